What follows belongs to an exercise in optimizing a design on an open flow for small area, a short achievable clock period and few clock cycles per item; a production flow would make more cautious choices.
At most, simulation tests tie the RTL to the original design; equivalence was not proved.
The runs stand in the order in which they began. Some may have run side by side, so a run need not build on the results above it, and the first need not be the original design.
Not every run is shown, and edits may drop behaviour that the tests do not exercise.
The RTL of runs 3 to 10, 16, 17, 24 and 25 was laid out without a check of its function.

==> design.v <==
package ascon_pkg;
  localparam int unsigned STATE_W   = 320;
  localparam int unsigned WORD_W    = 64;
  localparam int unsigned N_WORDS   = 5;
  localparam int unsigned IDX_W     = 4;
  localparam int unsigned N_RC      = 12;
  localparam int unsigned LIN_STEPS = 6;
  typedef enum logic [IDX_W-1:0] {
    R6  = 4'd6,
    R8  = 4'd8,
    R12 = 4'd12
  } rounds_e;
  function automatic logic [7:0] rc_tab(input logic [IDX_W-1:0] idx);
    case (idx)
      4'd0:    rc_tab = 8'hf0;
      4'd1:    rc_tab = 8'he1;
      4'd2:    rc_tab = 8'hd2;
      4'd3:    rc_tab = 8'hc3;
      4'd4:    rc_tab = 8'hb4;
      4'd5:    rc_tab = 8'ha5;
      4'd6:    rc_tab = 8'h96;
      4'd7:    rc_tab = 8'h87;
      4'd8:    rc_tab = 8'h78;
      4'd9:    rc_tab = 8'h69;
      4'd10:   rc_tab = 8'h5a;
      4'd11:   rc_tab = 8'h4b;
      default: rc_tab = 8'h00;
    endcase
  endfunction
  function automatic logic [4:0] inv_sbox(input logic [4:0] v);
    case (v)
      5'd0:  inv_sbox = 5'h14; 5'd1:  inv_sbox = 5'h1a; 5'd2:  inv_sbox = 5'h07; 5'd3:  inv_sbox = 5'h0d;
      5'd4:  inv_sbox = 5'h00; 5'd5:  inv_sbox = 5'h09; 5'd6:  inv_sbox = 5'h0e; 5'd7:  inv_sbox = 5'h12;
      5'd8:  inv_sbox = 5'h0a; 5'd9:  inv_sbox = 5'h06; 5'd10: inv_sbox = 5'h1d; 5'd11: inv_sbox = 5'h01;
      5'd12: inv_sbox = 5'h19; 5'd13: inv_sbox = 5'h15; 5'd14: inv_sbox = 5'h13; 5'd15: inv_sbox = 5'h1e;
      5'd16: inv_sbox = 5'h18; 5'd17: inv_sbox = 5'h16; 5'd18: inv_sbox = 5'h0b; 5'd19: inv_sbox = 5'h11;
      5'd20: inv_sbox = 5'h03; 5'd21: inv_sbox = 5'h05; 5'd22: inv_sbox = 5'h1c; 5'd23: inv_sbox = 5'h1f;
      5'd24: inv_sbox = 5'h17; 5'd25: inv_sbox = 5'h1b; 5'd26: inv_sbox = 5'h04; 5'd27: inv_sbox = 5'h08;
      5'd28: inv_sbox = 5'h0f; 5'd29: inv_sbox = 5'h0c; 5'd30: inv_sbox = 5'h10; default: inv_sbox = 5'h02;
    endcase
  endfunction
  function automatic int unsigned rot_r1(input int unsigned i);
    case (i)
      0: rot_r1 = 19; 1: rot_r1 = 61; 2: rot_r1 = 1; 3: rot_r1 = 10; default: rot_r1 = 7;
    endcase
  endfunction
  function automatic int unsigned rot_r2(input int unsigned i);
    case (i)
      0: rot_r2 = 28; 1: rot_r2 = 39; 2: rot_r2 = 6; 3: rot_r2 = 17; default: rot_r2 = 41;
    endcase
  endfunction
  function automatic logic [7:0] rc_of(input logic [IDX_W-1:0] idx);
    rc_of = rc_tab(idx);
  endfunction
  function automatic logic [WORD_W-1:0] ror(input logic [WORD_W-1:0] w, input int unsigned s);
    ror = WORD_W'({w, w} >> s);
  endfunction
  function automatic logic [WORD_W-1:0] inv_linear(input logic [WORD_W-1:0] w,
                                                   input int unsigned r1,
                                                   input int unsigned r2);
    logic [WORD_W-1:0] acc;
    acc = w;
    for (int unsigned k = 0; k < LIN_STEPS; k++) begin
      acc = acc ^ ror(acc, (r1 << k) % WORD_W) ^ ror(acc, (r2 << k) % WORD_W);
    end
    inv_linear = acc;
  endfunction
endpackage
module ascon_inv_round
(
  input  logic [ascon_pkg::STATE_W-1:0] i_state,
  input  logic [ascon_pkg::IDX_W-1:0]   i_idx,
  output logic [ascon_pkg::STATE_W-1:0] o_state
);
  logic [ascon_pkg::N_WORDS-1:0][ascon_pkg::WORD_W-1:0] w_lin;
  logic [ascon_pkg::N_WORDS-1:0][ascon_pkg::WORD_W-1:0] w_sub;
  for (genvar i = 0; i < ascon_pkg::N_WORDS; i++) begin : g_lin
    assign w_lin[i] = ascon_pkg::inv_linear(i_state[ascon_pkg::STATE_W-1-ascon_pkg::WORD_W*i -: ascon_pkg::WORD_W], ascon_pkg::rot_r1(i), ascon_pkg::rot_r2(i));
  end
  for (genvar b = 0; b < ascon_pkg::WORD_W; b++) begin : g_slice
    logic [4:0] w_in;
    logic [4:0] w_out;
    assign w_in       = {w_lin[0][b], w_lin[1][b], w_lin[2][b], w_lin[3][b], w_lin[4][b]};
    assign w_out      = ascon_pkg::inv_sbox(w_in);
    assign w_sub[0][b] = w_out[4];
    assign w_sub[1][b] = w_out[3];
    assign w_sub[2][b] = w_out[2];
    assign w_sub[3][b] = w_out[1];
    assign w_sub[4][b] = w_out[0];
  end
  assign o_state = {w_sub[0], w_sub[1], w_sub[2] ^ ascon_pkg::WORD_W'(ascon_pkg::rc_of(i_idx)), w_sub[3], w_sub[4]};
endmodule
module ascon_inv_permutation
#(
  parameter int unsigned UNROLL = 1
) (
  input  logic               clk,
  input  logic               rst,
  input  logic               in_valid,
  output logic               in_ready,
  input  logic [ascon_pkg::STATE_W-1:0] in_state,
  input  logic [ascon_pkg::IDX_W-1:0]   in_rounds,
  output logic               out_valid,
  input  logic               out_ready,
  output logic [ascon_pkg::STATE_W-1:0] out_state,
  output logic               busy
);
  typedef enum logic [1:0] {S_IDLE, S_RUN, S_DONE} state_e;
  localparam logic [ascon_pkg::IDX_W-1:0] IDX_FIRST = ascon_pkg::IDX_W'(ascon_pkg::N_RC - 1);
  localparam logic [ascon_pkg::IDX_W-1:0] STEP      = ascon_pkg::IDX_W'(UNROLL);
  localparam logic [ascon_pkg::IDX_W-1:0] LAST_OFS  = ascon_pkg::IDX_W'(UNROLL - 1);
  if (UNROLL != 1 && UNROLL != 2) begin : g_bad_unroll
    $error("ascon_inv_permutation: UNROLL must be 1 or 2");
  end
  state_e             r_state, w_state_nxt;
  logic [ascon_pkg::STATE_W-1:0] r_data, w_data_nxt;
  logic [ascon_pkg::IDX_W-1:0]   r_idx, w_idx_nxt;
  logic [ascon_pkg::IDX_W-1:0]   r_stop, w_stop_nxt;
  logic [ascon_pkg::IDX_W-1:0]   w_stop_dec;
  logic               r_in_ready, r_out_valid, r_busy;
  logic               w_in_ready_nxt, w_out_valid_nxt, w_busy_nxt;
  logic [ascon_pkg::STATE_W-1:0] w_chain [UNROLL+1];
  assign w_chain[0] = r_data;
  for (genvar u = 0; u < UNROLL; u++) begin : g_round
    ascon_inv_round u_round (
      .i_state (w_chain[u]),
      .i_idx   (r_idx - ascon_pkg::IDX_W'(u)),
      .o_state (w_chain[u+1])
    );
  end
  always_comb begin
    w_stop_dec = '0;
    case (in_rounds)
      ascon_pkg::R6:      w_stop_dec = ascon_pkg::IDX_W'(ascon_pkg::N_RC - 6);
      ascon_pkg::R8:      w_stop_dec = ascon_pkg::IDX_W'(ascon_pkg::N_RC - 8);
      ascon_pkg::R12:     w_stop_dec = '0;
      default: begin
        w_stop_dec = '0;
      end
    endcase
  end
  always_comb begin
    w_state_nxt = r_state;
    w_data_nxt  = r_data;
    w_idx_nxt   = r_idx;
    w_stop_nxt  = r_stop;
    case (r_state)
      S_IDLE: begin
        if (in_valid) begin
          w_data_nxt  = in_state;
          w_idx_nxt   = IDX_FIRST;
          w_stop_nxt  = w_stop_dec;
          w_state_nxt = S_RUN;
        end
      end
      S_RUN: begin
        w_data_nxt = w_chain[UNROLL];
        w_idx_nxt  = r_idx - STEP;
        if (r_idx - LAST_OFS == r_stop) w_state_nxt = S_DONE;
      end
      S_DONE: begin
        if (out_ready) begin
          w_state_nxt = S_IDLE;
        end
      end
      default: w_state_nxt = S_IDLE;
    endcase
    w_in_ready_nxt  = (w_state_nxt == S_IDLE);
    w_out_valid_nxt = (w_state_nxt == S_DONE);
    w_busy_nxt      = (w_state_nxt != S_IDLE);
  end
  always_ff @(posedge clk or posedge rst) begin
    if (rst) begin
      r_state     <= S_IDLE;
      r_data      <= '0;
      r_idx       <= '0;
      r_stop      <= '0;
      r_in_ready  <= 1'b1;
      r_out_valid <= 1'b0;
      r_busy      <= 1'b0;
    end else begin
      r_state     <= w_state_nxt;
      r_data      <= w_data_nxt;
      r_idx       <= w_idx_nxt;
      r_stop      <= w_stop_nxt;
      r_in_ready  <= w_in_ready_nxt;
      r_out_valid <= w_out_valid_nxt;
      r_busy      <= w_busy_nxt;
    end
  end
  assign in_ready  = r_in_ready;
  assign out_valid = r_out_valid;
  assign busy      = r_busy;
  assign out_state = r_data;
endmodule
==> run.sh <==
#!/bin/bash
# synth_recipe.tcl (not shown) runs the flow's synth.tcl, then flattens the netlist and writes it again
# the make line also repeats each setting of config.mk as NAME=value (left out here)
make -C /OpenROAD-flow-scripts/flow DESIGN_CONFIG=/design/flow/config.mk WORK_HOME=/design/flow/orfs CLKGATE_MAP_FILE= SYNTH_SCRIPT=/design/flow/synth_recipe.tcl finish
==> config.mk <==
export PLATFORM = sky130hd
export DESIGN_NAME = ascon_inv_permutation
export DESIGN_NICKNAME = ascon_inv_permutation
export VERILOG_FILES = /design/flow/design.v
export SDC_FILE = /design/flow/constraint.sdc
export NUM_CORES = 4
export LEC_CHECK = 0
export CAP_MARGIN = 20
export CORE_MARGIN = 2
export CORE_UTILIZATION = 40
export SLEW_MARGIN = 20
==> constraint.sdc <==
create_clock -name core_clock -period 7.0 [get_ports {clk}]
set_input_delay 1.4000 -clock core_clock [delete_from_list [all_inputs] [get_ports {clk}]]
set_output_delay 1.4000 -clock core_clock [all_outputs]
set_load 0.01 [all_outputs]
==> flow_metrics.tcl, run 1 <==
set metrics [dict create \
    initial_core_util 0.402 \
    maximum_number_of_pins_on_one_net_before_global_route_repair 119 \
    cap_violations 0 \
    cts_tree "built" \
    finalCriticalPeriod_ns 6.10 \
    flip_flop_and_latch_count_after_synthesis 331 \
    port_buffer_cells 650 \
    hold_viol_final 0 \
    critPathMaxFanout 10 \
    worst_slew_margin_rel 0.0972 \
    setup.worst_path.start_class "flop" \
    async_reset_ff_frac 1.00 \
    numCtsBuffers 51 \
    drt_wl_total_um 363000 \
    grt_usage 0.412 \
    yosys_most_used_dff "sky130_fd_sc_hd__dfrtp_1" \
    synth.yosys.seq_area_share 0.123 \
    critPathKind "flop to flop" \
    crit_arrival_ns 6.65 \
    period_share 0.872 \
    cts.root.buffer_cell "sky130_fd_sc_hd__clkbuf_16" \
    netlist_top_cells_area "sky130_fd_sc_hd__xnor3_1 18%, sky130_fd_sc_hd__xnor2_1 16%, sky130_fd_sc_hd__dfrtp_1 12%, sky130_fd_sc_hd__ha_1 8.2%, sky130_fd_sc_hd__xor2_1 6.2%" \
    avgSynthCellArea_um2 9.51 \
    cell_type_contributing_the_most_total_cell_area_after_synthesis "sky130_fd_sc_hd__xnor3_1" \
    final_layout_size_suffix_gt1_frac 0.0880 \
    holdCritPathClass "flop to flop" \
    fp.dieH_um 414 \
    synth_common_cells "1,193 x sky130_fd_sc_hd__xnor2_1, 675 x sky130_fd_sc_hd__nand2_1, 526 x sky130_fd_sc_hd__xnor3_1" \
    design.core.area_mm2 0.167 \
    grt_overflow_total 0 \
    final_non_filler_cell_area_mm2 0.0798 \
    remaining_drc_errors 0 \
    post_cts.resized_instances 0 \
    detail_route.wl_per_cell_um 36.3 \
    seq_area_mm2 0.00828 \
    first_global_vias 54950 \
    final_max_slew_viol_count 0 \
    routed-via-count 59989 \
    hold_buffers 0 \
    clk_pin_slew_ns 0.07 \
    finalSetupTns_ns 0 \
    dpl_cell_area_mm2 0.0779 \
    multiInputGateArea_mm2 0.0567 \
    insertion_delay_of_the_later_clocked_pin_in_the_worst_skew_pair_ns 0.71 \
    final_nets 8501 \
    highest_achievable_clock_rate_ghz 0.164 \
    post_synth_num_cell_types 87 \
    synth.yosys.warnings 4 \
    cp.required_ns 7.55 \
    synth_enable_flop_cells 0 \
    numPlacedInstances 9882 \
    area_delta_synth_final_pct 18.8 \
    hold_ws_ns 0.507 \
    drtAntennaViolNets 0 \
    dp_hpwl_um 303000 \
    setup_viol_count_final 0 \
    syn_nets 7833 \
    slowest_delay_ns 0.76 \
    worst_path_buffer_plus_inverter_count 1 \
    worstMarginPinSlew_ns 1.35 \
    num_rows 150 \
    yosys.cell_count.top_type "sky130_fd_sc_hd__xnor2_1" \
    io_pins 651 \
    critical_path.cell_chain "xor3_1, xor3_1, xor2_2, xor2_1, xnor3_1, xor2_2, xnor2_1, inv_1, ha_1, mux4_2, mux2i_2, a21oi_1" \
    layout.cells.non_filler 9996 \
    die_footprint_mm2 0.171 \
    fillerInstances 15902 \
    antenna_found_initial 45 \
    kind_of_end_point_of_the_critical_path "flop" \
    cell_family_with_the_largest_share_of_critical_path_delay "XOR/XNOR gates" \
    fin_worst_skew_ns 0.0511 \
    die_width_um 414 \
    synthesized_area_mm2 0.0672 \
    cts.sinks 331 \
    post-synth-top-area-fraction 0.176 \
    post_cts.repair.setup_buffers 0 \
    status "complete, no violations" \
    drt-initial-drc-count 7755 \
    drt-pass1-iter-count 6 \
    postSynthCellCount 7063 \
    detail_route.vias_per_cell 6.00 \
    cts-htree-levels 2 \
    grt_pass1_wl_um 480000 \
    grt_setup_unrepaired "no" \
    place_congestion 1.06 \
    critical-path-slowest-cell "sky130_fd_sc_hd__dfrtp_1" \
    cts_max_path_buffers 3 \
]
worst paths after layout:
path	startpoint	to	slack [ns]	cells past startpoint
min in group asynchronous	rst	r_data[173]$_DFFE_PP0P_	1.08	2
worst min-delay path	r_stop[1]$_DFFE_PP0P_	r_stop[1]$_DFFE_PP0P_	0.51	2
max in group asynchronous	rst	r_data[99]$_DFFE_PP0P_	4.10	4
worst max register to register	r_data[23]$_DFFE_PP0P_	r_data[170]$_DFFE_PP0P_	0.90	12
worst min register to register	r_stop[1]$_DFFE_PP0P_	r_stop[1]$_DFFE_PP0P_	0.51	2
worst max-delay path	r_data[23]$_DFFE_PP0P_	r_data[170]$_DFFE_PP0P_	0.90	12
logic make-up after synthesis:
| group | after synthesis | synth area share |
|---|---|---|
| buffers and inverters | 666 | 0.0385 |
| xor gates and xnor gates | 2394 | 0.461 |
| AOI/OAI and AO/OA | 1429 | 0.131 |
| adders and majority gates | 442 | 0.0823 |
| and+or+nand+nor | 1392 | 0.0889 |
| muxes | 409 | 0.0747 |
| DFF | 331 | 0.123 |
cell usage in the layout, fill, tap and decap left out, drive strengths merged, types with 15 or more instances in the layout:
cell type      Yosys  final
xnor2           1223   1223
nand2            675    675
clkdlybuf4s50      0    650
xnor3            536    536
xor2             483    483
o21ai            453    453
ha               442    442
nor2             390    390
a21oi            349    349
buf               77    342
dfrtp            330    330
mux2i            307    307
inv              285    288
xor3             152    152
a31oi             99     99
a211oi            98     98
a22oi             87     87
mux4              70     70
o211ai            64     64
clkbuf           300     64
nor3              60     60
nand2b            44     44
nor2b             42     42
nand3             37     37
and3              37     37
o22ai             32     32
mux2              32     32
a21o              28     28
or2               28     28
or3               23     23
diode              0     22
and2              21     21
o31ai             20     20
o21a              20     20
a211o             20     20
nor3b             18     18
o311ai            18     18
a311oi            17     17
clkinv             4     16
o21bai            15     15
routing by layer:
layer / wire (um) / GRT usage / vias up / part of all wire
met1: 142000 / 0.534 / 30073 / 0.39
li1: - / - / 25730 / -
met2: 149000 / 0.589 / 3456 / 0.41
met5: 131 / 0 / - / 0.00036
met3: 37100 / 0.0972 / 710 / 0.10
met4: 34100 / 0.317 / 20 / 0.094
stage by stage:
stage               utilization  worst slack [ns]
floorplan                     -              1.18
global placement          0.466             0.439
detailed placement        0.466             0.737
CTS                       0.477             0.711
global route              0.478             0.743
finish                    0.478             0.899
worst min-delay path, stage by stage (launching register included):
cell                      delay [ns]
sky130_fd_sc_hd__dfrtp_1        0.36
sky130_fd_sc_hd__nand2_1        0.05
sky130_fd_sc_hd__o21ai_0        0.06
sequential cells by signal (all words and copies together), names as in the netlist:
register and count:
r_data 320, r_idx 4, r_state 2, r_stop 2, r_busy 1, r_in_ready 1
r_out_valid 1
final cells by class:
class,instances,area share
Timing Repair Buffer,992,0.115
Inverter,289,0.0136
Clock inverter,28,0.00461
Multi-Input combinational cell,6066,0.710
Antenna cell,22,0.000690
Clock buffer,64,0.0179
Tap cell,2204,0.0345
Sequential cell,331,0.104
Testbench counts, summed over its fixed seeds: cycles 10,956, items 960.
Power of run 1 is not shown: default switching activity piles up to over one toggle a cycle in this logic, so the estimate is an artifact.
==> run 2: changes to the inputs <==
==> design.v (replaced) <==
package ascon_pkg;
  localparam int unsigned STATE_W = 320;
  localparam int unsigned WORD_W  = 64;
  localparam int unsigned IDX_W   = 4;
  localparam int unsigned N_RC    = 12;
  function automatic logic [7:0] rc_tab(input logic [IDX_W-1:0] idx);
    case (idx)
      4'd0:    rc_tab = 8'hf0;
      4'd1:    rc_tab = 8'he1;
      4'd2:    rc_tab = 8'hd2;
      4'd3:    rc_tab = 8'hc3;
      4'd4:    rc_tab = 8'hb4;
      4'd5:    rc_tab = 8'ha5;
      4'd6:    rc_tab = 8'h96;
      4'd7:    rc_tab = 8'h87;
      4'd8:    rc_tab = 8'h78;
      4'd9:    rc_tab = 8'h69;
      4'd10:   rc_tab = 8'h5a;
      4'd11:   rc_tab = 8'h4b;
      default: rc_tab = 8'h00;
    endcase
  endfunction
endpackage
module ascon_inv_lin
(
  input  logic [319:0] i_state,
  output logic [319:0] o_state
);
  logic [63:0] w0_0, w0_1, w0_2, w0_3, w0_4;
  logic [63:0] w1_0, w1_1, w1_2, w1_3, w1_4, w1_5;
  logic [63:0] w2_0, w2_1, w2_2, w2_3, w2_4, w2_5;
  logic [63:0] w3_0, w3_1, w3_2, w3_3, w3_4, w3_5;
  logic [63:0] w4_0, w4_1, w4_2, w4_3, w4_4, w4_5;
  assign w0_0 = i_state[319:256];
  assign w0_1 = w0_0 ^ {w0_0[7:0], w0_0[63:8]} ^ {w0_0[39:0], w0_0[63:40]};
  assign w0_2 = w0_1 ^ {w0_1[7:0], w0_1[63:8]} ^ {w0_1[45:0], w0_1[63:46]};
  assign w0_3 = w0_2 ^ {w0_2[8:0], w0_2[63:9]} ^ {w0_2[44:0], w0_2[63:45]};
  assign w0_4 = w0_3 ^ {w0_3[11:0], w0_3[63:12]} ^ {w0_3[47:0], w0_3[63:48]};
  assign o_state[319:256] = {w0_4[50:0], w0_4[63:51]};
  assign w1_0 = i_state[255:192];
  assign w1_1 = w1_0 ^ {w1_0[2:0], w1_0[63:3]} ^ {w1_0[41:0], w1_0[63:42]};
  assign w1_2 = w1_1 ^ {w1_1[3:0], w1_1[63:4]} ^ {w1_1[7:0], w1_1[63:8]};
  assign w1_3 = w1_2 ^ {w1_2[3:0], w1_2[63:4]} ^ {w1_2[31:0], w1_2[63:32]};
  assign w1_4 = w1_3 ^ {w1_3[5:0], w1_3[63:6]} ^ {w1_3[19:0], w1_3[63:20]};
  assign w1_5 = w1_4 ^ {w1_4[11:0], w1_4[63:12]} ^ {w1_4[47:0], w1_4[63:48]};
  assign o_state[255:192] = {w1_5[18:0], w1_5[63:19]};
  assign w2_0 = i_state[191:128];
  assign w2_1 = w2_0 ^ {w2_0[0:0], w2_0[63:1]} ^ {w2_0[5:0], w2_0[63:6]};
  assign w2_2 = w2_1 ^ {w2_1[1:0], w2_1[63:2]} ^ {w2_1[11:0], w2_1[63:12]};
  assign w2_3 = w2_2 ^ {w2_2[3:0], w2_2[63:4]} ^ {w2_2[19:0], w2_2[63:20]};
  assign w2_4 = w2_3 ^ {w2_3[3:0], w2_3[63:4]} ^ {w2_3[31:0], w2_3[63:32]};
  assign w2_5 = w2_4 ^ {w2_4[7:0], w2_4[63:8]} ^ {w2_4[35:0], w2_4[63:36]};
  assign o_state[191:128] = {w2_5[3:0], w2_5[63:4]};
  assign w3_0 = i_state[127:64];
  assign w3_1 = w3_0 ^ {w3_0[3:0], w3_0[63:4]} ^ {w3_0[11:0], w3_0[63:12]};
  assign w3_2 = w3_1 ^ {w3_1[6:0], w3_1[63:7]} ^ {w3_1[53:0], w3_1[63:54]};
  assign w3_3 = w3_2 ^ {w3_2[7:0], w3_2[63:8]} ^ {w3_2[19:0], w3_2[63:20]};
  assign w3_4 = w3_3 ^ {w3_3[7:0], w3_3[63:8]} ^ {w3_3[43:0], w3_3[63:44]};
  assign w3_5 = w3_4 ^ {w3_4[13:0], w3_4[63:14]} ^ {w3_4[43:0], w3_4[63:44]};
  assign o_state[127:64] = {w3_5[25:0], w3_5[63:26]};
  assign w4_0 = i_state[63:0];
  assign w4_1 = w4_0 ^ {w4_0[3:0], w4_0[63:4]} ^ {w4_0[11:0], w4_0[63:12]};
  assign w4_2 = w4_1 ^ {w4_1[3:0], w4_1[63:4]} ^ {w4_1[49:0], w4_1[63:50]};
  assign w4_3 = w4_2 ^ {w4_2[3:0], w4_2[63:4]} ^ {w4_2[55:0], w4_2[63:56]};
  assign w4_4 = w4_3 ^ {w4_3[6:0], w4_3[63:7]} ^ {w4_3[40:0], w4_3[63:41]};
  assign w4_5 = w4_4 ^ {w4_4[19:0], w4_4[63:20]} ^ {w4_4[39:0], w4_4[63:40]};
  assign o_state[63:0] = {w4_5[53:0], w4_5[63:54]};
endmodule
module ascon_inv_sbox
(
  input  logic [319:0] i_state,
  input  logic [7:0]   i_rc,
  output logic [319:0] o_state
);
  logic [63:0] l0, l1, l2, l3, l4;
  logic [63:0] y0, y1, y2, y3, y4;
  logic [63:0] z0, z1, z2, z3, z4;
  logic [63:0] u2, u4;
  assign {l0, l1, l2, l3, l4} = i_state;
  assign y2 = ~l2;
  assign y3 = l3 ^ y2;
  assign y0 = l0 ^ l4;
  assign y1 = l1 ^ y0;
  assign y4 = l4;
  assign z0 = y0 ^ (~y1 & (y2 ^ (~y3 & y4)));
  assign z1 = y1 ^ (~y2 & (y3 ^ (~y4 & y0)));
  assign z2 = y2 ^ (~y3 & (y4 ^ (~y0 & y1)));
  assign z3 = y3 ^ (~y4 & (y0 ^ (~y1 & y2)));
  assign z4 = y4 ^ (~y0 & (y1 ^ (~y2 & y3)));
  assign u2 = z2 ^ z1;
  assign u4 = z4 ^ z3;
  assign o_state = {z0 ^ u4, z1, u2 ^ {56'd0, i_rc}, z3, u4};
endmodule
module ascon_inv_round
(
  input  logic [319:0] i_state,
  input  logic [7:0]   i_rc,
  output logic [319:0] o_state
);
  logic [319:0] w_lin;
  ascon_inv_lin  u_lin  (.i_state(i_state), .o_state(w_lin));
  ascon_inv_sbox u_sbox (.i_state(w_lin), .i_rc(i_rc), .o_state(o_state));
endmodule
module ascon_inv_permutation
(
  input  logic         clk,
  input  logic         rst,
  input  logic         in_valid,
  output logic         in_ready,
  input  logic [319:0] in_state,
  input  logic [3:0]   in_rounds,
  output logic         out_valid,
  input  logic         out_ready,
  output logic [319:0] out_state,
  output logic         busy
);
  logic [319:0] r_data;
  logic [319:0] w_round;
  logic [3:0]   r_idx;     
  logic [3:0]   r_stop;    
  logic [3:0]   w_stop;
  logic         r_full;    
  logic         r_done;    
  logic         w_take, w_load, w_run;
  assign w_take   = r_done & out_ready;
  assign in_ready = ~r_full | w_take;
  assign w_load   = in_valid & in_ready;
  assign w_run    = r_full & ~r_done;
  always_comb begin
    case (in_rounds)
      4'd6:    w_stop = 4'd6;
      4'd8:    w_stop = 4'd4;
      default: w_stop = 4'd0;
    endcase
  end
  ascon_inv_round u_round (
    .i_state (r_data),
    .i_rc    (ascon_pkg::rc_tab(r_idx)),
    .o_state (w_round)
  );
  always_ff @(posedge clk) begin
    if (w_load)     r_data <= in_state;
    else if (w_run) r_data <= w_round;
  end
  always_ff @(posedge clk or posedge rst) begin
    if (rst) begin
      r_full <= 1'b0;
      r_done <= 1'b0;
      r_idx  <= 4'd0;
      r_stop <= 4'd0;
    end else if (w_load) begin
      r_full <= 1'b1;
      r_done <= 1'b0;
      r_idx  <= 4'd11;
      r_stop <= w_stop;
    end else begin
      if (w_take) begin
        r_full <= 1'b0;
        r_done <= 1'b0;
      end
      if (w_run) begin
        r_idx <= r_idx - 4'd1;
        if (r_idx == r_stop) r_done <= 1'b1;
      end
    end
  end
  assign out_valid = r_done;
  assign busy      = r_full;
  assign out_state = r_data;
endmodule
==> run 2 against run 1 <==
- still clean
- critical path depth rose by 1
- area after synthesis fell by 11%
- hold slack improved by 0.030 ns
- maximum frequency fell by 5.8%
- via count fell by 24%
- cell count fell by 19%
- clock skew fell by 0.0023 ns
- first-iteration DRC count fell by 24%
- worst setup slack got worse by 0.38 ns
- highest routed layer unchanged
==> flow_metrics.tcl, run 2 <==
set metrics [dict create \
    status "complete, no violations" \
    critical-path-slowest-cell "sky130_fd_sc_hd__edfxtp_1" \
    worst_slew_margin_rel 0.195 \
    insertion_delay_of_the_later_clocked_pin_in_the_worst_skew_pair_ns 0.68 \
    critPathKind "flop to flop" \
    syn_nets 5773 \
    detail_route.wl_per_cell_um 35.7 \
    drt-initial-drc-count 5924 \
    grt_setup_unrepaired "no" \
    grt_usage 0.367 \
    clk_pin_slew_ns 0.07 \
    drtAntennaViolNets 0 \
    kind_of_end_point_of_the_critical_path "flop" \
    fillerInstances 13718 \
    layout.cells.non_filler 8055 \
    first_global_vias 43738 \
    register_containing_the_most_flip_flops_in_the_final_layout "r_data" \
    synthesized_area_mm2 0.0597 \
    post_cts.repair.setup_buffers 0 \
    cts_max_path_buffers 3 \
    yosys.cell_count.top_type "sky130_fd_sc_hd__xnor2_1" \
    final_layout_size_suffix_gt1_frac 0.0811 \
    mostFrequentLayoutCells "1,502 x sky130_fd_sc_hd__xnor2_1, 691 x sky130_fd_sc_hd__xor2_1, 650 x sky130_fd_sc_hd__clkdlybuf4s50_1" \
    cp.required_ns 7.38 \
    multiInputGateArea_mm2 0.0489 \
    dp_hpwl_um 248000 \
    post-route-util 0.482 \
    flip_flop_and_latch_count_after_synthesis 328 \
    numPlacedInstances 7955 \
    drt-pass1-iter-count 6 \
    antenna_found_initial 29 \
    synth_common_cells "1,511 x sky130_fd_sc_hd__xnor2_1, 691 x sky130_fd_sc_hd__xor2_1, 621 x sky130_fd_sc_hd__xnor3_1" \
    largest_register_ff_count 320 \
    hold_buffers 0 \
    maximum_number_of_pins_on_one_net_before_global_route_repair 103 \
    cell_family_with_the_largest_share_of_critical_path_delay "XOR/XNOR gates" \
    cts_tree "built" \
    routed-via-count 45579 \
    setup.worst_path.start_class "flop" \
    design.core.area_mm2 0.148 \
    synth.yosys.seq_area_share 0.164 \
    finalCriticalPeriod_ns 6.48 \
    drt_wl_total_um 287000 \
    hold_viol_final 0 \
    crit_arrival_ns 6.86 \
    yosys_most_used_dff "sky130_fd_sc_hd__edfxtp_1" \
    critPathMaxFanout 6 \
    synth_enable_flop_cells 320 \
    fin_worst_skew_ns 0.0488 \
    detail_route.vias_per_cell 5.66 \
    die_footprint_mm2 0.152 \
    netlist_top_cells_area "sky130_fd_sc_hd__xnor3_1 23%, sky130_fd_sc_hd__xnor2_1 22%, sky130_fd_sc_hd__edfxtp_1 16%, sky130_fd_sc_hd__xor2_1 10%, sky130_fd_sc_hd__mux2i_1 4.9%" \
    final_max_slew_viol_count 0 \
    largest_registers "r_data x320, r_idx x4, r_stop x2" \
    period_share 0.925 \
    post_cts.resized_instances 0 \
    cts.root.buffer_cell "sky130_fd_sc_hd__clkbuf_16" \
    holdCritPathClass "flop to flop" \
    async_reset_ff_frac 0.0244 \
    grt_overflow_total 0 \
    cap_violations 0 \
    numCtsBuffers 48 \
    cts-htree-levels 2 \
    finalSetupTns_ns 0 \
    avgSynthCellArea_um2 11.2 \
    worst_path_buffer_plus_inverter_count 0 \
    num_rows 141 \
    setup_viol_count_final 0 \
    final_nets 6532 \
    die_width_um 390 \
    port_buffer_cells 650 \
    post-synth-top-area-fraction 0.234 \
    final_common_cell "sky130_fd_sc_hd__xnor2_1" \
    critical_path.cell_chain "xnor3_1, xnor2_1, xnor3_1, xor3_1, xnor3_1, xor2_1, ha_1, nand2_1, o211ai_1, xor2_1, xor2_1, xnor2_1, a21oi_1" \
    remaining_drc_errors 0 \
    area_delta_synth_final_pct 19.6 \
    place_congestion 1.04 \
    synth.yosys.warnings 1 \
    initial_core_util 0.403 \
    io_pins 651 \
    worstMarginPinSlew_ns 1.20 \
    highest_achievable_clock_rate_ghz 0.154 \
    seq_area_mm2 0.00981 \
    grt_pass1_wl_um 378000 \
    post_synth_num_cell_types 72 \
    postSynthCellCount 5316 \
    slowest_delay_ns 0.82 \
    fp.dieH_um 390 \
    cell_type_contributing_the_most_total_cell_area_after_synthesis "sky130_fd_sc_hd__xnor3_1" \
    cts.sinks 328 \
]
## run 2: changes by cell type after synthesis, sizes merged, moves of 100 or more
cell    before   now
xor2       483   703
inv        285   113
ha         442   129
clkbuf     300   110
xnor3      536   636
xnor2     1223  1561
dfrtp      330     8
edfxtp       0   320
nand2      675   450
nor2       390   206
a21oi      349   191
o21ai      453   129
## run 2: cell families (layout without fill, tap and decap cells)
kind of cell | after synthesis | count (layout) | share of synthesized area
xor gates and xnor gates | 3024 | 3024 | 0.631
adders and majority gates | 129 | 129 | 0.0270
AOI/OAI and AO/OA | 443 | 443 | 0.0444
other | 0 | 10 | 0
muxes | 377 | 377 | 0.0651
buffers and inverters | 269 | 1068 | 0.0180
DFF | 328 | 328 | 0.164
and+or+nand+nor | 746 | 746 | 0.0505
## run 2: metal layers
layer	vias to the layer above	global-route usage	wire length (um)
met5	-	0	55
met4	8	0.195	17800
met3	427	0.0666	27700
met2	2550	0.560	126000
met1	22999	0.495	116000
li1	19595	-	-
## run 2: area by class of cell
cell class	count	share of cell area
multi-input combinational	4719	0.685
inverter	113	0.00594
clock buffer	54	0.0174
timing repair buffer	865	0.115
tap	1930	0.0338
antenna	10	0.000350
sequential	328	0.137
clock inverter	36	0.00534
## run 2: stage by stage
stage	instance area (um2)	hold WS (ns)	setup WS, ns
after floorplan	59700	0.464	0.147
after global placement	69800	0.526	0.767
after detailed placement	69800	0.525	0.762
after CTS	71400	0.547	0.707
after global routing	71400	0.569	0.453
final	71400	0.537	0.523
## run 2: path summary, 6_finish.rpt
| check | start | endpoint | slack, ns | cells past startpoint |
|---|---|---|---|---|
| max | r_data[36]$_DFFE_PP_ | r_data[306]$_DFFE_PP_ | 0.52 | 13 |
| min | r_stop[2]$_DFFE_PP0P_ | r_stop[2]$_DFFE_PP0P_ | 0.54 | 2 |
| max reg2reg | r_data[36]$_DFFE_PP_ | r_data[306]$_DFFE_PP_ | 0.52 | 13 |
| min reg2reg | r_stop[2]$_DFFE_PP0P_ | r_stop[2]$_DFFE_PP0P_ | 0.54 | 2 |
| max in group asynchronous | rst | r_idx[2]$_DFFE_PP0P_ | 5.76 | 2 |
| min in group asynchronous | rst | r_idx[3]$_DFFE_PP0P_ | 0.98 | 2 |
## run 2: worst min-delay path, stage by stage, from the launching register on
cell and delay (ns):
sky130_fd_sc_hd__dfrtp_1 0.38, sky130_fd_sc_hd__nand2_1 0.06, sky130_fd_sc_hd__o31ai_1 0.06
Testbench counts for the RTL of run 2, summed over its fixed seeds: cycles 10,004, items 960.
Power of run 2 is left out for the same reason.
==> run 3: changes to the inputs <==
--- a/design.v
+++ b/design.v
@@ -116,29 +116,51 @@
 );
-  logic [319:0] r_data;
-  logic [319:0] w_round;
-  logic [3:0]   r_idx;     
-  logic [3:0]   r_stop;    
-  logic [3:0]   w_stop;
-  logic         r_full;    
-  logic         r_done;    
-  logic         w_take, w_load, w_run;
-  assign w_take   = r_done & out_ready;
-  assign in_ready = ~r_full | w_take;
-  assign w_load   = in_valid & in_ready;
-  assign w_run    = r_full & ~r_done;
+  logic [319:0] r_a, r_b;
+  logic [319:0] w_lin, w_sbox;
+  logic         r_va, r_da;
+  logic [3:0]   r_ia, r_sa;
+  logic         r_vb;
+  logic [3:0]   r_ib, r_sb;
+  logic         r_ready;
+  logic [3:0]   w_stop, w_a;
+  logic         w_stall, w_acc;
+  logic         n_va, n_da, n_vb;
+  logic [3:0]   n_ia, n_sa, n_rem;
+  assign w_stall = r_va & r_da & ~out_ready;
+  assign w_acc   = in_valid & r_ready;
   always_comb begin
     case (in_rounds)
-      4'd6:    w_stop = 4'd6;
-      4'd8:    w_stop = 4'd4;
-      default: w_stop = 4'd0;
+      4'd6:    begin w_stop = 4'd6; w_a = 4'd6;  end
+      4'd8:    begin w_stop = 4'd4; w_a = 4'd8;  end
+      default: begin w_stop = 4'd0; w_a = 4'd12; end
     endcase
   end
-  ascon_inv_round u_round (
-    .i_state (r_data),
-    .i_rc    (ascon_pkg::rc_tab(r_idx)),
-    .o_state (w_round)
+  ascon_inv_lin u_lin (
+    .i_state (r_a),
+    .o_state (w_lin)
+  );
+  ascon_inv_sbox u_sbox (
+    .i_state (r_b),
+    .i_rc    (ascon_pkg::rc_tab(r_ib)),
+    .o_state (w_sbox)
   );
   always_ff @(posedge clk) begin
-    if (w_load)     r_data <= in_state;
-    else if (w_run) r_data <= w_round;
+    if (!w_stall) begin
+      r_b <= w_lin;
+      r_a <= r_vb ? w_sbox : in_state;
+    end
+  end
+  always_comb begin
+    n_vb = r_va & ~r_da;
+    if (r_vb) begin
+      n_va = 1'b1;
+      n_da = (r_ib == r_sb);
+      n_ia = r_ib - 4'd1;
+      n_sa = r_sb;
+    end else begin
+      n_va = w_acc;
+      n_da = 1'b0;
+      n_ia = 4'd11;
+      n_sa = w_stop;
+    end
+    n_rem = n_ia - n_sa + 4'd1;
   end
@@ -146,19 +168,23 @@
     if (rst) begin
-      r_full <= 1'b0;
-      r_done <= 1'b0;
-      r_idx  <= 4'd0;
-      r_stop <= 4'd0;
-    end else if (w_load) begin
-      r_full <= 1'b1;
-      r_done <= 1'b0;
-      r_idx  <= 4'd11;
-      r_stop <= w_stop;
+      r_va     <= 1'b0;
+      r_da     <= 1'b0;
+      r_ia     <= 4'd0;
+      r_sa     <= 4'd0;
+      r_vb     <= 1'b0;
+      r_ib     <= 4'd0;
+      r_sb     <= 4'd0;
+      r_ready  <= 1'b0;
     end else begin
-      if (w_take) begin
-        r_full <= 1'b0;
-        r_done <= 1'b0;
-      end
-      if (w_run) begin
-        r_idx <= r_idx - 4'd1;
-        if (r_idx == r_stop) r_done <= 1'b1;
+      if (!w_stall) begin
+        r_va    <= n_va;
+        r_da    <= n_da;
+        r_ia    <= n_ia;
+        r_sa    <= n_sa;
+        r_vb    <= n_vb;
+        r_ib    <= r_ia;
+        r_sb    <= r_sa;
+        r_ready <= ~n_vb & (~n_va | (~n_da & ((n_rem <= 4'd6) |
+                   (in_valid & ~w_acc & (n_rem <= w_a)))));
+      end else begin
+        r_ready <= 1'b0;
       end
@@ -166,5 +192,6 @@
   end
-  assign out_valid = r_done;
-  assign busy      = r_full;
-  assign out_state = r_data;
+  assign in_ready  = r_ready;
+  assign out_valid = r_va & r_da;
+  assign busy      = r_va | r_vb;
+  assign out_state = r_a;
 endmodule
==> run 3 against run 2 <==
- worst setup slack better by 2.3 ns
- critical path depth up 3
- hold slack got worse by 0.063 ns
- sequential share of layout area up 11 points
- final area rose by 9.5%
- count of clock-buffer cells in the layout is 50 higher
- synthesized cell count grew 0.17%
- largest cell class unchanged
- clock skew decreased by 0.021 ns
- sequential cell count is 332 higher
- area after synthesis is 11% higher
- highest routed layer unchanged
==> flow_metrics.tcl, run 3 <==
set metrics [dict create \
    status "complete, no violations" \
    holdCritPathClass "flop to flop" \
    detail_route.wl_per_cell_um 34.3 \
    maximum_number_of_pins_on_one_net_before_global_route_repair 144 \
    async_reset_ff_frac 0.0303 \
    worstMarginPinSlew_ns 1.35 \
    postSynthCellCount 5325 \
    timing.reg2reg.setup_slack_ns 2.96 \
    port_buffer_cells 650 \
    finalCriticalPeriod_ns 4.13 \
    synth_common_cells "1,754 x sky130_fd_sc_hd__xnor2_1, 737 x sky130_fd_sc_hd__xor2_1, 640 x sky130_fd_sc_hd__edfxtp_1" \
    cts.sinks 660 \
    grt_pass1_wl_um 373000 \
    grt_setup_unrepaired "no" \
    post_cts.repair.setup_buffers 0 \
    kind_of_end_point_of_the_critical_path "flop" \
    worst_slew_margin_rel 0.101 \
    area_delta_synth_final_pct 17.8 \
    drt-initial-drc-count 5466 \
    highest_achievable_clock_rate_ghz 0.242 \
    dpl_cell_area_mm2 0.0754 \
    num_rows 149 \
    worstHoldStart "r_ia[2]$_DFFE_PP0N_" \
    worst_hold_path_depth 2 \
    initial_core_util 0.403 \
    post_synth_num_cell_types 41 \
    cts.root.buffer_cell "sky130_fd_sc_hd__clkbuf_16" \
    timing.reg2reg.worst_path_depth 7 \
    final_layout_size_suffix_gt1_frac 0.0806 \
    critical_path.cell_chain "clkdlybuf4s50_1, nor4bb_1, mux2_2, ha_1, inv_1, ha_1, inv_1, fa_1, xnor2_1, xnor2_1, ha_1, o21a_1, o21ai_0, and3b_1, o21bai_1, a21oi_1" \
    layout.cells.non_filler 8225 \
    design.core.area_mm2 0.165 \
    hold_buffers 0 \
    critPathMaxFanout 3 \
    grt_overflow_total 0 \
    drt-pass1-iter-count 7 \
    setup.worst_path.start_class "primary input" \
    numCtsBuffers 84 \
    crit_arrival_ns 4.76 \
    post_cts.resized_instances 0 \
    mostFrequentLayoutCells "1,745 x sky130_fd_sc_hd__xnor2_1, 734 x sky130_fd_sc_hd__xor2_1, 650 x sky130_fd_sc_hd__clkdlybuf4s50_1" \
    dp_hpwl_um 240000 \
    cts_max_path_buffers 3 \
    largest_registers "r_a x320, r_b x320" \
    period_share 0.590 \
    netlist_top_cells_area "sky130_fd_sc_hd__edfxtp_1 29%, sky130_fd_sc_hd__xnor2_1 23%, sky130_fd_sc_hd__xnor3_1 16%, sky130_fd_sc_hd__xor2_1 9.7%, sky130_fd_sc_hd__mux2i_1 3.9%" \
    cts-htree-levels 3 \
    synth.yosys.warnings 1 \
    yosys_most_used_dff "sky130_fd_sc_hd__edfxtp_1" \
    io_pins 651 \
    hold_viol_final 0 \
    finalSetupTns_ns 0 \
    numPlacedInstances 8064 \
    place_congestion 1.04 \
    routed-via-count 44059 \
    final_non_filler_cell_area_mm2 0.0782 \
    first_global_vias 42920 \
    fp.dieH_um 411 \
    hold_ws_ns 0.474 \
    die_width_um 411 \
    rr_endpoint "r_b[44]$_DFFE_PN_" \
    final_common_cell "sky130_fd_sc_hd__xnor2_1" \
    cts_tree "built" \
    drt_wl_total_um 282000 \
    critical-path-top-cell-by-count "sky130_fd_sc_hd__ha_1" \
    final_nets 6426 \
    insertion_delay_of_the_later_clocked_pin_in_the_worst_skew_pair_ns 0.72 \
    synthesized_area_mm2 0.0663 \
    slowest_delay_ns 0.48 \
    syn_nets 5790 \
    remaining_drc_errors 0 \
    hold_path_end "r_ib[2]$_DFFE_PP0N_" \
    post-synth-top-area-fraction 0.290 \
    setup_viol_count_final 0 \
    grt_usage 0.327 \
    synth_enable_flop_cells 640 \
    cap_violations 0 \
    avgSynthCellArea_um2 12.5 \
    critPathKind "primary input to flop" \
    worst_r2r_startpoint "r_a[51]$_DFFE_PN_" \
    drtAntennaViolNets 0 \
    cell_type_contributing_the_most_total_cell_area_after_synthesis "sky130_fd_sc_hd__edfxtp_1" \
    flip_flop_and_latch_count_after_synthesis 660 \
    critical-path-slowest-cell "sky130_fd_sc_hd__clkdlybuf4s50_1" \
    antenna_found_initial 36 \
    clk_pin_slew_ns 0.06 \
    die_footprint_mm2 0.169 \
    fin_worst_skew_ns 0.0277 \
    final_max_slew_viol_count 0 \
    detail_route.vias_per_cell 5.36 \
    synth.yosys.seq_area_share 0.297 \
    yosys.cell_count.top_type "sky130_fd_sc_hd__xnor2_1" \
    cp.required_ns 7.63 \
    startpoint "in_rounds[1]" \
]
-- run 3: cell count changes after synthesis, moves of 32 or more --
cell and change:
sky130_fd_sc_hd__xor2_1 +46, sky130_fd_sc_hd__mux2_2 +101, sky130_fd_sc_hd__o21ai_0 -54, sky130_fd_sc_hd__xor3_1 -62, sky130_fd_sc_hd__mux2i_1 -32, sky130_fd_sc_hd__inv_1 -38, sky130_fd_sc_hd__nand2_1 -226, sky130_fd_sc_hd__xnor3_1 -146
sky130_fd_sc_hd__clkbuf_1 -35, sky130_fd_sc_hd__edfxtp_1 +320, sky130_fd_sc_hd__xnor2_1 +243
-- run 3: layer usage --
metal	global-route usage	share of wire	vias up	wire [um]
met2	0.500	0.44	2087	124000
met3	0.0427	0.072	358	20200
li1	-	-	19296	-
met4	0.178	0.066	10	18600
met1	0.451	0.42	22308	119000
met5	0	0.00023	-	66
-- run 3: worst max-delay path, delay by kind of cell --
kind	cells	cell delay, ns
adders and majority gates	4	1.06
muxes	1	0.26
AOI/OAI and AO/OA	4	0.43
buffers and inverters	3	0.59
xor gates and xnor gates	2	0.36
and+or+nand+nor	2	0.65
-- run 3: kinds of logic after synthesis --
group,synth area share
and+or+nand+nor,0.0260
xor gates and xnor gates,0.546
muxes,0.0707
buffers and inverters,0.0132
DFF,0.297
AOI/OAI and AO/OA,0.0213
adders and majority gates,0.0260
-- run 3: worst max-delay path by stage --
stage          cells past startpoint  slack [ns]                   to
2_1_floorplan                      4        0.33  r_ia[1]$_DFFE_PP0N_
3_3_place_gp                      16        2.07    r_ready$_DFF_PP0_
3_5_place_dp                      16        2.06    r_ready$_DFF_PP0_
4_1_cts                           16        2.84    r_ready$_DFF_PP0_
5_1_grt                           16        2.54    r_ready$_DFF_PP0_
6_report                          16        2.87    r_ready$_DFF_PP0_
-- run 3: area by class of cell --
class                      instances  area [um2]
sequential                       660       19700
clock buffer                     104        2230
antenna                            6        15.0
fill                           14984       86600
timing repair buffer             687        6850
inverter                          75         289
clock inverter                    51         500
multi-input combinational       4453       45800
tap                             2189        2740
-- run 3: per-stage QoR --
step	setup WS, ns	utilization
final	2.87	0.474
after global routing	2.54	0.474
after CTS	2.84	0.474
after detailed placement	2.06	0.458
after global placement	2.07	0.457
after floorplan	0.325	-
Power of run 3 is left out for the same reason.
==> run 4: changes to the inputs <==
--- a/design.v
+++ b/design.v
@@ -119,19 +119,17 @@
   logic         r_va, r_da;
-  logic [3:0]   r_ia, r_sa;
+  logic [3:0]   r_ra, r_ia;
   logic         r_vb;
-  logic [3:0]   r_ib, r_sb;
-  logic         r_ready;
-  logic [3:0]   w_stop, w_a;
+  logic [3:0]   r_rb, r_ib;
+  logic         r_rb_is1, r_rb_le7, r_rb_le9;
+  logic         r_ready, r_ov, r_busy;
+  logic         w_is6, w_is8, w_is12;
+  logic [3:0]   w_a;
   logic         w_stall, w_acc;
-  logic         n_va, n_da, n_vb;
-  logic [3:0]   n_ia, n_sa, n_rem;
-  assign w_stall = r_va & r_da & ~out_ready;
+  logic         n_va, n_da, n_vb, n_ready;
+  assign w_stall = r_ov & ~out_ready;
   assign w_acc   = in_valid & r_ready;
-  always_comb begin
-    case (in_rounds)
-      4'd6:    begin w_stop = 4'd6; w_a = 4'd6;  end
-      4'd8:    begin w_stop = 4'd4; w_a = 4'd8;  end
-      default: begin w_stop = 4'd0; w_a = 4'd12; end
-    endcase
-  end
+  assign w_is6  = (in_rounds == 4'd6);
+  assign w_is8  = (in_rounds == 4'd8);
+  assign w_is12 = ~w_is6 & ~w_is8;
+  assign w_a    = w_is6 ? 4'd6 : (w_is8 ? 4'd8 : 4'd12);
   ascon_inv_lin u_lin (
@@ -151,16 +149,11 @@
   end
+  assign n_vb = r_va & ~r_da;
+  assign n_va = r_vb | w_acc;
+  assign n_da = r_vb & r_rb_is1;
   always_comb begin
-    n_vb = r_va & ~r_da;
-    if (r_vb) begin
-      n_va = 1'b1;
-      n_da = (r_ib == r_sb);
-      n_ia = r_ib - 4'd1;
-      n_sa = r_sb;
-    end else begin
-      n_va = w_acc;
-      n_da = 1'b0;
-      n_ia = 4'd11;
-      n_sa = w_stop;
-    end
-    n_rem = n_ia - n_sa + 4'd1;
+    if (r_vb)
+      n_ready = ~n_vb & ~r_rb_is1 &
+                (r_rb_le7 | (in_valid & w_is8 & r_rb_le9) | (in_valid & w_is12));
+    else
+      n_ready = ~n_vb & (~w_acc | w_is6);
   end
@@ -170,22 +163,32 @@
       r_da     <= 1'b0;
+      r_ra     <= 4'd0;
       r_ia     <= 4'd0;
-      r_sa     <= 4'd0;
       r_vb     <= 1'b0;
+      r_rb     <= 4'd0;
       r_ib     <= 4'd0;
-      r_sb     <= 4'd0;
+      r_rb_is1 <= 1'b0;
+      r_rb_le7 <= 1'b0;
+      r_rb_le9 <= 1'b0;
       r_ready  <= 1'b0;
-    end else begin
-      if (!w_stall) begin
-        r_va    <= n_va;
-        r_da    <= n_da;
-        r_ia    <= n_ia;
-        r_sa    <= n_sa;
-        r_vb    <= n_vb;
-        r_ib    <= r_ia;
-        r_sb    <= r_sa;
-        r_ready <= ~n_vb & (~n_va | (~n_da & ((n_rem <= 4'd6) |
-                   (in_valid & ~w_acc & (n_rem <= w_a)))));
+      r_ov     <= 1'b0;
+      r_busy   <= 1'b0;
+    end else if (!w_stall) begin
+      r_va     <= n_va;
+      r_da     <= n_da;
+      r_vb     <= n_vb;
+      r_rb     <= r_ra;
+      r_ib     <= r_ia;
+      r_rb_is1 <= (r_ra == 4'd1);
+      r_rb_le7 <= (r_ra <= 4'd7);
+      r_rb_le9 <= (r_ra <= 4'd9);
+      if (r_vb) begin
+        r_ra <= r_rb - 4'd1;
+        r_ia <= r_ib - 4'd1;
       end else begin
-        r_ready <= 1'b0;
+        r_ra <= w_a;
+        r_ia <= 4'd11;
       end
+      r_ready  <= n_ready;
+      r_ov     <= n_da;
+      r_busy   <= n_va | n_vb;
     end
@@ -193,4 +196,4 @@
   assign in_ready  = r_ready;
-  assign out_valid = r_va & r_da;
-  assign busy      = r_va | r_vb;
+  assign out_valid = r_ov;
+  assign busy      = r_busy;
   assign out_state = r_a;
==> run 4 against run 3 <==
- global-route usage rose by 1.0 points
- cell count rose by 0.19%
- wire length up 3.0%
- hold slack better by 0.0086 ns
- sequential cell count is 4 higher
- highest routed layer unchanged
==> flow_metrics.tcl, run 4 <==
set metrics [dict create \
    critical-path-slowest-cell "sky130_fd_sc_hd__xor2_1" \
    final_layout_size_suffix_gt1_frac 0.0705 \
    design.core.area_mm2 0.165 \
    synth.yosys.seq_area_share 0.300 \
    status "complete, no violations" \
    critical-path-top-cell-by-count "sky130_fd_sc_hd__xor2_1" \
    avgSynthCellArea_um2 12.4 \
    hold_path_end "r_ib[3]$_DFFE_PP0N_" \
    fillerInstances 14933 \
    drt-initial-drc-count 5119 \
    worstHoldStart "r_ia[3]$_DFFE_PP0N_" \
    final_max_slew_viol_count 0 \
    synthesized_area_mm2 0.0662 \
    critPathMaxFanout 6 \
    post-synth-top-area-fraction 0.291 \
    drtAntennaViolNets 0 \
    drt-pass1-iter-count 5 \
    final_non_filler_cell_area_mm2 0.0782 \
    cts.sinks 664 \
    grt_overflow_total 0 \
    netlist_top_cells_area "sky130_fd_sc_hd__edfxtp_1 29%, sky130_fd_sc_hd__xnor2_1 23%, sky130_fd_sc_hd__xnor3_1 16%, sky130_fd_sc_hd__xor2_1 9.9%, sky130_fd_sc_hd__mux2i_1 3.9%" \
    worst_slew_margin_rel 0.0607 \
    detail_route.wl_per_cell_um 35.3 \
    grt_usage 0.338 \
    first_global_vias 43219 \
    yosys_most_used_dff "sky130_fd_sc_hd__edfxtp_1" \
    post_synth_num_cell_types 42 \
    fp.dieH_um 411 \
    grt_setup_unrepaired "no" \
    syn_nets 5784 \
    cts.root.buffer_cell "sky130_fd_sc_hd__clkbuf_16" \
    final_common_cell "sky130_fd_sc_hd__xnor2_1" \
    kind_of_end_point_of_the_critical_path "flop" \
    remaining_drc_errors 0 \
    slowest_delay_ns 0.65 \
    cap_violations 0 \
    highest_achievable_clock_rate_ghz 0.247 \
    period_share 0.578 \
    finalSetupTns_ns 0 \
    worst_hold_path_depth 2 \
    holdCritPathClass "flop to flop" \
    synth_common_cells "1,763 x sky130_fd_sc_hd__xnor2_1, 749 x sky130_fd_sc_hd__xor2_1, 640 x sky130_fd_sc_hd__edfxtp_1" \
    cell_type_contributing_the_most_total_cell_area_after_synthesis "sky130_fd_sc_hd__edfxtp_1" \
    seq_area_mm2 0.0198 \
    yosys.cell_count.top_type "sky130_fd_sc_hd__xnor2_1" \
    timing.reg2reg.setup_slack_ns 2.96 \
    cts_tree "built" \
    io_pins 651 \
    clk_pin_slew_ns 0.06 \
    worst_r2r_startpoint "r_a[24]$_DFFE_PN_" \
    setup_viol_count_final 0 \
    hold_viol_final 0 \
    grt_pass1_wl_um 382000 \
    area_delta_synth_final_pct 18.2 \
    worstMarginPinSlew_ns 1.40 \
    worst_path_buffer_plus_inverter_count 0 \
    setup.worst_path.start_class "flop" \
    synth_enable_flop_cells 640 \
    critPathKind "flop to flop" \
    cp.required_ns 7.42 \
    flip_flop_and_latch_count_after_synthesis 664 \
    finalCriticalPeriod_ns 4.04 \
    hold_buffers 0 \
    die_footprint_mm2 0.169 \
    largest_registers "r_a x320, r_b x320" \
    cell_family_with_the_largest_share_of_critical_path_delay "XOR/XNOR gates" \
    dpl_cell_area_mm2 0.0752 \
    dp_hpwl_um 246000 \
    cts_max_path_buffers 3 \
    crit_arrival_ns 4.47 \
    detail_route.vias_per_cell 5.40 \
    final_nets 6426 \
    die_width_um 411 \
    mostFrequentLayoutCells "1,757 x sky130_fd_sc_hd__xnor2_1, 747 x sky130_fd_sc_hd__xor2_1, 650 x sky130_fd_sc_hd__clkdlybuf4s50_1" \
    routed-via-count 44493 \
    initial_core_util 0.402 \
    numCtsBuffers 87 \
    postSynthCellCount 5326 \
    num_rows 149 \
    maximum_number_of_pins_on_one_net_before_global_route_repair 157 \
    place_congestion 1.03 \
    insertion_delay_of_the_later_clocked_pin_in_the_worst_skew_pair_ns 0.73 \
    post_cts.resized_instances 0 \
    port_buffer_cells 650 \
    antenna_found_initial 35 \
    pre_cts_slack_ns 2.79 \
    drt_wl_total_um 291000 \
    timing.reg2reg.worst_path_depth 7 \
    async_reset_ff_frac 0.0361 \
    rr_endpoint "r_b[9]$_DFFE_PN_" \
    synth.yosys.warnings 1 \
    cts-htree-levels 3 \
    multiInputGateArea_mm2 0.0455 \
    postLayoutSetupSlackWorst_ns 2.96 \
    critical_path.cell_chain "xnor3_1, xnor2_1, xor2_1, xnor2_1, xor2_1, xnor3_1, xor2_1" \
    post_cts.repair.setup_buffers 0 \
    fin_worst_skew_ns 0.0288 \
]
[run 4: worst max-delay path by stage]
stage / from / end / slack [ns] / depth (start not counted)
floorplan: out_ready / r_rb_le7$_DFFE_PP0N_ / 0.33 / 4
global placement: out_ready / r_b[267]$_DFFE_PN_ / 2.86 / 4
detailed placement: out_ready / r_b[267]$_DFFE_PN_ / 2.79 / 4
CTS: r_a[24]$_DFFE_PN_ / r_b[9]$_DFFE_PN_ / 3.00 / 7
global route: r_a[8]$_DFFE_PN_ / r_b[27]$_DFFE_PN_ / 2.92 / 7
finish: r_a[24]$_DFFE_PN_ / r_b[9]$_DFFE_PN_ / 2.96 / 7
[run 4: worst min-delay path, delay by kind of cell (launching register included)]
kind          cells  cell delay (ns)
simple gates      2             0.11
flops             1             0.34
[run 4: per-layer routing]
metal,global-route usage,part of all wire
met1,0.451,0.41
met2,0.525,0.45
met3,0.0602,0.078
met4,0.173,0.061
met5,0,0.00021
[run 4: logic make-up (layout without fill, tap and decap cells)]
| group | Yosys count | in the layout | synth area share |
|---|---|---|---|
| other | 0 | 13 | 0 |
| XOR/XNOR | 3136 | 3136 | 0.544 |
| AO/OA/AOI/OAI | 291 | 291 | 0.0225 |
| flip-flops | 664 | 664 | 0.300 |
| AND/OR/NAND/NOR | 440 | 440 | 0.0254 |
| adder cells (fa/ha/maj) | 130 | 130 | 0.0246 |
| multiplexers | 442 | 442 | 0.0704 |
| buffers and inverters | 223 | 936 | 0.0138 |
[run 4: through the flow]
stage                     hold slack [ns]  utilization  instances
after global placement              0.467        0.457       8067
final                               0.483        0.475       8241
after floorplan                     0.439            -       5326
after global routing                0.505        0.475       8233
after CTS                           0.489        0.475       8228
after detailed placement            0.472        0.457       8068
[run 4: layout make-up]
class,count,area share
multi-input cells,4439,0.582
flip-flops and latches,664,0.253
repair buffers,699,0.0889
well taps,2189,0.0350
clock buffers,103,0.0294
clock inverters,57,0.00746
inverters,77,0.00379
diodes,13,0.000416
Power of run 4 is left out for the same reason.
==> run 5: changes to the inputs <==
--- a/config.mk
+++ b/config.mk
@@ -10,2 +10,3 @@
 export CORE_UTILIZATION = 40
+export SETUP_SLACK_MARGIN = 2
 export SLEW_MARGIN = 20
==> run 5 against run 4 <==
- critical path depth down 1
- global-route usage up 0.22 points
- hold slack worse by 0.0013 ns
- highest routed layer unchanged
- via count up 0.71%
- critical path type unchanged
- worst setup slack better by 0.015 ns
- count of clock-buffer cells in the layout up 3
==> flow_metrics.tcl, run 5 <==
set metrics [dict create \
    status "complete, no violations" \
    adder_cell_share_of_the_synthesized_area 0.0246 \
    synth.yosys.warnings 1 \
    grt_usage 0.340 \
    critical_path.cell_chain "xnor3_2, xnor3_1, xnor2_1, xnor2_1, xor2_1, xnor3_1" \
    cts.sinks 664 \
    yosys.area_share.xor_xnor 0.544 \
    cts_tree "built" \
    grt_setup_unrepaired "no" \
    fillerInstances 14825 \
    hold_viol_final 0 \
    finalCriticalPeriod_ns 4.03 \
    cts.root.buffer_cell "sky130_fd_sc_hd__clkbuf_16" \
    cp.required_ns 7.46 \
    synth_common_cells "1,763 x sky130_fd_sc_hd__xnor2_1, 749 x sky130_fd_sc_hd__xor2_1, 640 x sky130_fd_sc_hd__edfxtp_1" \
    setup.worst_path.start_class "flop" \
    area_delta_synth_final_pct 18.4 \
    worst_slew_margin_rel 0.107 \
    initial_core_util 0.402 \
    kind_of_end_point_of_the_critical_path "flop" \
    post_synth_and_or_nand_nor_area_fraction 0.0254 \
    routed-via-count 44808 \
    async_reset_ff_frac 0.0361 \
    detail_route.vias_per_cell 5.43 \
    synth.yosys.seq_area_share 0.300 \
    syn_nets 5784 \
    port_buffer_cells 650 \
    grt_pass1_wl_um 385000 \
    post-route-util 0.476 \
    die_footprint_mm2 0.169 \
    post_cts.resized_instances 0 \
    netlist_top_cells_area "sky130_fd_sc_hd__edfxtp_1 29%, sky130_fd_sc_hd__xnor2_1 23%, sky130_fd_sc_hd__xnor3_1 16%, sky130_fd_sc_hd__xor2_1 9.9%, sky130_fd_sc_hd__mux2i_1 3.9%" \
    holdCritPathClass "flop to flop" \
    synth_enable_flop_cells 640 \
    critPathKind "flop to flop" \
    num_rows 149 \
    post_synthesis_compound_gate_area_fraction 0.0225 \
    post-synth-top-area-fraction 0.291 \
    grt_overflow_total 0 \
    setup_viol_count_final 0 \
    post_cts.repair.setup_buffers 0 \
    clk_pin_slew_ns 0.06 \
    synthesized_area_mm2 0.0662 \
    io_pins 651 \
    worstMarginPinSlew_ns 1.33 \
    hold_buffers 0 \
    drt_wl_total_um 293000 \
    highest_achievable_clock_rate_ghz 0.248 \
    multiInputGateArea_mm2 0.0455 \
    cell_type_contributing_the_most_total_cell_area_after_synthesis "sky130_fd_sc_hd__edfxtp_1" \
    mostFrequentLayoutCells "1,756 x sky130_fd_sc_hd__xnor2_1, 746 x sky130_fd_sc_hd__xor2_1, 650 x sky130_fd_sc_hd__clkdlybuf4s50_1" \
    hold_ws_ns 0.481 \
    final_nets 6430 \
    yosys.cell_count.top_type "sky130_fd_sc_hd__xnor2_1" \
    synth_mux_area_frac 0.0704 \
    detail_route.wl_per_cell_um 35.5 \
    cell_family_with_the_largest_share_of_critical_path_delay "XOR/XNOR gates" \
    period_share 0.575 \
    fin_worst_skew_ns 0.0467 \
    dp_hpwl_um 247000 \
    yosys_most_used_dff "sky130_fd_sc_hd__edfxtp_1" \
    first_global_vias 43297 \
    final_common_cell "sky130_fd_sc_hd__xnor2_1" \
    drt-pass1-iter-count 5 \
    avgSynthCellArea_um2 12.4 \
    postSynthCellCount 5326 \
    cap_violations 0 \
    drtAntennaViolNets 0 \
    cts-htree-levels 3 \
    cts_max_path_buffers 3 \
    drt-initial-drc-count 5471 \
    fp.dieH_um 411 \
    critical-path-slowest-cell "sky130_fd_sc_hd__xnor2_1" \
    insertion_delay_of_the_later_clocked_pin_in_the_worst_skew_pair_ns 0.76 \
    finalSetupTns_ns 0 \
    die_width_um 411 \
    largest_registers "r_a x320, r_b x320" \
    place_congestion 1.03 \
    worst_path_buffer_plus_inverter_count 0 \
    final_layout_size_suffix_gt1_frac 0.0728 \
    synth_comb_area_leader "XOR/XNOR gates" \
    crit_arrival_ns 4.49 \
    final_max_slew_viol_count 0 \
    critPathMaxFanout 6 \
    numCtsBuffers 87 \
    design.core.area_mm2 0.165 \
    post_synth_num_cell_types 42 \
    flip_flop_and_latch_count_after_synthesis 664 \
    maximum_number_of_pins_on_one_net_before_global_route_repair 156 \
    remaining_drc_errors 0 \
    seq_area_mm2 0.0198 \
    slowest_delay_ns 0.73 \
    antenna_found_initial 42 \
]
run 5: area by class of cell:
class                   count  share of cell area
multi-input cells        4439               0.581
flip-flops and latches    664               0.253
repair buffers            703              0.0891
well taps                2189              0.0350
clock buffers             106              0.0301
clock inverters            54             0.00714
inverters                  77             0.00379
diodes                     23            0.000735
run 5: logic make-up after synthesis:
family	count (synthesis)
simple gates	440
xor+xnor	3136
fa+ha+maj	130
mux	442
compound gates	291
flops	664
buf+inv	223
run 5: path summary, 6_finish.rpt:
check | start | endpoint | slack, ns | cells past startpoint
max | r_a[10]$_DFFE_PN_ | r_b[30]$_DFFE_PN_ | 2.97 | 6
min | r_rb_is1$_DFFE_PP0N_ | r_da$_DFFE_PP0N_ | 0.48 | 2
max reg2reg | r_a[10]$_DFFE_PN_ | r_b[30]$_DFFE_PN_ | 2.97 | 6
min reg2reg | r_rb_is1$_DFFE_PP0N_ | r_da$_DFFE_PP0N_ | 0.48 | 2
max in group asynchronous | rst | r_vb$_DFFE_PP0N_ | 5.17 | 2
min in group asynchronous | rst | r_va$_DFFE_PP0N_ | 1.16 | 2
run 5: layer usage:
metal / vias up / track usage / part of all wire
met3: 350 / 0.0435 / 0.072
li1: 19376 / - / -
met2: 2202 / 0.527 / 0.45
met4: 12 / 0.168 / 0.058
met5: - / 0 / 0.00026
met1: 22868 / 0.468 / 0.42
run 5: stage by stage:
step | instance area, um2 | std cells | setup WS, ns
finish | 78300 | 8255 | 2.97
global route | 78300 | 8239 | 2.93
CTS | 78200 | 8231 | 3.00
detailed placement | 75300 | 8071 | 2.87
global placement | 75300 | 8071 | 2.95
floorplan | 66200 | 5326 | 2.31
run 5: tightest hold or removal path: cells and delay by family, from the launching register on:
| kind | cells | cell delay [ns] |
|---|---|---|
| DFF | 1 | 0.34 |
| and+or+nand+nor | 2 | 0.11 |
Power of run 5 is left out for the same reason.
==> run 6: changes to the inputs <==
--- a/config.mk
+++ b/config.mk
@@ -10,3 +10,3 @@
 export CORE_UTILIZATION = 40
-export SETUP_SLACK_MARGIN = 2
+export SETUP_SLACK_MARGIN = 3.5
 export SLEW_MARGIN = 20
==> run 6 against run 5 <==
- sequential share of layout area is 0.72 points lower
- cell count grew 1.2%
- non-clock buffer count rose by 107
- worst setup slack gained 0.48 ns
- via count rose by 0.39%
- critical endpoint is now r_b[274]$_DFFE_PN_
- highest routed layer unchanged
==> flow_metrics.tcl, run 6 <==
set metrics [dict create \
    critPathMaxFanout 5 \
    cts_tree "built" \
    async_reset_ff_frac 0.0361 \
    crit_arrival_ns 3.96 \
    status "complete, no violations" \
    hold_path_end "r_da$_DFFE_PP0N_" \
    synth.yosys.seq_area_share 0.300 \
    cap_violations 0 \
    post-synth-top-area-fraction 0.291 \
    cts.root.buffer_cell "sky130_fd_sc_hd__clkbuf_16" \
    drtAntennaViolNets 0 \
    drt-initial-drc-count 5278 \
    final_non_filler_cell_area_mm2 0.0806 \
    synth_common_cells "1,763 x sky130_fd_sc_hd__xnor2_1, 749 x sky130_fd_sc_hd__xor2_1, 640 x sky130_fd_sc_hd__edfxtp_1" \
    worst_slew_margin_rel 0.132 \
    design.core.area_mm2 0.165 \
    final_common_cell "sky130_fd_sc_hd__xnor2_1" \
    antenna_found_initial 33 \
    setup_viol_count_final 0 \
    worstMarginPinSlew_ns 1.29 \
    met2_wirelength_um 128000 \
    io_pins 651 \
    period_share 0.508 \
    initial_core_util 0.402 \
    hold_ws_ns 0.476 \
    netlist_top_cells_area "sky130_fd_sc_hd__edfxtp_1 29%, sky130_fd_sc_hd__xnor2_1 23%, sky130_fd_sc_hd__xnor3_1 16%, sky130_fd_sc_hd__xor2_1 9.9%, sky130_fd_sc_hd__mux2i_1 3.9%" \
    grt_usage 0.339 \
    final_max_slew_viol_count 0 \
    yosys_most_used_dff "sky130_fd_sc_hd__edfxtp_1" \
    avgSynthCellArea_um2 12.4 \
    slowest_delay_ns 0.71 \
    postLayoutSetupSlackWorst_ns 3.45 \
    worst_r2r_startpoint "r_a[282]$_DFFE_PN_" \
    num_rows 149 \
    final_layout_size_suffix_gt1_frac 0.118 \
    pre_cts_slack_ns 2.85 \
    place_congestion 1.02 \
    grt_pass1_wl_um 383000 \
    drt_wl_total_um 293000 \
    detail_route.wl_per_cell_um 35.0 \
    remaining_drc_errors 0 \
    timing.reg2reg.setup_slack_ns 3.45 \
    met3RoutedLength_um 24800 \
    yosys.cell_count.top_type "sky130_fd_sc_hd__xnor2_1" \
    die_footprint_mm2 0.169 \
    grt_setup_unrepaired "yes" \
    synthesized_area_mm2 0.0662 \
    cts_max_path_buffers 3 \
    dr.max_layer_used "met5" \
    final_nets 6539 \
    grt_overflow_total 0 \
    met1Wirelength_um 119000 \
    cell_type_contributing_the_most_total_cell_area_after_synthesis "sky130_fd_sc_hd__edfxtp_1" \
    synth.yosys.warnings 1 \
    area_delta_synth_final_pct 21.8 \
    highest_achievable_clock_rate_ghz 0.281 \
    hold_buffers 0 \
    fin_worst_skew_ns 0.0523 \
    numCtsBuffers 89 \
    finalSetupTns_ns 0 \
    syn_nets 5784 \
    critPathKind "flop to flop" \
    dpl_cell_area_mm2 0.0753 \
    port_buffer_cells 650 \
    setup.worst_path.start_class "flop" \
    postSynthCellCount 5326 \
    cp.required_ns 7.41 \
    fp.dieH_um 411 \
    mostFrequentLayoutCells "1,620 x sky130_fd_sc_hd__xnor2_1, 728 x sky130_fd_sc_hd__xor2_1, 646 x sky130_fd_sc_hd__clkdlybuf4s50_1" \
    insertion_delay_of_the_later_clocked_pin_in_the_worst_skew_pair_ns 0.74 \
    kind_of_end_point_of_the_critical_path "flop" \
    cts-htree-levels 3 \
    rr_endpoint "r_b[274]$_DFFE_PN_" \
    die_width_um 411 \
    critical-path-slowest-cell "sky130_fd_sc_hd__xnor2_1" \
    startpoint "r_a[282]$_DFFE_PN_" \
    critical_path.cell_chain "xor2_1, xnor2_1, xnor3_1, xor2_1, xor2_1, xnor2_1" \
    timing.reg2reg.worst_path_depth 6 \
    drt-pass1-iter-count 8 \
    synth_enable_flop_cells 640 \
    first_global_vias 43519 \
    holdCritPathClass "flop to flop" \
    post_synth_num_cell_types 42 \
    worstHoldStart "r_rb_is1$_DFFE_PP0N_" \
    cts.sinks 664 \
    maximum_number_of_pins_on_one_net_before_global_route_repair 135 \
    hold_viol_final 0 \
    detail_route.vias_per_cell 5.38 \
    worst_hold_path_depth 2 \
    flip_flop_and_latch_count_after_synthesis 664 \
    finalCriticalPeriod_ns 3.55 \
    largest_registers "r_a x320, r_b x320" \
    dp_hpwl_um 246000 \
    clk_pin_slew_ns 0.06 \
    routed-via-count 44981 \
    critical-path-top-cell-by-count "sky130_fd_sc_hd__xor2_1" \
]
==> run 6: cell counts after synthesis <==
Identical to the previous run, type by type.
==> run 6: what timing repair did <==
item | in CTS | in global routing
pin swaps | 4 | 5
resized for setup | 99 | 97
setup endpoints to repair | 136 | 122
setup buffers | 74 | 34
==> run 6: critical path, delay by kind of cell (launching register included) <==
family / cells / cell delay, ns
xor+xnor: 6 / 2.64
flops: 1 / 0.61
==> run 6: routing by layer <==
layer	vias to the layer above	track usage
met2	2341	0.516
met3	407	0.0667
met1	22627	0.449
met4	8	0.194
met5	-	0
li1	19598	-
==> run 6: logic make-up after synthesis <==
family,after synthesis,share of synthesized area
xor gates and xnor gates,3136,0.544
DFF,664,0.300
muxes,442,0.0704
and+or+nand+nor,440,0.0254
AOI/OAI and AO/OA,291,0.0225
buffers and inverters,223,0.0138
adders and majority gates,130,0.0246
==> run 6: worst max path at each step <==
stage | to | slack [ns] | depth (start not counted)
2_1_floorplan | r_a[0]$_DFFE_PN_ | 3.44 | 3
3_3_place_gp | r_a[14]$_DFFE_PN_ | 2.88 | 4
3_5_place_dp | r_a[14]$_DFFE_PN_ | 2.85 | 4
4_1_cts | r_b[155]$_DFFE_PN_ | 3.39 | 7
5_1_grt | out_state[31] | 3.47 | 1
6_report | r_b[274]$_DFFE_PN_ | 3.45 | 6
==> run 6: layout make-up <==
type / instances / area, um2
Fill cell: 14603 / 84000
Sequential cell: 664 / 19800
Antenna cell: 16 / 40.0
Clock buffer: 105 / 2390
Timing Repair Buffer: 810 / 7880
Inverter: 77 / 297
Multi-Input combinational cell: 4439 / 46900
Tap cell: 2189 / 2740
Clock inverter: 56 / 546
==> run 6: per-stage QoR <==
step / cells / util
2_1_floorplan: 5326 / -
3_3_place_gp: 8070 / 0.457
3_5_place_dp: 8071 / 0.458
4_1_cts: 8306 / 0.483
5_1_grt: 8348 / 0.489
6_report: 8356 / 0.490
Power of run 6 is left out for the same reason.
==> run 7: changes to the inputs <==
--- a/config.mk
+++ b/config.mk
@@ -10,3 +10,3 @@
 export CORE_UTILIZATION = 40
-export SETUP_SLACK_MARGIN = 3.5
+export SETUP_SLACK_MARGIN = 4.5
 export SLEW_MARGIN = 20
==> run 7 against run 6 <==
- die area stayed put
- first-iteration DRC count increased by 30%
- global-route usage grew 3.3 points
- maximum frequency grew 6.7%
- still clean on timing, DRC and antenna
- sequential cell count unchanged
- sequential share of layout area fell by 7.9 points
- highest routed layer unchanged
- critical endpoint is now r_b[53]$_DFFE_PN_
- critical path type unchanged
- largest cell class unchanged
==> flow_metrics.tcl, run 7 <==
set metrics [dict create \
    avgSynthCellArea_um2 12.4 \
    netlist_top_cells_area "sky130_fd_sc_hd__edfxtp_1 29%, sky130_fd_sc_hd__xnor2_1 23%, sky130_fd_sc_hd__xnor3_1 16%, sky130_fd_sc_hd__xor2_1 9.9%, sky130_fd_sc_hd__mux2i_1 3.9%" \
    num_rows 149 \
    post_synth_num_cell_types 42 \
    drtAntennaViolNets 0 \
    area_delta_synth_final_pct 79.9 \
    maximum_number_of_pins_on_one_net_before_global_route_repair 105 \
    mostFrequentLayoutCells "1,361 x sky130_fd_sc_hd__buf_4, 957 x sky130_fd_sc_hd__buf_6, 795 x sky130_fd_sc_hd__xnor2_2" \
    synthesized_area_mm2 0.0662 \
    yosys_most_used_dff "sky130_fd_sc_hd__edfxtp_1" \
    fp.dieH_um 411 \
    io_pins 651 \
    post-synth-top-area-fraction 0.291 \
    worstMarginPinSlew_ns 0.912 \
    slowest_delay_ns 0.52 \
    critical-path-slowest-cell "sky130_fd_sc_hd__xnor3_2" \
    kind_of_end_point_of_the_critical_path "flop" \
    final_nets 8584 \
    drt-initial-drc-count 6854 \
    cap_violations 0 \
    period_share 0.476 \
    async_reset_ff_frac 0.0361 \
    finalCriticalPeriod_ns 3.33 \
    synth.yosys.warnings 1 \
    finalSetupTns_ns 0 \
    dp_hpwl_um 243000 \
    cell_type_contributing_the_most_total_cell_area_after_synthesis "sky130_fd_sc_hd__edfxtp_1" \
    final_max_slew_viol_count 0 \
    fillerInstances 9904 \
    cp.required_ns 7.50 \
    status "complete, no violations" \
    design.core.area_mm2 0.165 \
    critical-path-top-cell-by-count "sky130_fd_sc_hd__xnor3_2" \
    critPathMaxFanout 4 \
    cts.root.buffer_cell "sky130_fd_sc_hd__clkbuf_16" \
    postSynthCellCount 5326 \
    initial_core_util 0.402 \
    insertion_delay_of_the_later_clocked_pin_in_the_worst_skew_pair_ns 0.75 \
    grt_usage 0.372 \
    worst_path_buffer_plus_inverter_count 2 \
    grt_pass1_wl_um 428000 \
    hold_viol_final 0 \
    cts-htree-levels 3 \
    seq_area_mm2 0.0198 \
    final_common_cell "sky130_fd_sc_hd__buf_4" \
    setup_viol_count_final 0 \
    grt_setup_unrepaired "yes" \
    synth_common_cells "1,763 x sky130_fd_sc_hd__xnor2_1, 749 x sky130_fd_sc_hd__xor2_1, 640 x sky130_fd_sc_hd__edfxtp_1" \
    remaining_drc_errors 0 \
    flip_flop_and_latch_count_after_synthesis 664 \
    worst_slew_margin_rel 0.391 \
    cell_family_with_the_largest_share_of_critical_path_delay "XOR/XNOR gates" \
    critical_path.cell_chain "buf_6, xnor3_2, xnor3_2, xnor3_2, xnor2_4, buf_6, xnor3_1, xnor2_1, xnor2_1" \
    drt_wl_total_um 342000 \
    syn_nets 5784 \
    port_buffer_cells 650 \
    drt-pass1-iter-count 5 \
    detail_route.vias_per_cell 5.42 \
    grt_overflow_total 0 \
    clk_pin_slew_ns 0.07 \
    place_congestion 1.03 \
    fin_worst_skew_ns 0.0534 \
    die_width_um 411 \
    first_global_vias 52573 \
    setup.worst_path.start_class "flop" \
    crit_arrival_ns 3.83 \
    yosys.cell_count.top_type "sky130_fd_sc_hd__xnor2_1" \
    cts_max_path_buffers 3 \
    highest_achievable_clock_rate_ghz 0.300 \
    numCtsBuffers 87 \
    synth.yosys.seq_area_share 0.300 \
    antenna_found_initial 46 \
    timing.reg2reg.setup_slack_ns 3.67 \
    die_footprint_mm2 0.169 \
    largest_registers "r_a x320, r_b x320" \
    detail_route.wl_per_cell_um 32.9 \
    synth_enable_flop_cells 640 \
    final_layout_size_suffix_gt1_frac 0.623 \
    holdCritPathClass "flop to flop" \
    routed-via-count 56383 \
    multiInputGateArea_mm2 0.0657 \
    post-route-util 0.723 \
    critPathKind "flop to flop" \
    cts_tree "built" \
    cts.sinks 664 \
]
## run 7: cell counts after synthesis
Identical to the previous run, type by type.
## run 7: final timing paths
check                                    start                   to  cells past startpoint
setup reg to reg             r_a[17]$_DFFE_PN_    r_b[53]$_DFFE_PN_                      9
hold reg to reg            r_ia[2]$_DFFE_PP0N_  r_ia[2]$_DFFE_PP0N_                      2
max in group asynchronous                  rst     r_vb$_DFFE_PP0N_                      2
min in group asynchronous                  rst  r_ra[2]$_DFFE_PP0N_                      2
hold / removal             r_ia[2]$_DFFE_PP0N_  r_ia[2]$_DFFE_PP0N_                      2
setup / recovery             r_a[17]$_DFFE_PN_    r_b[53]$_DFFE_PN_                      9
## run 7: cells by family after synthesis
group / Yosys count / synth area share
fa+ha+maj: 130 / 0.0246
flops: 664 / 0.300
buf+inv: 223 / 0.0138
xor+xnor: 3136 / 0.544
mux: 442 / 0.0704
simple gates: 440 / 0.0254
compound gates: 291 / 0.0225
## run 7: repair_timing
item,in CTS,in global routing
pin swaps,768,880
setup buffers,1497,652
hold buffers,0,0
hold endpoints to repair,0,0
gates resized for setup,3764,1291
cloned,7,4
endpoints found under the setup margin,1484,1114
## run 7: worst register-to-register path: stages, from the launching register on
cell and delay, ns:
sky130_fd_sc_hd__edfxtp_1 0.51, sky130_fd_sc_hd__buf_6 0.17, sky130_fd_sc_hd__xnor3_2 0.36, sky130_fd_sc_hd__xnor3_2 0.44, sky130_fd_sc_hd__xnor3_2 0.52, sky130_fd_sc_hd__xnor2_4 0.27
sky130_fd_sc_hd__buf_6 0.16, sky130_fd_sc_hd__xnor3_1 0.24, sky130_fd_sc_hd__xnor2_1 0.16, sky130_fd_sc_hd__xnor2_1 0.27
## run 7: cell type report
type                       count  share of cell area
tap                         2189              0.0230
clock buffer                  92              0.0186
timing repair inverter         2            0.000147
multi-input combinational   4439               0.552
antenna                       19            0.000400
timing repair buffer        2855               0.230
sequential                   664               0.167
inverter                      77             0.00265
clock inverter                68             0.00618
## run 7: layer usage
layer | wire (um) | GRT usage | up-vias
met5 | 118 | 0 | -
met3 | 33600 | 0.0666 | 952
met1 | 124000 | 0.482 | 28536
met4 | 33000 | 0.248 | 18
li1 | - | - | 23402
met2 | 152000 | 0.571 | 3475
## run 7: through the flow
step / instance area (um2) / instances / hold WS [ns] / setup WS, ns
finish: 119000 / 10405 / 0.487 / 3.67
global route: 119000 / 10390 / 0.521 / 3.65
CTS: 106000 / 9730 / 0.481 / 3.75
detailed placement: 76200 / 8066 / 0.462 / 2.87
global placement: 76200 / 8066 / 0.465 / 2.81
floorplan: 67300 / 5326 / 0.439 / 3.44
Power of run 7 is left out for the same reason.
==> run 8: changes to the inputs <==
--- a/design.v
+++ b/design.v
@@ -29,39 +29,68 @@
   logic [63:0] w0_0, w0_1, w0_2, w0_3, w0_4;
+  logic [63:0] h0_0, h0_1, h0_2, h0_3;
   logic [63:0] w1_0, w1_1, w1_2, w1_3, w1_4, w1_5;
+  logic [63:0] h1_0, h1_1, h1_2, h1_3, h1_4;
   logic [63:0] w2_0, w2_1, w2_2, w2_3, w2_4, w2_5;
+  logic [63:0] h2_0, h2_1, h2_2, h2_3, h2_4;
   logic [63:0] w3_0, w3_1, w3_2, w3_3, w3_4, w3_5;
+  logic [63:0] h3_0, h3_1, h3_2, h3_3, h3_4;
   logic [63:0] w4_0, w4_1, w4_2, w4_3, w4_4, w4_5;
+  logic [63:0] h4_0, h4_1, h4_2, h4_3, h4_4;
   assign w0_0 = i_state[319:256];
-  assign w0_1 = w0_0 ^ {w0_0[7:0], w0_0[63:8]} ^ {w0_0[39:0], w0_0[63:40]};
-  assign w0_2 = w0_1 ^ {w0_1[7:0], w0_1[63:8]} ^ {w0_1[45:0], w0_1[63:46]};
-  assign w0_3 = w0_2 ^ {w0_2[8:0], w0_2[63:9]} ^ {w0_2[44:0], w0_2[63:45]};
-  assign w0_4 = w0_3 ^ {w0_3[11:0], w0_3[63:12]} ^ {w0_3[47:0], w0_3[63:48]};
+  ascon_xor2 #(.W(64)) u_x0_0a (.a(w0_0), .b({w0_0[7:0], w0_0[63:8]}), .y(h0_0));
+  ascon_xor2 #(.W(64)) u_x0_0b (.a(h0_0), .b({w0_0[39:0], w0_0[63:40]}), .y(w0_1));
+  ascon_xor2 #(.W(64)) u_x0_1a (.a(w0_1), .b({w0_1[7:0], w0_1[63:8]}), .y(h0_1));
+  ascon_xor2 #(.W(64)) u_x0_1b (.a(h0_1), .b({w0_1[45:0], w0_1[63:46]}), .y(w0_2));
+  ascon_xor2 #(.W(64)) u_x0_2a (.a(w0_2), .b({w0_2[8:0], w0_2[63:9]}), .y(h0_2));
+  ascon_xor2 #(.W(64)) u_x0_2b (.a(h0_2), .b({w0_2[44:0], w0_2[63:45]}), .y(w0_3));
+  ascon_xor2 #(.W(64)) u_x0_3a (.a(w0_3), .b({w0_3[11:0], w0_3[63:12]}), .y(h0_3));
+  ascon_xor2 #(.W(64)) u_x0_3b (.a(h0_3), .b({w0_3[47:0], w0_3[63:48]}), .y(w0_4));
   assign o_state[319:256] = {w0_4[50:0], w0_4[63:51]};
   assign w1_0 = i_state[255:192];
-  assign w1_1 = w1_0 ^ {w1_0[2:0], w1_0[63:3]} ^ {w1_0[41:0], w1_0[63:42]};
-  assign w1_2 = w1_1 ^ {w1_1[3:0], w1_1[63:4]} ^ {w1_1[7:0], w1_1[63:8]};
-  assign w1_3 = w1_2 ^ {w1_2[3:0], w1_2[63:4]} ^ {w1_2[31:0], w1_2[63:32]};
-  assign w1_4 = w1_3 ^ {w1_3[5:0], w1_3[63:6]} ^ {w1_3[19:0], w1_3[63:20]};
-  assign w1_5 = w1_4 ^ {w1_4[11:0], w1_4[63:12]} ^ {w1_4[47:0], w1_4[63:48]};
+  ascon_xor2 #(.W(64)) u_x1_0a (.a(w1_0), .b({w1_0[2:0], w1_0[63:3]}), .y(h1_0));
+  ascon_xor2 #(.W(64)) u_x1_0b (.a(h1_0), .b({w1_0[41:0], w1_0[63:42]}), .y(w1_1));
+  ascon_xor2 #(.W(64)) u_x1_1a (.a(w1_1), .b({w1_1[3:0], w1_1[63:4]}), .y(h1_1));
+  ascon_xor2 #(.W(64)) u_x1_1b (.a(h1_1), .b({w1_1[7:0], w1_1[63:8]}), .y(w1_2));
+  ascon_xor2 #(.W(64)) u_x1_2a (.a(w1_2), .b({w1_2[3:0], w1_2[63:4]}), .y(h1_2));
+  ascon_xor2 #(.W(64)) u_x1_2b (.a(h1_2), .b({w1_2[31:0], w1_2[63:32]}), .y(w1_3));
+  ascon_xor2 #(.W(64)) u_x1_3a (.a(w1_3), .b({w1_3[5:0], w1_3[63:6]}), .y(h1_3));
+  ascon_xor2 #(.W(64)) u_x1_3b (.a(h1_3), .b({w1_3[19:0], w1_3[63:20]}), .y(w1_4));
+  ascon_xor2 #(.W(64)) u_x1_4a (.a(w1_4), .b({w1_4[11:0], w1_4[63:12]}), .y(h1_4));
+  ascon_xor2 #(.W(64)) u_x1_4b (.a(h1_4), .b({w1_4[47:0], w1_4[63:48]}), .y(w1_5));
   assign o_state[255:192] = {w1_5[18:0], w1_5[63:19]};
   assign w2_0 = i_state[191:128];
-  assign w2_1 = w2_0 ^ {w2_0[0:0], w2_0[63:1]} ^ {w2_0[5:0], w2_0[63:6]};
-  assign w2_2 = w2_1 ^ {w2_1[1:0], w2_1[63:2]} ^ {w2_1[11:0], w2_1[63:12]};
-  assign w2_3 = w2_2 ^ {w2_2[3:0], w2_2[63:4]} ^ {w2_2[19:0], w2_2[63:20]};
-  assign w2_4 = w2_3 ^ {w2_3[3:0], w2_3[63:4]} ^ {w2_3[31:0], w2_3[63:32]};
-  assign w2_5 = w2_4 ^ {w2_4[7:0], w2_4[63:8]} ^ {w2_4[35:0], w2_4[63:36]};
+  ascon_xor2 #(.W(64)) u_x2_0a (.a(w2_0), .b({w2_0[0:0], w2_0[63:1]}), .y(h2_0));
+  ascon_xor2 #(.W(64)) u_x2_0b (.a(h2_0), .b({w2_0[5:0], w2_0[63:6]}), .y(w2_1));
+  ascon_xor2 #(.W(64)) u_x2_1a (.a(w2_1), .b({w2_1[1:0], w2_1[63:2]}), .y(h2_1));
+  ascon_xor2 #(.W(64)) u_x2_1b (.a(h2_1), .b({w2_1[11:0], w2_1[63:12]}), .y(w2_2));
+  ascon_xor2 #(.W(64)) u_x2_2a (.a(w2_2), .b({w2_2[3:0], w2_2[63:4]}), .y(h2_2));
+  ascon_xor2 #(.W(64)) u_x2_2b (.a(h2_2), .b({w2_2[19:0], w2_2[63:20]}), .y(w2_3));
+  ascon_xor2 #(.W(64)) u_x2_3a (.a(w2_3), .b({w2_3[3:0], w2_3[63:4]}), .y(h2_3));
+  ascon_xor2 #(.W(64)) u_x2_3b (.a(h2_3), .b({w2_3[31:0], w2_3[63:32]}), .y(w2_4));
+  ascon_xor2 #(.W(64)) u_x2_4a (.a(w2_4), .b({w2_4[7:0], w2_4[63:8]}), .y(h2_4));
+  ascon_xor2 #(.W(64)) u_x2_4b (.a(h2_4), .b({w2_4[35:0], w2_4[63:36]}), .y(w2_5));
   assign o_state[191:128] = {w2_5[3:0], w2_5[63:4]};
   assign w3_0 = i_state[127:64];
-  assign w3_1 = w3_0 ^ {w3_0[3:0], w3_0[63:4]} ^ {w3_0[11:0], w3_0[63:12]};
-  assign w3_2 = w3_1 ^ {w3_1[6:0], w3_1[63:7]} ^ {w3_1[53:0], w3_1[63:54]};
-  assign w3_3 = w3_2 ^ {w3_2[7:0], w3_2[63:8]} ^ {w3_2[19:0], w3_2[63:20]};
-  assign w3_4 = w3_3 ^ {w3_3[7:0], w3_3[63:8]} ^ {w3_3[43:0], w3_3[63:44]};
-  assign w3_5 = w3_4 ^ {w3_4[13:0], w3_4[63:14]} ^ {w3_4[43:0], w3_4[63:44]};
+  ascon_xor2 #(.W(64)) u_x3_0a (.a(w3_0), .b({w3_0[3:0], w3_0[63:4]}), .y(h3_0));
+  ascon_xor2 #(.W(64)) u_x3_0b (.a(h3_0), .b({w3_0[11:0], w3_0[63:12]}), .y(w3_1));
+  ascon_xor2 #(.W(64)) u_x3_1a (.a(w3_1), .b({w3_1[6:0], w3_1[63:7]}), .y(h3_1));
+  ascon_xor2 #(.W(64)) u_x3_1b (.a(h3_1), .b({w3_1[53:0], w3_1[63:54]}), .y(w3_2));
+  ascon_xor2 #(.W(64)) u_x3_2a (.a(w3_2), .b({w3_2[7:0], w3_2[63:8]}), .y(h3_2));
+  ascon_xor2 #(.W(64)) u_x3_2b (.a(h3_2), .b({w3_2[19:0], w3_2[63:20]}), .y(w3_3));
+  ascon_xor2 #(.W(64)) u_x3_3a (.a(w3_3), .b({w3_3[7:0], w3_3[63:8]}), .y(h3_3));
+  ascon_xor2 #(.W(64)) u_x3_3b (.a(h3_3), .b({w3_3[43:0], w3_3[63:44]}), .y(w3_4));
+  ascon_xor2 #(.W(64)) u_x3_4a (.a(w3_4), .b({w3_4[13:0], w3_4[63:14]}), .y(h3_4));
+  ascon_xor2 #(.W(64)) u_x3_4b (.a(h3_4), .b({w3_4[43:0], w3_4[63:44]}), .y(w3_5));
   assign o_state[127:64] = {w3_5[25:0], w3_5[63:26]};
   assign w4_0 = i_state[63:0];
-  assign w4_1 = w4_0 ^ {w4_0[3:0], w4_0[63:4]} ^ {w4_0[11:0], w4_0[63:12]};
-  assign w4_2 = w4_1 ^ {w4_1[3:0], w4_1[63:4]} ^ {w4_1[49:0], w4_1[63:50]};
-  assign w4_3 = w4_2 ^ {w4_2[3:0], w4_2[63:4]} ^ {w4_2[55:0], w4_2[63:56]};
-  assign w4_4 = w4_3 ^ {w4_3[6:0], w4_3[63:7]} ^ {w4_3[40:0], w4_3[63:41]};
-  assign w4_5 = w4_4 ^ {w4_4[19:0], w4_4[63:20]} ^ {w4_4[39:0], w4_4[63:40]};
+  ascon_xor2 #(.W(64)) u_x4_0a (.a(w4_0), .b({w4_0[3:0], w4_0[63:4]}), .y(h4_0));
+  ascon_xor2 #(.W(64)) u_x4_0b (.a(h4_0), .b({w4_0[11:0], w4_0[63:12]}), .y(w4_1));
+  ascon_xor2 #(.W(64)) u_x4_1a (.a(w4_1), .b({w4_1[3:0], w4_1[63:4]}), .y(h4_1));
+  ascon_xor2 #(.W(64)) u_x4_1b (.a(h4_1), .b({w4_1[49:0], w4_1[63:50]}), .y(w4_2));
+  ascon_xor2 #(.W(64)) u_x4_2a (.a(w4_2), .b({w4_2[3:0], w4_2[63:4]}), .y(h4_2));
+  ascon_xor2 #(.W(64)) u_x4_2b (.a(h4_2), .b({w4_2[55:0], w4_2[63:56]}), .y(w4_3));
+  ascon_xor2 #(.W(64)) u_x4_3a (.a(w4_3), .b({w4_3[6:0], w4_3[63:7]}), .y(h4_3));
+  ascon_xor2 #(.W(64)) u_x4_3b (.a(h4_3), .b({w4_3[40:0], w4_3[63:41]}), .y(w4_4));
+  ascon_xor2 #(.W(64)) u_x4_4a (.a(w4_4), .b({w4_4[19:0], w4_4[63:20]}), .y(h4_4));
+  ascon_xor2 #(.W(64)) u_x4_4b (.a(h4_4), .b({w4_4[39:0], w4_4[63:40]}), .y(w4_5));
   assign o_state[63:0] = {w4_5[53:0], w4_5[63:54]};
@@ -92,2 +121,10 @@
   assign o_state = {z0 ^ u4, z1, u2 ^ {56'd0, i_rc}, z3, u4};
+endmodule
+module ascon_xor2 #(parameter int W = 64)
+(
+  input  logic [W-1:0] a,
+  input  logic [W-1:0] b,
+  output logic [W-1:0] y
+);
+  assign y = a ^ b;
 endmodule
--- a/config.mk
+++ b/config.mk
@@ -10,3 +10,4 @@
 export CORE_UTILIZATION = 40
-export SETUP_SLACK_MARGIN = 4.5
+export SETUP_SLACK_MARGIN = 3.5
 export SLEW_MARGIN = 20
+export SYNTH_HIERARCHICAL = 1
==> run 8 against run 7 <==
- hold slack worse by 0.014 ns
- register-to-register slack got worse by 0.51 ns
- clock skew down 0.016 ns
- critical path depth grew 4
- count of clock-buffer cells in the layout is 6 higher
- sequential cell count is the same
- global-route usage down 0.84 points
- critical endpoint is now r_b[194]$_DFFE_PN_
- largest cell class unchanged
==> flow_metrics.tcl, run 8 <==
set metrics [dict create \
    syn_nets 5931 \
    area_delta_synth_final_pct 66.7 \
    antenna_found_initial 50 \
    final_common_cell "sky130_fd_sc_hd__buf_4" \
    yosys.cell_count.top_type "sky130_fd_sc_hd__xor2_1" \
    timing.reg2reg.worst_path_depth 13 \
    clk_pin_slew_ns 0.06 \
    synth_common_cells "3,371 x sky130_fd_sc_hd__xor2_1, 640 x sky130_fd_sc_hd__edfxtp_1, 336 x sky130_fd_sc_hd__mux2_2" \
    worst_r2r_startpoint "r_a[217]$_DFFE_PN_" \
    insertion_delay_of_the_later_clocked_pin_in_the_worst_skew_pair_ns 0.73 \
    synth.yosys.warnings 7 \
    layout.cells.non_filler 10193 \
    grt_usage 0.364 \
    final_layout_size_suffix_gt1_frac 0.530 \
    status "complete, no violations" \
    cts.sinks 664 \
    worst_hold_path_depth 2 \
    flip_flop_and_latch_count_after_synthesis 664 \
    netlist_top_cells_area "sky130_fd_sc_hd__xor2_1 47%, sky130_fd_sc_hd__edfxtp_1 31%, sky130_fd_sc_hd__mux2_2 6.0%, sky130_fd_sc_hd__mux2i_1 3.9%, sky130_fd_sc_hd__ha_1 2.6%" \
    post_synth_num_cell_types 35 \
    finalSetupTns_ns 0 \
    synth.yosys.seq_area_share 0.315 \
    detail_route.wl_per_cell_um 32.0 \
    period_share 0.549 \
    drt-initial-drc-count 5558 \
    place_congestion 1.03 \
    grt_setup_unrepaired "yes" \
    drt-pass1-iter-count 8 \
    hold_buffers 0 \
    cp.required_ns 7.54 \
    fillerInstances 10872 \
    multiInputGateArea_mm2 0.0581 \
    numPlacedInstances 8172 \
    cts_max_path_buffers 3 \
    crit_arrival_ns 4.38 \
    drt_wl_total_um 326000 \
    critPathKind "flop to flop" \
    worst_slew_margin_rel 0.116 \
    finalCriticalPeriod_ns 3.84 \
    die_footprint_mm2 0.160 \
    post-synth-top-area-fraction 0.469 \
    synthesized_area_mm2 0.0629 \
    fin_worst_skew_ns 0.0375 \
    numCtsBuffers 88 \
    cell_type_contributing_the_most_total_cell_area_after_synthesis "sky130_fd_sc_hd__xor2_1" \
    final_nets 8497 \
    seq_area_mm2 0.0198 \
    postSynthCellCount 5473 \
    kind_of_end_point_of_the_critical_path "flop" \
    mostFrequentLayoutCells "1,791 x sky130_fd_sc_hd__buf_4, 1,781 x sky130_fd_sc_hd__xor2_2, 1,479 x sky130_fd_sc_hd__xor2_1" \
    cts.root.buffer_cell "sky130_fd_sc_hd__clkbuf_16" \
    grt_overflow_total 0 \
    first_global_vias 49381 \
    routed-via-count 52682 \
    maximum_number_of_pins_on_one_net_before_global_route_repair 137 \
    yosys_most_used_dff "sky130_fd_sc_hd__edfxtp_1" \
    drtAntennaViolNets 0 \
    cap_violations 0 \
    dp_hpwl_um 241000 \
    avgSynthCellArea_um2 11.5 \
    num_rows 145 \
    hold_path_end "r_ib[3]$_DFFE_PP0N_" \
    rr_endpoint "r_b[194]$_DFFE_PN_" \
    pre_cts_slack_ns 2.66 \
    cts-htree-levels 3 \
    worstHoldStart "r_ia[3]$_DFFE_PP0N_" \
    synth_enable_flop_cells 640 \
    design.core.area_mm2 0.156 \
    cts_tree "built" \
    io_pins 651 \
    final_max_slew_viol_count 0 \
    die_width_um 401 \
    critPathMaxFanout 4 \
    detail_route.vias_per_cell 5.17 \
    port_buffer_cells 650 \
    setup.worst_path.start_class "flop" \
    postLayoutSetupSlackWorst_ns 3.16 \
    holdCritPathClass "flop to flop" \
    setup_viol_count_final 0 \
    fp.dieH_um 401 \
    grt_pass1_wl_um 401000 \
    largest_registers "r_a x320, r_b x320" \
    initial_core_util 0.403 \
    async_reset_ff_frac 0.0361 \
    worstMarginPinSlew_ns 1.32 \
    timing.reg2reg.setup_slack_ns 3.16 \
    highest_achievable_clock_rate_ghz 0.260 \
    hold_viol_final 0 \
    remaining_drc_errors 0 \
]
[run 8: cells by family after synthesis]
| group | Yosys count | synth area share |
|---|---|---|
| AND/OR/NAND/NOR | 233 | 0.0143 |
| AO/OA/AOI/OAI | 99 | 0.00865 |
| flip-flops | 664 | 0.315 |
| buffers and inverters | 119 | 0.00784 |
| adder cells (fa/ha/maj) | 130 | 0.0259 |
| multiplexers | 640 | 0.113 |
| XOR/XNOR | 3588 | 0.515 |
[run 8: area by class of cell]
class                   instances  share of cell area
diodes                         23            0.000549
clock inverters                65             0.00619
clock buffers                  98              0.0214
well taps                    2058              0.0246
multi-input cells            4690               0.554
flip-flops and latches        664               0.189
repair buffers               2519               0.202
inverters                      76             0.00297
[run 8: critical path, stage by stage, from the launching register on]
cell and delay, ns:
sky130_fd_sc_hd__edfxtp_1 0.58, sky130_fd_sc_hd__xor2_2 0.42, sky130_fd_sc_hd__xor2_2 0.33, sky130_fd_sc_hd__xor2_2 0.25, sky130_fd_sc_hd__xor2_2 0.26, sky130_fd_sc_hd__buf_4 0.17
sky130_fd_sc_hd__xor2_2 0.20, sky130_fd_sc_hd__xor2_2 0.19, sky130_fd_sc_hd__buf_6 0.16, sky130_fd_sc_hd__xor2_4 0.19, sky130_fd_sc_hd__xor2_2 0.22, sky130_fd_sc_hd__buf_6 0.19
sky130_fd_sc_hd__xor2_4 0.22, sky130_fd_sc_hd__xor2_4 0.25
[run 8: how the worst max path moves through the flow]
stage / from / end / slack [ns] / depth (start not counted)
2_1_floorplan: out_ready / r_a[0]$_DFFE_PN_ / 3.33 / 4
3_3_place_gp: r_a[88]$_DFFE_PN_ / r_b[106]$_DFFE_PN_ / 2.56 / 10
3_5_place_dp: r_a[232]$_DFFE_PN_ / r_b[192]$_DFFE_PN_ / 2.66 / 10
4_1_cts: r_a[173]$_DFFE_PN_ / r_b[163]$_DFFE_PN_ / 3.39 / 13
5_1_grt: r_a[154]$_DFFE_PN_ / r_b[133]$_DFFE_PN_ / 3.18 / 11
6_report: r_a[217]$_DFFE_PN_ / r_b[194]$_DFFE_PN_ / 3.16 / 13
[run 8: layer usage]
metal | GRT usage | wire, um | share of wire | vias up
met1 | 0.473 | 123000 | 0.38 | 27380
met5 | 0 | 115 | 0.00035 | -
li1 | - | - | - | 21422
met2 | 0.566 | 147000 | 0.45 | 2966
met3 | 0.0685 | 28400 | 0.087 | 896
met4 | 0.215 | 27300 | 0.084 | 18
[run 8: per-module statistics from Yosys (local to each module, per instance), a selection]
module / copies in the design / cell area (um2)
ascon_inv_permutation: 1 / 24100
ascon_inv_sbox: 1 / 11900
[run 8: what timing repair did]
action                      CTS  global route
setup buffers              1000           834
setup endpoints to repair   299           296
gates resized for setup    1171           867
pin swaps                   279           697
[run 8: through the flow]
step	area (um2)	util	hold slack [ns]
CTS	91700	0.587	0.471
floorplan	62900	-	0.439
global placement	72200	0.462	0.449
finish	105000	0.671	0.473
detailed placement	72200	0.462	0.465
global route	105000	0.671	0.486
Power of run 8 is left out for the same reason.
==> run 9: changes to the inputs <==
==> design.v: back to that of run 4 <==
==> flow/run.sh (new file) <==
#!/bin/bash
# The standard ORFS layout (standard.sh, all steps, standard synthesis),
# with one change: the buffers that buffer_ports puts on every input and output
# port are buf_2 cells instead of the default delay-buffer cell.
set -euo pipefail
export BUFFER_PORTS_ARGS="-buffer_cell sky130_fd_sc_hd__buf_2"
bash standard.sh finish > standard_flow.log 2>&1
==> standard.sh (new file) <==
#!/bin/bash
# synth_recipe.tcl (not shown) runs the flow's synth.tcl, then flattens the netlist and writes it again
# the make line also repeats each setting of config.mk as NAME=value (left out here)
make -C /OpenROAD-flow-scripts/flow DESIGN_CONFIG=/design/flow/config.mk WORK_HOME=/design/flow/orfs CLKGATE_MAP_FILE= SYNTH_SCRIPT=/design/flow/synth_recipe.tcl "${@:-finish}"
--- a/config.mk
+++ b/config.mk
@@ -12,2 +12 @@
 export SLEW_MARGIN = 20
-export SYNTH_HIERARCHICAL = 1
removed: run.sh
==> run 9 against run 8 <==
- final area shrank 26%
- area after synthesis grew 5.2%
- hold slack worse by 0.026 ns
- sequential cell count unchanged
- critical path depth is 6 lower
- sequential share of layout area up 6.7 points
- non-clock buffer count is 1706 lower
- cell count decreased by 18%
- utilization shrank 20 points
- global-route usage shrank 2.9 points
- critical endpoint is now r_b[59]$_DFFE_PN_
- largest cell class unchanged
==> flow_metrics.tcl, run 9 <==
set metrics [dict create \
    status "complete, no violations" \
    remaining_drc_errors 0 \
    postSynthCellCount 5326 \
    cts_tree "built" \
    fillerInstances 14973 \
    holdCritPathClass "flop to flop" \
    period_share 0.536 \
    kind_of_end_point_of_the_critical_path "flop" \
    place_congestion 1.04 \
    detail_route.wl_per_cell_um 34.6 \
    port_buffer_cells 650 \
    cell_type_contributing_the_most_total_cell_area_after_synthesis "sky130_fd_sc_hd__edfxtp_1" \
    drtAntennaViolNets 0 \
    area_delta_synth_final_pct 16.9 \
    worstMarginPinSlew_ns 1.25 \
    hold_ws_ns 0.447 \
    cts_max_path_buffers 3 \
    drt-initial-drc-count 5419 \
    numCtsBuffers 89 \
    post-synth-top-area-fraction 0.291 \
    grt_setup_unrepaired "yes" \
    drt_wl_total_um 289000 \
    final_nets 6542 \
    io_pins 651 \
    hold_viol_final 0 \
    cts.sinks 664 \
    cts.root.buffer_cell "sky130_fd_sc_hd__clkbuf_16" \
    fp.dieH_um 411 \
    seq_area_mm2 0.0198 \
    synth_common_cells "1,763 x sky130_fd_sc_hd__xnor2_1, 749 x sky130_fd_sc_hd__xor2_1, 640 x sky130_fd_sc_hd__edfxtp_1" \
    avgSynthCellArea_um2 12.4 \
    clk_pin_slew_ns 0.06 \
    antenna_found_initial 35 \
    critical-path-slowest-cell "sky130_fd_sc_hd__edfxtp_1" \
    cell_family_with_the_largest_share_of_critical_path_delay "XOR/XNOR gates" \
    design.core.area_mm2 0.165 \
    yosys.cell_count.top_type "sky130_fd_sc_hd__xnor2_1" \
    finalCriticalPeriod_ns 3.75 \
    final_max_slew_viol_count 0 \
    setup_viol_count_final 0 \
    num_rows 149 \
    critPathMaxFanout 5 \
    numPlacedInstances 8070 \
    setup.worst_path.start_class "flop" \
    grt_overflow_total 0 \
    layout.cells.non_filler 8361 \
    first_global_vias 43396 \
    flip_flop_and_latch_count_after_synthesis 664 \
    maximum_number_of_pins_on_one_net_before_global_route_repair 145 \
    synthesized_area_mm2 0.0662 \
    highest_achievable_clock_rate_ghz 0.267 \
    worst_slew_margin_rel 0.161 \
    fin_worst_skew_ns 0.0589 \
    critPathKind "flop to flop" \
    yosys_most_used_dff "sky130_fd_sc_hd__edfxtp_1" \
    finalSetupTns_ns 0 \
    cap_violations 0 \
    initial_core_util 0.402 \
    cp.required_ns 7.46 \
    grt_usage 0.334 \
    syn_nets 5784 \
    netlist_top_cells_area "sky130_fd_sc_hd__edfxtp_1 29%, sky130_fd_sc_hd__xnor2_1 23%, sky130_fd_sc_hd__xnor3_1 16%, sky130_fd_sc_hd__xor2_1 9.9%, sky130_fd_sc_hd__mux2i_1 3.9%" \
    synth.yosys.seq_area_share 0.300 \
    worst_path_buffer_plus_inverter_count 0 \
    final_common_cell "sky130_fd_sc_hd__xnor2_1" \
    die_width_um 411 \
    detail_route.vias_per_cell 5.43 \
    slowest_delay_ns 0.59 \
    crit_arrival_ns 4.22 \
    final_layout_size_suffix_gt1_frac 0.223 \
    synth_enable_flop_cells 640 \
    async_reset_ff_frac 0.0361 \
    hold_buffers 0 \
    multiInputGateArea_mm2 0.0469 \
    critical_path.cell_chain "xnor2_2, xnor3_1, xnor2_4, xnor3_1, xnor2_1, xnor2_1, xnor2_2" \
    cts-htree-levels 3 \
    die_footprint_mm2 0.169 \
    insertion_delay_of_the_later_clocked_pin_in_the_worst_skew_pair_ns 0.76 \
    largest_registers "r_a x320, r_b x320" \
    mostFrequentLayoutCells "1,629 x sky130_fd_sc_hd__xnor2_1, 728 x sky130_fd_sc_hd__xor2_1, 650 x sky130_fd_sc_hd__buf_2" \
    synth.yosys.warnings 1 \
    dp_hpwl_um 242000 \
    drt-pass1-iter-count 5 \
    grt_pass1_wl_um 380000 \
    post_synth_num_cell_types 42 \
    routed-via-count 45400 \
]
## run 9: cell count changes after synthesis, moves of 29 or more
cell,change
sky130_fd_sc_hd__a21oi_1,+133
sky130_fd_sc_hd__clkbuf_1,+86
sky130_fd_sc_hd__mux2_2,-152
sky130_fd_sc_hd__mux2_4,-56
sky130_fd_sc_hd__nand2_1,+72
sky130_fd_sc_hd__nor2_1,+132
sky130_fd_sc_hd__o21ai_0,+62
sky130_fd_sc_hd__xnor2_1,+1618
sky130_fd_sc_hd__xnor2_2,+29
sky130_fd_sc_hd__xnor3_1,+408
sky130_fd_sc_hd__xor2_1,-2622
sky130_fd_sc_hd__xor3_1,+91
## run 9: through the flow
step	setup WS, ns	instance area (um2)	utilization
after CTS	3.28	76300	0.463
after detailed placement	2.69	72000	0.438
final	3.25	77400	0.470
after floorplan	3.44	66200	-
after global routing	3.29	77300	0.470
after global placement	2.69	72000	0.437
## run 9: what timing repair did
action	CTS	global route
pin swaps	10	10
setup buffers	64	47
resized for setup	95	94
setup endpoints to repair	96	99
## run 9: cell type report
class	count	area share
Multi-Input combinational cell	4439	0.606
Inverter	77	0.00383
Clock inverter	56	0.00775
Clock buffer	109	0.0311
Sequential cell	664	0.256
Timing Repair Buffer	813	0.0595
Tap cell	2189	0.0354
Antenna cell	14	0.000453
## run 9: cell families after synthesis
kind of cell / Yosys count / share of synthesized area
muxes: 442 / 0.0704
AOI/OAI and AO/OA: 291 / 0.0225
adders and majority gates: 130 / 0.0246
DFF: 664 / 0.300
xor gates and xnor gates: 3136 / 0.544
buffers and inverters: 223 / 0.0138
and+or+nand+nor: 440 / 0.0254
## run 9: per-layer routing
layer | share of wire | vias to the layer above | track usage
met5 | 0.00015 | - | 0
met4 | 0.067 | 6 | 0.184
met3 | 0.081 | 431 | 0.0541
met2 | 0.44 | 2324 | 0.509
met1 | 0.41 | 23054 | 0.455
li1 | - | 19585 | -
## run 9: path summary, 6_finish.rpt
path                                          start                   to  slack (ns)  depth (start not counted)
worst max-delay path              r_a[58]$_DFFE_PN_    r_b[59]$_DFFE_PN_        3.25                          7
min in group asynchronous                       rst   r_busy$_DFFE_PP0N_        0.84                          2
max in group asynchronous                       rst     r_vb$_DFFE_PP0N_        5.50                          2
worst max register to register    r_a[58]$_DFFE_PN_    r_b[59]$_DFFE_PN_        3.25                          7
worst min register to register  r_ia[0]$_DFFE_PP0N_  r_ib[0]$_DFFE_PP0N_        0.45                          2
worst min-delay path            r_ia[0]$_DFFE_PP0N_  r_ib[0]$_DFFE_PP0N_        0.45                          2
## run 9: tightest hold or removal path: cells and delay by family (launching register included)
| kind | cells | cell delay, ns |
|---|---|---|
| AO/OA/AOI/OAI | 1 | 0.06 |
| flip-flops | 1 | 0.34 |
| AND/OR/NAND/NOR | 1 | 0.04 |
Power of run 9 is left out for the same reason.
==> run 10: changes to the inputs <==
==> run.sh (new file) <==
#!/bin/bash
# synth_recipe.tcl (not shown) runs the flow's synth.tcl, then flattens the netlist and writes it again
# the make line also repeats each setting of config.mk as NAME=value (left out here)
make -C /OpenROAD-flow-scripts/flow DESIGN_CONFIG=/design/flow/config.mk WORK_HOME=/design/flow/orfs CLKGATE_MAP_FILE= SYNTH_SCRIPT=/design/flow/synth_recipe.tcl finish
--- a/config.mk
+++ b/config.mk
@@ -9,3 +9,3 @@
 export CORE_MARGIN = 2
-export CORE_UTILIZATION = 40
+export CORE_UTILIZATION = 55
 export SETUP_SLACK_MARGIN = 3.5
removed: flow/run.sh
removed: standard.sh
==> run 10 against run 9 <==
- critical path type unchanged
- critical path depth unchanged
- area after synthesis unchanged
- via count increased by 1.6%
- first-iteration DRC count increased by 21%
- utilization increased by 19 points
- sequential share of layout area decreased by 0.58 points
- critical endpoint is now r_a[271]$_DFFE_PN_
- synthesized cell count unchanged
- global-route usage increased by 11 points
- still clean
- count of clock-buffer cells in the layout decreased by 20
- hold slack improved by 0.023 ns
- cell count decreased by 7.8%
==> flow_metrics.tcl, run 10 <==
set metrics [dict create \
    status "complete, no violations" \
    synth.yosys.seq_area_share 0.300 \
    grt_overflow_total 0 \
    critical-path-slowest-cell "sky130_fd_sc_hd__xnor2_1" \
    place_congestion 1.07 \
    synth_enable_flop_cells 640 \
    clk_pin_slew_ns 0.07 \
    worst_hold_path_depth 2 \
    worstMarginPinSlew_ns 1.30 \
    post-route-util 0.662 \
    finalCriticalPeriod_ns 3.63 \
    drt_wl_total_um 278000 \
    dp_hpwl_um 231000 \
    hold_viol_final 0 \
    dpl_cell_area_mm2 0.0744 \
    numCtsBuffers 82 \
    synth.yosys.warnings 1 \
    cap_violations 0 \
    period_share 0.519 \
    avgSynthCellArea_um2 12.4 \
    final_nets 6476 \
    postSynthCellCount 5326 \
    async_reset_ff_frac 0.0361 \
    cp.required_ns 7.54 \
    die_width_um 351 \
    worstHoldStart "r_ia[2]$_DFFE_PP0N_" \
    met3RoutedLength_um 32900 \
    rr_endpoint "r_a[271]$_DFFE_PN_" \
    dr.max_layer_used "met5" \
    drtAntennaViolNets 0 \
    worst_slew_margin_rel 0.128 \
    first_global_vias 43189 \
    highest_achievable_clock_rate_ghz 0.275 \
    synth_common_cells "1,763 x sky130_fd_sc_hd__xnor2_1, 749 x sky130_fd_sc_hd__xor2_1, 640 x sky130_fd_sc_hd__edfxtp_1" \
    syn_nets 5784 \
    cts.root.buffer_cell "sky130_fd_sc_hd__clkbuf_16" \
    cts_max_path_buffers 3 \
    antenna_found_initial 27 \
    fp.dieH_um 351 \
    post_synthesis_compound_gate_area_fraction 0.0225 \
    num_rows 127 \
    area_delta_synth_final_pct 19.7 \
    final_max_slew_viol_count 0 \
    design.core.area_mm2 0.120 \
    drt-pass1-iter-count 6 \
    setup_viol_count_final 0 \
    mostFrequentLayoutCells "1,650 x sky130_fd_sc_hd__xnor2_1, 733 x sky130_fd_sc_hd__xor2_1, 650 x sky130_fd_sc_hd__clkdlybuf4s50_1" \
    final_common_cell "sky130_fd_sc_hd__xnor2_1" \
    hold_ws_ns 0.470 \
    adder_cell_share_of_the_synthesized_area 0.0246 \
    grt_usage 0.444 \
    critPathKind "flop to flop" \
    crit_arrival_ns 4.17 \
    netlist_top_cells_area "sky130_fd_sc_hd__edfxtp_1 29%, sky130_fd_sc_hd__xnor2_1 23%, sky130_fd_sc_hd__xnor3_1 16%, sky130_fd_sc_hd__xor2_1 9.9%, sky130_fd_sc_hd__mux2i_1 3.9%" \
    synth_comb_area_leader "XOR/XNOR gates" \
    kind_of_end_point_of_the_critical_path "flop" \
    port_buffer_cells 650 \
    grt_pass1_wl_um 367000 \
    final_layout_size_suffix_gt1_frac 0.103 \
    initial_core_util 0.553 \
    flip_flop_and_latch_count_after_synthesis 664 \
    synth_mux_area_frac 0.0704 \
    final_non_filler_cell_area_mm2 0.0792 \
    hold_buffers 0 \
    critPathMaxFanout 3 \
    finalSetupTns_ns 0 \
    largest_registers "r_a x320, r_b x320" \
    met1Wirelength_um 107000 \
    timing.reg2reg.worst_path_depth 7 \
    remaining_drc_errors 0 \
    die_footprint_mm2 0.123 \
    yosys_most_used_dff "sky130_fd_sc_hd__edfxtp_1" \
    setup.worst_path.start_class "flop" \
    io_pins 651 \
    hold_path_end "r_ia[2]$_DFFE_PP0N_" \
    startpoint "r_b[271]$_DFFE_PN_" \
    slowest_delay_ns 0.99 \
    maximum_number_of_pins_on_one_net_before_global_route_repair 163 \
    cell_type_contributing_the_most_total_cell_area_after_synthesis "sky130_fd_sc_hd__edfxtp_1" \
    detail_route.wl_per_cell_um 36.0 \
    grt_setup_unrepaired "yes" \
    synthesized_area_mm2 0.0662 \
    drt-initial-drc-count 6566 \
    timing.reg2reg.setup_slack_ns 3.37 \
    worst_r2r_startpoint "r_b[271]$_DFFE_PN_" \
    cts-htree-levels 3 \
    post_synth_and_or_nand_nor_area_fraction 0.0254 \
    holdCritPathClass "flop to flop" \
    critical_path.cell_chain "ha_1, mux2i_1, nand2_1, xor2_1, xnor2_2, xnor2_1, mux2_2" \
    routed-via-count 46140 \
    fin_worst_skew_ns 0.0415 \
    yosys.area_share.xor_xnor 0.544 \
    cts_tree "built" \
    post-synth-top-area-fraction 0.291 \
    yosys.cell_count.top_type "sky130_fd_sc_hd__xnor2_1" \
    met2_wirelength_um 116000 \
    cts.sinks 664 \
    post_synth_num_cell_types 42 \
    detail_route.vias_per_cell 5.99 \
    insertion_delay_of_the_later_clocked_pin_in_the_worst_skew_pair_ns 0.70 \
]
==> run 10: cell families (layout without fill, tap and decap cells) <==
| kind of cell | after synthesis | after routing |
|---|---|---|
| DFF | 664 | 664 |
| buffers and inverters | 223 | 979 |
| and+or+nand+nor | 440 | 440 |
| muxes | 442 | 442 |
| xor gates and xnor gates | 3136 | 3136 |
| adders and majority gates | 130 | 130 |
| other | 0 | 11 |
| AOI/OAI and AO/OA | 291 | 291 |
==> run 10: final cells by class <==
type,instances,area (um2)
diodes,11,27.5
multi-input cells,4439,46600
fillers,9144,40500
well taps,1612,2020
flip-flops and latches,664,19800
repair buffers,754,7470
inverters,77,297
clock buffers,89,2130
clock inverters,59,779
==> run 10: how the worst max path moves through the flow <==
stage                                    end  slack, ns
final                     r_a[271]$_DFFE_PN_       3.37
after global routing       r_b[60]$_DFFE_PN_       3.31
after CTS                   r_b[0]$_DFFE_PN_       3.42
after detailed placement    r_b[0]$_DFFE_PN_       3.04
after global placement      r_b[0]$_DFFE_PN_       3.01
after floorplan             r_a[0]$_DFFE_PN_       3.44
==> run 10: what timing repair did <==
action | in CTS | in global routing
setup buffers | 40 | 37
resized for setup | 73 | 84
pin swaps | 5 | 4
setup endpoints to repair | 100 | 117
==> run 10: critical path, delay by kind of cell (launching register included) <==
family	cells	cell delay (ns)
DFF	1	0.70
and+or+nand+nor	1	0.08
adders and majority gates	1	0.38
xor gates and xnor gates	3	1.76
muxes	2	0.54
==> run 10: metal layers <==
| layer | up-vias | track usage |
|---|---|---|
| li1 | 19441 | - |
| met1 | 22998 | 0.599 |
| met2 | 3115 | 0.642 |
| met3 | 572 | 0.114 |
| met4 | 14 | 0.277 |
| met5 | - | 0 |
==> run 10: per-stage QoR <==
step,setup slack [ns],cells
5_1_grt,3.31,7694
4_1_cts,3.42,7657
6_report,3.37,7705
3_5_place_dp,3.04,7469
3_3_place_gp,3.01,7469
2_1_floorplan,3.44,5326
Power of run 10 is left out for the same reason.
==> run 11: changes to the inputs <==
--- a/design.v
+++ b/design.v
@@ -129,3 +129,3 @@
   assign w_stall = r_ov & ~out_ready;
-  assign w_acc   = in_valid & r_ready;
+  assign w_acc   = in_valid & in_ready;
   assign w_is6  = (in_rounds == 4'd6);
@@ -195,3 +195,3 @@
   end
-  assign in_ready  = r_ready;
+  assign in_ready  = r_ready | (r_ov & ~r_vb & out_ready);
   assign out_valid = r_ov;
==> flow/run.sh (new file) <==
#!/bin/bash
# The standard ORFS layout (standard.sh, all steps, standard synthesis),
# with one change: the buffers that buffer_ports puts on every input and output
# port are buf_2 cells instead of the default delay-buffer cell.
set -euo pipefail
export BUFFER_PORTS_ARGS="-buffer_cell sky130_fd_sc_hd__buf_2"
bash standard.sh finish > standard_flow.log 2>&1
==> standard.sh (new file) <==
#!/bin/bash
# synth_recipe.tcl (not shown) runs the flow's synth.tcl, then flattens the netlist and writes it again
# the make line also repeats each setting of config.mk as NAME=value (left out here)
make -C /OpenROAD-flow-scripts/flow DESIGN_CONFIG=/design/flow/config.mk WORK_HOME=/design/flow/orfs CLKGATE_MAP_FILE= SYNTH_SCRIPT=/design/flow/synth_recipe.tcl "${@:-finish}"
--- a/config.mk
+++ b/config.mk
@@ -9,3 +9,3 @@
 export CORE_MARGIN = 2
-export CORE_UTILIZATION = 55
+export CORE_UTILIZATION = 40
 export SETUP_SLACK_MARGIN = 3.5
removed: run.sh
==> run 11 against run 10 <==
- wire length rose by 2.3%
- final area fell by 3.0%
- count of clock-buffer cells in the layout rose by 13
- register-to-register slack improved by 0.02 ns
- highest routed layer unchanged
- utilization fell by 19 points
- non-clock buffer count rose by 52
- hold slack barely moved
- via count fell by 2.1%
- first-iteration DRC count fell by 15%
- synthesized cell count fell by 0.36%
- critical endpoint is now r_a[292]$_DFFE_PN_
- critical path depth rose by 1
==> flow_metrics.tcl, run 11 <==
set metrics [dict create \
    status "complete, no violations" \
    die_width_um 409 \
    period_share 0.516 \
    highest_achievable_clock_rate_ghz 0.277 \
    post_synth_num_cell_types 40 \
    worst_slew_margin_rel 0.109 \
    num_rows 148 \
    grt_pass1_wl_um 373000 \
    met2_wirelength_um 126000 \
    holdCritPathClass "flop to flop" \
    final_common_cell "sky130_fd_sc_hd__xnor2_1" \
    numCtsBuffers 87 \
    setup_viol_count_final 0 \
    startpoint "r_b[36]$_DFFE_PN_" \
    cts-htree-levels 3 \
    clk_pin_slew_ns 0.07 \
    post-route-util 0.471 \
    place_congestion 1.05 \
    hold_ws_ns 0.470 \
    final_layout_size_suffix_gt1_frac 0.214 \
    crit_arrival_ns 4.18 \
    worst_r2r_startpoint "r_b[36]$_DFFE_PN_" \
    synth_enable_flop_cells 640 \
    initial_core_util 0.403 \
    drt-pass1-iter-count 5 \
    maximum_number_of_pins_on_one_net_before_global_route_repair 145 \
    yosys.cell_count.top_type "sky130_fd_sc_hd__xnor2_1" \
    fin_worst_skew_ns 0.0517 \
    dp_hpwl_um 239000 \
    async_reset_ff_frac 0.0361 \
    postLayoutSetupSlackWorst_ns 3.39 \
    first_global_vias 42887 \
    dr.max_layer_used "met5" \
    final_max_slew_viol_count 0 \
    met1Wirelength_um 114000 \
    synth.yosys.warnings 1 \
    detail_route.wl_per_cell_um 34.1 \
    routed-via-count 45190 \
    detail_route.vias_per_cell 5.42 \
    worstMarginPinSlew_ns 1.33 \
    critPathKind "flop to flop" \
    cell_type_contributing_the_most_total_cell_area_after_synthesis "sky130_fd_sc_hd__edfxtp_1" \
    fillerInstances 14922 \
    pre_cts_slack_ns 2.66 \
    finalCriticalPeriod_ns 3.61 \
    postSynthCellCount 5307 \
    setup.worst_path.start_class "flop" \
    endpoint "r_a[292]$_DFFE_PN_" \
    drt-initial-drc-count 5578 \
    flip_flop_and_latch_count_after_synthesis 664 \
    timing.reg2reg.worst_path_depth 8 \
    port_buffer_cells 650 \
    synth.yosys.seq_area_share 0.302 \
    cp.required_ns 7.57 \
    cts.sinks 664 \
    cap_violations 0 \
    grt_usage 0.329 \
    met3RoutedLength_um 26400 \
    area_delta_synth_final_pct 16.8 \
    remaining_drc_errors 0 \
    drtAntennaViolNets 0 \
    cts_tree "built" \
    grt_setup_unrepaired "yes" \
    post-synth-top-area-fraction 0.292 \
    avgSynthCellArea_um2 12.4 \
    die_footprint_mm2 0.168 \
    yosys_most_used_dff "sky130_fd_sc_hd__edfxtp_1" \
    io_pins 651 \
    final_nets 6533 \
    insertion_delay_of_the_later_clocked_pin_in_the_worst_skew_pair_ns 0.74 \
    cts.root.buffer_cell "sky130_fd_sc_hd__clkbuf_16" \
    rr_endpoint "r_a[292]$_DFFE_PN_" \
    antenna_found_initial 41 \
    drt_wl_total_um 284000 \
    largest_registers "r_a x320, r_b x320" \
    syn_nets 5765 \
    kind_of_end_point_of_the_critical_path "flop" \
    timing.reg2reg.setup_slack_ns 3.39 \
    netlist_top_cells_area "sky130_fd_sc_hd__edfxtp_1 29%, sky130_fd_sc_hd__xnor2_1 24%, sky130_fd_sc_hd__xnor3_1 17%, sky130_fd_sc_hd__xor2_1 9.8%, sky130_fd_sc_hd__mux2i_1 3.9%" \
    synth_common_cells "1,801 x sky130_fd_sc_hd__xnor2_1, 738 x sky130_fd_sc_hd__xor2_1, 640 x sky130_fd_sc_hd__edfxtp_1" \
    fp.dieH_um 409 \
    design.core.area_mm2 0.163 \
    cts_max_path_buffers 3 \
    hold_viol_final 0 \
    finalSetupTns_ns 0 \
    synthesized_area_mm2 0.0657 \
    grt_overflow_total 0 \
    critPathMaxFanout 4 \
    mostFrequentLayoutCells "1,699 x sky130_fd_sc_hd__xnor2_1, 717 x sky130_fd_sc_hd__xor2_1, 650 x sky130_fd_sc_hd__buf_2" \
]
## run 11: changes by cell type after synthesis, sizes merged, moves of 3 or more
cell    change
xor3       -31
xnor2      +25
clkbuf     -16
xnor3      +13
inv         -5
xor2        -5
nand2       +4
buf         -3
nor3b       +3
## run 11: repair_timing
item | CTS | global route
endpoints found under the setup margin | 85 | 78
setup buffers | 34 | 71
pin swaps | 1 | 13
hold buffers | 0 | 0
resized for setup | 70 | 78
## run 11: cells by family after synthesis
kind of cell / synth area share
adder cells (fa/ha/maj): 0.0248
XOR/XNOR: 0.542
buffers and inverters: 0.0122
AND/OR/NAND/NOR: 0.0262
flip-flops: 0.302
AO/OA/AOI/OAI: 0.0223
multiplexers: 0.0708
## run 11: per-layer routing
layer	up-vias	GRT usage
met5	-	0
met2	2432	0.504
met1	22732	0.437
li1	19557	-
met4	24	0.176
met3	445	0.0694
## run 11: worst min path at each step
stage | slack (ns) | startpoint | cells after the start | endpoint
after floorplan | 0.44 | r_ia[2]$_DFFE_PP0N_ | 2 | r_ia[2]$_DFFE_PP0N_
after global placement | 0.45 | r_ia[2]$_DFFE_PP0N_ | 2 | r_ia[2]$_DFFE_PP0N_
after detailed placement | 0.46 | r_ia[2]$_DFFE_PP0N_ | 2 | r_ia[2]$_DFFE_PP0N_
after CTS | 0.47 | r_ia[2]$_DFFE_PP0N_ | 2 | r_ia[2]$_DFFE_PP0N_
after global routing | 0.49 | r_ia[2]$_DFFE_PP0N_ | 2 | r_ia[2]$_DFFE_PP0N_
final | 0.47 | r_ia[2]$_DFFE_PP0N_ | 2 | r_ia[2]$_DFFE_PP0N_
## run 11: final cells by class
class / instances / area (um2) / area share
Multi-Input combinational cell: 4444 / 46200 / 0.602
Sequential cell: 664 / 19800 / 0.258
Timing Repair Buffer: 806 / 4560 / 0.0594
Tap cell: 2175 / 2720 / 0.0354
Clock buffer: 102 / 2360 / 0.0308
Clock inverter: 55 / 777 / 0.0101
Inverter: 72 / 278 / 0.00362
Antenna cell: 18 / 45.0 / 0.000587
## run 11: through the flow
stage	std cells	cell area (um2)
finish	8336	76800
CTS	8247	75600
floorplan	5307	65700
global route	8319	76700
detailed placement	8056	71700
global placement	8055	71600
## run 11: critical path, cell delays in order, from the launching register on
cell,delay (ns)
sky130_fd_sc_hd__edfxtp_1,0.58
sky130_fd_sc_hd__inv_1,0.12
sky130_fd_sc_hd__ha_1,0.36
sky130_fd_sc_hd__mux2i_1,0.16
sky130_fd_sc_hd__nand2_1,0.08
sky130_fd_sc_hd__xor2_1,0.92
sky130_fd_sc_hd__xnor2_1,0.32
sky130_fd_sc_hd__xnor2_1,0.66
sky130_fd_sc_hd__mux2_2,0.27
Testbench counts for the RTL of run 11, summed over its fixed seeds: cycles 10,530, items 960.
Power of run 11 is left out for the same reason.
==> run 12: changes to the inputs <==
==> flow/run.sh (replaced) <==
#!/bin/bash
# The standard ORFS layout (standard.sh, all steps, standard synthesis),
# with one change: the buffers that buffer_ports puts on every input and output
# port are buf_1 cells instead of the default delay-buffer cell.
set -euo pipefail
export BUFFER_PORTS_ARGS="-buffer_cell sky130_fd_sc_hd__buf_1"
bash standard.sh finish > standard_flow.log 2>&1
--- a/config.mk
+++ b/config.mk
@@ -10,2 +10,3 @@
 export CORE_UTILIZATION = 40
+export CTS_BUF_LIST = sky130_fd_sc_hd__clkbuf_8
 export SETUP_SLACK_MARGIN = 3.5
==> run 12 against run 11 <==
- still clean
- utilization fell by 0.82 points
- maximum frequency rose by 0.17%
- critical path depth did not move
- die area did not move
- cell count rose by 1.1%
- clock skew fell by 0.0012 ns
- global-route usage rose by 0.66 points
- via count rose by 0.53%
- wire length rose by 1.4%
- sequential share of layout area rose by 0.46 points
- count of clock-buffer cells in the layout rose by 40
- worst setup slack improved by 0.0061 ns
==> flow_metrics.tcl, run 12 <==
set metrics [dict create \
    routed-via-count 45430 \
    hold_viol_final 0 \
    grt_pass1_wl_um 380000 \
    dp_hpwl_um 242000 \
    maximum_number_of_pins_on_one_net_before_global_route_repair 161 \
    grt_usage 0.336 \
    worst_r2r_startpoint "r_b[49]$_DFFE_PN_" \
    seq_area_mm2 0.0198 \
    crit_arrival_ns 4.27 \
    hold_path_end "r_ia[2]$_DFFE_PP0N_" \
    yosys.cell_count.top_type "sky130_fd_sc_hd__xnor2_1" \
    drt_wl_total_um 288000 \
    final_nets 6585 \
    first_global_vias 43736 \
    detail_route.wl_per_cell_um 34.2 \
    worstMarginPinSlew_ns 1.34 \
    finalSetupTns_ns 0 \
    num_rows 148 \
    final_max_slew_viol_count 0 \
    setup_viol_count_final 0 \
    cts-htree-levels 4 \
    cell_type_contributing_the_most_total_cell_area_after_synthesis "sky130_fd_sc_hd__edfxtp_1" \
    avgSynthCellArea_um2 12.4 \
    final_layout_size_suffix_gt1_frac 0.114 \
    initial_core_util 0.403 \
    timing.reg2reg.worst_path_depth 8 \
    fp.dieH_um 409 \
    port_buffer_cells 650 \
    post-synth-top-area-fraction 0.292 \
    place_congestion 1.05 \
    cts.sinks 664 \
    die_width_um 409 \
    postSynthCellCount 5307 \
    detail_route.vias_per_cell 5.39 \
    critPathMaxFanout 4 \
    worstHoldStart "r_ia[2]$_DFFE_PP0N_" \
    grt_overflow_total 0 \
    numCtsBuffers 138 \
    cts_max_path_buffers 3 \
    multiInputGateArea_mm2 0.0462 \
    clk_pin_slew_ns 0.07 \
    die_footprint_mm2 0.168 \
    postLayoutSetupSlackWorst_ns 3.39 \
    yosys_most_used_dff "sky130_fd_sc_hd__edfxtp_1" \
    remaining_drc_errors 0 \
    layout.cells.non_filler 8424 \
    drt-initial-drc-count 5591 \
    area_delta_synth_final_pct 14.8 \
    grt_setup_unrepaired "yes" \
    fin_worst_skew_ns 0.0505 \
    drtAntennaViolNets 0 \
    cp.required_ns 7.66 \
    flip_flop_and_latch_count_after_synthesis 664 \
    numPlacedInstances 8061 \
    setup.worst_path.start_class "flop" \
    design.core.area_mm2 0.163 \
    netlist_top_cells_area "sky130_fd_sc_hd__edfxtp_1 29%, sky130_fd_sc_hd__xnor2_1 24%, sky130_fd_sc_hd__xnor3_1 17%, sky130_fd_sc_hd__xor2_1 9.8%, sky130_fd_sc_hd__mux2i_1 3.9%" \
    post_synth_num_cell_types 40 \
    io_pins 651 \
    synth_enable_flop_cells 640 \
    highest_achievable_clock_rate_ghz 0.277 \
    final_common_cell "sky130_fd_sc_hd__xnor2_1" \
    syn_nets 5765 \
    insertion_delay_of_the_later_clocked_pin_in_the_worst_skew_pair_ns 0.92 \
    worst_slew_margin_rel 0.103 \
    finalCriticalPeriod_ns 3.61 \
    timing.reg2reg.setup_slack_ns 3.39 \
    status "complete, no violations" \
    fillerInstances 15117 \
    cts.root.buffer_cell "sky130_fd_sc_hd__clkbuf_8" \
    synth_common_cells "1,801 x sky130_fd_sc_hd__xnor2_1, 738 x sky130_fd_sc_hd__xor2_1, 640 x sky130_fd_sc_hd__edfxtp_1" \
    synth.yosys.warnings 1 \
    worst_hold_path_depth 2 \
    pre_cts_slack_ns 2.61 \
    synthesized_area_mm2 0.0657 \
    mostFrequentLayoutCells "1,701 x sky130_fd_sc_hd__xnor2_1, 722 x sky130_fd_sc_hd__xor2_1, 649 x sky130_fd_sc_hd__buf_1" \
    critPathKind "flop to flop" \
    cap_violations 0 \
    rr_endpoint "r_a[305]$_DFFE_PN_" \
    synth.yosys.seq_area_share 0.302 \
    drt-pass1-iter-count 5 \
    cts_tree "built" \
    async_reset_ff_frac 0.0361 \
    hold_buffers 0 \
    largest_registers "r_a x320, r_b x320" \
    holdCritPathClass "flop to flop" \
    kind_of_end_point_of_the_critical_path "flop" \
    antenna_found_initial 32 \
    period_share 0.515 \
]
[run 12: cell type report]
type	instances	share of cell area
sequential	664	0.263
inverter	72	0.00368
clock buffer	142	0.0259
tap	2175	0.0361
antenna	17	0.000564
timing repair buffer	807	0.0495
clock inverter	103	0.00957
multi-input combinational	4444	0.612
[run 12: critical path, stage by stage (launching register included)]
cell and delay [ns]:
sky130_fd_sc_hd__edfxtp_1 0.63, sky130_fd_sc_hd__inv_1 0.12, sky130_fd_sc_hd__ha_1 0.36, sky130_fd_sc_hd__xor2_1 0.27
sky130_fd_sc_hd__xor2_1 0.21, sky130_fd_sc_hd__o21ai_0 0.12, sky130_fd_sc_hd__xnor2_1 1.02, sky130_fd_sc_hd__xnor2_1 0.27
sky130_fd_sc_hd__mux2_2 0.33
[run 12: how the worst max path moves through the flow]
stage                             from  slack [ns]            endpoint  cells after the start
global placement     r_a[39]$_DFFE_PN_        2.56   r_b[59]$_DFFE_PN_                      6
floorplan                    out_ready        3.44    r_a[0]$_DFFE_PN_                      3
finish               r_b[49]$_DFFE_PN_        3.39  r_a[305]$_DFFE_PN_                      8
CTS                  r_a[30]$_DFFE_PN_        3.36   r_b[39]$_DFFE_PN_                      7
detailed placement   r_a[39]$_DFFE_PN_        2.61   r_b[59]$_DFFE_PN_                      6
global route        r_a[189]$_DFFE_PN_        3.41  r_b[178]$_DFFE_PN_                      7
[run 12: per-layer routing]
metal  GRT usage  vias to the layer above  part of all wire
li1            -                    19664                 -
met1       0.438                    22975              0.40
met2       0.507                     2287              0.44
met3      0.0808                      490             0.093
met4       0.200                       14             0.069
met5           0                        -           0.00034
[run 12: logic make-up after synthesis]
kind of cell             Yosys count  share of synthesized area
adder cells (fa/ha/maj)          130                     0.0248
XOR/XNOR                        3138                      0.542
flip-flops                       664                      0.302
buffers and inverters            199                     0.0122
AO/OA/AOI/OAI                    287                     0.0223
multiplexers                     442                     0.0708
AND/OR/NAND/NOR                  447                     0.0262
[run 12: stage by stage]
| step | hold WS (ns) | util | area [um2] |
|---|---|---|---|
| 6_report | 0.474 | 0.463 | 75400 |
| 5_1_grt | 0.514 | 0.463 | 75400 |
| 4_1_cts | 0.476 | 0.456 | 74200 |
| 3_5_place_dp | 0.463 | 0.435 | 70900 |
| 3_3_place_gp | 0.451 | 0.435 | 70900 |
| 2_1_floorplan | 0.439 | - | 65700 |
[run 12: what timing repair did]
action	in CTS	in global routing
setup buffers	35	66
endpoints found under the hold margin	0	0
gates cloned	0	0
endpoints found under the setup margin	74	99
gates resized for setup	58	84
pin swaps	2	15
Power of run 12 is left out for the same reason.
==> run 13: changes to the inputs <==
--- a/config.mk
+++ b/config.mk
@@ -9,3 +9,3 @@
 export CORE_MARGIN = 2
-export CORE_UTILIZATION = 40
+export CORE_UTILIZATION = 50
 export CTS_BUF_LIST = sky130_fd_sc_hd__clkbuf_8
==> run 13 against run 12 <==
- via count grew 0.61%
- non-clock buffer count down 37
- hold slack got worse by 0.015 ns
- final area is 0.74% lower
- worst setup slack worse by 0.043 ns
- die area is 20% lower
- maximum frequency shrank 1.2%
- critical path depth unchanged
- clock skew fell by 0.00095 ns
- utilization up 11 points
- critical path type unchanged
- cell count fell by 5.6%
- sequential share of layout area increased by 0.20 points
==> flow_metrics.tcl, run 13 <==
set metrics [dict create \
    cts_tree "built" \
    cap_violations 0 \
    final_common_cell "sky130_fd_sc_hd__xnor2_1" \
    async_reset_ff_frac 0.0361 \
    num_rows 133 \
    cts_max_path_buffers 3 \
    highest_achievable_clock_rate_ghz 0.274 \
    cts-htree-levels 4 \
    io_pins 651 \
    synth_comb_area_leader "XOR/XNOR gates" \
    detail_route.vias_per_cell 5.75 \
    drt-pass1-iter-count 6 \
    period_share 0.522 \
    die_width_um 367 \
    numCtsBuffers 135 \
    netlist_top_cells_area "sky130_fd_sc_hd__edfxtp_1 29%, sky130_fd_sc_hd__xnor2_1 24%, sky130_fd_sc_hd__xnor3_1 17%, sky130_fd_sc_hd__xor2_1 9.8%, sky130_fd_sc_hd__mux2i_1 3.9%" \
    setup.worst_path.start_class "flop" \
    final_max_slew_viol_count 0 \
    fp.dieH_um 367 \
    status "complete, no violations" \
    critPathMaxFanout 4 \
    worst_slew_margin_rel 0.148 \
    grt_pass1_wl_um 377000 \
    drtAntennaViolNets 0 \
    grt_usage 0.416 \
    mostFrequentLayoutCells "1,648 x sky130_fd_sc_hd__xnor2_1, 715 x sky130_fd_sc_hd__xor2_1, 649 x sky130_fd_sc_hd__buf_1" \
    post_synthesis_compound_gate_area_fraction 0.0223 \
    holdCritPathClass "primary input to async pin" \
    clk_pin_slew_ns 0.07 \
    design.core.area_mm2 0.131 \
    post_synth_and_or_nand_nor_area_fraction 0.0262 \
    synth.yosys.warnings 1 \
    insertion_delay_of_the_later_clocked_pin_in_the_worst_skew_pair_ns 0.90 \
    drt_wl_total_um 285000 \
    cp.required_ns 7.75 \
    finalCriticalPeriod_ns 3.65 \
    setup_viol_count_final 0 \
    grt_setup_unrepaired "yes" \
    postSynthCellCount 5307 \
    adder_cell_share_of_the_synthesized_area 0.0248 \
    flip_flop_and_latch_count_after_synthesis 664 \
    syn_nets 5765 \
    critPathKind "flop to flop" \
    grt_overflow_total 0 \
    synth_enable_flop_cells 640 \
    finalSetupTns_ns 0 \
    remaining_drc_errors 0 \
    maximum_number_of_pins_on_one_net_before_global_route_repair 146 \
    post_synth_num_cell_types 40 \
    first_global_vias 43704 \
    port_buffer_cells 650 \
    final_nets 6545 \
    yosys_most_used_dff "sky130_fd_sc_hd__edfxtp_1" \
    worstMarginPinSlew_ns 1.27 \
    place_congestion 1.04 \
    synthesized_area_mm2 0.0657 \
    cell_type_contributing_the_most_total_cell_area_after_synthesis "sky130_fd_sc_hd__edfxtp_1" \
    yosys.area_share.xor_xnor 0.542 \
    initial_core_util 0.502 \
    hold_viol_final 0 \
    yosys.cell_count.top_type "sky130_fd_sc_hd__xnor2_1" \
    synth.yosys.seq_area_share 0.302 \
    routed-via-count 45708 \
    fin_worst_skew_ns 0.0495 \
    kind_of_end_point_of_the_critical_path "flop" \
    final_layout_size_suffix_gt1_frac 0.118 \
    synth_common_cells "1,801 x sky130_fd_sc_hd__xnor2_1, 738 x sky130_fd_sc_hd__xor2_1, 640 x sky130_fd_sc_hd__edfxtp_1" \
    dp_hpwl_um 239000 \
    antenna_found_initial 36 \
    crit_arrival_ns 4.40 \
    largest_registers "r_a x320, r_b x320" \
    post-synth-top-area-fraction 0.292 \
    area_delta_synth_final_pct 14.0 \
    detail_route.wl_per_cell_um 35.8 \
    cts.root.buffer_cell "sky130_fd_sc_hd__clkbuf_8" \
    drt-initial-drc-count 5825 \
    die_footprint_mm2 0.134 \
    avgSynthCellArea_um2 12.4 \
    cts.sinks 664 \
    synth_mux_area_frac 0.0708 \
]
-- run 13: worst max-delay path, cell delays in order, from the launching register on --
cell                       delay [ns]
sky130_fd_sc_hd__edfxtp_1        0.53
sky130_fd_sc_hd__inv_1           0.12
sky130_fd_sc_hd__ha_1            0.35
sky130_fd_sc_hd__mux2i_1         0.15
sky130_fd_sc_hd__nand2_1         0.08
sky130_fd_sc_hd__xor2_1          0.69
sky130_fd_sc_hd__xnor2_1         0.49
sky130_fd_sc_hd__xnor2_1         0.80
sky130_fd_sc_hd__mux2_2          0.29
-- run 13: cell families after synthesis --
kind of cell	Yosys count
xor+xnor	3138
flops	664
simple gates	447
mux	442
compound gates	287
buf+inv	199
fa+ha+maj	130
-- run 13: final cells by class --
class | instances | area, um2
Multi-Input combinational cell | 4444 | 46600
Timing Repair Buffer | 770 | 3440
Clock buffer | 141 | 1940
Clock inverter | 93 | 520
Antenna cell | 15 | 37.5
Sequential cell | 664 | 19800
Inverter | 72 | 278
Fill cell | 11321 | 56100
Tap cell | 1755 | 2200
-- run 13: layer usage --
metal / global-route usage / part of all wire / up-vias
met4: 0.263 / 0.074 / 18
li1: - / - / 19580
met5: 0 / 0.00046 / -
met3: 0.104 / 0.10 / 565
met2: 0.617 / 0.43 / 2671
met1: 0.545 / 0.39 / 22874
-- run 13: metrics by stage --
stage | worst slack (ns) | hold slack, ns | cells | cell area [um2] | util
final | 3.35 | 0.458 | 7954 | 74900 | 0.572
after global placement | 2.82 | 0.452 | 7638 | 70400 | 0.538
after global routing | 3.33 | 0.456 | 7945 | 74900 | 0.572
after detailed placement | 2.84 | 0.457 | 7638 | 70400 | 0.538
after CTS | 3.43 | 0.469 | 7905 | 73800 | 0.563
after floorplan | 3.44 | 0.439 | 5307 | 65700 | -
-- run 13: worst paths after layout --
path                                      from             endpoint  slack [ns]  cells after the start
min in group core_clock    r_ia[2]$_DFFE_PP0N_  r_ia[2]$_DFFE_PP0N_        0.47                      2
hold / removal                             rst  r_ia[3]$_DFFE_PP0N_        0.46                      2
hold reg to reg            r_ia[2]$_DFFE_PP0N_  r_ia[2]$_DFFE_PP0N_        0.47                      2
setup / recovery             r_b[13]$_DFFE_PN_   r_a[269]$_DFFE_PN_        3.35                      8
setup reg to reg             r_b[13]$_DFFE_PN_   r_a[269]$_DFFE_PN_        3.35                      8
max in group asynchronous                  rst  r_ra[1]$_DFFE_PP0N_        6.12                      3
-- run 13: timing repair --
item | 4_1_cts | 5_1_grt
resized for setup | 91 | 107
setup endpoints to repair | 98 | 110
setup buffers | 33 | 33
pin swaps | 1 | 6
hold buffers | 0 | 0
Power of run 13 is left out for the same reason.
==> run 14: changes to the inputs <==
--- a/config.mk
+++ b/config.mk
@@ -9,5 +9,5 @@
 export CORE_MARGIN = 2
-export CORE_UTILIZATION = 50
+export CORE_UTILIZATION = 40
 export CTS_BUF_LIST = sky130_fd_sc_hd__clkbuf_8
-export SETUP_SLACK_MARGIN = 3.5
+export SETUP_SLACK_MARGIN = 4.0
 export SLEW_MARGIN = 20
==> run 14 against run 13 <==
- still clean on timing, DRC and antenna
- highest routed layer unchanged
- worst setup slack better by 0.41 ns
- cell count increased by 21%
- count of clock-buffer cells in the layout fell by 1
==> flow_metrics.tcl, run 14 <==
set metrics [dict create \
    synthesized_area_mm2 0.0657 \
    critical_path_depth 9 \
    drt-initial-drc-count 6173 \
    period_share 0.463 \
    num_rows 148 \
    final_max_slew_viol_count 0 \
    antenna_found_initial 23 \
    met2_wirelength_um 137000 \
    first_global_vias 48335 \
    io_pins 651 \
    post-route-util 0.592 \
    crit_arrival_ns 3.95 \
    dp_hpwl_um 239000 \
    grt_usage 0.349 \
    worstMarginPinSlew_ns 1.28 \
    cts.root.buffer_cell "sky130_fd_sc_hd__clkbuf_8" \
    finalCriticalPeriod_ns 3.24 \
    design.core.area_mm2 0.163 \
    flip_flop_and_latch_count_after_synthesis 664 \
    kind_of_end_point_of_the_critical_path "flop" \
    final_nets 7757 \
    cell_family_with_the_largest_share_of_critical_path_delay "XOR/XNOR gates" \
    insertion_delay_of_the_later_clocked_pin_in_the_worst_skew_pair_ns 0.96 \
    dr.max_layer_used "met5" \
    drt_wl_total_um 312000 \
    cell_type_contributing_the_most_total_cell_area_after_synthesis "sky130_fd_sc_hd__edfxtp_1" \
    critical-path-slowest-cell "sky130_fd_sc_hd__edfxtp_1" \
    cts-htree-levels 4 \
    largest_registers "r_a x320, r_b x320" \
    finalSetupTns_ns 0 \
    met1Wirelength_um 118000 \
    cp.required_ns 7.71 \
    grt_setup_unrepaired "yes" \
    cap_violations 0 \
    met3RoutedLength_um 29800 \
    initial_core_util 0.403 \
    holdCritPathClass "flop to flop" \
    slowest_delay_ns 0.57 \
    worst_path_buffer_plus_inverter_count 2 \
    area_delta_synth_final_pct 46.8 \
    avgSynthCellArea_um2 12.4 \
    post_synth_num_cell_types 40 \
    fp.dieH_um 409 \
    worst_slew_margin_rel 0.141 \
    maximum_number_of_pins_on_one_net_before_global_route_repair 155 \
    cts.sinks 664 \
    detail_route.wl_per_cell_um 32.5 \
    worst_hold_path_depth 2 \
    final_common_cell "sky130_fd_sc_hd__xnor2_1" \
    syn_nets 5765 \
    cts_max_path_buffers 3 \
    die_footprint_mm2 0.168 \
    timing.reg2reg.worst_path_depth 9 \
    hold_viol_final 0 \
    netlist_top_cells_area "sky130_fd_sc_hd__edfxtp_1 29%, sky130_fd_sc_hd__xnor2_1 24%, sky130_fd_sc_hd__xnor3_1 17%, sky130_fd_sc_hd__xor2_1 9.8%, sky130_fd_sc_hd__mux2i_1 3.9%" \
    die_width_um 409 \
    critPathMaxFanout 4 \
    numCtsBuffers 136 \
    drtAntennaViolNets 0 \
    yosys_most_used_dff "sky130_fd_sc_hd__edfxtp_1" \
    status "complete, no violations" \
    synth_enable_flop_cells 640 \
    critical_path.cell_chain "buf_6, xnor3_2, xnor3_1, xnor3_2, xor2_2, xnor2_2, buf_4, xor2_2, xnor2_1" \
    setup.worst_path.start_class "flop" \
    clk_pin_slew_ns 0.06 \
    postSynthCellCount 5307 \
    routed-via-count 51765 \
    synth.yosys.seq_area_share 0.302 \
    mostFrequentLayoutCells "1,058 x sky130_fd_sc_hd__xnor2_1, 1,051 x sky130_fd_sc_hd__buf_4, 640 x sky130_fd_sc_hd__edfxtp_1" \
    port_buffer_cells 650 \
    grt_overflow_total 0 \
    detail_route.vias_per_cell 5.40 \
    grt_pass1_wl_um 398000 \
    yosys.cell_count.top_type "sky130_fd_sc_hd__xnor2_1" \
    drt-pass1-iter-count 6 \
    cts_tree "built" \
    setup_viol_count_final 0 \
    async_reset_ff_frac 0.0361 \
    synth_common_cells "1,801 x sky130_fd_sc_hd__xnor2_1, 738 x sky130_fd_sc_hd__xor2_1, 640 x sky130_fd_sc_hd__edfxtp_1" \
    synth.yosys.warnings 1 \
    post-synth-top-area-fraction 0.292 \
    hold_buffers 0 \
    critPathKind "flop to flop" \
    place_congestion 1.04 \
    final_layout_size_suffix_gt1_frac 0.455 \
    fin_worst_skew_ns 0.0709 \
    remaining_drc_errors 0 \
    highest_achievable_clock_rate_ghz 0.309 \
]
run 14: stage by stage:
step	setup WS [ns]	cells	hold WS [ns]	cell area (um2)
floorplan	3.44	5307	0.439	65900
CTS	3.77	9084	0.479	87600
global placement	3.16	8058	0.452	71000
detailed placement	3.19	8059	0.467	71000
global route	3.72	9573	0.491	96400
finish	3.76	9585	0.478	96400
run 14: cells by family after synthesis:
logic type,count (synthesis),share of synthesized area
DFF,664,0.302
buffers and inverters,199,0.0122
and+or+nand+nor,447,0.0262
adders and majority gates,130,0.0248
AOI/OAI and AO/OA,287,0.0223
xor gates and xnor gates,3138,0.542
muxes,442,0.0708
run 14: cell type report:
class                   instances  area (um2)
diodes                         13        32.5
clock buffers                 140        1930
clock inverters                96         707
fillers                     12529       66500
inverters                      72         278
multi-input cells            4444       55600
flip-flops and latches        664       19800
well taps                    2175        2720
repair buffers               1981       15300
run 14: routing by layer:
layer  vias to the layer above  global-route usage
li1                      21848                   -
met1                     26004               0.457
met2                      3141               0.525
met3                       758              0.0672
met4                        14               0.237
met5                         -                   0
run 14: path summary, 6_finish.rpt:
kind,from,end,slack (ns)
max in group asynchronous,rst,r_vb$_DFFE_PP0N_,5.69
max,r_a[247]$_DFFE_PN_,r_b[196]$_DFFE_PN_,3.76
min in group asynchronous,rst,r_rb_is1$_DFFE_PP0N_,0.65
min reg2reg,r_ia[2]$_DFFE_PP0N_,r_ia[2]$_DFFE_PP0N_,0.48
max reg2reg,r_a[247]$_DFFE_PN_,r_b[196]$_DFFE_PN_,3.76
min,r_ia[2]$_DFFE_PP0N_,r_ia[2]$_DFFE_PP0N_,0.48
run 14: tightest hold or removal path: stages, from the launching register on:
cell and delay, ns:
sky130_fd_sc_hd__dfrtp_1 0.34, sky130_fd_sc_hd__nand2_1 0.05, sky130_fd_sc_hd__nand2_1 0.05
run 14: repair_timing:
action	in CTS	in global routing
setup buffers	789	488
setup endpoints to repair	747	533
pin swaps	279	527
gates resized for setup	1446	796
Power of run 14 is left out for the same reason.
==> run 15: changes to the inputs <==
--- a/config.mk
+++ b/config.mk
@@ -11,3 +11,4 @@
 export CTS_BUF_LIST = sky130_fd_sc_hd__clkbuf_8
-export SETUP_SLACK_MARGIN = 4.0
+export PLACE_DENSITY = 0.72
+export SETUP_SLACK_MARGIN = 3.8
 export SLEW_MARGIN = 20
==> run 15 against run 14 <==
- utilization is 8.9 points lower
- maximum frequency is 5.7% lower
- global-route usage is 1.4 points lower
- sequential share of layout area is 3.7 points higher
- worst setup slack worse by 0.20 ns
- synthesized cell count stayed put
- critical path depth is 3 lower
- count of clock-buffer cells in the layout is 2 lower
==> flow_metrics.tcl, run 15 <==
set metrics [dict create \
    cts.root.buffer_cell "sky130_fd_sc_hd__clkbuf_8" \
    dp_hpwl_um 237000 \
    post-synth-top-area-fraction 0.292 \
    rr_endpoint "r_a[155]$_DFFE_PN_" \
    synth_common_cells "1,801 x sky130_fd_sc_hd__xnor2_1, 738 x sky130_fd_sc_hd__xor2_1, 640 x sky130_fd_sc_hd__edfxtp_1" \
    initial_core_util 0.403 \
    syn_nets 5765 \
    fp.dieH_um 409 \
    grt_overflow_total 0 \
    synth_enable_flop_cells 640 \
    synth_comb_area_leader "XOR/XNOR gates" \
    maximum_number_of_pins_on_one_net_before_global_route_repair 176 \
    synth.yosys.warnings 1 \
    final_non_filler_cell_area_mm2 0.0819 \
    die_footprint_mm2 0.168 \
    first_global_vias 46156 \
    drtAntennaViolNets 0 \
    critPathKind "flop to flop" \
    synth.yosys.seq_area_share 0.302 \
    post_synthesis_compound_gate_area_fraction 0.0223 \
    multiInputGateArea_mm2 0.0498 \
    cts.sinks 664 \
    critical-path-top-cell-by-count "sky130_fd_sc_hd__xnor2_1" \
    area_delta_synth_final_pct 24.6 \
    worstMarginPinSlew_ns 1.23 \
    cts-htree-levels 4 \
    holdCritPathClass "flop to flop" \
    seq_area_mm2 0.0198 \
    fillerInstances 14193 \
    critical-path-slowest-cell "sky130_fd_sc_hd__xnor2_1" \
    remaining_drc_errors 0 \
    cell_type_contributing_the_most_total_cell_area_after_synthesis "sky130_fd_sc_hd__edfxtp_1" \
    final_layout_size_suffix_gt1_frac 0.247 \
    postSynthCellCount 5307 \
    setup.worst_path.start_class "flop" \
    yosys.area_share.xor_xnor 0.542 \
    kind_of_end_point_of_the_critical_path "flop" \
    hold_path_end "r_ia[2]$_DFFE_PP0N_" \
    async_reset_ff_frac 0.0361 \
    cts_max_path_buffers 3 \
    worstHoldStart "r_ia[2]$_DFFE_PP0N_" \
    adder_cell_share_of_the_synthesized_area 0.0248 \
    mostFrequentLayoutCells "1,408 x sky130_fd_sc_hd__xnor2_1, 640 x sky130_fd_sc_hd__edfxtp_1, 630 x sky130_fd_sc_hd__xor2_1" \
    worst_r2r_startpoint "r_b[27]$_DFFE_PN_" \
    numPlacedInstances 8048 \
    fin_worst_skew_ns 0.0684 \
    yosys_most_used_dff "sky130_fd_sc_hd__edfxtp_1" \
    die_width_um 409 \
    hold_buffers 0 \
    avgSynthCellArea_um2 12.4 \
    period_share 0.491 \
    crit_arrival_ns 4.10 \
    netlist_top_cells_area "sky130_fd_sc_hd__edfxtp_1 29%, sky130_fd_sc_hd__xnor2_1 24%, sky130_fd_sc_hd__xnor3_1 17%, sky130_fd_sc_hd__xor2_1 9.8%, sky130_fd_sc_hd__mux2i_1 3.9%" \
    hold_viol_final 0 \
    cts_tree "built" \
    yosys.cell_count.top_type "sky130_fd_sc_hd__xnor2_1" \
    num_rows 148 \
    numCtsBuffers 138 \
    finalCriticalPeriod_ns 3.44 \
    drt_wl_total_um 291000 \
    post_synth_and_or_nand_nor_area_fraction 0.0262 \
    final_max_slew_viol_count 0 \
    final_nets 6882 \
    insertion_delay_of_the_later_clocked_pin_in_the_worst_skew_pair_ns 0.94 \
    detail_route.wl_per_cell_um 33.3 \
    detail_route.vias_per_cell 5.47 \
    synthesized_area_mm2 0.0657 \
    grt_pass1_wl_um 381000 \
    place_congestion 1.06 \
    grt_usage 0.335 \
    drt-initial-drc-count 5744 \
    status "complete, no violations" \
    layout.cells.non_filler 8716 \
    timing.reg2reg.worst_path_depth 6 \
    worst_slew_margin_rel 0.173 \
    flip_flop_and_latch_count_after_synthesis 664 \
    grt_setup_unrepaired "yes" \
    critPathMaxFanout 4 \
    dpl_cell_area_mm2 0.0708 \
    final_common_cell "sky130_fd_sc_hd__xnor2_1" \
    slowest_delay_ns 0.92 \
    cap_violations 0 \
    antenna_found_initial 33 \
    synth_mux_area_frac 0.0708 \
    port_buffer_cells 650 \
    highest_achievable_clock_rate_ghz 0.291 \
    setup_viol_count_final 0 \
    post_synth_num_cell_types 40 \
    drt-pass1-iter-count 8 \
    routed-via-count 47642 \
    cp.required_ns 7.67 \
    io_pins 651 \
    largest_registers "r_a x320, r_b x320" \
    finalSetupTns_ns 0 \
    worst_hold_path_depth 2 \
    critical_path.cell_chain "inv_1, ha_1, xor2_1, xnor2_1, xnor2_1, mux2_2" \
    design.core.area_mm2 0.163 \
    timing.reg2reg.setup_slack_ns 3.56 \
    clk_pin_slew_ns 0.06 \
]
## run 15: cell counts after synthesis
No cell type changed its count.
## run 15: critical path: cells and delay by family (launching register included)
family | cells | cell delay (ns)
flops | 1 | 0.69
xor+xnor | 3 | 1.57
buf+inv | 1 | 0.16
fa+ha+maj | 1 | 0.37
mux | 1 | 0.39
## run 15: repair_timing
item / in CTS / in global routing
setup buffers: 246 / 165
gates resized for setup: 456 / 380
pin swaps: 68 / 103
cloned: 0 / 0
endpoints found under the setup margin: 333 / 275
## run 15: logic make-up (layout without fill, tap and decap cells)
group	Yosys count	after routing
xor gates and xnor gates	3138	3138
DFF	664	664
and+or+nand+nor	447	447
muxes	442	442
AOI/OAI and AO/OA	287	287
buffers and inverters	199	1423
adders and majority gates	130	130
other	0	10
## run 15: stage by stage
stage               utilization  setup slack (ns)  hold WS, ns
detailed placement        0.434              2.85        0.458
global route              0.502              3.67        0.490
global placement          0.434              2.78        0.449
finish                    0.502              3.56        0.466
CTS                       0.481              3.68        0.468
floorplan                     -              3.44        0.439
## run 15: cell type report
class	count	share of cell area
well taps	2175	0.0332
flip-flops and latches	664	0.242
diodes	10	0.000306
repair buffers	1104	0.0772
multi-input cells	4444	0.609
clock inverters	109	0.0116
inverters	72	0.00339
clock buffers	138	0.0232
## run 15: worst max-delay path by stage
stage | cells past startpoint | endpoint | startpoint
after floorplan | 3 | r_a[0]$_DFFE_PN_ | out_ready
after global placement | 7 | r_b[47]$_DFFE_PN_ | r_a[0]$_DFFE_PN_
after detailed placement | 7 | r_b[47]$_DFFE_PN_ | r_a[27]$_DFFE_PN_
after CTS | 7 | r_b[234]$_DFFE_PN_ | r_a[199]$_DFFE_PN_
after global routing | 8 | r_b[47]$_DFFE_PN_ | r_a[21]$_DFFE_PN_
final | 6 | r_a[155]$_DFFE_PN_ | r_b[27]$_DFFE_PN_
## run 15: per-layer routing
| metal | vias up | part of all wire | global-route usage |
|---|---|---|---|
| li1 | 20223 | - | - |
| met4 | 18 | 0.087 | 0.233 |
| met3 | 646 | 0.097 | 0.0689 |
| met2 | 2819 | 0.44 | 0.506 |
| met1 | 23936 | 0.38 | 0.429 |
| met5 | - | 0.00040 | 0 |
Power of run 15 is left out for the same reason.
==> run 16: changes to the inputs <==
--- a/design.v
+++ b/design.v
@@ -143,4 +143,7 @@
   );
-  always_ff @(posedge clk) begin
-    if (!w_stall) begin
+  always_ff @(posedge clk or posedge rst) begin
+    if (rst) begin
+      r_b <= '0;
+      r_a <= '0;
+    end else if (!w_stall) begin
       r_b <= w_lin;
--- a/config.mk
+++ b/config.mk
@@ -11,4 +11,3 @@
 export CTS_BUF_LIST = sky130_fd_sc_hd__clkbuf_8
-export PLACE_DENSITY = 0.72
-export SETUP_SLACK_MARGIN = 3.8
+export SETUP_SLACK_MARGIN = 3.5
 export SLEW_MARGIN = 20
==> run 16 against run 15 <==
- area after synthesis grew 5.4%
- count of clock-buffer cells in the layout grew 28
- worst setup slack lost 0.20 ns
- hold slack lost 0.022 ns
- die area grew 5.4%
- register-to-register slack lost 0.20 ns
- clock skew shrank 0.0094 ns
- critical path type unchanged
- critical endpoint is now r_a[292]$_DFFE_PP0N_
==> flow_metrics.tcl, run 16 <==
set metrics [dict create \
    fin_worst_skew_ns 0.0590 \
    synthesized_area_mm2 0.0693 \
    hold_viol_final 0 \
    crit_arrival_ns 4.37 \
    highest_achievable_clock_rate_ghz 0.275 \
    flip_flop_and_latch_count_after_synthesis 664 \
    postSynthCellCount 6670 \
    grt_overflow_total 0 \
    worst_path_buffer_plus_inverter_count 1 \
    cts-htree-levels 4 \
    post-synth-top-area-fraction 0.240 \
    num_rows 152 \
    met3RoutedLength_um 29300 \
    multiInputGateArea_mm2 0.0531 \
    final_nets 7707 \
    worst_slew_margin_rel 0.0566 \
    detail_route.wl_per_cell_um 32.3 \
    drtAntennaViolNets 0 \
    period_share 0.519 \
    area_delta_synth_final_pct 14.7 \
    synth.yosys.seq_area_share 0.240 \
    kind_of_end_point_of_the_critical_path "flop" \
    worst_r2r_startpoint "r_b[36]$_DFFE_PP0N_" \
    final_max_slew_viol_count 0 \
    slowest_delay_ns 0.76 \
    dp_hpwl_um 260000 \
    seq_area_mm2 0.0167 \
    synth_common_cells "1,751 x sky130_fd_sc_hd__xnor2_1, 793 x sky130_fd_sc_hd__nand2_1, 778 x sky130_fd_sc_hd__xor2_1" \
    die_width_um 420 \
    drt-pass1-iter-count 5 \
    routed-via-count 52986 \
    async_reset_ff_frac 1.00 \
    worstMarginPinSlew_ns 1.40 \
    met1Wirelength_um 124000 \
    detail_route.vias_per_cell 5.47 \
    startpoint "r_b[36]$_DFFE_PP0N_" \
    synth_enable_flop_cells 0 \
    cp.required_ns 7.74 \
    port_buffer_cells 650 \
    drt-initial-drc-count 6293 \
    cts_tree "built" \
    yosys_most_used_dff "sky130_fd_sc_hd__dfrtp_1" \
    yosys.cell_count.top_type "sky130_fd_sc_hd__xnor2_1" \
    cap_violations 0 \
    critical_path.cell_chain "inv_1, ha_1, mux2i_1, nand2_1, xor2_1, xor2_1, xnor2_1, nand2_1, o21ai_0, o21ai_0" \
    grt_pass1_wl_um 419000 \
    status "complete, no violations" \
    cell_type_contributing_the_most_total_cell_area_after_synthesis "sky130_fd_sc_hd__dfrtp_1" \
    design.core.area_mm2 0.172 \
    grt_setup_unrepaired "yes" \
    cts.sinks 664 \
    met2_wirelength_um 133000 \
    finalCriticalPeriod_ns 3.63 \
    setup.worst_path.start_class "flop" \
    post_synth_num_cell_types 48 \
    drt_wl_total_um 312000 \
    critical-path-slowest-cell "sky130_fd_sc_hd__xor2_1" \
    antenna_found_initial 37 \
    post-route-util 0.463 \
    dr.max_layer_used "met5" \
    numCtsBuffers 136 \
    initial_core_util 0.403 \
    largest_registers "r_a x320, r_b x320" \
    critPathMaxFanout 4 \
    insertion_delay_of_the_later_clocked_pin_in_the_worst_skew_pair_ns 0.94 \
    fillerInstances 16195 \
    maximum_number_of_pins_on_one_net_before_global_route_repair 223 \
    synth.yosys.warnings 1 \
    first_global_vias 50967 \
    avgSynthCellArea_um2 10.4 \
    remaining_drc_errors 0 \
    final_layout_size_suffix_gt1_frac 0.113 \
    fp.dieH_um 420 \
    syn_nets 7128 \
    hold_ws_ns 0.444 \
    cts_max_path_buffers 3 \
    place_congestion 1.05 \
    final_common_cell "sky130_fd_sc_hd__xnor2_1" \
    grt_usage 0.348 \
    critPathKind "flop to flop" \
    mostFrequentLayoutCells "1,573 x sky130_fd_sc_hd__xnor2_1, 793 x sky130_fd_sc_hd__nand2_1, 702 x sky130_fd_sc_hd__xor2_1" \
    clk_pin_slew_ns 0.06 \
    io_pins 651 \
    holdCritPathClass "primary input to async pin" \
    setup_viol_count_final 0 \
    cell_family_with_the_largest_share_of_critical_path_delay "XOR/XNOR gates" \
    cts.root.buffer_cell "sky130_fd_sc_hd__clkbuf_8" \
    die_footprint_mm2 0.177 \
    netlist_top_cells_area "sky130_fd_sc_hd__dfrtp_1 24%, sky130_fd_sc_hd__xnor2_1 22%, sky130_fd_sc_hd__xnor3_1 14%, sky130_fd_sc_hd__xor2_1 9.8%, sky130_fd_sc_hd__mux2i_1 7.3%" \
]
run 16: cell type report:
| type | count | area share |
|---|---|---|
| well taps | 2310 | 0.0364 |
| multi-input cells | 5613 | 0.669 |
| inverters | 74 | 0.00361 |
| diodes | 14 | 0.000441 |
| clock buffers | 166 | 0.0287 |
| flip-flops and latches | 664 | 0.210 |
| clock inverters | 79 | 0.00776 |
| repair buffers | 760 | 0.0443 |
run 16: cell families after synthesis:
logic type	synth area share
muxes	0.0812
adders and majority gates	0.0235
buffers and inverters	0.0247
DFF	0.240
xor gates and xnor gates	0.518
AOI/OAI and AO/OA	0.0600
and+or+nand+nor	0.0524
run 16: what timing repair did:
item                       4_1_cts  5_1_grt
setup endpoints to repair      144      148
hold buffers                     0        0
setup buffers                   14       44
gates cloned                     0        0
gates resized for setup        173      187
pin swaps                        7       14
run 16: worst paths after layout:
kind	endpoint	slack (ns)	cells past startpoint
worst max-delay path	r_a[292]$_DFFE_PP0N_	3.37	10
worst min-delay path	r_va$_DFFE_PP0N_	0.44	2
worst max register to register	r_a[292]$_DFFE_PP0N_	3.37	10
worst min register to register	r_ib[2]$_DFFE_PP0N_	0.48	2
max in group asynchronous	r_a[250]$_DFFE_PP0N_	4.88	5
min in group core_clock	r_ib[2]$_DFFE_PP0N_	0.48	2
run 16: through the flow:
step / std cells / worst slack, ns / setup TNS (ns) / cell area (um2)
after CTS: 9620 / 3.30 / 0 / 77800
final: 9680 / 3.37 / 0 / 79500
after global routing: 9672 / 3.36 / 0 / 79500
after floorplan: 6670 / -3.48 / -2309.68 / 69300
after detailed placement: 9361 / 2.94 / 0 / 73700
after global placement: 9361 / 2.93 / 0 / 73700
run 16: layer usage:
| layer | global-route usage | vias to the layer above |
|---|---|---|
| met5 | 0 | - |
| li1 | - | 23101 |
| met2 | 0.509 | 2753 |
| met3 | 0.0713 | 556 |
| met4 | 0.241 | 10 |
| met1 | 0.460 | 26566 |
Power of run 16 is left out for the same reason.
==> run 17: changes to the inputs <==
--- a/config.mk
+++ b/config.mk
@@ -11,3 +11,3 @@
 export CTS_BUF_LIST = sky130_fd_sc_hd__clkbuf_8
-export SETUP_SLACK_MARGIN = 3.5
+export SETUP_SLACK_MARGIN = 3.8
 export SLEW_MARGIN = 20
==> run 17 against run 16 <==
- still clean on timing, DRC and antenna
- count of clock-buffer cells in the layout is the same
- utilization grew 4.4 points
- sequential cell count unchanged
==> flow_metrics.tcl, run 17 <==
set metrics [dict create \
    startpoint "out_ready" \
    final_nets 8026 \
    place_congestion 1.05 \
    syn_nets 7128 \
    numCtsBuffers 136 \
    detail_route.wl_per_cell_um 32.0 \
    holdCritPathClass "primary input to async pin" \
    synth.yosys.warnings 1 \
    crit_arrival_ns 1.94 \
    port_buffer_cells 650 \
    setup_viol_count_final 0 \
    cts-htree-levels 4 \
    synth_common_cells "1,751 x sky130_fd_sc_hd__xnor2_1, 793 x sky130_fd_sc_hd__nand2_1, 778 x sky130_fd_sc_hd__xor2_1" \
    drt-pass1-iter-count 6 \
    status "complete, no violations" \
    met3RoutedLength_um 31800 \
    timing.reg2reg.setup_slack_ns 3.67 \
    met2_wirelength_um 137000 \
    postSynthCellCount 6670 \
    finalCriticalPeriod_ns 3.34 \
    cts_max_path_buffers 3 \
    drtAntennaViolNets 0 \
    synth_enable_flop_cells 0 \
    initial_core_util 0.403 \
    grt_pass1_wl_um 425000 \
    num_rows 152 \
    detail_route.vias_per_cell 5.49 \
    remaining_drc_errors 0 \
    dr.max_layer_used "met5" \
    finalSetupTns_ns 0 \
    grt_overflow_total 0 \
    die_footprint_mm2 0.177 \
    highest_achievable_clock_rate_ghz 0.299 \
    netlist_top_cells_area "sky130_fd_sc_hd__dfrtp_1 24%, sky130_fd_sc_hd__xnor2_1 22%, sky130_fd_sc_hd__xnor3_1 14%, sky130_fd_sc_hd__xor2_1 9.8%, sky130_fd_sc_hd__mux2i_1 7.3%" \
    final_layout_size_suffix_gt1_frac 0.256 \
    die_width_um 420 \
    cts_tree "built" \
    synth.yosys.seq_area_share 0.240 \
    first_global_vias 52078 \
    area_delta_synth_final_pct 25.7 \
    final_common_cell "sky130_fd_sc_hd__xnor2_1" \
    cts.sinks 664 \
    endpoint "in_ready" \
    worst_r2r_startpoint "r_vb$_DFFE_PP0N_" \
    rr_endpoint "r_a[87]$_DFFE_PP0N_" \
    dp_hpwl_um 260000 \
    cell_type_contributing_the_most_total_cell_area_after_synthesis "sky130_fd_sc_hd__dfrtp_1" \
    final_max_slew_viol_count 0 \
    post-route-util 0.507 \
    kind_of_end_point_of_the_critical_path "output pin" \
    yosys_most_used_dff "sky130_fd_sc_hd__dfrtp_1" \
    drt_wl_total_um 320000 \
    antenna_found_initial 43 \
    mostFrequentLayoutCells "1,220 x sky130_fd_sc_hd__xnor2_1, 792 x sky130_fd_sc_hd__nand2_1, 641 x sky130_fd_sc_hd__buf_1" \
    insertion_delay_of_the_later_clocked_pin_in_the_worst_skew_pair_ns 0.96 \
    setup.worst_path.start_class "primary input" \
    largest_registers "r_a x320, r_b x320" \
    avgSynthCellArea_um2 10.4 \
    cap_violations 0 \
    timing.reg2reg.worst_path_depth 5 \
    async_reset_ff_frac 1.00 \
    flip_flop_and_latch_count_after_synthesis 664 \
    fin_worst_skew_ns 0.0677 \
    cts.root.buffer_cell "sky130_fd_sc_hd__clkbuf_8" \
    grt_setup_unrepaired "yes" \
    met1Wirelength_um 124000 \
    clk_pin_slew_ns 0.06 \
    worst_slew_margin_rel 0.113 \
    drt-initial-drc-count 6122 \
    io_pins 651 \
    routed-via-count 54889 \
    synthesized_area_mm2 0.0693 \
    post_synth_num_cell_types 48 \
    grt_usage 0.353 \
    design.core.area_mm2 0.172 \
    yosys.cell_count.top_type "sky130_fd_sc_hd__xnor2_1" \
    pre_cts_slack_ns 2.94 \
    maximum_number_of_pins_on_one_net_before_global_route_repair 223 \
    critPathMaxFanout 8 \
    post-synth-top-area-fraction 0.240 \
    worstMarginPinSlew_ns 1.32 \
    postLayoutSetupSlackWorst_ns 3.66 \
    cp.required_ns 5.60 \
    fp.dieH_um 420 \
    critPathKind "primary input to output pin" \
    period_share 0.477 \
    hold_viol_final 0 \
]
## run 17: cell counts after synthesis
No cell type changed its count.
## run 17: stage by stage
stage	hold slack [ns]	cells	area (um2)
final	0.432	9997	87000
after global routing	0.452	9990	87000
after CTS	0.488	9749	82200
after detailed placement	0.476	9361	73700
after global placement	0.463	9361	73700
after floorplan	0.446	6670	69300
## run 17: worst max-delay path, stage by stage
cell and delay (ns):
sky130_fd_sc_hd__buf_2 0.15, sky130_fd_sc_hd__a31o_2 0.26, sky130_fd_sc_hd__buf_1 0.12
## run 17: metal layers
metal | GRT usage | up-vias
li1 | - | 23638
met1 | 0.461 | 27509
met2 | 0.519 | 3033
met3 | 0.0778 | 691
met4 | 0.245 | 18
met5 | 0 | -
## run 17: worst min-delay path by stage
stage               cells past startpoint                  from                   end
detailed placement                      1  r_rb_le9$_DFFE_PP0N_  r_rb_le9$_DFFE_PP0N_
global route                            2                   rst  r_rb_is1$_DFFE_PP0N_
global placement                        2   r_ia[2]$_DFFE_PP0N_   r_ia[2]$_DFFE_PP0N_
floorplan                               2   r_ia[2]$_DFFE_PP0N_   r_ib[2]$_DFFE_PP0N_
CTS                                     2   r_ia[2]$_DFFE_PP0N_   r_ib[2]$_DFFE_PP0N_
finish                                  2                   rst  r_rb_is1$_DFFE_PP0N_
## run 17: final cells by class
| class | instances | area (um2) |
|---|---|---|
| diodes | 12 | 30.0 |
| fillers | 15412 | 84700 |
| flip-flops and latches | 664 | 16900 |
| clock buffers | 166 | 2280 |
| multi-input cells | 5613 | 57900 |
| repair buffers | 1079 | 6200 |
| clock inverters | 79 | 617 |
| inverters | 74 | 289 |
| well taps | 2310 | 2890 |
## run 17: kinds of logic after synthesis
| group | share of synthesized area |
|---|---|
| XOR/XNOR | 0.518 |
| multiplexers | 0.0812 |
| adder cells (fa/ha/maj) | 0.0235 |
| AO/OA/AOI/OAI | 0.0600 |
| AND/OR/NAND/NOR | 0.0524 |
| buffers and inverters | 0.0247 |
| flip-flops | 0.240 |
## run 17: what timing repair did
action | 4_1_cts | 5_1_grt
setup endpoints to repair | 433 | 301
hold buffers | 0 | 0
pin swaps | 80 | 207
gates resized for setup | 773 | 523
setup buffers | 143 | 234
Power of run 17 is left out for the same reason.
==> run 18: changes to the inputs <==
--- a/design.v
+++ b/design.v
@@ -143,7 +143,4 @@
   );
-  always_ff @(posedge clk or posedge rst) begin
-    if (rst) begin
-      r_b <= '0;
-      r_a <= '0;
-    end else if (!w_stall) begin
+  always_ff @(posedge clk) begin
+    if (!w_stall) begin
       r_b <= w_lin;
==> run 18 against run 17 <==
- still clean
- sequential share of layout area grew 5.0 points
- non-clock buffer count rose by 8
- cell count down 13%
- critical endpoint is now r_a[140]$_DFFE_PN_
==> flow_metrics.tcl, run 18 <==
set metrics [dict create \
    critPathKind "flop to flop" \
    multiInputGateArea_mm2 0.0497 \
    first_global_vias 45019 \
    holdCritPathClass "flop to flop" \
    worstMarginPinSlew_ns 1.26 \
    synth_enable_flop_cells 640 \
    die_footprint_mm2 0.168 \
    drtAntennaViolNets 0 \
    port_buffer_cells 650 \
    synth.yosys.warnings 1 \
    setup_viol_count_final 0 \
    grt_setup_unrepaired "yes" \
    final_layout_size_suffix_gt1_frac 0.241 \
    fillerInstances 14579 \
    met3RoutedLength_um 26000 \
    initial_core_util 0.403 \
    flip_flop_and_latch_count_after_synthesis 664 \
    synth_common_cells "1,801 x sky130_fd_sc_hd__xnor2_1, 738 x sky130_fd_sc_hd__xor2_1, 640 x sky130_fd_sc_hd__edfxtp_1" \
    grt_overflow_total 0 \
    fp.dieH_um 409 \
    syn_nets 5765 \
    design.core.area_mm2 0.163 \
    area_delta_synth_final_pct 23.9 \
    fin_worst_skew_ns 0.0661 \
    routed-via-count 46727 \
    grt_pass1_wl_um 381000 \
    post_synth_num_cell_types 40 \
    grt_usage 0.335 \
    avgSynthCellArea_um2 12.4 \
    antenna_found_initial 37 \
    postSynthCellCount 5307 \
    final_nets 6862 \
    cts_tree "built" \
    period_share 0.470 \
    cap_violations 0 \
    kind_of_end_point_of_the_critical_path "flop" \
    met1Wirelength_um 114000 \
    cell_type_contributing_the_most_total_cell_area_after_synthesis "sky130_fd_sc_hd__edfxtp_1" \
    dr.max_layer_used "met5" \
    cts.sinks 664 \
    dp_hpwl_um 237000 \
    remaining_drc_errors 0 \
    seq_area_mm2 0.0198 \
    finalCriticalPeriod_ns 3.29 \
    clk_pin_slew_ns 0.06 \
    hold_buffers 0 \
    detail_route.wl_per_cell_um 33.3 \
    finalSetupTns_ns 0 \
    final_max_slew_viol_count 0 \
    cts.root.buffer_cell "sky130_fd_sc_hd__clkbuf_8" \
    highest_achievable_clock_rate_ghz 0.304 \
    cp.required_ns 7.67 \
    num_rows 148 \
    largest_registers "r_a x320, r_b x320" \
    numCtsBuffers 135 \
    setup.worst_path.start_class "flop" \
    met2_wirelength_um 128000 \
    synthesized_area_mm2 0.0657 \
    maximum_number_of_pins_on_one_net_before_global_route_repair 151 \
    crit_arrival_ns 3.96 \
    worst_slew_margin_rel 0.157 \
    drt-pass1-iter-count 5 \
    detail_route.vias_per_cell 5.38 \
    drt_wl_total_um 289000 \
    mostFrequentLayoutCells "1,413 x sky130_fd_sc_hd__xnor2_1, 640 x sky130_fd_sc_hd__edfxtp_1, 630 x sky130_fd_sc_hd__xor2_1" \
    cts-htree-levels 4 \
    async_reset_ff_frac 0.0361 \
    io_pins 651 \
    yosys_most_used_dff "sky130_fd_sc_hd__edfxtp_1" \
    insertion_delay_of_the_later_clocked_pin_in_the_worst_skew_pair_ns 0.94 \
    cts_max_path_buffers 3 \
    place_congestion 1.03 \
    synth.yosys.seq_area_share 0.302 \
    hold_viol_final 0 \
    drt-initial-drc-count 5704 \
    status "complete, no violations" \
    critPathMaxFanout 4 \
    netlist_top_cells_area "sky130_fd_sc_hd__edfxtp_1 29%, sky130_fd_sc_hd__xnor2_1 24%, sky130_fd_sc_hd__xnor3_1 17%, sky130_fd_sc_hd__xor2_1 9.8%, sky130_fd_sc_hd__mux2i_1 3.9%" \
    die_width_um 409 \
    final_common_cell "sky130_fd_sc_hd__xnor2_1" \
    post-synth-top-area-fraction 0.292 \
    yosys.cell_count.top_type "sky130_fd_sc_hd__xnor2_1" \
]
==> run 18: cell count changes after synthesis, moves of 22 or more <==
cell	delta
sky130_fd_sc_hd__a21oi_1	+49
sky130_fd_sc_hd__clkbuf_1	-145
sky130_fd_sc_hd__dfrtp_1	-640
sky130_fd_sc_hd__edfxtp_1	+640
sky130_fd_sc_hd__mux2_2	+135
sky130_fd_sc_hd__mux2i_1	-249
sky130_fd_sc_hd__nand2_1	-568
sky130_fd_sc_hd__nor2_1	+51
sky130_fd_sc_hd__o21ai_0	-557
sky130_fd_sc_hd__xnor2_1	+50
sky130_fd_sc_hd__xnor2_2	-27
sky130_fd_sc_hd__xnor3_1	+59
sky130_fd_sc_hd__xnor3_2	-22
sky130_fd_sc_hd__xor2_1	-40
==> run 18: critical path, stage by stage, from the launching register on <==
cell	delay (ns)
sky130_fd_sc_hd__edfxtp_1	0.62
sky130_fd_sc_hd__inv_1	0.13
sky130_fd_sc_hd__ha_1	0.37
sky130_fd_sc_hd__xor2_1	0.19
sky130_fd_sc_hd__xnor2_1	0.96
sky130_fd_sc_hd__xnor2_1	0.40
sky130_fd_sc_hd__mux2_2	0.37
==> run 18: worst paths after layout <==
kind / startpoint / cells after the start / endpoint / slack [ns]
worst max-delay path: r_b[12]$_DFFE_PN_ / 6 / r_a[140]$_DFFE_PN_ / 3.71
worst min register to register: r_ia[3]$_DFFE_PP0N_ / 2 / r_ib[3]$_DFFE_PP0N_ / 0.47
worst min-delay path: r_ia[3]$_DFFE_PP0N_ / 2 / r_ib[3]$_DFFE_PP0N_ / 0.47
max in group asynchronous: rst / 2 / r_vb$_DFFE_PP0N_ / 5.63
worst max register to register: r_b[12]$_DFFE_PN_ / 6 / r_a[140]$_DFFE_PN_ / 3.71
min in group asynchronous: rst / 2 / r_rb_is1$_DFFE_PP0N_ / 0.69
==> run 18: cells by family (layout without fill, tap and decap cells) <==
group | Yosys count | after routing | share of synthesized area
compound gates | 287 | 287 | 0.0223
xor+xnor | 3138 | 3138 | 0.542
fa+ha+maj | 130 | 130 | 0.0248
buf+inv | 199 | 1393 | 0.0122
flops | 664 | 664 | 0.302
mux | 442 | 442 | 0.0708
other cells | 0 | 11 | 0
simple gates | 447 | 447 | 0.0262
==> run 18: layout make-up <==
type / count / area share
Tap cell: 2175 / 0.0334
Sequential cell: 664 / 0.244
Timing Repair Buffer: 1087 / 0.0759
Multi-Input combinational cell: 4444 / 0.611
Clock buffer: 137 / 0.0232
Inverter: 72 / 0.00341
Clock inverter: 97 / 0.00929
Antenna cell: 11 / 0.000338
==> run 18: metal layers <==
layer  global-route usage  up-vias
met5                    0        -
met4                0.208       18
met3               0.0694      527
met2                0.510     2394
met1                0.436    23640
li1                     -    20148
==> run 18: stage by stage <==
stage          hold WS, ns  instances  utilization  worst slack [ns]  cell area [um2]
2_1_floorplan        0.439       5307            -              3.44            65700
4_1_cts              0.477       8553        0.481              3.54            78300
3_5_place_dp         0.464       8059        0.435              3.12            70900
6_report             0.473       8687        0.499              3.71            81400
5_1_grt              0.515       8678        0.499              3.65            81400
3_3_place_gp         0.457       8059        0.435              3.16            70800
==> run 18: what timing repair did <==
item                                    CTS  global route
setup buffers                           260           123
gates resized for setup                 450           353
endpoints found under the setup margin  328           280
pin swaps                                50            97
Testbench counts for the RTL of run 18, summed over its fixed seeds: cycles 10,530, items 960.
Power of run 18 is left out for the same reason.
==> run 19: changes to the inputs <==
--- a/config.mk
+++ b/config.mk
@@ -11,2 +11,3 @@
 export CTS_BUF_LIST = sky130_fd_sc_hd__clkbuf_8
+export PLACE_DENSITY = 0.5
 export SETUP_SLACK_MARGIN = 3.8
==> run 19 against run 18 <==
- first-iteration DRC count is 9.8% lower
- non-clock buffer count increased by 75
- critical path depth stayed put
- worst setup slack got worse by 0.034 ns
- count of clock-buffer cells in the layout increased by 5
- utilization increased by 0.69 points
- wire length is 5.7% higher
- hold slack worse by 0.0029 ns
- cell count increased by 0.96%
- largest cell class unchanged
- highest routed layer unchanged
==> flow_metrics.tcl, run 19 <==
set metrics [dict create \
    status "complete, no violations" \
    pre_cts_slack_ns 2.99 \
    largest_registers "r_a x320, r_b x320" \
    critical-path-slowest-cell "sky130_fd_sc_hd__xnor2_1" \
    drt-initial-drc-count 5146 \
    fp.dieH_um 409 \
    setup_viol_count_final 0 \
    grt_usage 0.357 \
    grt_busiest_layer "met2" \
    hold_path_end "r_ia[2]$_DFFE_PP0N_" \
    timing.reg2reg.worst_path_depth 6 \
    drt_wl_total_um 306000 \
    postSynthCellCount 5307 \
    port_buffer_cells 650 \
    insertion_delay_of_the_later_clocked_pin_in_the_worst_skew_pair_ns 0.94 \
    hold_viol_final 0 \
    yosys_most_used_dff "sky130_fd_sc_hd__edfxtp_1" \
    crit_arrival_ns 4.00 \
    initial_core_util 0.403 \
    final_nets 6940 \
    cts.root.buffer_cell "sky130_fd_sc_hd__clkbuf_8" \
    setup.worst_path.start_class "flop" \
    fin_worst_skew_ns 0.0695 \
    num_rows 148 \
    kind_of_end_point_of_the_critical_path "flop" \
    area_delta_synth_final_pct 25.6 \
    drt-pass1-iter-count 5 \
    synth_common_cells "1,801 x sky130_fd_sc_hd__xnor2_1, 738 x sky130_fd_sc_hd__xor2_1, 640 x sky130_fd_sc_hd__edfxtp_1" \
    antenna_found_initial 39 \
    critical_path.cell_chain "inv_1, ha_1, xor2_1, xnor2_1, xnor2_1, mux2_2" \
    yosys.cell_count.top_type "sky130_fd_sc_hd__xnor2_1" \
    hold_buffers 0 \
    worst_hold_path_depth 2 \
    holdCritPathClass "flop to flop" \
    slowest_delay_ns 1.02 \
    numCtsBuffers 138 \
    numPlacedInstances 8055 \
    worst_r2r_startpoint "r_b[50]$_DFFE_PN_" \
    critPathMaxFanout 4 \
    cts.sinks 664 \
    syn_nets 5765 \
    finalCriticalPeriod_ns 3.33 \
    final_max_slew_viol_count 0 \
    die_footprint_mm2 0.168 \
    remaining_drc_errors 0 \
    netlist_top_cells_area "sky130_fd_sc_hd__edfxtp_1 29%, sky130_fd_sc_hd__xnor2_1 24%, sky130_fd_sc_hd__xnor3_1 17%, sky130_fd_sc_hd__xor2_1 9.8%, sky130_fd_sc_hd__mux2i_1 3.9%" \
    clk_pin_slew_ns 0.06 \
    rr_endpoint "r_a[178]$_DFFE_PN_" \
    layout.cells.non_filler 8770 \
    cp.required_ns 7.67 \
    final_common_cell "sky130_fd_sc_hd__xnor2_1" \
    finalSetupTns_ns 0 \
    cts_max_path_buffers 3 \
    die_width_um 409 \
    fillerInstances 14750 \
    detail_route.vias_per_cell 5.32 \
    globalRouteMet1Util 0.477 \
    worstMarginPinSlew_ns 1.28 \
    post_synth_num_cell_types 40 \
    worstHoldStart "r_ia[2]$_DFFE_PP0N_" \
    final_layout_size_suffix_gt1_frac 0.257 \
    maximum_number_of_pins_on_one_net_before_global_route_repair 144 \
    grt_setup_unrepaired "yes" \
    critical-path-top-cell-by-count "sky130_fd_sc_hd__xnor2_1" \
    grt_util_met2 0.561 \
    grt_pass1_wl_um 400000 \
    dp_hpwl_um 253000 \
    globalRouteMet3Util 0.0563 \
    design.core.area_mm2 0.163 \
    io_pins 651 \
    highest_achievable_clock_rate_ghz 0.301 \
    postLayoutSetupSlackWorst_ns 3.67 \
    post-synth-top-area-fraction 0.292 \
    flip_flop_and_latch_count_after_synthesis 664 \
    synth.yosys.warnings 1 \
    detail_route.wl_per_cell_um 34.9 \
    synth_enable_flop_cells 640 \
    routed-via-count 46624 \
    period_share 0.475 \
    cap_violations 0 \
    async_reset_ff_frac 0.0361 \
    grt_overflow_total 0 \
    cts_tree "built" \
    critPathKind "flop to flop" \
    mostFrequentLayoutCells "1,398 x sky130_fd_sc_hd__xnor2_1, 640 x sky130_fd_sc_hd__edfxtp_1, 626 x sky130_fd_sc_hd__buf_1" \
    cts-htree-levels 4 \
    cell_type_contributing_the_most_total_cell_area_after_synthesis "sky130_fd_sc_hd__edfxtp_1" \
    synth.yosys.seq_area_share 0.302 \
    place_congestion 1.02 \
    drtAntennaViolNets 0 \
    timing.reg2reg.setup_slack_ns 3.67 \
    first_global_vias 45418 \
    worst_slew_margin_rel 0.140 \
    synthesized_area_mm2 0.0657 \
    avgSynthCellArea_um2 12.4 \
    post-route-util 0.506 \
]
run 19: stage by stage:
stage          hold slack (ns)  cell area (um2)
2_1_floorplan            0.439            65700
3_3_place_gp             0.450            70900
3_5_place_dp             0.464            70900
4_1_cts                  0.469            79200
5_1_grt                  0.498            82500
6_report                 0.470            82500
run 19: cell type report:
| class | count | area (um2) | area share |
|---|---|---|---|
| Timing Repair Buffer | 1162 | 6900 | 0.0837 |
| Antenna cell | 14 | 35.0 | 0.000425 |
| Tap cell | 2175 | 2720 | 0.0330 |
| Inverter | 72 | 278 | 0.00337 |
| Multi-Input combinational cell | 4444 | 50100 | 0.607 |
| Sequential cell | 664 | 19800 | 0.240 |
| Clock inverter | 97 | 739 | 0.00896 |
| Clock buffer | 142 | 1950 | 0.0237 |
run 19: worst max path at each step:
| stage | startpoint | end | slack [ns] | cells past startpoint |
|---|---|---|---|---|
| after global routing | r_a[189]$_DFFE_PN_ | r_b[129]$_DFFE_PN_ | 3.66 | 8 |
| after CTS | r_a[179]$_DFFE_PN_ | r_b[129]$_DFFE_PN_ | 3.65 | 7 |
| final | r_b[50]$_DFFE_PN_ | r_a[178]$_DFFE_PN_ | 3.67 | 6 |
| after detailed placement | r_a[55]$_DFFE_PN_ | r_b[30]$_DFFE_PN_ | 2.99 | 7 |
| after global placement | r_a[55]$_DFFE_PN_ | r_b[30]$_DFFE_PN_ | 2.98 | 7 |
| after floorplan | out_ready | r_a[0]$_DFFE_PN_ | 3.44 | 3 |
run 19: worst max-delay path, delay by kind of cell, from the launching register on:
kind | cells | cell delay [ns]
DFF | 1 | 0.55
muxes | 1 | 0.39
buffers and inverters | 1 | 0.12
xor gates and xnor gates | 3 | 1.65
adders and majority gates | 1 | 0.36
run 19: timing repair:
action | in CTS | in global routing
hold endpoints to repair | 0 | 0
gates resized for setup | 506 | 345
setup buffers | 296 | 166
setup endpoints to repair | 405 | 271
pin swaps | 55 | 106
run 19: kinds of logic (layout without fill, tap and decap cells):
| logic type | count (synthesis) | in the layout | share of synthesized area |
|---|---|---|---|
| XOR/XNOR | 3138 | 3138 | 0.542 |
| AND/OR/NAND/NOR | 447 | 447 | 0.0262 |
| multiplexers | 442 | 442 | 0.0708 |
| adder cells (fa/ha/maj) | 130 | 130 | 0.0248 |
| buffers and inverters | 199 | 1473 | 0.0122 |
| other | 0 | 14 | 0 |
| flip-flops | 664 | 664 | 0.302 |
| AO/OA/AOI/OAI | 287 | 287 | 0.0223 |
run 19: metal layers:
layer / vias up / part of all wire
met1: 23675 / 0.41
met5: - / 0.00025
met4: 12 / 0.060
met2: 2154 / 0.45
met3: 461 / 0.074
li1: 20322 / -
Power of run 19 is left out for the same reason.
==> run 20: changes to the inputs <==
--- a/config.mk
+++ b/config.mk
@@ -11,3 +11,3 @@
 export CTS_BUF_LIST = sky130_fd_sc_hd__clkbuf_8
-export PLACE_DENSITY = 0.5
+export GPL_ROUTABILITY_DRIVEN = 0
 export SETUP_SLACK_MARGIN = 3.8
==> run 20 against run 19 <==
- wire length shrank 8.3%
- die area stayed put
- clock skew down 0.021 ns
==> flow_metrics.tcl, run 20 <==
set metrics [dict create \
    holdCritPathClass "primary input to async pin" \
    cell_type_contributing_the_most_total_cell_area_after_synthesis "sky130_fd_sc_hd__edfxtp_1" \
    grt_overflow_total 0 \
    synthesized_area_mm2 0.0657 \
    die_width_um 409 \
    drt-initial-drc-count 6031 \
    num_rows 148 \
    io_pins 651 \
    cap_violations 0 \
    die_footprint_mm2 0.168 \
    syn_nets 5765 \
    numCtsBuffers 136 \
    setup.worst_path.start_class "flop" \
    port_buffer_cells 650 \
    netlist_top_cells_area "sky130_fd_sc_hd__edfxtp_1 29%, sky130_fd_sc_hd__xnor2_1 24%, sky130_fd_sc_hd__xnor3_1 17%, sky130_fd_sc_hd__xor2_1 9.8%, sky130_fd_sc_hd__mux2i_1 3.9%" \
    setup_viol_count_final 0 \
    critPathKind "flop to flop" \
    mostFrequentLayoutCells "1,447 x sky130_fd_sc_hd__xnor2_1, 641 x sky130_fd_sc_hd__xor2_1, 640 x sky130_fd_sc_hd__edfxtp_1" \
    cts.root.buffer_cell "sky130_fd_sc_hd__clkbuf_8" \
    worstMarginPinSlew_ns 1.29 \
    yosys.cell_count.top_type "sky130_fd_sc_hd__xnor2_1" \
    largest_registers "r_a x320, r_b x320" \
    period_share 0.476 \
    dpl_cell_area_mm2 0.0708 \
    clk_pin_slew_ns 0.06 \
    cp.required_ns 7.62 \
    initial_core_util 0.403 \
    fp.dieH_um 409 \
    worst_r2r_startpoint "r_a[227]$_DFFE_PN_" \
    seq_area_mm2 0.0198 \
    fillerInstances 14454 \
    status "complete, no violations" \
    postSynthCellCount 5307 \
    final_non_filler_cell_area_mm2 0.0808 \
    synth_enable_flop_cells 640 \
    first_global_vias 45108 \
    kind_of_end_point_of_the_critical_path "flop" \
    synth.yosys.warnings 1 \
    crit_arrival_ns 3.95 \
    drt-pass1-iter-count 5 \
    drt_wl_total_um 280000 \
    synth_common_cells "1,801 x sky130_fd_sc_hd__xnor2_1, 738 x sky130_fd_sc_hd__xor2_1, 640 x sky130_fd_sc_hd__edfxtp_1" \
    cts-htree-levels 4 \
    post_synth_num_cell_types 40 \
    antenna_found_initial 41 \
    cts.sinks 664 \
    detail_route.wl_per_cell_um 32.3 \
    synth.yosys.seq_area_share 0.302 \
    grt_usage 0.325 \
    startpoint "r_a[227]$_DFFE_PN_" \
    detail_route.vias_per_cell 5.43 \
    final_max_slew_viol_count 0 \
    post-synth-top-area-fraction 0.292 \
    maximum_number_of_pins_on_one_net_before_global_route_repair 171 \
    worst_slew_margin_rel 0.137 \
    dp_hpwl_um 229000 \
    multiInputGateArea_mm2 0.0493 \
    routed-via-count 47107 \
    hold_viol_final 0 \
    fin_worst_skew_ns 0.0490 \
    final_nets 6839 \
    critPathMaxFanout 4 \
    cts_tree "built" \
    final_layout_size_suffix_gt1_frac 0.225 \
    highest_achievable_clock_rate_ghz 0.300 \
    avgSynthCellArea_um2 12.4 \
    remaining_drc_errors 0 \
    grt_pass1_wl_um 372000 \
    finalCriticalPeriod_ns 3.33 \
    cts_max_path_buffers 3 \
    insertion_delay_of_the_later_clocked_pin_in_the_worst_skew_pair_ns 0.92 \
    area_delta_synth_final_pct 23.0 \
    final_common_cell "sky130_fd_sc_hd__xnor2_1" \
    yosys_most_used_dff "sky130_fd_sc_hd__edfxtp_1" \
    finalSetupTns_ns 0 \
    flip_flop_and_latch_count_after_synthesis 664 \
    async_reset_ff_frac 0.0361 \
    design.core.area_mm2 0.163 \
    grt_setup_unrepaired "yes" \
    drtAntennaViolNets 0 \
]
==> run 20: cell count changes in the layout (fill, tap and decap cells not counted), sizes merged <==
| cell | previous run | this run |
|---|---|---|
| diode | 14 | 12 |
| bufinv | 11 | 8 |
| buf | 1161 | 1062 |
| clkbuf | 143 | 145 |
| inv | 112 | 106 |
| clkinv | 42 | 54 |
| clkinvlp | 4 | 5 |
==> run 20: path summary, 6_finish.rpt <==
check	slack, ns	cells past startpoint	to
max	3.67	7	r_b[242]$_DFFE_PN_
min	0.42	2	r_va$_DFFE_PP0N_
max reg2reg	3.67	7	r_b[242]$_DFFE_PN_
min reg2reg	0.48	2	r_ia[2]$_DFFE_PP0N_
max in group asynchronous	6.16	3	r_vb$_DFFE_PP0N_
min in group core_clock	0.48	2	r_ia[2]$_DFFE_PP0N_
==> run 20: per-stage QoR <==
| step | util | cells | setup WS (ns) | hold slack (ns) |
|---|---|---|---|---|
| finish | 0.496 | 8675 | 3.67 | 0.425 |
| global route | 0.496 | 8665 | 3.62 | 0.396 |
| detailed placement | 0.434 | 8047 | 3.21 | 0.461 |
| global placement | 0.434 | 8047 | 3.24 | 0.451 |
| floorplan | - | 5307 | 3.44 | 0.439 |
| CTS | 0.476 | 8492 | 3.67 | 0.474 |
==> run 20: timing repair <==
action,4_1_cts,5_1_grt
gates resized for setup,370,311
pin swaps,39,91
setup buffers,200,170
endpoints found under the setup margin,313,265
hold buffers,0,0
==> run 20: per-layer routing <==
layer  vias to the layer above  share of wire  global-route usage
li1                      20120              -                   -
met1                     23645           0.38               0.417
met2                      2746           0.43               0.488
met3                       578           0.10              0.0814
met4                        18          0.080               0.211
met5                         -        0.00035                   0
==> run 20: worst max-delay path, cell delays in order (launching register included) <==
cell and delay (ns):
sky130_fd_sc_hd__edfxtp_1 0.51, sky130_fd_sc_hd__xnor3_2 0.58, sky130_fd_sc_hd__xor3_1 0.45, sky130_fd_sc_hd__xnor3_2 0.49
sky130_fd_sc_hd__xnor2_2 0.18, sky130_fd_sc_hd__xnor2_2 0.27, sky130_fd_sc_hd__xnor2_1 0.15, sky130_fd_sc_hd__xnor2_2 0.43
==> run 20: cell families after synthesis <==
group           Yosys count  synth area share
xor+xnor               3138             0.542
mux                     442            0.0708
buf+inv                 199            0.0122
flops                   664             0.302
compound gates          287            0.0223
fa+ha+maj               130            0.0248
simple gates            447            0.0262
==> run 20: final cells by class <==
cell class / count / area share
multi-input cells: 4444 / 0.610
clock inverters: 101 / 0.00831
repair buffers: 1063 / 0.0749
diodes: 12 / 0.000371
clock buffers: 144 / 0.0245
flip-flops and latches: 664 / 0.245
inverters: 72 / 0.00344
well taps: 2175 / 0.0337
Power of run 20 is left out for the same reason.
==> run 21: changes to the inputs <==
--- a/config.mk
+++ b/config.mk
@@ -10,4 +10,3 @@
 export CORE_UTILIZATION = 40
-export CTS_BUF_LIST = sky130_fd_sc_hd__clkbuf_8
-export GPL_ROUTABILITY_DRIVEN = 0
+export CTS_BUF_LIST = sky130_fd_sc_hd__clkbuf_4
 export SETUP_SLACK_MARGIN = 3.8
==> run 21 against run 20 <==
- die area stayed put
- sequential share of layout area is 1.6 points lower
- global-route usage is 1.4 points higher
- synthesized cell count stayed put
- count of clock-buffer cells in the layout is 135 higher
- critical path type is now flop to output pin
==> flow_metrics.tcl, run 21 <==
set metrics [dict create \
    postLayoutSetupSlackWorst_ns 3.56 \
    flip_flop_and_latch_count_after_synthesis 664 \
    final_common_cell "sky130_fd_sc_hd__xnor2_1" \
    initial_core_util 0.403 \
    io_pins 651 \
    final_layout_size_suffix_gt1_frac 0.360 \
    fillerInstances 14136 \
    period_share 0.491 \
    holdCritPathClass "primary input to async pin" \
    syn_nets 5765 \
    cell_family_with_the_largest_share_of_critical_path_delay "flip-flops" \
    cts.sinks 664 \
    worstMarginPinSlew_ns 1.29 \
    largest_registers "r_a x320, r_b x320" \
    drt-initial-drc-count 5785 \
    synth_enable_flop_cells 640 \
    netlist_top_cells_area "sky130_fd_sc_hd__edfxtp_1 29%, sky130_fd_sc_hd__xnor2_1 24%, sky130_fd_sc_hd__xnor3_1 17%, sky130_fd_sc_hd__xor2_1 9.8%, sky130_fd_sc_hd__mux2i_1 3.9%" \
    place_congestion 1.03 \
    drt-pass1-iter-count 6 \
    synthesized_area_mm2 0.0657 \
    design.core.area_mm2 0.163 \
    hold_viol_final 0 \
    synth.yosys.warnings 1 \
    setup.worst_path.start_class "flop" \
    synth_common_cells "1,801 x sky130_fd_sc_hd__xnor2_1, 738 x sky130_fd_sc_hd__xor2_1, 640 x sky130_fd_sc_hd__edfxtp_1" \
    area_delta_synth_final_pct 31.6 \
    antenna_found_initial 35 \
    finalSetupTns_ns 0 \
    post_synth_num_cell_types 40 \
    status "complete, no violations" \
    first_global_vias 46964 \
    cts.root.buffer_cell "sky130_fd_sc_hd__clkbuf_4" \
    numCtsBuffers 204 \
    yosys_most_used_dff "sky130_fd_sc_hd__edfxtp_1" \
    fin_worst_skew_ns 0.148 \
    drtAntennaViolNets 0 \
    dp_hpwl_um 237000 \
    grt_setup_unrepaired "yes" \
    postSynthCellCount 5307 \
    cell_type_contributing_the_most_total_cell_area_after_synthesis "sky130_fd_sc_hd__edfxtp_1" \
    kind_of_end_point_of_the_critical_path "output pin" \
    worst_slew_margin_rel 0.134 \
    numPlacedInstances 8059 \
    finalCriticalPeriod_ns 3.44 \
    critical_path.cell_chain "buf_6" \
    num_rows 148 \
    timing.reg2reg.setup_slack_ns 3.62 \
    cp.required_ns 5.60 \
    pre_cts_slack_ns 3.12 \
    yosys.cell_count.top_type "sky130_fd_sc_hd__xnor2_1" \
    cts_tree "built" \
    setup_viol_count_final 0 \
    crit_arrival_ns 2.04 \
    worst_path_buffer_plus_inverter_count 1 \
    avgSynthCellArea_um2 12.4 \
    insertion_delay_of_the_later_clocked_pin_in_the_worst_skew_pair_ns 1.31 \
    maximum_number_of_pins_on_one_net_before_global_route_repair 151 \
    remaining_drc_errors 0 \
    critPathMaxFanout 2 \
    slowest_delay_ns 0.53 \
    final_max_slew_viol_count 0 \
    detail_route.vias_per_cell 5.33 \
    die_width_um 409 \
    detail_route.wl_per_cell_um 32.1 \
    grt_overflow_total 0 \
    mostFrequentLayoutCells "1,329 x sky130_fd_sc_hd__xnor2_1, 772 x sky130_fd_sc_hd__buf_4, 640 x sky130_fd_sc_hd__edfxtp_1" \
    port_buffer_cells 650 \
    layout.cells.non_filler 9201 \
    highest_achievable_clock_rate_ghz 0.291 \
    grt_usage 0.339 \
    fp.dieH_um 409 \
    async_reset_ff_frac 0.0361 \
    die_footprint_mm2 0.168 \
    cts_max_path_buffers 3 \
    post-synth-top-area-fraction 0.292 \
    clk_pin_slew_ns 0.07 \
    drt_wl_total_um 295000 \
    cap_violations 0 \
    cts-htree-levels 4 \
    grt_pass1_wl_um 386000 \
    final_nets 7309 \
    hold_buffers 0 \
    routed-via-count 49035 \
    critPathKind "flop to output pin" \
    critical-path-slowest-cell "sky130_fd_sc_hd__edfxtp_1" \
    synth.yosys.seq_area_share 0.302 \
]
[run 21: changes by cell type in the layout (fill, tap and decap cells not counted), sizes merged]
| cell | delta |
|---|---|
| buf | +250 |
| bufinv | -7 |
| clkbuf | +287 |
| clkinv | +29 |
| clkinvlp | -4 |
| diode | -2 |
| inv | -27 |
[run 21: final cells by class]
| class | instances | area [um2] | area share |
|---|---|---|---|
| Antenna cell | 10 | 25.0 | 0.000289 |
| Clock buffer | 279 | 2090 | 0.0242 |
| Clock inverter | 92 | 424 | 0.00491 |
| Inverter | 72 | 278 | 0.00321 |
| Multi-Input combinational cell | 4444 | 51200 | 0.593 |
| Sequential cell | 664 | 19800 | 0.229 |
| Tap cell | 2175 | 2720 | 0.0315 |
| Timing Repair Buffer | 1465 | 9850 | 0.114 |
[run 21: metrics by stage]
step | util | hold slack (ns) | cell area, um2
6_report | 0.531 | 0.369 | 86500
5_1_grt | 0.530 | 0.375 | 86400
4_1_cts | 0.496 | 0.277 | 80800
3_5_place_dp | 0.435 | 0.464 | 70900
3_3_place_gp | 0.435 | 0.457 | 70800
2_1_floorplan | - | 0.439 | 65700
[run 21: timing repair]
| item | CTS | global route |
|---|---|---|
| endpoints found under the setup margin | 571 | 593 |
| pin swaps | 52 | 213 |
| resized for setup | 683 | 739 |
| setup buffers | 496 | 265 |
[run 21: kinds of logic (layout without fill, tap and decap cells)]
| kind of cell | count (synthesis) | in the layout | share of synthesized area |
|---|---|---|---|
| multiplexers | 442 | 442 | 0.0708 |
| buffers and inverters | 199 | 1908 | 0.0122 |
| adder cells (fa/ha/maj) | 130 | 130 | 0.0248 |
| flip-flops | 664 | 664 | 0.302 |
| AO/OA/AOI/OAI | 287 | 287 | 0.0223 |
| XOR/XNOR | 3138 | 3138 | 0.542 |
| other | 0 | 10 | 0 |
| AND/OR/NAND/NOR | 447 | 447 | 0.0262 |
[run 21: final timing paths]
check                                    start                  end  depth (start not counted)
max                         r_a[281]$_DFFE_PN_       out_state[281]                          1
min                                        rst   r_busy$_DFFE_PP0N_                          2
max reg2reg                 r_a[174]$_DFFE_PN_   r_b[162]$_DFFE_PN_                          8
min reg2reg                r_ia[3]$_DFFE_PP0N_  r_ib[3]$_DFFE_PP0N_                          2
max in group asynchronous                  rst     r_vb$_DFFE_PP0N_                          2
min in group core_clock           in_state[95]    r_a[95]$_DFFE_PN_                          2
[run 21: routing by layer]
layer | part of all wire | vias up | global-route usage | wire (um)
li1 | - | 21151 | - | -
met1 | 0.38 | 24517 | 0.429 | 111000
met2 | 0.44 | 2720 | 0.514 | 130000
met3 | 0.10 | 631 | 0.0878 | 30900
met4 | 0.079 | 16 | 0.217 | 23400
met5 | 0.00037 | - | 0 | 108
Power of run 21 is left out for the same reason.
==> run 22: changes to the inputs <==
--- a/config.mk
+++ b/config.mk
@@ -7,7 +7,7 @@
 export LEC_CHECK = 0
-export CAP_MARGIN = 20
+export CAP_MARGIN = 5
 export CORE_MARGIN = 2
 export CORE_UTILIZATION = 40
-export CTS_BUF_LIST = sky130_fd_sc_hd__clkbuf_4
+export CTS_BUF_LIST = sky130_fd_sc_hd__clkbuf_8
 export SETUP_SLACK_MARGIN = 3.8
-export SLEW_MARGIN = 20
+export SLEW_MARGIN = 5
==> run 22 against run 21 <==
- still clean on timing, DRC and antenna
- via count down 4.6%
- die area unchanged
- register-to-register slack better by 0.07 ns
- hold slack improved by 0.11 ns
- utilization decreased by 2.7 points
- first-iteration DRC count is 3.9% lower
- synthesized cell count did not move
- wire length is 2.2% lower
- highest routed layer unchanged
==> flow_metrics.tcl, run 22 <==
set metrics [dict create \
    drt-pass1-iter-count 5 \
    pre_cts_slack_ns 3.12 \
    io_pins 651 \
    area_delta_synth_final_pct 25.0 \
    final_max_slew_viol_count 0 \
    kind_of_end_point_of_the_critical_path "flop" \
    remaining_drc_errors 0 \
    layout.cells.non_filler 8729 \
    grt_pass1_wl_um 379000 \
    num_rows 148 \
    clk_pin_slew_ns 0.06 \
    synth.yosys.warnings 1 \
    grt_usage 0.335 \
    drt_wl_total_um 289000 \
    maximum_number_of_pins_on_one_net_before_global_route_repair 151 \
    grt_util_met2 0.495 \
    worst_slew_margin_rel 0.136 \
    postSynthCellCount 5307 \
    final_nets 6903 \
    cp.required_ns 7.67 \
    place_congestion 1.03 \
    grt_setup_unrepaired "yes" \
    netlist_top_cells_area "sky130_fd_sc_hd__edfxtp_1 29%, sky130_fd_sc_hd__xnor2_1 24%, sky130_fd_sc_hd__xnor3_1 17%, sky130_fd_sc_hd__xor2_1 9.8%, sky130_fd_sc_hd__mux2i_1 3.9%" \
    timing.reg2reg.worst_path_depth 6 \
    yosys.cell_count.top_type "sky130_fd_sc_hd__xnor2_1" \
    final_common_cell "sky130_fd_sc_hd__xnor2_1" \
    fillerInstances 14427 \
    setup_viol_count_final 0 \
    post-synth-top-area-fraction 0.292 \
    timing.reg2reg.setup_slack_ns 3.69 \
    grt_busiest_layer "met2" \
    final_layout_size_suffix_gt1_frac 0.253 \
    post_synth_num_cell_types 40 \
    grt_overflow_total 0 \
    hold_viol_final 0 \
    hold_ws_ns 0.481 \
    holdCritPathClass "flop to flop" \
    mostFrequentLayoutCells "1,395 x sky130_fd_sc_hd__xnor2_1, 640 x sky130_fd_sc_hd__edfxtp_1, 630 x sky130_fd_sc_hd__xor2_1" \
    largest_registers "r_a x320, r_b x320" \
    globalRouteMet1Util 0.422 \
    routed-via-count 46788 \
    synth.yosys.seq_area_share 0.302 \
    setup.worst_path.start_class "flop" \
    cts.root.buffer_cell "sky130_fd_sc_hd__clkbuf_8" \
    cts_max_path_buffers 3 \
    die_width_um 409 \
    endpoint "r_a[140]$_DFFE_PN_" \
    numCtsBuffers 136 \
    die_footprint_mm2 0.168 \
    globalRouteMet3Util 0.0895 \
    finalSetupTns_ns 0 \
    yosys_most_used_dff "sky130_fd_sc_hd__edfxtp_1" \
    syn_nets 5765 \
    cts.sinks 664 \
    insertion_delay_of_the_later_clocked_pin_in_the_worst_skew_pair_ns 0.95 \
    startpoint "r_b[12]$_DFFE_PN_" \
    flip_flop_and_latch_count_after_synthesis 664 \
    worst_hold_path_depth 2 \
    crit_arrival_ns 3.98 \
    fp.dieH_um 409 \
    worstMarginPinSlew_ns 1.29 \
    status "complete, no violations" \
    detail_route.wl_per_cell_um 33.1 \
    synth_common_cells "1,801 x sky130_fd_sc_hd__xnor2_1, 738 x sky130_fd_sc_hd__xor2_1, 640 x sky130_fd_sc_hd__edfxtp_1" \
    numPlacedInstances 8059 \
    cap_violations 0 \
    finalCriticalPeriod_ns 3.31 \
    synth_enable_flop_cells 640 \
    postLayoutSetupSlackWorst_ns 3.69 \
    cts_tree "built" \
    critPathKind "flop to flop" \
    critPathMaxFanout 4 \
    fin_worst_skew_ns 0.0734 \
    highest_achievable_clock_rate_ghz 0.302 \
    worst_r2r_startpoint "r_b[12]$_DFFE_PN_" \
    drt-initial-drc-count 5562 \
    synthesized_area_mm2 0.0657 \
    detail_route.vias_per_cell 5.36 \
    antenna_found_initial 38 \
    dp_hpwl_um 237000 \
    port_buffer_cells 650 \
    async_reset_ff_frac 0.0361 \
    design.core.area_mm2 0.163 \
    drtAntennaViolNets 0 \
    rr_endpoint "r_a[140]$_DFFE_PN_" \
    initial_core_util 0.403 \
    avgSynthCellArea_um2 12.4 \
    cell_type_contributing_the_most_total_cell_area_after_synthesis "sky130_fd_sc_hd__edfxtp_1" \
    cts-htree-levels 4 \
    first_global_vias 45035 \
    period_share 0.473 \
]
-- run 22: per-stage QoR --
stage                util  instance area, um2
floorplan               -               65700
global placement    0.435               70800
detailed placement  0.435               70800
CTS                 0.483               78600
global route        0.504               82100
finish              0.504               82100
-- run 22: final cells by class --
| class | count | area, um2 | share of cell area |
|---|---|---|---|
| antenna | 5 | 12.5 | 0.000152 |
| clock buffer | 139 | 1910 | 0.0233 |
| clock inverter | 103 | 861 | 0.0105 |
| inverter | 72 | 278 | 0.00338 |
| multi-input combinational | 4444 | 50000 | 0.609 |
| sequential | 664 | 19800 | 0.241 |
| tap | 2175 | 2720 | 0.0331 |
| timing repair buffer | 1127 | 6540 | 0.0797 |
-- run 22: routing by layer --
layer  vias up  part of all wire  wire (um)
met3       578              0.10      28800
met1     23493              0.38     111000
li1      20228                 -          -
met5         -           0.00048        138
met2      2469              0.43     124000
met4        20             0.088      25300
-- run 22: critical path, cell delays in order, from the launching register on --
cell                       delay, ns
sky130_fd_sc_hd__edfxtp_1       0.63
sky130_fd_sc_hd__inv_1          0.13
sky130_fd_sc_hd__ha_1           0.37
sky130_fd_sc_hd__xor2_1         0.19
sky130_fd_sc_hd__xnor2_1        0.95
sky130_fd_sc_hd__xnor2_1        0.42
sky130_fd_sc_hd__mux2_2         0.38
-- run 22: worst min-delay path by stage --
stage                         from                  end
2_1_floorplan  r_ia[2]$_DFFE_PP0N_  r_ia[2]$_DFFE_PP0N_
3_3_place_gp   r_ia[3]$_DFFE_PP0N_  r_ib[3]$_DFFE_PP0N_
3_5_place_dp   r_ia[2]$_DFFE_PP0N_  r_ib[2]$_DFFE_PP0N_
4_1_cts        r_ia[3]$_DFFE_PP0N_  r_ib[3]$_DFFE_PP0N_
5_1_grt        r_ia[3]$_DFFE_PP0N_  r_ib[3]$_DFFE_PP0N_
6_report       r_ia[3]$_DFFE_PP0N_  r_ib[3]$_DFFE_PP0N_
-- run 22: cells by family (layout without fill, tap and decap cells) --
logic type / Yosys count / in the layout / synth area share
other cells: 0 / 5 / 0
xor+xnor: 3138 / 3138 / 0.542
simple gates: 447 / 447 / 0.0262
fa+ha+maj: 130 / 130 / 0.0248
mux: 442 / 442 / 0.0708
flops: 664 / 664 / 0.302
compound gates: 287 / 287 / 0.0223
buf+inv: 199 / 1441 / 0.0122
-- run 22: repair_timing --
action	CTS	global route
setup buffers	257	166
pin swaps	55	123
resized for setup	479	370
setup endpoints to repair	325	290
hold buffers	0	0
gates cloned	0	0
Power of run 22 is left out for the same reason.
==> run 23: changes to the inputs <==
--- a/config.mk
+++ b/config.mk
@@ -7,7 +7,8 @@
 export LEC_CHECK = 0
-export CAP_MARGIN = 5
+export CAP_MARGIN = 20
 export CORE_MARGIN = 2
-export CORE_UTILIZATION = 40
+export CORE_UTILIZATION = 60
 export CTS_BUF_LIST = sky130_fd_sc_hd__clkbuf_8
+export PLACE_DENSITY = 0.8
 export SETUP_SLACK_MARGIN = 3.8
-export SLEW_MARGIN = 5
+export SLEW_MARGIN = 20
==> run 23 against run 22 <==
- hold slack worse by 0.00080 ns
- highest routed layer unchanged
- critical path depth up 2
- still clean
- wire length decreased by 5.3%
- area after synthesis did not move
- count of clock-buffer cells in the layout down 15
- critical endpoint is now r_b[59]$_DFFE_PN_
- die area down 33%
- clock skew is 0.016 ns lower
==> flow_metrics.tcl, run 23 <==
set metrics [dict create \
    final_nets 6766 \
    yosys_most_used_dff "sky130_fd_sc_hd__edfxtp_1" \
    design.core.area_mm2 0.109 \
    status "complete, no violations" \
    period_share 0.489 \
    cell_family_with_the_largest_share_of_critical_path_delay "XOR/XNOR gates" \
    routed-via-count 48379 \
    largest_registers "r_a x320, r_b x320" \
    flip_flop_and_latch_count_after_synthesis 664 \
    rr_endpoint "r_b[59]$_DFFE_PN_" \
    drtAntennaViolNets 0 \
    avgSynthCellArea_um2 12.4 \
    cts.sinks 664 \
    worst_hold_path_depth 2 \
    fillerInstances 7400 \
    critical-path-slowest-cell "sky130_fd_sc_hd__xnor3_1" \
    postLayoutSetupSlackWorst_ns 3.58 \
    synth.yosys.seq_area_share 0.302 \
    worstHoldStart "r_ready$_DFFE_PP0N_" \
    hold_path_end "r_ready$_DFFE_PP0N_" \
    area_delta_synth_final_pct 20.6 \
    grt_setup_unrepaired "yes" \
    synth_enable_flop_cells 640 \
    drt_wl_total_um 273000 \
    worst_r2r_startpoint "r_a[17]$_DFFE_PN_" \
    finalSetupTns_ns 0 \
    highest_achievable_clock_rate_ghz 0.292 \
    synth.yosys.warnings 1 \
    port_buffer_cells 650 \
    dp_hpwl_um 220000 \
    io_pins 651 \
    critPathKind "flop to flop" \
    cts_max_path_buffers 3 \
    fin_worst_skew_ns 0.0577 \
    cts.root.buffer_cell "sky130_fd_sc_hd__clkbuf_8" \
    critPathMaxFanout 3 \
    slowest_delay_ns 0.55 \
    drt-initial-drc-count 6476 \
    final_common_cell "sky130_fd_sc_hd__xnor2_1" \
    final_max_slew_viol_count 0 \
    grt_overflow_total 0 \
    post-synth-top-area-fraction 0.292 \
    mostFrequentLayoutCells "1,438 x sky130_fd_sc_hd__xnor2_1, 649 x sky130_fd_sc_hd__xor2_1, 646 x sky130_fd_sc_hd__buf_1" \
    cell_type_contributing_the_most_total_cell_area_after_synthesis "sky130_fd_sc_hd__edfxtp_1" \
    cp.required_ns 7.55 \
    worst_path_buffer_plus_inverter_count 1 \
    timing.reg2reg.worst_path_depth 8 \
    fp.dieH_um 335 \
    maximum_number_of_pins_on_one_net_before_global_route_repair 170 \
    place_congestion 1.13 \
    synthesized_area_mm2 0.0657 \
    holdCritPathClass "flop to flop" \
    worst_slew_margin_rel 0.125 \
    yosys.cell_count.top_type "sky130_fd_sc_hd__xnor2_1" \
    worstMarginPinSlew_ns 1.31 \
    pre_cts_slack_ns 3.13 \
    kind_of_end_point_of_the_critical_path "flop" \
    cts-htree-levels 3 \
    async_reset_ff_frac 0.0361 \
    clk_pin_slew_ns 0.07 \
    timing.reg2reg.setup_slack_ns 3.58 \
    synth_common_cells "1,801 x sky130_fd_sc_hd__xnor2_1, 738 x sky130_fd_sc_hd__xor2_1, 640 x sky130_fd_sc_hd__edfxtp_1" \
    first_global_vias 45527 \
    critical_path.cell_chain "xor2_2, buf_4, xnor3_2, xor2_2, xnor3_1, xor2_1, xnor2_1, xnor2_1" \
    finalCriticalPeriod_ns 3.42 \
    cts_tree "built" \
    num_rows 121 \
    antenna_found_initial 23 \
    hold_viol_final 0 \
    initial_core_util 0.605 \
    die_width_um 335 \
    post-route-util 0.729 \
    final_layout_size_suffix_gt1_frac 0.214 \
    die_footprint_mm2 0.112 \
    setup.worst_path.start_class "flop" \
    detail_route.wl_per_cell_um 34.9 \
    drt-pass1-iter-count 7 \
    postSynthCellCount 5307 \
    netlist_top_cells_area "sky130_fd_sc_hd__edfxtp_1 29%, sky130_fd_sc_hd__xnor2_1 24%, sky130_fd_sc_hd__xnor3_1 17%, sky130_fd_sc_hd__xor2_1 9.8%, sky130_fd_sc_hd__mux2i_1 3.9%" \
    remaining_drc_errors 0 \
    setup_viol_count_final 0 \
    numCtsBuffers 120 \
    post_synth_num_cell_types 40 \
    cap_violations 0 \
    detail_route.vias_per_cell 6.18 \
    syn_nets 5765 \
    insertion_delay_of_the_later_clocked_pin_in_the_worst_skew_pair_ns 0.85 \
    hold_ws_ns 0.480 \
    grt_pass1_wl_um 359000 \
    grt_usage 0.471 \
    crit_arrival_ns 3.97 \
]
## run 23: cell count changes in the layout (fill, tap and decap cells not counted), sizes merged
cell	before	now
diode	5	8
buf	1126	1006
bufinv	14	12
clkinv	43	44
inv	112	103
clkbuf	140	124
## run 23: timing repair
action	in CTS	in global routing
setup endpoints to repair	242	254
pin swaps	39	90
cloned	0	0
setup buffers	181	141
hold buffers	0	0
gates resized for setup	365	321
## run 23: worst register-to-register path, stage by stage (launching register included)
cell                       delay, ns
sky130_fd_sc_hd__edfxtp_1       0.53
sky130_fd_sc_hd__xor2_2         0.37
sky130_fd_sc_hd__buf_4          0.17
sky130_fd_sc_hd__xnor3_2        0.49
sky130_fd_sc_hd__xor2_2         0.42
sky130_fd_sc_hd__xnor3_1        0.56
sky130_fd_sc_hd__xor2_1         0.19
sky130_fd_sc_hd__xnor2_1        0.29
sky130_fd_sc_hd__xnor2_1        0.15
## run 23: worst max path at each step
stage	cells after the start	start	slack (ns)	end
floorplan	3	out_ready	3.44	r_a[0]$_DFFE_PN_
global route	8	r_a[17]$_DFFE_PN_	3.53	r_b[59]$_DFFE_PN_
CTS	7	r_a[36]$_DFFE_PN_	3.65	r_b[36]$_DFFE_PN_
global placement	7	r_a[55]$_DFFE_PN_	3.15	r_b[30]$_DFFE_PN_
finish	8	r_a[17]$_DFFE_PN_	3.58	r_b[59]$_DFFE_PN_
detailed placement	7	r_a[9]$_DFFE_PN_	3.13	r_b[36]$_DFFE_PN_
## run 23: cell type report
type / instances / area [um2] / share of cell area
clock buffer: 124 / 1710 / 0.0215
inverter: 72 / 278 / 0.00351
multi-input combinational: 4444 / 49400 / 0.623
antenna: 8 / 20.0 / 0.000253
clock inverter: 93 / 727 / 0.00917
timing repair buffer: 1006 / 5520 / 0.0696
sequential: 664 / 19800 / 0.250
tap: 1414 / 1770 / 0.0223
## run 23: cell families (layout without fill, tap and decap cells)
group,count (synthesis),count (layout),synth area share
compound gates,287,287,0.0223
simple gates,447,447,0.0262
fa+ha+maj,130,130,0.0248
other cells,0,8,0
xor+xnor,3138,3138,0.542
buf+inv,199,1295,0.0122
flops,664,664,0.302
mux,442,442,0.0708
## run 23: metal layers
| layer | part of all wire | global-route usage | wire length (um) |
|---|---|---|---|
| met1 | 0.35 | 0.594 | 94600 |
| met2 | 0.41 | 0.673 | 113000 |
| met3 | 0.14 | 0.143 | 37300 |
| met4 | 0.10 | 0.371 | 28400 |
| met5 | 0.00076 | 0 | 207 |
## run 23: stage by stage
step	cells	cell area (um2)
2_1_floorplan	5307	65700
3_3_place_gp	7278	69700
3_5_place_dp	7278	69700
4_1_cts	7676	76100
5_1_grt	7819	79200
6_report	7825	79200
Power of run 23 is left out for the same reason.
==> run 24: changes to the inputs <==
==> design.v (replaced) <==
package ascon_pkg;
  localparam int unsigned STATE_W = 320;
  localparam int unsigned WORD_W  = 64;
  localparam int unsigned IDX_W   = 4;
  localparam int unsigned N_RC    = 12;
  function automatic logic [7:0] rc_tab(input logic [IDX_W-1:0] idx);
    case (idx)
      4'd0:    rc_tab = 8'hf0;
      4'd1:    rc_tab = 8'he1;
      4'd2:    rc_tab = 8'hd2;
      4'd3:    rc_tab = 8'hc3;
      4'd4:    rc_tab = 8'hb4;
      4'd5:    rc_tab = 8'ha5;
      4'd6:    rc_tab = 8'h96;
      4'd7:    rc_tab = 8'h87;
      4'd8:    rc_tab = 8'h78;
      4'd9:    rc_tab = 8'h69;
      4'd10:   rc_tab = 8'h5a;
      4'd11:   rc_tab = 8'h4b;
      default: rc_tab = 8'h00;
    endcase
  endfunction
endpackage
module ascon_inv_h1
(
  input  logic [319:0] i_state,
  output logic [319:0] o_state
);
  logic [63:0] a0;
  assign a0 = i_state[319:256];
  logic [63:0] p0_1, p0_2, p0_3;
  assign p0_1 = a0 ^ {a0[7:0], a0[63:8]} ^ {a0[39:0], a0[63:40]};
  assign p0_2 = p0_1 ^ {p0_1[7:0], p0_1[63:8]} ^ {p0_1[45:0], p0_1[63:46]};
  assign p0_3 = p0_2 ^ {p0_2[8:0], p0_2[63:9]} ^ {p0_2[44:0], p0_2[63:45]};
  assign o_state[319:256] = p0_3;
  logic [63:0] a1;
  assign a1 = i_state[255:192];
  logic [63:0] p1_1, p1_2, p1_3, p1_4;
  assign p1_1 = a1 ^ {a1[2:0], a1[63:3]} ^ {a1[41:0], a1[63:42]};
  assign p1_2 = p1_1 ^ {p1_1[3:0], p1_1[63:4]} ^ {p1_1[7:0], p1_1[63:8]};
  assign p1_3 = p1_2 ^ {p1_2[3:0], p1_2[63:4]} ^ {p1_2[31:0], p1_2[63:32]};
  assign p1_4 = p1_3 ^ {p1_3[5:0], p1_3[63:6]} ^ {p1_3[19:0], p1_3[63:20]};
  assign o_state[255:192] = p1_4;
  logic [63:0] a2;
  assign a2 = i_state[191:128];
  logic [63:0] p2_1, p2_2, p2_3, p2_4;
  assign p2_1 = a2 ^ {a2[0:0], a2[63:1]} ^ {a2[5:0], a2[63:6]};
  assign p2_2 = p2_1 ^ {p2_1[1:0], p2_1[63:2]} ^ {p2_1[11:0], p2_1[63:12]};
  assign p2_3 = p2_2 ^ {p2_2[3:0], p2_2[63:4]} ^ {p2_2[19:0], p2_2[63:20]};
  assign p2_4 = p2_3 ^ {p2_3[3:0], p2_3[63:4]} ^ {p2_3[31:0], p2_3[63:32]};
  assign o_state[191:128] = p2_4;
  logic [63:0] a3;
  assign a3 = i_state[127:64];
  logic [63:0] p3_1, p3_2, p3_3, p3_4;
  assign p3_1 = a3 ^ {a3[3:0], a3[63:4]} ^ {a3[11:0], a3[63:12]};
  assign p3_2 = p3_1 ^ {p3_1[6:0], p3_1[63:7]} ^ {p3_1[53:0], p3_1[63:54]};
  assign p3_3 = p3_2 ^ {p3_2[7:0], p3_2[63:8]} ^ {p3_2[19:0], p3_2[63:20]};
  assign p3_4 = p3_3 ^ {p3_3[7:0], p3_3[63:8]} ^ {p3_3[43:0], p3_3[63:44]};
  assign o_state[127:64] = p3_4;
  logic [63:0] a4;
  assign a4 = i_state[63:0];
  logic [63:0] p4_1, p4_2, p4_3, p4_4;
  assign p4_1 = a4 ^ {a4[3:0], a4[63:4]} ^ {a4[11:0], a4[63:12]};
  assign p4_2 = p4_1 ^ {p4_1[3:0], p4_1[63:4]} ^ {p4_1[49:0], p4_1[63:50]};
  assign p4_3 = p4_2 ^ {p4_2[3:0], p4_2[63:4]} ^ {p4_2[55:0], p4_2[63:56]};
  assign p4_4 = p4_3 ^ {p4_3[6:0], p4_3[63:7]} ^ {p4_3[40:0], p4_3[63:41]};
  assign o_state[63:0] = p4_4;
endmodule
module ascon_inv_h2
(
  input  logic [319:0] i_state,
  input  logic [7:0]   i_rc,
  output logic [319:0] o_state
);
  logic [63:0] l0, l1, l2, l3, l4;
  logic [63:0] b0;
  assign b0 = i_state[319:256];
  logic [63:0] q0_1;
  assign q0_1 = b0 ^ {b0[11:0], b0[63:12]} ^ {b0[47:0], b0[63:48]};
  assign l0 = {q0_1[50:0], q0_1[63:51]};
  logic [63:0] b1;
  assign b1 = i_state[255:192];
  logic [63:0] q1_1;
  assign q1_1 = b1 ^ {b1[11:0], b1[63:12]} ^ {b1[47:0], b1[63:48]};
  assign l1 = {q1_1[18:0], q1_1[63:19]};
  logic [63:0] b2;
  assign b2 = i_state[191:128];
  logic [63:0] q2_1;
  assign q2_1 = b2 ^ {b2[7:0], b2[63:8]} ^ {b2[35:0], b2[63:36]};
  assign l2 = {q2_1[3:0], q2_1[63:4]};
  logic [63:0] b3;
  assign b3 = i_state[127:64];
  logic [63:0] q3_1;
  assign q3_1 = b3 ^ {b3[13:0], b3[63:14]} ^ {b3[43:0], b3[63:44]};
  assign l3 = {q3_1[25:0], q3_1[63:26]};
  logic [63:0] b4;
  assign b4 = i_state[63:0];
  logic [63:0] q4_1;
  assign q4_1 = b4 ^ {b4[19:0], b4[63:20]} ^ {b4[39:0], b4[63:40]};
  assign l4 = {q4_1[53:0], q4_1[63:54]};
  logic [63:0] y0, y1, y2, y3, y4;
  logic [63:0] z0, z1, z2, z3, z4;
  logic [63:0] u2, u4;
  assign y2 = ~l2;
  assign y3 = l3 ^ y2;
  assign y0 = l0 ^ l4;
  assign y1 = l1 ^ y0;
  assign y4 = l4;
  assign z0 = y0 ^ (~y1 & (y2 ^ (~y3 & y4)));
  assign z1 = y1 ^ (~y2 & (y3 ^ (~y4 & y0)));
  assign z2 = y2 ^ (~y3 & (y4 ^ (~y0 & y1)));
  assign z3 = y3 ^ (~y4 & (y0 ^ (~y1 & y2)));
  assign z4 = y4 ^ (~y0 & (y1 ^ (~y2 & y3)));
  assign u2 = z2 ^ z1;
  assign u4 = z4 ^ z3;
  assign o_state = {z0 ^ u4, z1, u2 ^ {56'd0, i_rc}, z3, u4};
endmodule
module ascon_inv_round
(
  input  logic [319:0] i_state,
  input  logic [7:0]   i_rc,
  output logic [319:0] o_state
);
  logic [319:0] w_mid;
  ascon_inv_h1 u_h1 (.i_state(i_state), .o_state(w_mid));
  ascon_inv_h2 u_h2 (.i_state(w_mid), .i_rc(i_rc), .o_state(o_state));
endmodule
module ascon_inv_permutation
(
  input  logic         clk,
  input  logic         rst,
  input  logic         in_valid,
  output logic         in_ready,
  input  logic [319:0] in_state,
  input  logic [3:0]   in_rounds,
  output logic         out_valid,
  input  logic         out_ready,
  output logic [319:0] out_state,
  output logic         busy
);
  logic [319:0] r_a, r_b;
  logic [319:0] w_h1_in, w_h1, w_h2;
  logic         r_va, r_da;
  logic [3:0]   r_ra, r_ia;
  logic         r_vb;
  logic [3:0]   r_rb, r_ib;
  logic         r_rb_is1;
  logic         r_run;
  logic         r_aempty, r_ordok;
  logic         r_ov, r_busy;
  logic         w_is6, w_is8;
  logic [3:0]   w_a;
  logic         w_stall, w_acc;
  logic         n_va, n_da, n_vb, n_run;
  logic [3:0]   n_rb;
  assign w_stall  = r_ov & ~out_ready;
  assign in_ready = r_ordok & (r_aempty | (r_ov & out_ready));
  assign w_acc    = in_valid & in_ready;
  assign w_is6 = (in_rounds == 4'd6);
  assign w_is8 = (in_rounds == 4'd8);
  assign w_a   = w_is6 ? 4'd6 : (w_is8 ? 4'd8 : 4'd12);
  assign w_h1_in = r_run ? r_a : in_state;
  ascon_inv_h1 u_h1 (
    .i_state (w_h1_in),
    .o_state (w_h1)
  );
  ascon_inv_h2 u_h2 (
    .i_state (r_b),
    .i_rc    (ascon_pkg::rc_tab(r_ib)),
    .o_state (w_h2)
  );
  always_ff @(posedge clk) begin
    if (!w_stall) begin
      r_b <= w_h1;
      r_a <= w_h2;
    end
  end
  assign n_va  = r_vb;
  assign n_da  = r_vb & r_rb_is1;
  assign n_run = r_vb & ~r_rb_is1;
  assign n_vb  = r_run | w_acc;
  assign n_rb  = r_run ? r_ra : w_a;
  always_ff @(posedge clk or posedge rst) begin
    if (rst) begin
      r_va     <= 1'b0;
      r_da     <= 1'b0;
      r_run    <= 1'b0;
      r_ra     <= 4'd0;
      r_ia     <= 4'd0;
      r_vb     <= 1'b0;
      r_rb     <= 4'd0;
      r_ib     <= 4'd0;
      r_rb_is1 <= 1'b0;
      r_aempty <= 1'b0;
      r_ordok  <= 1'b0;
      r_ov     <= 1'b0;
      r_busy   <= 1'b0;
    end else if (!w_stall) begin
      r_va     <= n_va;
      r_da     <= n_da;
      r_run    <= n_run;
      r_ra     <= r_rb - 4'd1;
      r_ia     <= r_ib - 4'd1;
      r_vb     <= n_vb;
      r_rb     <= n_rb;
      r_ib     <= r_run ? r_ia : 4'd11;
      r_rb_is1 <= (n_rb == 4'd1);
      r_aempty <= ~n_va;
      r_ordok  <= ~n_vb | (n_rb <= 4'd6) | (in_valid & ~w_acc & (n_rb <= w_a));
      r_ov     <= n_da;
      r_busy   <= n_va | n_vb;
    end
  end
  assign out_valid = r_ov;
  assign busy      = r_busy;
  assign out_state = r_a;
endmodule
--- a/config.mk
+++ b/config.mk
@@ -9,5 +9,4 @@
 export CORE_MARGIN = 2
-export CORE_UTILIZATION = 60
+export CORE_UTILIZATION = 40
 export CTS_BUF_LIST = sky130_fd_sc_hd__clkbuf_8
-export PLACE_DENSITY = 0.8
 export SETUP_SLACK_MARGIN = 3.8
==> run 24 against run 23 <==
- register-to-register slack barely moved
- first-iteration DRC count fell by 9.0%
- global-route usage fell by 12 points
- clock skew fell by 0.0095 ns
- via count rose by 15%
- cell count rose by 33%
==> flow_metrics.tcl, run 24 <==
set metrics [dict create \
    crit_arrival_ns 3.95 \
    timing.reg2reg.worst_path_depth 8 \
    worst_r2r_startpoint "r_b[176]$_DFFE_PN_" \
    syn_nets 6866 \
    setup.worst_path.start_class "flop" \
    remaining_drc_errors 0 \
    num_rows 159 \
    io_pins 651 \
    design.core.area_mm2 0.188 \
    multiInputGateArea_mm2 0.0639 \
    synth.yosys.warnings 1 \
    detail_route.wl_per_cell_um 33.5 \
    seq_area_mm2 0.0198 \
    met3RoutedLength_um 31300 \
    drt-pass1-iter-count 24 \
    met2_wirelength_um 156000 \
    synth_enable_flop_cells 640 \
    final_max_slew_viol_count 0 \
    post-synth-top-area-fraction 0.254 \
    fillerInstances 15997 \
    hold_viol_final 0 \
    rr_endpoint "r_a[164]$_DFFE_PN_" \
    die_footprint_mm2 0.193 \
    port_buffer_cells 650 \
    place_congestion 1.02 \
    post_synth_num_cell_types 57 \
    met1Wirelength_um 132000 \
    antenna_found_initial 67 \
    holdCritPathClass "flop to flop" \
    cp.required_ns 7.52 \
    numCtsBuffers 134 \
    flip_flop_and_latch_count_after_synthesis 663 \
    drtAntennaViolNets 0 \
    largest_registers "r_a x320, r_b x320" \
    detail_route.vias_per_cell 5.36 \
    dr.max_layer_used "met5" \
    grt_setup_unrepaired "yes" \
    final_layout_size_suffix_gt1_frac 0.311 \
    final_nets 8212 \
    cts-htree-levels 4 \
    yosys.cell_count.top_type "sky130_fd_sc_hd__xnor2_1" \
    die_width_um 439 \
    cts.sinks 663 \
    setup_viol_count_final 0 \
    initial_core_util 0.403 \
    worstMarginPinSlew_ns 1.24 \
    area_delta_synth_final_pct 32.5 \
    critPathMaxFanout 5 \
    yosys_most_used_dff "sky130_fd_sc_hd__edfxtp_1" \
    fp.dieH_um 439 \
    fin_worst_skew_ns 0.0482 \
    first_global_vias 53620 \
    grt_usage 0.348 \
    cell_type_contributing_the_most_total_cell_area_after_synthesis "sky130_fd_sc_hd__edfxtp_1" \
    cts_tree "built" \
    grt_pass1_wl_um 454000 \
    finalCriticalPeriod_ns 3.42 \
    avgSynthCellArea_um2 11.8 \
    drt-initial-drc-count 5893 \
    synth.yosys.seq_area_share 0.262 \
    synthesized_area_mm2 0.0756 \
    grt_overflow_total 0 \
    period_share 0.489 \
    cap_violations 0 \
    clk_pin_slew_ns 0.06 \
    timing.reg2reg.setup_slack_ns 3.58 \
    insertion_delay_of_the_later_clocked_pin_in_the_worst_skew_pair_ns 0.92 \
    maximum_number_of_pins_on_one_net_before_global_route_repair 170 \
    worst_slew_margin_rel 0.166 \
    highest_achievable_clock_rate_ghz 0.292 \
    async_reset_ff_frac 0.0347 \
    netlist_top_cells_area "sky130_fd_sc_hd__edfxtp_1 25%, sky130_fd_sc_hd__xnor2_1 23%, sky130_fd_sc_hd__xnor3_1 13%, sky130_fd_sc_hd__xor2_1 12%, sky130_fd_sc_hd__mux2i_1 6.7%" \
    final_common_cell "sky130_fd_sc_hd__xnor2_1" \
    finalSetupTns_ns 0 \
    critPathKind "flop to flop" \
    postSynthCellCount 6406 \
    kind_of_end_point_of_the_critical_path "flop" \
    status "complete, no violations" \
    drt_wl_total_um 347000 \
    startpoint "r_b[176]$_DFFE_PN_" \
    cts_max_path_buffers 3 \
    cts.root.buffer_cell "sky130_fd_sc_hd__clkbuf_8" \
    endpoint "r_a[164]$_DFFE_PN_" \
    mostFrequentLayoutCells "1,372 x sky130_fd_sc_hd__xnor2_1, 916 x sky130_fd_sc_hd__xor2_1, 659 x sky130_fd_sc_hd__xnor2_2" \
    dp_hpwl_um 276000 \
    synth_common_cells "2,008 x sky130_fd_sc_hd__xnor2_1, 1,074 x sky130_fd_sc_hd__xor2_1, 640 x sky130_fd_sc_hd__edfxtp_1" \
    routed-via-count 55629 \
]
==> run 24: area by class of cell <==
class                      instances  area share
timing repair inverter             9     0.00167
sequential                       663       0.197
tap                             2495      0.0311
antenna                           34    0.000849
multi-input combinational       5300       0.637
timing repair buffer            1379      0.0947
clock buffer                     138      0.0189
inverter                         265      0.0104
clock inverter                    99     0.00765
==> run 24: per-stage QoR <==
step | worst slack (ns) | hold WS [ns] | util | area [um2] | instances
after global routing | 3.62 | 0.526 | 0.534 | 100000 | 10374
final | 3.58 | 0.498 | 0.534 | 100000 | 10382
after global placement | 2.34 | 0.467 | 0.431 | 81000 | 9422
after detailed placement | 2.33 | 0.491 | 0.432 | 81100 | 9422
after floorplan | 3.30 | 0.451 | - | 76400 | 6406
after CTS | 3.47 | 0.503 | 0.502 | 94300 | 10115
==> run 24: logic make-up (layout without fill, tap and decap cells) <==
kind of cell	after synthesis	count (layout)	synth area share
flops	663	663	0.262
xor+xnor	3779	3779	0.551
mux	604	604	0.0874
compound gates	304	304	0.0212
simple gates	481	481	0.0271
buf+inv	443	1890	0.0295
fa+ha+maj	132	132	0.0218
other cells	0	34	0
==> run 24: worst max-delay path, stage by stage, from the launching register on <==
cell	delay (ns)
sky130_fd_sc_hd__edfxtp_1	0.47
sky130_fd_sc_hd__xor2_1	0.24
sky130_fd_sc_hd__xnor2_2	0.55
sky130_fd_sc_hd__inv_1	0.14
sky130_fd_sc_hd__ha_1	0.38
sky130_fd_sc_hd__xor2_1	0.16
sky130_fd_sc_hd__nor2_1	0.07
sky130_fd_sc_hd__xnor2_1	0.61
sky130_fd_sc_hd__xnor2_1	0.42
==> run 24: what timing repair did <==
action	4_1_cts	5_1_grt
setup endpoints to repair	606	370
pin swaps	189	236
gates cloned	23	4
hold buffers	0	0
gates resized for setup	908	560
setup buffers	433	229
endpoints found under the hold margin	0	0
==> run 24: how the worst min path moves through the flow <==
stage / startpoint / to / slack [ns] / cells past startpoint
6_report: r_ia[2]$_DFFE_PP0N_ / r_ia[2]$_DFFE_PP0N_ / 0.50 / 2
5_1_grt: r_busy$_DFFE_PP0N_ / r_busy$_DFFE_PP0N_ / 0.53 / 1
4_1_cts: r_ia[2]$_DFFE_PP0N_ / r_ia[2]$_DFFE_PP0N_ / 0.50 / 2
3_5_place_dp: r_ia[2]$_DFFE_PP0N_ / r_ia[2]$_DFFE_PP0N_ / 0.49 / 2
3_3_place_gp: r_ia[2]$_DFFE_PP0N_ / r_ia[2]$_DFFE_PP0N_ / 0.47 / 2
2_1_floorplan: r_ia[2]$_DFFE_PP0N_ / r_ia[2]$_DFFE_PP0N_ / 0.45 / 2
==> run 24: layer usage <==
metal	global-route usage	vias up
li1	-	23880
met1	0.439	27931
met5	0	-
met3	0.0718	753
met4	0.220	38
met2	0.546	3027
Power of run 24 is left out for the same reason.
==> run 25: changes to the inputs <==
--- a/config.mk
+++ b/config.mk
@@ -13 +13,2 @@
 export SLEW_MARGIN = 20
+export SYNTH_HIERARCHICAL = 1
==> run 25 against run 24 <==
- maximum frequency down 7.6%
- sequential share of layout area up 0.97 points
- die area down 9.3%
- critical endpoint is now r_b[141]$_DFFE_PN_
- largest cell class unchanged
==> flow_metrics.tcl, run 25 <==
set metrics [dict create \
    critPathKind "flop to flop" \
    post_synth_num_cell_types 49 \
    met1Wirelength_um 118000 \
    met2_wirelength_um 145000 \
    post-synth-top-area-fraction 0.280 \
    die_width_um 418 \
    seq_area_mm2 0.0198 \
    remaining_drc_errors 0 \
    finalCriticalPeriod_ns 3.71 \
    synth_common_cells "1,304 x sky130_fd_sc_hd__xnor2_1, 735 x sky130_fd_sc_hd__xor2_1, 640 x sky130_fd_sc_hd__edfxtp_1" \
    final_max_slew_viol_count 0 \
    cap_violations 0 \
    post_synthesis_compound_gate_area_fraction 0.0115 \
    place_congestion 1.01 \
    holdCritPathClass "primary input to async pin" \
    worstMarginPinSlew_ns 1.03 \
    grt_pass1_wl_um 402000 \
    hold_viol_final 0 \
    fillerInstances 13604 \
    grt_usage 0.345 \
    cell_type_contributing_the_most_total_cell_area_after_synthesis "sky130_fd_sc_hd__edfxtp_1" \
    largest_registers "r_a x320, r_b x320" \
    synth_enable_flop_cells 640 \
    hold_ws_ns 0.407 \
    area_delta_synth_final_pct 39.3 \
    setup_viol_count_final 0 \
    worst_slew_margin_rel 0.314 \
    cts_tree "built" \
    yosys_most_used_dff "sky130_fd_sc_hd__edfxtp_1" \
    clk_pin_slew_ns 0.07 \
    die_footprint_mm2 0.175 \
    postSynthCellCount 5091 \
    synth_mux_area_frac 0.0930 \
    netlist_top_cells_area "sky130_fd_sc_hd__edfxtp_1 28%, sky130_fd_sc_hd__xnor3_1 20%, sky130_fd_sc_hd__xnor2_1 17%, sky130_fd_sc_hd__xor2_1 9.4%, sky130_fd_sc_hd__mux2_2 5.7%" \
    port_buffer_cells 650 \
    syn_nets 5551 \
    drtAntennaViolNets 0 \
    fp.dieH_um 418 \
    setup.worst_path.start_class "flop" \
    pre_cts_slack_ns 2.38 \
    drt_wl_total_um 313000 \
    dp_hpwl_um 250000 \
    status "complete, no violations" \
    flip_flop_and_latch_count_after_synthesis 663 \
    mostFrequentLayoutCells "762 x sky130_fd_sc_hd__buf_4, 667 x sky130_fd_sc_hd__xnor2_1, 648 x sky130_fd_sc_hd__buf_1" \
    final_common_cell "sky130_fd_sc_hd__buf_4" \
    dr.max_layer_used "met5" \
    post_synth_and_or_nand_nor_area_fraction 0.0173 \
    period_share 0.530 \
    cts.root.buffer_cell "sky130_fd_sc_hd__clkbuf_8" \
    routed-via-count 48392 \
    synth.yosys.warnings 7 \
    cts.sinks 663 \
    num_rows 151 \
    first_global_vias 46261 \
    met3RoutedLength_um 28400 \
    final_nets 7121 \
    yosys.area_share.xor_xnor 0.543 \
    finalSetupTns_ns 0 \
    postLayoutSetupSlackWorst_ns 3.29 \
    adder_cell_share_of_the_synthesized_area 0.0241 \
    fin_worst_skew_ns 0.0796 \
    maximum_number_of_pins_on_one_net_before_global_route_repair 151 \
    crit_arrival_ns 4.34 \
    highest_achievable_clock_rate_ghz 0.270 \
    avgSynthCellArea_um2 13.5 \
    grt_overflow_total 0 \
    grt_setup_unrepaired "yes" \
    synthesized_area_mm2 0.0686 \
    drt-pass1-iter-count 6 \
    io_pins 651 \
    detail_route.wl_per_cell_um 34.8 \
    yosys.cell_count.top_type "sky130_fd_sc_hd__xnor2_1" \
    final_layout_size_suffix_gt1_frac 0.444 \
    hold_buffers 0 \
    async_reset_ff_frac 0.0347 \
    insertion_delay_of_the_later_clocked_pin_in_the_worst_skew_pair_ns 0.97 \
    antenna_found_initial 43 \
    synth_comb_area_leader "XOR/XNOR gates" \
    detail_route.vias_per_cell 5.38 \
    cts-htree-levels 4 \
    cp.required_ns 7.63 \
    design.core.area_mm2 0.170 \
    kind_of_end_point_of_the_critical_path "flop" \
    multiInputGateArea_mm2 0.0585 \
    numCtsBuffers 131 \
    post-route-util 0.563 \
    critPathMaxFanout 10 \
    drt-initial-drc-count 5295 \
    initial_core_util 0.404 \
    cts_max_path_buffers 3 \
    synth.yosys.seq_area_share 0.289 \
]
==> run 25: path summary, 6_finish.rpt <==
path / from / to / slack, ns / depth (start not counted)
worst max-delay path: r_run$_DFFE_PP0N_ / r_b[141]$_DFFE_PN_ / 3.29 / 9
worst min register to register: r_ia[2]$_DFFE_PP0N_ / r_ia[2]$_DFFE_PP0N_ / 0.51 / 2
min in group core_clock: r_ia[2]$_DFFE_PP0N_ / r_ia[2]$_DFFE_PP0N_ / 0.51 / 2
max in group asynchronous: rst / r_ia[0]$_DFFE_PP0N_ / 6.15 / 3
worst min-delay path: rst / r_run$_DFFE_PP0N_ / 0.41 / 2
worst max register to register: r_run$_DFFE_PP0N_ / r_b[141]$_DFFE_PN_ / 3.29 / 9
==> run 25: critical path, stage by stage (launching register included) <==
cell and delay (ns):
sky130_fd_sc_hd__dfrtp_4 0.48, sky130_fd_sc_hd__buf_12 0.18, sky130_fd_sc_hd__buf_16 0.18, sky130_fd_sc_hd__bufbuf_16 0.31, sky130_fd_sc_hd__mux2_4 0.38, sky130_fd_sc_hd__xor3_1 0.41
sky130_fd_sc_hd__xnor3_1 0.47, sky130_fd_sc_hd__xnor3_2 0.33, sky130_fd_sc_hd__xor2_1 0.23, sky130_fd_sc_hd__xnor3_2 0.43
==> run 25: layer usage <==
metal  vias to the layer above  track usage
li1                      20367            -
met1                     24605        0.441
met2                      2720        0.556
met3                       692       0.0626
met4                         8        0.187
met5                         -            0
==> run 25: repair_timing <==
action                                  4_1_cts  5_1_grt
endpoints found under the setup margin      494      387
pin swaps                                   387      446
gates resized for setup                    1282      555
gates cloned                                 18        7
setup buffers                               458      417
==> run 25: through the flow <==
stage               cell area, um2  std cells
finish                       95600       8997
global route                 95500       8989
CTS                          88000       8558
detailed placement           74000       7845
global placement             74000       7845
floorplan                    69500       5091
==> run 25: kinds of logic after synthesis <==
kind of cell | count (synthesis)
XOR/XNOR | 2915
flip-flops | 663
multiplexers | 586
buffers and inverters | 347
AND/OR/NAND/NOR | 295
AO/OA/AOI/OAI | 153
adder cells (fa/ha/maj) | 132
==> run 25: area by class of cell <==
class	instances	share of cell area
Antenna cell	14	0.000367
Clock buffer	132	0.0190
Clock inverter	105	0.00907
Inverter	213	0.00854
Multi-Input combinational cell	4081	0.613
Sequential cell	663	0.207
Tap cell	2218	0.0290
Timing Repair Buffer	1571	0.114
==> run 25: Yosys stat by module, one instance, submodules excluded <==
module,flops+latches,area [um2],cells inside
ascon_inv_h2,0,18200,1980
ascon_inv_permutation,663,24400,1125
ascon_inv_h1,0,26000,1986
Power of run 25 is left out for the same reason.

-- what the ideal ports hide --
How much do the figures lean on ideal ports? The routed layouts below were timed once more, with nothing changed but the port constraints. Step 1 assumes that a clkbuf_16 drives the clock port and a buf_2 every other input. Step 2 moves the port delays by t, midway between the first and last clock arrival at a register: inputs arrive t later, outputs are due t later. That takes back most of the time a late clock gives input paths. a / b / c = ideal ports / drivers / drivers and shift; a / b = the first two.
run	t (ns)	slack for setup (ns)	hold slack, ns	pins driven straight from the clock port
run 1	0.770	0.899 / 0.899 / 0.899	0.507 / 0.507 / 0.507	1
run 2	0.743	0.523 / 0.523 / 0.523	0.537 / 0.537 / 0.537	1
run 3	0.795	2.868 / 2.929 / 2.134	0.474 / 0.474 / 0.474	1
run 4	0.801	2.956 / 2.956 / 2.681	0.483 / 0.483 / 0.483	1
run 5	0.832	2.972 / 2.972 / 2.562	0.481 / 0.481 / 0.481	1
run 6	0.803	3.447 / 3.405 / 2.919	0.476 / 0.476 / 0.476	1
run 7	0.819	3.671 / 3.671 / 3.671	0.487 / 0.487 / 0.487	1
run 8	0.788	3.160 / 3.160 / 3.052	0.473 / 0.473 / 0.473	1
run 9	0.830	3.249 / 3.249 / 3.077	0.447 / 0.447 / 0.447	1
run 10	0.766	3.368 / 3.368 / 2.980	0.470 / 0.470 / 0.470	1
run 11	0.796	3.386 / 3.386 / 3.306	0.470 / 0.470 / 0.470	1
run 12	0.988	3.392 / 3.392 / 3.328	0.474 / 0.474 / 0.474	1
run 13	0.960	3.349 / 3.349 / 3.324	0.458 / 0.389 / 0.466	1
run 14	1.012	3.760 / 3.702 / 3.182	0.478 / 0.478 / 0.478	1
run 15	0.988	3.564 / 3.564 / 3.110	0.466 / 0.466 / 0.466	1
run 16	0.997	3.366 / 3.366 / 3.358	0.444 / 0.401 / 0.483	1
run 17	1.012	3.658 / 3.588 / 3.383	0.432 / 0.387 / 0.487	1
run 18	0.998	3.707 / 3.707 / 3.096	0.473 / 0.473 / 0.473	1
run 19	0.982	3.674 / 3.674 / 3.195	0.470 / 0.470 / 0.470	1
run 20	0.978	3.669 / 3.669 / 3.222	0.425 / 0.360 / 0.478	1
run 21	1.327	3.561 / 3.473 / 3.057	0.369 / 0.302 / 0.476	1
run 22	0.999	3.687 / 3.676 / 3.045	0.481 / 0.481 / 0.481	1
run 23	0.898	3.580 / 3.580 / 3.249	0.480 / 0.480 / 0.480	1
run 24	0.980	3.575 / 3.556 / 2.576	0.498 / 0.498 / 0.498	1
run 25	0.999	3.293 / 3.293 / 2.835	0.407 / 0.379 / 0.508	1
After both steps setup and hold are still met in every run listed. For run 24, which loses most, drivers alone change the setup slack by -0.019 ns; drivers and shift together by -0.999 ns.
